Source: an optimization exercise on an open RTL-to-GDS flow (aim: a short achievable clock period and few clock cycles). Production flows keep margins and buffers that such runs may drop. Function was checked by simulation only, so behaviour that the tests miss may differ from the original. Order is by start time. A run may have started before the one above it ended, and the first run may already hold edits. Some runs may be left out. An edit can pass the tests and still lose a function that they never use. Power and IR drop assume default switching activity.

### constraint.sdc
create_clock -name core_clock -period 8.0 [get_ports {CLK}]
set_input_delay 1.6000 -clock core_clock [delete_from_list [all_inputs] [get_ports {CLK}]]
set_output_delay 1.6000 -clock core_clock [all_outputs]
set_load 0.01 [all_outputs]
### config.mk
export PLATFORM = sky130hd
export DESIGN_NAME = mipsCore
export DESIGN_NICKNAME = mipsCore
export VERILOG_FILES = /design/flow/design.v
export SDC_FILE = /design/flow/constraint.sdc
export NUM_CORES = 4
export LEC_CHECK = 0
export CAP_MARGIN = 20
export CORE_MARGIN = 2
export CORE_UTILIZATION = 40
export SLEW_MARGIN = 20
### run.sh
#!/bin/bash
# synth_recipe.tcl (not shown) runs the flow's synth.tcl, then flattens the netlist and writes it again
# the make line also repeats each setting of config.mk as NAME=value (left out here)
make -C /OpenROAD-flow-scripts/flow DESIGN_CONFIG=/design/flow/config.mk WORK_HOME=/design/flow/orfs CLKGATE_MAP_FILE= SYNTH_SCRIPT=/design/flow/synth_recipe.tcl finish
### design.v
`timescale 1ns/1ps
module regFile (
    input  logic                   CLK,
    input  logic [5-1:0] i_rdAddr1,
    input  logic [5-1:0] i_rdAddr2,
    output logic [32-1:0]     o_rdData1,
    output logic [32-1:0]     o_rdData2,
    input  logic                   i_wrEn,
    input  logic [5-1:0] i_wrAddr,
    input  logic [32-1:0]     i_wrData
);
    logic [32-1:0] regs [0:32-1];
    always_ff @(posedge CLK) begin
        if (i_wrEn && (i_wrAddr != '0))
            regs[i_wrAddr] <= i_wrData;
    end
    assign o_rdData1 = (i_rdAddr1 == '0) ? '0 :
                       (i_wrEn && (i_wrAddr == i_rdAddr1)) ? i_wrData : regs[i_rdAddr1];
    assign o_rdData2 = (i_rdAddr2 == '0) ? '0 :
                       (i_wrEn && (i_wrAddr == i_rdAddr2)) ? i_wrData : regs[i_rdAddr2];
endmodule
`timescale 1ns/1ps
module fetchUnit (
    input  logic               CLK,
    input  logic               rst_n,
    input  logic [32-1:0] i_instr,
    input  logic               i_branchTaken,
    input  logic               i_jump,
    input  logic [32-1:0] i_immD,
    output logic [32-1:0] o_pc,
    output logic [32-1:0] o_instrD,
    output logic [32-1:0] o_pcPlus4D,
    input  logic               i_stallF,
    input  logic               i_flushD,
    input  logic               i_memHold
);
    logic [32-1:0] pcPlus4;
    logic [32-1:0] branchTarget;
    logic [32-1:0] jumpTarget;
    logic [32-1:0] pcNext;
    assign pcPlus4 = o_pc + 32'd4;
    assign branchTarget = o_pcPlus4D + {i_immD[32-3:0], 2'b00};
    assign jumpTarget = {o_pcPlus4D[32-1:26+2], o_instrD[26-1:0], 2'b00};
    always_comb begin
        if (i_jump)
            pcNext = jumpTarget;
        else if (i_branchTaken)
            pcNext = branchTarget;
        else
            pcNext = pcPlus4;
    end
    always_ff @(posedge CLK) begin
        if (!rst_n)
            o_pc <= 32'h0000_0000;
        else if (!i_memHold && !i_stallF)
            o_pc <= pcNext;
    end
    always_ff @(posedge CLK) begin
        if (!rst_n) begin
            o_instrD <= '0;
            o_pcPlus4D <= '0;
        end else if (!i_memHold) begin
            if (i_flushD) begin
                o_instrD <= '0;
                o_pcPlus4D <= '0;
            end else if (!i_stallF) begin
                o_instrD <= i_instr;
                o_pcPlus4D <= pcPlus4;
            end
        end
    end
endmodule
`timescale 1ns/1ps
module pipeControl (
    input  logic                   CLK,
    input  logic                   rst_n,
    input  logic [32-1:0]     i_instrD,
    input  logic [32-1:0]     i_rdData1,
    input  logic [32-1:0]     i_rdData2,
    input  logic [32-1:0]     i_aluOutM,
    input  logic [5-1:0] i_destE,
    input  logic [5-1:0] i_destM,
    input  logic [5-1:0] i_destW,
    input  logic                   i_regWriteE,
    input  logic                   i_regWriteM,
    input  logic                   i_regWriteW,
    input  logic                   i_memToRegE,
    input  logic                   i_memToRegM,
    input  logic                   i_busWait,
    output logic [8-1:0]     o_ctrlD,
    output logic [32-1:0]     o_immD,
    output logic                   o_branchTaken,
    output logic                   o_jump,
    output logic                   o_stallF,
    output logic                   o_stallD,
    output logic                   o_flushD,
    output logic                   o_flushE,
    output logic [1:0]             o_fwdA,
    output logic [1:0]             o_fwdB,
    output logic                   o_memHold
);
    logic [6-1:0]   opD;
    logic [6-1:0]    functD;
    logic [5-1:0] rsD;
    logic [5-1:0] rtD;
    logic [5-1:0] rsE;
    logic [5-1:0] rtE;
    logic                   isBranch;
    logic                   usesRs;
    logic                   usesRt;
    logic                   lwStall;
    logic                   brStall;
    logic                   fwdBrA;
    logic                   fwdBrB;
    logic [32-1:0]     cmpA;
    logic [32-1:0]     cmpB;
    logic                   opEqual;
    logic                   regWrite;
    logic                   memToReg;
    logic                   memWrite;
    logic                   aluSrc;
    logic                   regDst;
    logic [2:0]             aluOp;
    assign opD = i_instrD[31:26];
    assign rsD = i_instrD[25:21];
    assign rtD = i_instrD[20:16];
    assign functD = i_instrD[5:0];
    assign isBranch = (opD == 6'd4) || (opD == 6'd5);
    assign usesRs = (opD != 6'd2);
    assign usesRt = (opD == 6'd0) || (opD == 6'd43) || isBranch;
    assign o_jump = (opD == 6'd2);
    assign o_immD = {{(32-16){i_instrD[16-1]}}, i_instrD[16-1:0]};
    always_comb begin
        regWrite = 1'b0;
        memToReg = 1'b0;
        memWrite = 1'b0;
        aluSrc = 1'b0;
        regDst = 1'b0;
        aluOp = 3'd0;
        case (opD)
            6'd0: begin
                regDst = 1'b1;
                regWrite = 1'b1;
                case (functD)
                    6'd33: aluOp = 3'd0;
                    6'd35: aluOp = 3'd1;
                    6'd36:  aluOp = 3'd2;
                    6'd37:   aluOp = 3'd3;
                    6'd42:  aluOp = 3'd4;
                    default: regWrite = 1'b0;
                endcase
            end
            6'd9: begin
                regWrite = 1'b1;
                aluSrc = 1'b1;
            end
            6'd35: begin
                regWrite = 1'b1;
                memToReg = 1'b1;
                aluSrc = 1'b1;
            end
            6'd43: begin
                memWrite = 1'b1;
                aluSrc = 1'b1;
            end
            default: ;
        endcase
    end
    assign o_ctrlD = {regWrite, memToReg, memWrite, aluSrc, regDst, aluOp};
    assign lwStall = i_memToRegE && (i_destE != '0) &&
                     ((usesRs && (i_destE == rsD)) || (usesRt && (i_destE == rtD)));
    assign brStall = isBranch && (
        (i_regWriteE && (i_destE != '0) && ((i_destE == rsD) || (i_destE == rtD))) ||
        (i_memToRegM && (i_destM != '0) && ((i_destM == rsD) || (i_destM == rtD))));
    assign fwdBrA = i_regWriteM && (i_destM != '0) && (i_destM == rsD);
    assign fwdBrB = i_regWriteM && (i_destM != '0) && (i_destM == rtD);
    assign cmpA = fwdBrA ? i_aluOutM : i_rdData1;
    assign cmpB = fwdBrB ? i_aluOutM : i_rdData2;
    assign opEqual = (cmpA == cmpB);
    assign o_branchTaken = !brStall &&
        (((opD == 6'd4) && opEqual) || ((opD == 6'd5) && !opEqual));
    assign o_stallF = lwStall || brStall;
    assign o_stallD = lwStall || brStall;
    assign o_flushE = lwStall || brStall;
    assign o_flushD = o_branchTaken || o_jump;
    assign o_memHold = i_busWait;
    always_ff @(posedge CLK) begin
        if (!rst_n) begin
            rsE <= '0;
            rtE <= '0;
        end else if (!i_busWait) begin
            rsE <= o_flushE ? '0 : rsD;
            rtE <= o_flushE ? '0 : rtD;
        end
    end
    always_comb begin
        o_fwdA = 2'd0;
        if (i_regWriteM && (i_destM != '0) && (i_destM == rsE))
            o_fwdA = 2'd2;
        else if (i_regWriteW && (i_destW != '0) && (i_destW == rsE))
            o_fwdA = 2'd1;
    end
    always_comb begin
        o_fwdB = 2'd0;
        if (i_regWriteM && (i_destM != '0) && (i_destM == rtE))
            o_fwdB = 2'd2;
        else if (i_regWriteW && (i_destW != '0) && (i_destW == rtE))
            o_fwdB = 2'd1;
    end
endmodule
`timescale 1ns/1ps
module executeUnit (
    input  logic                   CLK,
    input  logic                   rst_n,
    input  logic [8-1:0]     i_ctrl,
    input  logic [32-1:0]     i_rdData1,
    input  logic [32-1:0]     i_rdData2,
    input  logic [32-1:0]     i_imm,
    input  logic [5-1:0] i_rt,
    input  logic [5-1:0] i_rd,
    input  logic [32-1:0]     i_resultW,
    output logic                   o_regWriteM,
    output logic                   o_memToRegM,
    output logic                   o_memWriteM,
    output logic [32-1:0]     o_aluOutM,
    output logic [32-1:0]     o_wrDataM,
    output logic [5-1:0] o_destM,
    output logic [5-1:0] o_destE,
    output logic                   o_regWriteE,
    output logic                   o_memToRegE,
    input  logic                   i_flushE,
    input  logic [1:0]             i_fwdA,
    input  logic [1:0]             i_fwdB,
    input  logic                   i_memHold
);
    logic [8-1:0]     ctrlQ;
    logic [32-1:0]     rdData1Q;
    logic [32-1:0]     rdData2Q;
    logic [32-1:0]     immQ;
    logic [5-1:0] rtQ;
    logic [5-1:0] rdQ;
    logic [32-1:0]     srcA;
    logic [32-1:0]     fwdB;
    logic [32-1:0]     srcB;
    logic [32-1:0]     aluOut;
    logic                   regWriteQ;
    logic                   memToRegQ;
    logic                   memWriteQ;
    logic                   aluSrcQ;
    logic                   regDstQ;
    logic [2:0]             aluOpQ;
    always_ff @(posedge CLK) begin
        if (!rst_n) begin
            ctrlQ <= '0;
            rdData1Q <= '0;
            rdData2Q <= '0;
            immQ <= '0;
            rtQ <= '0;
            rdQ <= '0;
        end else if (!i_memHold) begin
            if (i_flushE) begin
                ctrlQ <= '0;
                rdData1Q <= '0;
                rdData2Q <= '0;
                immQ <= '0;
                rtQ <= '0;
                rdQ <= '0;
            end else begin
                ctrlQ <= i_ctrl;
                rdData1Q <= i_rdData1;
                rdData2Q <= i_rdData2;
                immQ <= i_imm;
                rtQ <= i_rt;
                rdQ <= i_rd;
            end
        end
    end
    assign {regWriteQ, memToRegQ, memWriteQ, aluSrcQ, regDstQ, aluOpQ} = ctrlQ;
    always_comb begin
        case (i_fwdA)
            2'd1:  srcA = i_resultW;
            2'd2: srcA = o_aluOutM;
            default:  srcA = rdData1Q;
        endcase
        case (i_fwdB)
            2'd1:  fwdB = i_resultW;
            2'd2: fwdB = o_aluOutM;
            default:  fwdB = rdData2Q;
        endcase
    end
    assign srcB = aluSrcQ ? immQ : fwdB;
    always_comb begin
        case (aluOpQ)
            3'd1: aluOut = srcA - srcB;
            3'd2: aluOut = srcA & srcB;
            3'd3:  aluOut = srcA | srcB;
            3'd4: aluOut = {{(32-1){1'b0}}, $signed(srcA) < $signed(srcB)};
            default:  aluOut = srcA + srcB;
        endcase
    end
    assign o_destE = regDstQ ? rdQ : rtQ;
    assign o_regWriteE = regWriteQ;
    assign o_memToRegE = memToRegQ;
    always_ff @(posedge CLK) begin
        if (!rst_n) begin
            o_regWriteM <= 1'b0;
            o_memToRegM <= 1'b0;
            o_memWriteM <= 1'b0;
            o_aluOutM <= '0;
            o_wrDataM <= '0;
            o_destM <= '0;
        end else if (!i_memHold) begin
            o_regWriteM <= regWriteQ;
            o_memToRegM <= memToRegQ;
            o_memWriteM <= memWriteQ;
            o_aluOutM <= aluOut;
            o_wrDataM <= fwdB;
            o_destM <= o_destE;
        end
    end
endmodule
`timescale 1ns/1ps
module memWriteback (
    input  logic                   CLK,
    input  logic                   rst_n,
    input  logic                   i_regWriteM,
    input  logic                   i_memToRegM,
    input  logic                   i_memWriteM,
    input  logic [32-1:0]     i_aluOutM,
    input  logic [32-1:0]     i_wrDataM,
    input  logic [5-1:0] i_destM,
    input  logic [32-1:0]     i_memRdData,
    input  logic                   i_memReady,
    output logic [32-1:0]     o_memAddr,
    output logic [32-1:0]     o_memWrData,
    output logic                   o_memWrite,
    output logic                   o_memRead,
    output logic                   o_busWait,
    output logic                   o_wbEn,
    output logic [5-1:0] o_wbAddr,
    output logic [32-1:0]     o_wbData
);
    logic               memToRegW;
    logic [32-1:0] aluOutW;
    logic [32-1:0] rdDataW;
    assign o_memAddr = i_aluOutM;
    assign o_memWrData = i_wrDataM;
    assign o_memWrite = i_memWriteM;
    assign o_memRead = i_memToRegM;
    assign o_busWait = (o_memWrite || o_memRead) && !i_memReady;
    always_ff @(posedge CLK) begin
        if (!rst_n) begin
            o_wbEn <= 1'b0;
            memToRegW <= 1'b0;
        end else if (!o_busWait) begin
            o_wbEn <= i_regWriteM;
            memToRegW <= i_memToRegM;
        end
    end
    always_ff @(posedge CLK) begin
        if (!o_busWait) begin
            o_wbAddr <= i_destM;
            aluOutW <= i_aluOutM;
            rdDataW <= i_memRdData;
        end
    end
    assign o_wbData = memToRegW ? rdDataW : aluOutW;
endmodule
`timescale 1ns/1ps
module mipsCore (
    input  logic               CLK,
    input  logic               rst_n,
    output logic [32-1:0] o_pc,
    input  logic [32-1:0] i_instr,
    output logic [32-1:0] o_memAddr,
    output logic [32-1:0] o_memWrData,
    output logic               o_memWrite,
    output logic               o_memRead,
    input  logic [32-1:0] i_memRdData,
    input  logic               i_memReady
);
    logic [32-1:0]     instrD;
    logic [32-1:0]     pcPlus4D;
    logic [32-1:0]     immD;
    logic [32-1:0]     rdData1;
    logic [32-1:0]     rdData2;
    logic [32-1:0]     wbData;
    logic [5-1:0] wbAddr;
    logic [5-1:0] destE;
    logic                   wbEn;
    logic                   regWriteE;
    logic                   memToRegE;
    logic                   branchTaken;
    logic                   jump;
    logic                   busWait;
    logic [8-1:0]     ctrlD;
    logic                   regWriteM;
    logic                   memToRegM;
    logic                   memWriteM;
    logic [32-1:0]     aluOutM;
    logic [32-1:0]     wrDataM;
    logic [5-1:0] destM;
    logic                   stallF;
    logic                   stallD;
    logic                   flushD;
    logic                   flushE;
    logic [1:0]             fwdA;
    logic [1:0]             fwdB;
    logic                   memHold;
    pipeControl u_pipeControl (
        .CLK(CLK), .rst_n(rst_n), .i_instrD(instrD),
        .i_rdData1(rdData1), .i_rdData2(rdData2), .i_aluOutM(aluOutM),
        .i_destE(destE), .i_destM(destM), .i_destW(wbAddr),
        .i_regWriteE(regWriteE), .i_regWriteM(regWriteM), .i_regWriteW(wbEn),
        .i_memToRegE(memToRegE), .i_memToRegM(memToRegM), .i_busWait(busWait),
        .o_ctrlD(ctrlD), .o_immD(immD), .o_branchTaken(branchTaken), .o_jump(jump),
        .o_stallF(stallF), .o_stallD(stallD), .o_flushD(flushD), .o_flushE(flushE),
        .o_fwdA(fwdA), .o_fwdB(fwdB), .o_memHold(memHold)
    );
    fetchUnit u_fetchUnit (
        .CLK(CLK), .rst_n(rst_n), .i_instr(i_instr), .i_branchTaken(branchTaken),
        .i_jump(jump), .i_immD(immD), .o_pc(o_pc), .o_instrD(instrD),
        .o_pcPlus4D(pcPlus4D), .i_stallF(stallF), .i_flushD(flushD), .i_memHold(memHold)
    );
    regFile u_regFile (
        .CLK(CLK), .i_rdAddr1(instrD[25:21]), .i_rdAddr2(instrD[20:16]),
        .o_rdData1(rdData1), .o_rdData2(rdData2),
        .i_wrEn(wbEn), .i_wrAddr(wbAddr), .i_wrData(wbData)
    );
    executeUnit u_executeUnit (
        .CLK(CLK), .rst_n(rst_n), .i_ctrl(ctrlD), .i_rdData1(rdData1), .i_rdData2(rdData2),
        .i_imm(immD), .i_rt(instrD[20:16]), .i_rd(instrD[15:11]), .i_resultW(wbData),
        .o_regWriteM(regWriteM), .o_memToRegM(memToRegM), .o_memWriteM(memWriteM),
        .o_aluOutM(aluOutM), .o_wrDataM(wrDataM), .o_destM(destM),
        .o_destE(destE), .o_regWriteE(regWriteE), .o_memToRegE(memToRegE),
        .i_flushE(flushE), .i_fwdA(fwdA), .i_fwdB(fwdB), .i_memHold(memHold)
    );
    memWriteback u_memWriteback (
        .CLK(CLK), .rst_n(rst_n), .i_regWriteM(regWriteM), .i_memToRegM(memToRegM),
        .i_memWriteM(memWriteM), .i_aluOutM(aluOutM), .i_wrDataM(wrDataM), .i_destM(destM),
        .i_memRdData(i_memRdData), .i_memReady(i_memReady), .o_memAddr(o_memAddr),
        .o_memWrData(o_memWrData), .o_memWrite(o_memWrite), .o_memRead(o_memRead),
        .o_busWait(busWait), .o_wbEn(wbEn), .o_wbAddr(wbAddr), .o_wbData(wbData)
    );
endmodule
==> flow_summary.toml, run 1 <==
[placed_design]
post-dp-hpwl_um = 150000
port_buffers = 164
pre_cts_slack_ns = 1.13
gp_congestion = 0.934

[synthesis]
synth_ff_type = "edfxtp_1"
yosysUniqueCellTypes = 97
synthArstFlopShare = 0
synth.yosys.warnings = 5
syn-instance-count = 5291
synth_area_um2 = 71200
synth_edf_count = 1093
synth_seq_area_share = 0.539
ys_ff_latch = 1371
synth_area_per_cell_um2 = 13.5

[clock_network]
cts-resized-gates = 0
cts_hold_buf = 0
cts-buffers-inserted = 151
cts_root_buf = "clkbuf_16"
clkLatencyLatePin_ns = 0.82
cts_setup_buffers = 0
htreeDepth = 4
clock_sinks = 1371
clockBufferDepth = 3
clk_pin_slew_ns = 0.06
cts_tree = "built"

[sta]
skew_ns = 0.0350
max_freq_mhz = 144
relSlewSlack = 0.193
rsz0062_at_grt = "no"
tns_ns = 0
min_period_over_period = 0.867
finalMaxSlewViolations = 0
report.final.hold_viol_count = 0
setup_viol = 0
period_needed_ns = 6.94
worst_pin_slew_ns = 1.19
fin_ws_ns = 1.06

[critical_path]
max_stage_delay_ns = 0.65
arrival_ns = 7.66
crit_slowest_cell = "or4b_2"
end_kind = "flip-flop"
worstSetupStartpointType = "flip-flop"
cp.required_ns = 8.73
cp_max_fo = 39
path_cells = "or3_1 -> o31ai_1 -> nor4_2 -> buf_4 -> nand2_1 -> o21ai_0 -> o21ai_0 -> mux2i_1 -> inv_1 -> ha_1 -> fa_1 -> a21o_1 -> a21oi_1 -> o21bai_1 -> a21oi_1 -> o21bai_1 -> a21oi_1 -> o21ai_0 -> a41oi_1 -> a211oi_1 -> a31oi_1 -> a31oi_1 -> or4b_2 -> o31ai_1"
critPathKind = "reg -> reg"

[floorplan]
pin_count = 165
core_area_um2 = 176000
die-area_um2 = 181000
start_util = 0.403
row_count = 154
die_h_um = 426
die_x_um = 426

[routing]
drc_errors = 0
drt-wirelength-per-cell_um = 30.8
drt_iter0_markers = 6739
dr.pass1.iters = 6
postRouteAntennaNets = 0
vias = 50400
viasPerCell = 6.40
wirelength_um = 243000

[global_route]
antenna_found_initial = 7
grt_pass1_vias = 48200
grt_max_degree = 96
grt_overflow = 0
grt_usage = 0.263
grt_pass1_wl_um = 347000

[power_and_ir_drop]
leakage_uw = 0.0273
ir_drop_mv = 0.254
internal-power_uw = 13200
p_sw_frac = 0.279
p_clk_frac = 0.386
comb_power_share = 0.159
seq_power_share = 0.454
powerDensity_nw_per_um2 = 226
switchingPower_uw = 5080

[finish]
final_cell_mix = "edfxtp_1, mux4_2, nor2_1"
syn2layout_area_growth_pct = 13.4
multi_input_area_um2 = 30700
final_common_cell = "edfxtp_1"
drive_gt1_frac = 0.183
seqCellArea_um2 = 38400
n_antenna_cell = 0
nNetsFinal = 5607
fillCellCount = 15600

[worst_hold_path]
hp-class = "reg -> reg"

[status]
run_status = "finished clean"

[job]
cap_viol_max_count = 0
==> path summary, 6_finish.rpt <==
path,to,slack [ns],start,cells past startpoint
min reg2reg,u_executeUnit.rdData2Q[28],0.46,u_executeUnit.rdData2Q[28],2
max,u_executeUnit.o_aluOutM[30],1.06,u_memWriteback.o_wbAddr[2],24
min,u_executeUnit.rdData2Q[28],0.46,u_executeUnit.rdData2Q[28],2
max reg2reg,u_executeUnit.o_aluOutM[30],1.06,u_memWriteback.o_wbAddr[2],24
==> flip-flops by register name, indices dropped and copies added (netlist names), 8 cells and up, named ones only <==
signal and count:
u_regFile.regs 1024, u_executeUnit.o_aluOutM 32, u_executeUnit.o_wrDataM 32, u_executeUnit.rdData1Q 32
u_executeUnit.rdData2Q 32, u_fetchUnit.o_instrD 32, u_fetchUnit.o_pcPlus4D 32, u_fetchUnit.o_pc 32
u_memWriteback.aluOutW 32, u_memWriteback.rdDataW 32, u_executeUnit.immQ 12, u_executeUnit.ctrlQ 8
==> synth_stat cells (54+ instances only) <==
cell / count / area (µm²)
inv_1: 151 / 567
mux2i_1: 306 / 3060
mux4_2: 467 / 10500
a21oi_1: 229 / 1150
a22oi_1: 132 / 991
xnor2_1: 76 / 666
nand2_1: 309 / 1160
edfxtp_1: 1093 / 32800
o21ai_0: 271 / 1360
dfxtp_1: 278 / 5570
nor2_1: 371 / 1390
nor3_1: 108 / 541
xor2_1: 54 / 473
a221oi_1: 75 / 657
ha_1: 126 / 1580
a22o_1: 63 / 552
clkbuf_1: 238 / 893
==> routing by layer <==
metal / wire [µm] / track usage / up-vias / share of wire
li1: - / - / 21200 / -
met2: 113000 / 0.419 / 2864 / 0.47
met3: 23800 / 0.0522 / 521 / 0.098
met5: 30 / 0 / - / 0.00012
met4: 10800 / 0.107 / 6 / 0.044
met1: 95100 / 0.354 / 25800 / 0.39
==> stage by stage <==
| step | hold WS, ns | utilization | area (µm²) | std cells | power [µW] |
|---|---|---|---|---|---|
| final | 0.463 | 0.457 | 80700 | 7877 | 18200 |
| after global routing | 0.488 | 0.457 | 80700 | 7877 | 18800 |
| after CTS | 0.460 | 0.457 | 80600 | 7876 | 18300 |
| after detailed placement | 0.454 | 0.429 | 75700 | 7597 | 11300 |
| after global placement | 0.447 | 0.429 | 75700 | 7596 | 11200 |
| after floorplan | 0.406 | - | 71300 | 5322 | 10200 |
==> area by class of cell <==
class	count	area share
flip-flops and latches	1371	0.476
clock inverters	80	0.0104
multi-input cells	3400	0.380
inverters	157	0.00749
repair buffers	330	0.0385
clock buffers	199	0.0510
well taps	2340	0.0363
==> cells by family after synthesis <==
group                    Yosys count  share of synthesized area
flip-flops                      1371                      0.539
AO/OA/AOI/OAI                   1253                      0.122
AND/OR/NAND/NOR                 1047                     0.0665
multiplexers                     809                      0.197
buffers and inverters            551                     0.0363
XOR/XNOR                         130                     0.0160
adder cells (fa/ha/maj)          129                     0.0230
other                              1                  0.0000527
==> power groups by stage <==
stage | registers (µW) | logic (µW) | clock network (µW)
3_5_place_dp | 8430 | 2830 | 0
4_1_cts | 8280 | 2840 | 7130
6_report | 8290 | 2900 | 7050
5_1_grt | 8300 | 3090 | 7390
2_1_floorplan | 8300 | 1850 | 0
3_3_place_gp | 8430 | 2790 | 0
==> critical path, delay by kind of cell (launching register included) <==
kind | cells | cell delay, ns
buffers and inverters | 2 | 0.54
adder cells (fa/ha/maj) | 2 | 0.70
flip-flops | 1 | 0.61
AND/OR/NAND/NOR | 4 | 1.73
multiplexers | 1 | 0.20
AO/OA/AOI/OAI | 15 | 3.07
Testbench counts, summed over its fixed seeds: cycles 35,110.
==> run 2: changes to the inputs <==
--- a/config.mk
+++ b/config.mk
@@ -5,7 +5,9 @@
 export SDC_FILE = /design/flow/constraint.sdc
 export NUM_CORES = 4
 export LEC_CHECK = 0
+export ABC_CLOCK_PERIOD_IN_PS = 3000
 export CAP_MARGIN = 20
 export CORE_MARGIN = 2
 export CORE_UTILIZATION = 40
+export SETUP_SLACK_MARGIN = 4
 export SLEW_MARGIN = 20
==> run 2 against run 1 <==
Against the previous run: critical path depth decreased by 4; die area unchanged; worst setup slack improved by 1.7 ns; largest power group unchanged; largest cell class unchanged; sequential share of layout area decreased by 3.5 points; still clean; first-iteration DRC count increased by 13%; worst hold slack got worse by 0.010 ns; synthesized cell count unchanged; wire length increased by 10%; highest routed layer is now met4.
==> flow_summary.toml, run 2 <==
[status]
run_status = "finished clean"

[sta]
worst_pin_slew_ns = 1.20
finalMaxSlewViolations = 0
relSlewSlack = 0.200
tns_ns = 0
setup_viol = 0
rsz0062_at_grt = "yes"
max_freq_mhz = 191
skew_ns = 0.0378
period_needed_ns = 5.24
fin_ws_ns = 2.76
report.final.hold_viol_count = 0
min_period_over_period = 0.655

[routing]
drc_errors = 0
drt_iter0_markers = 7601
postRouteAntennaNets = 0
viasPerCell = 6.48
drt-wirelength-per-cell_um = 32.6
vias = 53100
dr.pass1.iters = 8
wirelength_um = 267000

[synthesis]
synth_ff_type = "edfxtp_1"
yosys-top-cells-count = "edfxtp_1, mux4_2, nor2_1"
synth_area_per_cell_um2 = 13.5
yosysTopAreaCell = "edfxtp_1"
synth_edf_count = 1093
yosysUniqueCellTypes = 97
synth_area_um2 = 71200
synthArstFlopShare = 0
synth_seq_area_share = 0.539
synth_top_area_frac = 0.461
ys_top_cells_by_area = "edfxtp_1, mux4_2, dfxtp_1"
ys_ff_latch = 1371
synth_most_common_cell = "edfxtp_1"
synth.yosys.warnings = 5
syn-instance-count = 5291

[finish]
seqCellArea_um2 = 38400
top_register = "u_regFile.regs"
final_cell_mix = "edfxtp_1, mux4_2, nor2_1"
drive_gt1_frac = 0.279
multi_input_area_um2 = 32800
syn2layout_area_growth_pct = 22.4
nNetsFinal = 5933
final_common_cell = "edfxtp_1"
fillCellCount = 14900
fin_area_um2 = 87100
largest_register_ffs = 1024

[placed_design]
post-dp-hpwl_um = 153000
port_buffers = 164
gp_congestion = 0.928
pre_cts_slack_ns = 1.46
dpl_cell_area_um2 = 76000

[power_and_ir_drop]
total_power_uw = 18800
leakage_uw = 0.0299
ir_drop_mv = 0.243
powerDensity_nw_per_um2 = 216
p_clk_frac = 0.367
p_sw_frac = 0.287
switchingPower_uw = 5400
comb_power_share = 0.193
internal-power_uw = 13400
seq_power_share = 0.440

[global_route]
grt_pass1_vias = 50300
grt_max_degree = 109
antenna_found_initial = 6
grt_usage = 0.285
grt_pass1_wl_um = 370000
grt_overflow = 0

[clock_network]
clock_sinks = 1371
cts_tree = "built"
clockBufferDepth = 3
cts_root_buf = "clkbuf_16"
clk_pin_slew_ns = 0.06
htreeDepth = 4
cts-buffers-inserted = 150
clkLatencyLatePin_ns = 0.83
cts_hold_buf = 0

[critical_path]
r2r-end = "u_fetchUnit.o_instrD[14]"
cp.required_ns = 8.70
arrival_ns = 5.94
r2r_slack_ns = 2.76
end_kind = "flip-flop"
critPathKind = "reg -> reg"
worstSetupStartpointType = "flip-flop"
endpoint = "u_fetchUnit.o_instrD[14]"
r2r_cells = 20
cp_max_fo = 16

[floorplan]
start_util = 0.403
die-area_um2 = 181000
pin_count = 165
core_area_um2 = 176000
die_x_um = 426
die_h_um = 426
row_count = 154

[worst_hold_path]
hp-class = "reg -> reg"

[job]
cap_viol_max_count = 0
[run 2: cell count changes in the layout (fill, tap and decap cells not counted), sizes merged]
cell,previous run,this run
or2,10,11
clkbuf,199,202
a21o,33,35
bufbuf,0,13
buf,167,457
a311o,5,6
inv,163,149
bufinv,11,9
clkinv,57,56
clkinvlp,6,33
diode,0,1
[run 2: worst max-delay path: stages, from the launching register on]
cell,delay (ns)
dfxtp_4,0.40
buf_12,0.18
buf_4,0.17
bufbuf_16,0.32
mux2i_1,0.10
a221oi_1,0.36
a221oi_1,0.17
o221ai_2,0.59
o21ai_2,0.21
xor2_1,0.20
o21ai_0,0.14
a21oi_1,0.14
a2111o_1,0.45
or4_4,0.60
a21oi_4,0.20
buf_12,0.13
o41ai_4,0.06
buf_6,0.19
buf_12,0.13
buf_16,0.14
a22o_1,0.20
[run 2: cells by family (layout without fill, tap and decap cells)]
| kind of cell | after synthesis | after routing | synth area share |
|---|---|---|---|
| muxes | 809 | 809 | 0.197 |
| adders and majority gates | 129 | 129 | 0.0230 |
| xor gates and xnor gates | 130 | 130 | 0.0160 |
| DFF | 1371 | 1371 | 0.539 |
| other | 1 | 33 | 0.0000527 |
| AOI/OAI and AO/OA | 1253 | 1256 | 0.122 |
| and+or+nand+nor | 1047 | 1048 | 0.0665 |
| buffers and inverters | 551 | 1082 | 0.0363 |
[run 2: cell type report]
class,count,area share
Sequential cell,1371,0.441
Multi-Input combinational cell,3404,0.377
Timing Repair Buffer,641,0.0845
Clock buffer,194,0.0462
Tap cell,2340,0.0336
Clock inverter,78,0.00901
Inverter,157,0.00781
Timing Repair inverter,12,0.000733
Antenna cell,1,0.0000287
[run 2: layer usage]
metal  routed length (µm)  track usage
met4                15600        0.138
met3                30200       0.0652
met1                98700        0.374
met2               123000        0.448
met5                    0            0
[run 2: stage by stage]
step	utilization	hold WS, ns	std cells
detailed placement	0.430	0.447	7600
global route	0.494	0.472	8197
global placement	0.430	0.441	7599
CTS	0.482	0.453	8115
floorplan	-	0.406	5322
finish	0.494	0.453	8198
[run 2: timing repair]
action                     CTS  global route
setup endpoints to repair  141           138
gates resized for setup    378           251
setup buffers              203            70
cloned                      40            10
pin swaps                   98           122
[run 2: worst min path at each step]
stage	startpoint	to	slack [ns]	depth (start not counted)
floorplan	u_executeUnit.o_destM[0]	u_memWriteback.o_wbAddr[0]	0.41	0
global placement	u_executeUnit.rdData1Q[28]	u_executeUnit.rdData1Q[28]	0.44	2
detailed placement	u_executeUnit.rdData1Q[28]	u_executeUnit.rdData1Q[28]	0.45	2
CTS	u_executeUnit.rdData1Q[28]	u_executeUnit.rdData1Q[28]	0.45	2
global route	u_executeUnit.ctrlQ[5]	u_executeUnit.o_memWriteM	0.47	2
finish	u_executeUnit.rdData1Q[28]	u_executeUnit.rdData1Q[28]	0.45	2
[run 2: power groups by stage]
stage,sequential [µW],clock (µW),combinational [µW]
2_1_floorplan,8300,0,1910
3_3_place_gp,8450,0,2810
3_5_place_dp,8450,0,2840
4_1_cts,8270,6960,3300
5_1_grt,8290,7240,3800
6_report,8280,6910,3630
==> run 3: changes to the inputs <==
==> design.v (replaced) <==
`timescale 1ns/1ps
module mipsCore (
    input  logic               CLK,
    input  logic               rst_n,
    output logic [32-1:0] o_pc,
    input  logic [32-1:0] i_instr,
    output logic [32-1:0] o_memAddr,
    output logic [32-1:0] o_memWrData,
    output logic               o_memWrite,
    output logic               o_memRead,
    input  logic [32-1:0] i_memRdData,
    input  logic               i_memReady
);
    logic        freeze;      
    logic        stallD;      
    logic        mispE;       
    logic [31:0] pcF;
    logic [31:0] pc4F;
    logic [31:0] brTgtF;
    logic [31:0] nextF;
    logic        isJF;
    logic        predF;
    logic [31:0] instrD;
    logic [31:0] pc4D;
    logic        predD;
    logic [5:0]  opD;
    logic [5:0]  fnD;
    logic [4:0]  rsD, rtD, rdD;
    logic [31:0] immD;
    logic        regWriteD, isLoadD, isStoreD, isBrD, isBneD, aluSrcD;
    logic        useRsD, useRtD;
    logic [4:0]  destD;
    logic [3:0]  aluSelD;     
    logic        subD;
    logic [31:0] rsValD, rtValD;
    logic [31:0] brTgtD;
    logic        regWriteE, isLoadE, isStoreE, canMisE, isBneE, predE, aluSrcE, subE;
    logic [3:0]  aluSelE;
    logic [4:0]  destE;
    logic [31:0] rsValE, rtValE, immE, altE;
    logic        fwdAME, fwdAWE, fwdBME, fwdBWE;
    logic [31:0] srcA, fwdB, srcB, sumE, aluE;
    logic        sltE, takenE;
    logic [31:0] aluM, wrDataM;
    logic        memReadM, memWriteM, regWriteM;
    logic [4:0]  destM;
    logic [31:0] resW;
    logic        regWriteW;
    logic [4:0]  destW;
    logic [31:0] regs [1:31];
    assign o_pc = pcF;
    assign pc4F = pcF + 32'd4;
    assign isJF = (i_instr[31:26] == 6'd2);
    assign predF = (i_instr[31:27] == 5'b00010) && i_instr[15];
    assign brTgtF = pc4F + {{14{i_instr[15]}}, i_instr[15:0], 2'b00};
    always_comb begin
        if (isJF)
            nextF = {pc4F[31:28], i_instr[25:0], 2'b00};
        else if (predF)
            nextF = brTgtF;
        else
            nextF = pc4F;
    end
    always_ff @(posedge CLK) begin
        if (!rst_n)
            pcF <= 32'h0000_0000;
        else if (!freeze) begin
            if (mispE)
                pcF <= altE;
            else if (!stallD)
                pcF <= nextF;
        end
    end
    always_ff @(posedge CLK) begin
        if (!rst_n) begin
            instrD <= '0;
            predD <= 1'b0;
        end else if (!freeze) begin
            if (mispE) begin
                instrD <= '0;
                predD <= 1'b0;
            end else if (!stallD) begin
                instrD <= i_instr;
                predD <= predF;
            end
        end
    end
    always_ff @(posedge CLK) begin
        if (!freeze && !stallD)
            pc4D <= pc4F;
    end
    assign opD = instrD[31:26];
    assign rsD = instrD[25:21];
    assign rtD = instrD[20:16];
    assign rdD = instrD[15:11];
    assign fnD = instrD[5:0];
    assign immD = {{16{instrD[15]}}, instrD[15:0]};
    always_comb begin
        regWriteD = 1'b0;
        isLoadD = 1'b0;
        isStoreD = 1'b0;
        isBrD = 1'b0;
        isBneD = 1'b0;
        aluSrcD = 1'b0;
        useRsD = 1'b0;
        useRtD = 1'b0;
        destD = rtD;
        aluSelD = 4'b0001;
        subD = 1'b0;
        case (opD)
            6'd0: begin
                destD = rdD;
                useRsD = 1'b1;
                useRtD = 1'b1;
                regWriteD = 1'b1;
                case (fnD)
                    6'd33: ;
                    6'd35: subD = 1'b1;
                    6'd36:  aluSelD = 4'b0010;
                    6'd37:   aluSelD = 4'b0100;
                    6'd42: begin
                        aluSelD = 4'b1000;
                        subD = 1'b1;
                    end
                    default: begin
                        regWriteD = 1'b0;
                        useRsD = 1'b0;
                        useRtD = 1'b0;
                    end
                endcase
            end
            6'd9: begin
                regWriteD = 1'b1;
                aluSrcD = 1'b1;
                useRsD = 1'b1;
            end
            6'd35: begin
                regWriteD = 1'b1;
                isLoadD = 1'b1;
                aluSrcD = 1'b1;
                useRsD = 1'b1;
            end
            6'd43: begin
                isStoreD = 1'b1;
                aluSrcD = 1'b1;
                useRsD = 1'b1;
                useRtD = 1'b1;
            end
            6'd4, 6'd5: begin
                isBrD = 1'b1;
                isBneD = opD[0];
                useRsD = 1'b1;
                useRtD = 1'b1;
            end
            default: ;
        endcase
        if (destD == 5'd0)
            regWriteD = 1'b0;
    end
    assign rsValD = (rsD == 5'd0) ? 32'd0 :
                    (regWriteW && (destW == rsD)) ? resW : regs[rsD];
    assign rtValD = (rtD == 5'd0) ? 32'd0 :
                    (regWriteW && (destW == rtD)) ? resW : regs[rtD];
    assign stallD = isLoadE && ((useRsD && (destE == rsD)) || (useRtD && (destE == rtD)));
    assign brTgtD = pc4D + {immD[29:0], 2'b00};
    always_ff @(posedge CLK) begin
        if (!rst_n) begin
            regWriteE <= 1'b0;
            isLoadE <= 1'b0;
            isStoreE <= 1'b0;
            canMisE <= 1'b0;
        end else if (!freeze) begin
            if (mispE || stallD) begin
                regWriteE <= 1'b0;
                isLoadE <= 1'b0;
                isStoreE <= 1'b0;
                canMisE <= 1'b0;
            end else begin
                regWriteE <= regWriteD;
                isLoadE <= isLoadD;
                isStoreE <= isStoreD;
                canMisE <= isBrD && (instrD[15:0] != 16'd0);
            end
        end
    end
    always_ff @(posedge CLK) begin
        if (!freeze) begin
            isBneE <= isBneD;
            predE <= predD;
            aluSrcE <= aluSrcD;
            subE <= subD;
            aluSelE <= aluSelD;
            destE <= destD;
            rsValE <= rsValD;
            rtValE <= rtValD;
            immE <= immD;
            altE <= predD ? pc4D : brTgtD;
            fwdAME <= regWriteE && (destE == rsD);
            fwdAWE <= regWriteM && (destM == rsD);
            fwdBME <= regWriteE && (destE == rtD);
            fwdBWE <= regWriteM && (destM == rtD);
        end
    end
    assign srcA = fwdAME ? aluM : fwdAWE ? resW : rsValE;
    assign fwdB = fwdBME ? aluM : fwdBWE ? resW : rtValE;
    assign srcB = aluSrcE ? immE : fwdB;
    assign sumE = srcA + (subE ? ~srcB : srcB) + {31'd0, subE};
    assign sltE = (srcA[31] != srcB[31]) ? srcA[31] : sumE[31];
    assign aluE = ({32{aluSelE[0]}} & sumE) |
                  ({32{aluSelE[1]}} & (srcA & srcB)) |
                  ({32{aluSelE[2]}} & (srcA | srcB)) |
                  {31'd0, aluSelE[3] & sltE};
    assign takenE = (srcA == fwdB) ^ isBneE;
    assign mispE = canMisE && (takenE != predE);
    always_ff @(posedge CLK) begin
        if (!rst_n) begin
            memReadM <= 1'b0;
            memWriteM <= 1'b0;
            regWriteM <= 1'b0;
        end else if (!freeze) begin
            memReadM <= isLoadE;
            memWriteM <= isStoreE;
            regWriteM <= regWriteE;
        end
    end
    always_ff @(posedge CLK) begin
        if (!freeze) begin
            aluM <= aluE;
            wrDataM <= fwdB;
            destM <= destE;
        end
    end
    assign o_memAddr = aluM;
    assign o_memWrData = wrDataM;
    assign o_memRead = memReadM;
    assign o_memWrite = memWriteM;
    assign freeze = (memReadM || memWriteM) && !i_memReady;
    always_ff @(posedge CLK) begin
        if (!rst_n)
            regWriteW <= 1'b0;
        else if (!freeze)
            regWriteW <= regWriteM;
    end
    always_ff @(posedge CLK) begin
        if (!freeze) begin
            resW <= memReadM ? i_memRdData : aluM;
            destW <= destM;
        end
    end
    always_ff @(posedge CLK) begin
        if (regWriteW)
            regs[destW] <= resW;
    end
endmodule
--- a/config.mk
+++ b/config.mk
@@ -5,9 +5,9 @@
 export SDC_FILE = /design/flow/constraint.sdc
 export NUM_CORES = 4
 export LEC_CHECK = 0
-export ABC_CLOCK_PERIOD_IN_PS = 3000
+export ABC_CLOCK_PERIOD_IN_PS = 2500
 export CAP_MARGIN = 20
 export CORE_MARGIN = 2
 export CORE_UTILIZATION = 40
-export SETUP_SLACK_MARGIN = 4
+export SETUP_SLACK_MARGIN = 5
 export SLEW_MARGIN = 20
==> run 3 against run 2 <==
Against the previous run: synthesized cell count shrank 13%; worst setup slack better by 0.93 ns; register-to-register slack improved by 0.93 ns; via count down 11%; critical endpoint is now instrD[12]; largest cell class unchanged; combinational power is 18% higher; final cell count decreased by 9.5%; clock skew shrank 0.0070 ns; worst hold slack worse by 0.036 ns; still clean; core utilization is 0.068 points higher; clock power down 4.9%; wire length shrank 12%; critical path type unchanged.
==> flow_summary.toml, run 3 <==
[floorplan]
die_x_um = 414
row_count = 150
pin_count = 165
core_area_um2 = 167000
die-area_um2 = 172000
die_h_um = 414
start_util = 0.403

[synthesis]
synth_area_um2 = 67300
muxShareOfSynthArea = 0.206
synth_top_area_frac = 0.562
synth_most_common_cell = "edfxtp_1"
yosysUniqueCellTypes = 73
yosys.area_share.simple = 0.0565
synthAdderAreaFrac = 0.0189
synthArstFlopShare = 0
synth.yosys.warnings = 1
synth_comb_area_leader = "multiplexers"
synth_area_per_cell_um2 = 14.6
yosysTopAreaCell = "edfxtp_1"
synth_seq_area_share = 0.584
ys_ff_latch = 1332
ys_top_cells_by_area = "edfxtp_1, mux4_2, mux2i_1"
yosys-top-cells-count = "edfxtp_1, mux4_2, a21oi_1"
synth_compound_area_frac = 0.0874
syn-instance-count = 4623
synth_ff_type = "edfxtp_1"
synth_xor_area_frac = 0.0243
synth_edf_count = 1259

[routing]
vias = 47500
wirelength_um = 236000
viasPerCell = 6.40
drt-wirelength-per-cell_um = 31.9
dr.pass1.iters = 6
drt_iter0_markers = 6658
postRouteAntennaNets = 0
drc_errors = 0

[clock_network]
cts_tree = "built"
clock_sinks = 1332
cts_hold_buf = 0
clk_pin_slew_ns = 0.07
cts_root_buf = "clkbuf_16"
cts-buffers-inserted = 147
htreeDepth = 4
clkLatencyLatePin_ns = 0.80
clockBufferDepth = 3

[placed_design]
gp_congestion = 0.897
post-dp-hpwl_um = 134000
dpl_cell_area_um2 = 72300
dp_cells = 6796
port_buffers = 164

[sta]
report.final.hold_viol_count = 0
period_needed_ns = 4.31
max_freq_mhz = 232
tns_ns = 0
rsz0062_at_grt = "yes"
finalMaxSlewViolations = 0
skew_ns = 0.0308
relSlewSlack = 0.214
setup_viol = 0
hold_ws_ns = 0.417
worst_pin_slew_ns = 1.18
min_period_over_period = 0.538

[finish]
final_common_cell = "edfxtp_1"
fillCellCount = 14000
nNetsFinal = 5265
drive_gt1_frac = 0.334
largest_register_ffs = 992
top_register = "regs"
syn2layout_area_growth_pct = 22.7
fin_area_um2 = 82600
stdcell_count = 7421
final_cell_mix = "edfxtp_1, mux4_2, buf_4"

[critical_path]
cp.required_ns = 8.71
arrival_ns = 5.01
end_kind = "flip-flop"
critPathKind = "reg -> reg"
worstSetupStartpointType = "flip-flop"
cp_max_fo = 7

[global_route]
grt_overflow = 0
grt_pass1_vias = 45900
grt_pass1_wl_um = 332000
grt_max_degree = 73
grt_usage = 0.267
antenna_found_initial = 4

[power_and_ir_drop]
powerDensity_nw_per_um2 = 240
ir_drop_mv = 0.171
leakage_uw = 0.0280

[job]
cap_viol_max_count = 0

[worst_hold_path]
hp-class = "reg -> reg"

[status]
run_status = "finished clean"
-- run 3: timing repair --
action                     4_1_cts  5_1_grt
setup buffers                  270       57
cloned                          23        7
setup endpoints to repair      739      386
pin swaps                      102       69
resized for setup              902      169
-- run 3: cells by family after synthesis --
kind of cell,after synthesis
buffers and inverters,392
adder cells (fa/ha/maj),100
XOR/XNOR,187
AO/OA/AOI/OAI,949
flip-flops,1332
multiplexers,827
AND/OR/NAND/NOR,836
-- run 3: metrics by stage --
| stage | utilization | setup WS [ns] | power, µW |
|---|---|---|---|
| floorplan | - | 4.13 | 10800 |
| global placement | 0.432 | 2.71 | 12300 |
| detailed placement | 0.433 | 2.66 | 12400 |
| CTS | 0.487 | 3.89 | 19700 |
| global route | 0.494 | 3.60 | 20300 |
| finish | 0.494 | 3.69 | 19800 |
-- run 3: path summary, 6_finish.rpt --
| path | start | end | slack (ns) | depth (start not counted) |
|---|---|---|---|---|
| min | pc4D[1] | altE[1] | 0.42 | 0 |
| min reg2reg | pc4D[1] | altE[1] | 0.42 | 0 |
| max | fwdBWE | instrD[12] | 3.69 | 24 |
| max reg2reg | fwdBWE | instrD[12] | 3.69 | 24 |
-- run 3: power breakdown --
part / switching, µW / leakage [µW] / internal, µW / total (µW)
clock network: 2850 / 0.00222 / 3730 / 6570
registers: 260 / 0.0126 / 8710 / 8970
logic: 2600 / 0.0132 / 1690 / 4290
-- run 3: layer usage --
layer / routed length, µm / track usage
met1: 92100 / 0.362
met2: 110000 / 0.423
met3: 21700 / 0.0410
met4: 12600 / 0.125
met5: 41 / 0
-- run 3: area by class of cell --
type / instances / area [µm²] / share of cell area
antenna: 1 / 2.50 / 0.0000303
inverter: 68 / 287 / 0.00347
clock inverter: 72 / 603 / 0.00731
clock buffer: 195 / 3980 / 0.0482
multi-input combinational: 2906 / 29000 / 0.351
tap: 2204 / 2760 / 0.0334
timing repair inverter: 1 / 16.3 / 0.000197
sequential: 1332 / 39400 / 0.478
timing repair buffer: 642 / 6470 / 0.0783
-- run 3: worst max-delay path: stages, from the launching register on --
cell and delay (ns):
edfxtp_1 0.40, buf_4 0.16, buf_8 0.13, buf_12 0.15, mux2i_4 0.19, o21ai_2 0.10, buf_4 0.13, buf_4 0.12
buf_4 0.12, buf_4 0.12, buf_4 0.12, buf_4 0.12, buf_6 0.10, buf_6 0.12, xor2_4 0.15, nor4_1 0.20
nand2_1 0.15, nor4_4 0.18, buf_6 0.19, mux2_4 0.37, buf_12 0.17, a21oi_4 0.26, buf_6 0.20, nand2_1 0.09
a21oi_2 0.17
Testbench counts for the RTL of run 3, summed over its fixed seeds: cycles 32,235.
==> run 4: changes to the inputs <==
--- a/design.v
+++ b/design.v
@@ -11,7 +11,9 @@
     input  logic [32-1:0] i_memRdData,
     input  logic               i_memReady
 );
-    logic        freeze;      
+    logic        memStall;    
+    logic        busFree;     
+    logic        ldDone;      
     logic        stallD;      
     logic        mispE;       
     logic [31:0] pcF;
@@ -28,22 +30,29 @@
     logic [4:0]  rsD, rtD, rdD;
     logic [31:0] immD;
     logic        regWriteD, isLoadD, isStoreD, isBrD, isBneD, aluSrcD;
-    logic        useRsD, useRtD;
+    logic        useRsD, useRtD, wrD;
     logic [4:0]  destD;
     logic [3:0]  aluSelD;     
     logic        subD;
     logic [31:0] rsValD, rtValD;
     logic [31:0] brTgtD;
+    logic        hzRs, hzRt, hzDest;
     logic        regWriteE, isLoadE, isStoreE, canMisE, isBneE, predE, aluSrcE, subE;
     logic [3:0]  aluSelE;
-    logic [4:0]  destE;
+    logic [4:0]  destE;       
     logic [31:0] rsValE, rtValE, immE, altE;
-    logic        fwdAME, fwdAWE, fwdBME, fwdBWE;
+    logic        fwdAME, fwdAWE, fwdALE, fwdBME, fwdBWE, fwdBLE;
     logic [31:0] srcA, fwdB, srcB, sumE, aluE;
     logic        sltE, takenE;
-    logic [31:0] aluM, wrDataM;
-    logic        memReadM, memWriteM, regWriteM;
+    logic [31:0] aluM;
+    logic        regWriteM;
     logic [4:0]  destM;
+    logic [31:0] busAddr, busData;
+    logic        busRd, busWr;
+    logic [4:0]  busDest;
+    logic        ldV;
+    logic [4:0]  ldDest;
+    logic [31:0] ldData;
     logic [31:0] resW;
     logic        regWriteW;
     logic [4:0]  destW;
@@ -64,29 +73,25 @@
     always_ff @(posedge CLK) begin
         if (!rst_n)
             pcF <= 32'h0000_0000;
-        else if (!freeze) begin
-            if (mispE)
-                pcF <= altE;
-            else if (!stallD)
-                pcF <= nextF;
-        end
+        else if (mispE)
+            pcF <= altE;
+        else if (!stallD && !memStall)
+            pcF <= nextF;
     end
     always_ff @(posedge CLK) begin
         if (!rst_n) begin
             instrD <= '0;
             predD <= 1'b0;
-        end else if (!freeze) begin
-            if (mispE) begin
-                instrD <= '0;
-                predD <= 1'b0;
-            end else if (!stallD) begin
-                instrD <= i_instr;
-                predD <= predF;
-            end
-        end
-    end
-    always_ff @(posedge CLK) begin
-        if (!freeze && !stallD)
+        end else if (mispE) begin
+            instrD <= '0;
+            predD <= 1'b0;
+        end else if (!stallD && !memStall) begin
+            instrD <= i_instr;
+            predD <= predF;
+        end
+    end
+    always_ff @(posedge CLK) begin
+        if (!stallD && !memStall)
             pc4D <= pc4F;
     end
     assign opD = instrD[31:26];
@@ -135,7 +140,6 @@
                 useRsD = 1'b1;
             end
             6'd35: begin
-                regWriteD = 1'b1;
                 isLoadD = 1'b1;
                 aluSrcD = 1'b1;
                 useRsD = 1'b1;
@@ -156,12 +160,34 @@
         endcase
         if (destD == 5'd0)
             regWriteD = 1'b0;
-    end
-    assign rsValD = (rsD == 5'd0) ? 32'd0 :
-                    (regWriteW && (destW == rsD)) ? resW : regs[rsD];
-    assign rtValD = (rtD == 5'd0) ? 32'd0 :
-                    (regWriteW && (destW == rtD)) ? resW : regs[rtD];
-    assign stallD = isLoadE && ((useRsD && (destE == rsD)) || (useRtD && (destE == rtD)));
+        wrD = (regWriteD || isLoadD) && (destD != 5'd0);
+    end
+    always_comb begin
+        if (rsD == 5'd0)
+            rsValD = 32'd0;
+        else if (regWriteW && (destW == rsD))
+            rsValD = resW;
+        else if (ldV && (ldDest == rsD))
+            rsValD = ldData;
+        else
+            rsValD = regs[rsD];
+        if (rtD == 5'd0)
+            rtValD = 32'd0;
+        else if (regWriteW && (destW == rtD))
+            rtValD = resW;
+        else if (ldV && (ldDest == rtD))
+            rtValD = ldData;
+        else
+            rtValD = regs[rtD];
+    end
+    assign ldDone = busRd && i_memReady;
+    assign hzRs = (rsD != 5'd0) && ((isLoadE && (destE == rsD)) ||
+                                    (busRd && !i_memReady && (busDest == rsD)));
+    assign hzRt = (rtD != 5'd0) && ((isLoadE && (destE == rtD)) ||
+                                    (busRd && !i_memReady && (busDest == rtD)));
+    assign hzDest = (isLoadE && (destE == destD)) ||
+                    (busRd && !i_memReady && (busDest == destD));
+    assign stallD = (useRsD && hzRs) || (useRtD && hzRt) || (wrD && hzDest);
     assign brTgtD = pc4D + {immD[29:0], 2'b00};
     always_ff @(posedge CLK) begin
         if (!rst_n) begin
@@ -169,7 +195,7 @@
             isLoadE <= 1'b0;
             isStoreE <= 1'b0;
             canMisE <= 1'b0;
-        end else if (!freeze) begin
+        end else if (!memStall) begin
             if (mispE || stallD) begin
                 regWriteE <= 1'b0;
                 isLoadE <= 1'b0;
@@ -184,25 +210,52 @@
         end
     end
     always_ff @(posedge CLK) begin
-        if (!freeze) begin
+        if (memStall) begin
+            rsValE <= srcA;
+            rtValE <= fwdB;
+            fwdAME <= 1'b0;
+            fwdAWE <= 1'b0;
+            fwdALE <= 1'b0;
+            fwdBME <= 1'b0;
+            fwdBWE <= 1'b0;
+            fwdBLE <= 1'b0;
+        end else begin
             isBneE <= isBneD;
             predE <= predD;
             aluSrcE <= aluSrcD;
             subE <= subD;
             aluSelE <= aluSelD;
-            destE <= destD;
+            destE <= wrD ? destD : 5'd0;
             rsValE <= rsValD;
             rtValE <= rtValD;
             immE <= immD;
             altE <= predD ? pc4D : brTgtD;
             fwdAME <= regWriteE && (destE == rsD);
             fwdAWE <= regWriteM && (destM == rsD);
+            fwdALE <= ldDone && (busDest != 5'd0) && (busDest == rsD);
             fwdBME <= regWriteE && (destE == rtD);
             fwdBWE <= regWriteM && (destM == rtD);
-        end
-    end
-    assign srcA = fwdAME ? aluM : fwdAWE ? resW : rsValE;
-    assign fwdB = fwdBME ? aluM : fwdBWE ? resW : rtValE;
+            fwdBLE <= ldDone && (busDest != 5'd0) && (busDest == rtD);
+        end
+    end
+    always_comb begin
+        if (fwdAME)
+            srcA = aluM;
+        else if (fwdAWE)
+            srcA = resW;
+        else if (fwdALE)
+            srcA = ldData;
+        else
+            srcA = rsValE;
+        if (fwdBME)
+            fwdB = aluM;
+        else if (fwdBWE)
+            fwdB = resW;
+        else if (fwdBLE)
+            fwdB = ldData;
+        else
+            fwdB = rtValE;
+    end
     assign srcB = aluSrcE ? immE : fwdB;
     assign sumE = srcA + (subE ? ~srcB : srcB) + {31'd0, subE};
     assign sltE = (srcA[31] != srcB[31]) ? srcA[31] : sumE[31];
@@ -213,42 +266,63 @@
     assign takenE = (srcA == fwdB) ^ isBneE;
     assign mispE = canMisE && (takenE != predE);
     always_ff @(posedge CLK) begin
+        if (!rst_n)
+            regWriteM <= 1'b0;
+        else
+            regWriteM <= regWriteE && !memStall;
+    end
+    always_ff @(posedge CLK) begin
+        aluM <= aluE;
+        destM <= destE;
+    end
+    assign busFree = !(busRd || busWr) || i_memReady;
+    assign memStall = (isLoadE || isStoreE) && !busFree;
+    always_ff @(posedge CLK) begin
         if (!rst_n) begin
-            memReadM <= 1'b0;
-            memWriteM <= 1'b0;
-            regWriteM <= 1'b0;
-        end else if (!freeze) begin
-            memReadM <= isLoadE;
-            memWriteM <= isStoreE;
-            regWriteM <= regWriteE;
-        end
-    end
-    always_ff @(posedge CLK) begin
-        if (!freeze) begin
-            aluM <= aluE;
-            wrDataM <= fwdB;
-            destM <= destE;
-        end
-    end
-    assign o_memAddr = aluM;
-    assign o_memWrData = wrDataM;
-    assign o_memRead = memReadM;
-    assign o_memWrite = memWriteM;
-    assign freeze = (memReadM || memWriteM) && !i_memReady;
+            busRd <= 1'b0;
+            busWr <= 1'b0;
+        end else if (busFree) begin
+            busRd <= isLoadE;
+            busWr <= isStoreE;
+        end
+    end
+    always_ff @(posedge CLK) begin
+        if (busFree) begin
+            busAddr <= aluE;
+            busData <= fwdB;
+            busDest <= destE;
+        end
+    end
+    assign o_memAddr = busAddr;
+    assign o_memWrData = busData;
+    assign o_memRead = busRd;
+    assign o_memWrite = busWr;
+    always_ff @(posedge CLK) begin
+        if (!rst_n)
+            ldV <= 1'b0;
+        else
+            ldV <= ldDone && (busDest != 5'd0);
+    end
+    always_ff @(posedge CLK) begin
+        if (ldDone) begin
+            ldDest <= busDest;
+            ldData <= i_memRdData;
+        end
+    end
     always_ff @(posedge CLK) begin
         if (!rst_n)
             regWriteW <= 1'b0;
-        else if (!freeze)
+        else
             regWriteW <= regWriteM;
     end
     always_ff @(posedge CLK) begin
-        if (!freeze) begin
-            resW <= memReadM ? i_memRdData : aluM;
-            destW <= destM;
-        end
+        resW <= aluM;
+        destW <= destM;
     end
     always_ff @(posedge CLK) begin
         if (regWriteW)
             regs[destW] <= resW;
+        if (ldV)
+            regs[ldDest] <= ldData;
     end
 endmodule
==> run 4 against run 3 <==
Against the previous run: power up 17%; worst hold slack worse by 0.043 ns; clock skew about the same.
==> flow_summary.toml, run 4 <==
[placed_design]
gp_congestion = 0.961
port_buffers = 164
post-dp-hpwl_um = 175000
dp_cells = 8658
pre_cts_slack_ns = 2.38

[clock_network]
clk_pin_slew_ns = 0.06
clockBufferDepth = 3
cts_tree = "built"
htreeDepth = 4
clock_sinks = 1419
cts-buffers-inserted = 160
cts_root_buf = "clkbuf_16"
clkLatencyLatePin_ns = 0.83

[job]
cap_viol_max_count = 0

[global_route]
grt_pass1_wl_um = 450000
grt_overflow = 0
grt_pass1_vias = 58900
grt_max_degree = 70
grt_usage = 0.299
antenna_found_initial = 5

[finish]
final_cell_mix = "edfxtp_1, mux2_2, mux4_2"
final_common_cell = "edfxtp_1"
nNetsFinal = 6587
largest_register_ffs = 992
drive_gt1_frac = 0.461
syn2layout_area_growth_pct = 20.7
top_register = "regs"
stdcell_count = 9341
finalCoreUtilization = 0.486

[sta]
period_needed_ns = 4.21
rsz0062_at_grt = "yes"
relSlewSlack = 0.247
report.final.hold_viol_count = 0
fin_ws_ns = 3.79
max_freq_mhz = 238
worst_pin_slew_ns = 1.13
setup_viol = 0
skew_ns = 0.0305
finalMaxSlewViolations = 0
tns_ns = 0
min_period_over_period = 0.526

[power_and_ir_drop]
ir_drop_mv = 0.232
powerDensity_nw_per_um2 = 231
leakage_uw = 0.0344

[synthesis]
synth_ff_type = "edfxtp_1"
ys_ff_latch = 1419
synthArstFlopShare = 0
synth_top_area_frac = 0.429
synth_edf_count = 1191
yosysUniqueCellTypes = 89
synth_area_um2 = 83400
ys_top_cells_by_area = "edfxtp_1, mux4_2, mux2_2"
synth_area_per_cell_um2 = 13.5
yosys-top-cells-count = "edfxtp_1, mux2_2, mux4_2"
yosysTopAreaCell = "edfxtp_1"
synth_seq_area_share = 0.483
synth.yosys.warnings = 1
synth_most_common_cell = "edfxtp_1"
syn-instance-count = 6159

[critical_path]
reg2reg_from = "fwdBLE"
r2r-end = "busAddr[20]"
r2r_cells = 19
critPathKind = "reg -> reg"
r2r_slack_ns = 3.79
cp_max_fo = 6
cp.required_ns = 8.56
arrival_ns = 4.77
worstSetupStartpointType = "flip-flop"
end_kind = "flip-flop"

[routing]
drt_iter0_markers = 8359
drc_errors = 0
dr.pass1.iters = 6
drt-wirelength-per-cell_um = 35.0
viasPerCell = 6.53
wirelength_um = 327000
vias = 61000
postRouteAntennaNets = 0

[worst_hold_path]
hold_start = "aluM[1]"
hold_end = "resW[1]"
hp-class = "reg -> reg"
hold_depth = 0

[floorplan]
die_h_um = 461
start_util = 0.403
pin_count = 165
row_count = 167
die-area_um2 = 212000
die_x_um = 461
core_area_um2 = 207000

[status]
run_status = "finished clean"
## run 4: changes by cell type after synthesis, sizes merged, moves of 35 or more
cell,before,now
clkbuf,220,481
mux2i,293,258
edfxtp,1259,1191
a221oi,39,4
buf,104,157
mux4,436,576
mux2,98,1041
dfxtp,73,228
nor2,260,324
## run 4: repair_timing
item                       CTS  global route
hold buffers                 0             0
pin swaps                  113           120
gates resized for setup    976           189
gates cloned                32            13
setup endpoints to repair  914           787
setup buffers              231           107
## run 4: power breakdown
part           total (µW)  leakage, µW  internal, µW  switching, µW
combinational        5830       0.0188          3090           2740
sequential           9800       0.0130          9130            676
clock                7600      0.00259          4360           3240
total               23200       0.0344         16600           6650
## run 4: final cells by class
class	instances	area [µm²]
diodes	5	12.5
fillers	17900	107000
inverters	99	399
multi-input cells	4007	43300
clock buffers	214	4510
clock inverters	81	790
repair buffers	728	7690
well taps	2788	3490
flip-flops and latches	1419	40500
## run 4: critical path: stages, from the launching register on
cell      delay [ns]
dfxtp_4         0.43
buf_8           0.17
mux2_4          0.32
mux2i_4         0.16
o21ai_1         0.08
buf_4           0.16
mux2_4          0.28
xor2_2          0.14
ha_1            0.33
nor2b_4         0.14
o21ai_2         0.14
a21boi_2        0.10
o21ai_2         0.13
a31oi_2         0.12
o21ai_2         0.25
a21oi_2         0.09
o21a_1          0.18
o21a_1          0.18
o211a_1         0.20
or3_4           0.35
## run 4: routing by layer
layer | vias up | part of all wire | track usage
met3 | 853 | 0.11 | 0.0718
li1 | 24700 | - | -
met4 | 4 | 0.059 | 0.151
met5 | - | 0.000067 | 0
met1 | 31600 | 0.38 | 0.393
met2 | 3852 | 0.45 | 0.461
## run 4: kinds of logic (layout without fill, tap and decap cells)
logic type	count (synthesis)	in the layout	synth area share
other cells	0	5	0
buf+inv	737	1122	0.0345
xor+xnor	218	218	0.0229
simple gates	918	921	0.0508
mux	1875	1876	0.327
flops	1419	1419	0.483
compound gates	887	887	0.0653
fa+ha+maj	105	105	0.0160
## run 4: per-stage QoR
| stage | cell area (µm²) | power, µW | hold WS, ns |
|---|---|---|---|
| 5_1_grt | 101000 | 23900 | 0.387 |
| 6_report | 101000 | 23200 | 0.374 |
| 4_1_cts | 98600 | 22900 | 0.374 |
| 2_1_floorplan | 84000 | 13500 | 0.329 |
| 3_3_place_gp | 88500 | 15000 | 0.369 |
| 3_5_place_dp | 88600 | 15100 | 0.366 |
## run 4: worst max-delay path by stage
stage / from / slack [ns] / end / depth (start not counted)
3_3_place_gp: i_memReady / 2.39 / pcF[15] / 13
2_1_floorplan: fwdBLE / 4.05 / busAddr[20] / 22
6_report: fwdBLE / 3.79 / busAddr[20] / 19
4_1_cts: fwdBLE / 3.86 / busAddr[20] / 18
3_5_place_dp: fwdALE / 2.38 / pcF[28] / 13
5_1_grt: fwdBLE / 3.67 / busAddr[30] / 19
Testbench counts for the RTL of run 4, summed over its fixed seeds: cycles 30,808.
==> run 5: changes to the inputs <==
==> design.v (replaced) <==
`timescale 1ns/1ps
module mipsCore (
    input  logic               CLK,
    input  logic               rst_n,
    output logic [32-1:0] o_pc,
    input  logic [32-1:0] i_instr,
    output logic [32-1:0] o_memAddr,
    output logic [32-1:0] o_memWrData,
    output logic               o_memWrite,
    output logic               o_memRead,
    input  logic [32-1:0] i_memRdData,
    input  logic               i_memReady
);
    logic        memStall;    
    logic        busFree;     
    logic        ldDone;      
    logic        stallF;      
    logic        mispE;       
    logic [31:0] pcF;
    logic [31:0] pc4F;
    logic [31:0] brTgtF;
    logic [31:0] nextF;
    logic        isJF;
    logic        predF;
    logic [5:0]  opF;
    logic [5:0]  fnF;
    logic [4:0]  rsF, rtF, rdF;
    logic [31:0] immF;
    logic        regWriteF, isLoadF, isStoreF, isBrF, aluSrcF;
    logic        useRsF, useRtF, wrF;
    logic [4:0]  destF;
    logic [4:0]  aluSelF;     
    logic [31:0] rsValF, rtValF;
    logic        hzRs, hzRt, hzDest;
    logic        regWriteE, isLoadE, isStoreE, canMisE, isBneE, predE;
    logic [4:0]  aluSelE;
    logic [4:0]  destE;       
    logic [31:0] rsValE, rtValE, opBE, altE;
    logic        fwdAME, fwdAWE, fwdALE, fwdBME, fwdBWE, fwdBLE;
    logic        fwdOME, fwdOWE, fwdOLE;   
    logic [31:0] srcA, fwdB, srcB, sumE, difE, aluE;
    logic        sltE, takenE;
    logic [31:0] aluM;
    logic        regWriteM;
    logic [4:0]  destM;
    logic [31:0] busAddr, busData;
    logic        busRd, busWr;
    logic [4:0]  busDest;
    logic        ldV;
    logic [4:0]  ldDest;
    logic [31:0] ldData;
    logic [31:0] resW;
    logic        regWriteW;
    logic [4:0]  destW;
    logic [31:0] regs [1:31];
    assign o_pc = pcF;
    assign pc4F = pcF + 32'd4;
    assign opF = i_instr[31:26];
    assign rsF = i_instr[25:21];
    assign rtF = i_instr[20:16];
    assign rdF = i_instr[15:11];
    assign fnF = i_instr[5:0];
    assign immF = {{16{i_instr[15]}}, i_instr[15:0]};
    assign isJF = (opF == 6'd2);
    assign predF = (opF[5:1] == 5'b00010) && i_instr[15];
    assign brTgtF = pc4F + {immF[29:0], 2'b00};
    always_comb begin
        if (isJF)
            nextF = {pc4F[31:28], i_instr[25:0], 2'b00};
        else if (predF)
            nextF = brTgtF;
        else
            nextF = pc4F;
    end
    always_ff @(posedge CLK) begin
        if (!rst_n)
            pcF <= 32'h0000_0000;
        else if (mispE)
            pcF <= altE;
        else if (!stallF && !memStall)
            pcF <= nextF;
    end
    always_comb begin
        regWriteF = 1'b0;
        isLoadF = 1'b0;
        isStoreF = 1'b0;
        isBrF = 1'b0;
        aluSrcF = 1'b0;
        useRsF = 1'b0;
        useRtF = 1'b0;
        destF = rtF;
        aluSelF = 5'b00001;
        case (opF)
            6'd0: begin
                destF = rdF;
                useRsF = 1'b1;
                useRtF = 1'b1;
                regWriteF = 1'b1;
                case (fnF)
                    6'd33: ;
                    6'd35: aluSelF = 5'b00010;
                    6'd36:  aluSelF = 5'b00100;
                    6'd37:   aluSelF = 5'b01000;
                    6'd42:  aluSelF = 5'b10000;
                    default: begin
                        regWriteF = 1'b0;
                        useRsF = 1'b0;
                        useRtF = 1'b0;
                    end
                endcase
            end
            6'd9: begin
                regWriteF = 1'b1;
                aluSrcF = 1'b1;
                useRsF = 1'b1;
            end
            6'd35: begin
                isLoadF = 1'b1;
                aluSrcF = 1'b1;
                useRsF = 1'b1;
            end
            6'd43: begin
                isStoreF = 1'b1;
                aluSrcF = 1'b1;
                useRsF = 1'b1;
                useRtF = 1'b1;
            end
            6'd4, 6'd5: begin
                isBrF = 1'b1;
                useRsF = 1'b1;
                useRtF = 1'b1;
            end
            default: ;
        endcase
        if (destF == 5'd0)
            regWriteF = 1'b0;
        wrF = (regWriteF || isLoadF) && (destF != 5'd0);
    end
    always_comb begin
        if (rsF == 5'd0)
            rsValF = 32'd0;
        else if (regWriteW && (destW == rsF))
            rsValF = resW;
        else if (ldV && (ldDest == rsF))
            rsValF = ldData;
        else
            rsValF = regs[rsF];
        if (rtF == 5'd0)
            rtValF = 32'd0;
        else if (regWriteW && (destW == rtF))
            rtValF = resW;
        else if (ldV && (ldDest == rtF))
            rtValF = ldData;
        else
            rtValF = regs[rtF];
    end
    assign ldDone = busRd && i_memReady;
    assign hzRs = (rsF != 5'd0) && ((isLoadE && (destE == rsF)) ||
                                    (busRd && !i_memReady && (busDest == rsF)));
    assign hzRt = (rtF != 5'd0) && ((isLoadE && (destE == rtF)) ||
                                    (busRd && !i_memReady && (busDest == rtF)));
    assign hzDest = (isLoadE && (destE == destF)) ||
                    (busRd && !i_memReady && (busDest == destF));
    assign stallF = (useRsF && hzRs) || (useRtF && hzRt) || (wrF && hzDest);
    always_ff @(posedge CLK) begin
        if (!rst_n) begin
            regWriteE <= 1'b0;
            isLoadE <= 1'b0;
            isStoreE <= 1'b0;
            canMisE <= 1'b0;
        end else if (!memStall) begin
            if (mispE || stallF) begin
                regWriteE <= 1'b0;
                isLoadE <= 1'b0;
                isStoreE <= 1'b0;
                canMisE <= 1'b0;
            end else begin
                regWriteE <= regWriteF;
                isLoadE <= isLoadF;
                isStoreE <= isStoreF;
                canMisE <= isBrF && (i_instr[15:0] != 16'd0);
            end
        end
    end
    always_ff @(posedge CLK) begin
        if (memStall) begin
            rsValE <= srcA;
            rtValE <= fwdB;
            opBE <= srcB;
            fwdOME <= 1'b0;
            fwdOWE <= 1'b0;
            fwdOLE <= 1'b0;
            fwdAME <= 1'b0;
            fwdAWE <= 1'b0;
            fwdALE <= 1'b0;
            fwdBME <= 1'b0;
            fwdBWE <= 1'b0;
            fwdBLE <= 1'b0;
        end else begin
            isBneE <= opF[0];
            predE <= predF;
            aluSelE <= aluSelF;
            destE <= wrF ? destF : 5'd0;
            rsValE <= rsValF;
            rtValE <= rtValF;
            opBE <= aluSrcF ? immF : rtValF;
            altE <= predF ? pc4F : brTgtF;
            fwdAME <= regWriteE && (destE == rsF);
            fwdAWE <= regWriteM && (destM == rsF);
            fwdALE <= ldDone && (busDest != 5'd0) && (busDest == rsF);
            fwdBME <= regWriteE && (destE == rtF);
            fwdBWE <= regWriteM && (destM == rtF);
            fwdBLE <= ldDone && (busDest != 5'd0) && (busDest == rtF);
            fwdOME <= !aluSrcF && regWriteE && (destE == rtF);
            fwdOWE <= !aluSrcF && regWriteM && (destM == rtF);
            fwdOLE <= !aluSrcF && ldDone && (busDest != 5'd0) && (busDest == rtF);
        end
    end
    always_comb begin
        if (fwdAME)
            srcA = aluM;
        else if (fwdAWE)
            srcA = resW;
        else if (fwdALE)
            srcA = ldData;
        else
            srcA = rsValE;
        if (fwdBME)
            fwdB = aluM;
        else if (fwdBWE)
            fwdB = resW;
        else if (fwdBLE)
            fwdB = ldData;
        else
            fwdB = rtValE;
        if (fwdOME)
            srcB = aluM;
        else if (fwdOWE)
            srcB = resW;
        else if (fwdOLE)
            srcB = ldData;
        else
            srcB = opBE;
    end
    assign sumE = srcA + srcB;
    assign difE = srcA - srcB;
    assign sltE = (srcA[31] != srcB[31]) ? srcA[31] : difE[31];
    assign aluE = ({32{aluSelE[0]}} & sumE) |
                  ({32{aluSelE[1]}} & difE) |
                  ({32{aluSelE[2]}} & (srcA & srcB)) |
                  ({32{aluSelE[3]}} & (srcA | srcB)) |
                  {31'd0, aluSelE[4] & sltE};
    assign takenE = (srcA == fwdB) ^ isBneE;
    assign mispE = canMisE && (takenE != predE);
    always_ff @(posedge CLK) begin
        if (!rst_n)
            regWriteM <= 1'b0;
        else
            regWriteM <= regWriteE && !memStall;
    end
    always_ff @(posedge CLK) begin
        aluM <= aluE;
        destM <= destE;
    end
    assign busFree = !(busRd || busWr) || i_memReady;
    assign memStall = (isLoadE || isStoreE) && !busFree;
    always_ff @(posedge CLK) begin
        if (!rst_n) begin
            busRd <= 1'b0;
            busWr <= 1'b0;
        end else if (busFree) begin
            busRd <= isLoadE;
            busWr <= isStoreE;
        end
    end
    always_ff @(posedge CLK) begin
        if (busFree) begin
            busAddr <= aluE;
            busData <= fwdB;
            busDest <= destE;
        end
    end
    assign o_memAddr = busAddr;
    assign o_memWrData = busData;
    assign o_memRead = busRd;
    assign o_memWrite = busWr;
    always_ff @(posedge CLK) begin
        if (!rst_n)
            ldV <= 1'b0;
        else
            ldV <= ldDone && (busDest != 5'd0);
    end
    always_ff @(posedge CLK) begin
        if (ldDone) begin
            ldDest <= busDest;
            ldData <= i_memRdData;
        end
    end
    always_ff @(posedge CLK) begin
        if (!rst_n)
            regWriteW <= 1'b0;
        else
            regWriteW <= regWriteM;
    end
    always_ff @(posedge CLK) begin
        resW <= aluM;
        destW <= destM;
    end
    always_ff @(posedge CLK) begin
        if (regWriteW)
            regs[destW] <= resW;
        if (ldV)
            regs[ldDest] <= ldData;
    end
endmodule
==> run 5 against run 4 <==
Against the previous run: synthesized cell count grew 6.6%; core utilization grew 2.6 points; sequential cell count shrank 57; worst hold slack gained 0.00082 ns; global-route usage grew 4.0 points; first-iteration DRC count grew 37%; die area shrank 0.38%; combinational power grew 16%; via count grew 10%; sequential power shrank 7.1%; sequential share of layout area shrank 3.6 points; largest cell class unchanged.
==> flow_summary.toml, run 5 <==
[synthesis]
yosysTopAreaCell = "edfxtp_1"
ys_top_cells_by_area = "edfxtp_1, mux2_2, mux4_2"
synth_seq_area_share = 0.466
synth_xor_area_frac = 0.0163
synthArstFlopShare = 0
synth_comb_area_leader = "multiplexers"
muxShareOfSynthArea = 0.314
synth_area_um2 = 83100
ys_ff_latch = 1362
syn-instance-count = 6564
yosys-top-cells-count = "edfxtp_1, mux2_2, clkbuf_1"
synthAdderAreaFrac = 0.0208
synth_top_area_frac = 0.413
synth_edf_count = 1142
synth.yosys.warnings = 1
yosysUniqueCellTypes = 91
synth_ff_type = "edfxtp_1"
synth_compound_area_frac = 0.0845
yosys.area_share.simple = 0.0573
synth_area_per_cell_um2 = 12.7
synth_most_common_cell = "edfxtp_1"

[finish]
top_register = "regs"
drive_gt1_frac = 0.494
final_common_cell = "edfxtp_1"
final_cell_mix = "edfxtp_1, mux2_2, mux4_2"
fin_area_um2 = 106000
largest_register_ffs = 992
syn2layout_area_growth_pct = 27.4
nNetsFinal = 7197

[sta]
period_needed_ns = 4.63
skew_ns = 0.0347
relSlewSlack = 0.188
max_freq_mhz = 216
tns_ns = 0
rsz0062_at_grt = "yes"
report.final.hold_viol_count = 0
min_period_over_period = 0.578
setup_viol = 0
worst_pin_slew_ns = 1.21
finalMaxSlewViolations = 0

[floorplan]
start_util = 0.402
row_count = 167
die_x_um = 460
die_h_um = 460
core_area_um2 = 207000
die-area_um2 = 211000
pin_count = 165

[critical_path]
cp_max_fo = 7
max_stage_delay_ns = 0.54
path_buf_inv = 3
arrival_ns = 5.21
worstSetupStartpointType = "flip-flop"
crit_slowest_cell = "fa_2"
cpLargestDelayFamily = "compound AO/OA/AOI/OAI gates"
cpMostUsedCell = "buf_4"
path_cells = "buf_4 -> mux2i_2 -> o21ai_2 -> mux2i_4 -> ha_4 -> o21bai_1 -> a21o_1 -> a21oi_2 -> nor3b_4 -> o211ai_1 -> buf_4 -> a211oi_2 -> buf_4 -> o2111ai_4 -> o311ai_4 -> nor2_2 -> o31ai_2 -> a31oi_1 -> fa_2 -> o22ai_1 -> a221o_1"
cp.required_ns = 8.59
critPathKind = "reg -> reg"
end_kind = "flip-flop"

[job]
cap_viol_max_count = 0

[routing]
met1_length_um = 135000
drc_errors = 0
drt_iter0_markers = 11400
met2WireLength_um = 154000
drt-wirelength-per-cell_um = 37.6
postRouteAntennaNets = 0
viasPerCell = 6.84
highest_layer = "met5"
wl_met3_um = 56600
wirelength_um = 370000
dr.pass1.iters = 6
vias = 67300

[global_route]
grt_max_degree = 94
grt_pass1_wl_um = 504000
grt_pass1_vias = 63800
antenna_found_initial = 18
grt_overflow = 0
grt_usage = 0.339

[placed_design]
port_buffers = 164
post-dp-hpwl_um = 190000
dpl_cell_area_um2 = 88100
gp_congestion = 0.955

[clock_network]
clk_pin_slew_ns = 0.06
clkLatencyLatePin_ns = 0.86
cts_tree = "built"
cts_hold_buf = 0
htreeDepth = 4
cts_root_buf = "clkbuf_16"
clockBufferDepth = 3
cts-buffers-inserted = 154
clock_sinks = 1362

[power_and_ir_drop]
p_sw_frac = 0.303
seq_power_share = 0.394
comb_power_share = 0.294
p_clk_frac = 0.312
switchingPower_uw = 7000
leakage_uw = 0.0371
ir_drop_mv = 0.241
powerDensity_nw_per_um2 = 218
internal-power_uw = 16100

[worst_hold_path]
hp-class = "reg -> reg"

[status]
run_status = "finished clean"
run 5: routing by layer:
| metal | GRT usage | vias up |
|---|---|---|
| met4 | 0.183 | 21 |
| met2 | 0.480 | 5521 |
| li1 | - | 26300 |
| met1 | 0.449 | 34200 |
| met5 | 0.00344 | - |
| met3 | 0.126 | 1220 |
run 5: what timing repair did:
action | CTS | global route
endpoints found under the setup margin | 924 | 854
resized for setup | 1455 | 343
pin swaps | 231 | 179
setup buffers | 401 | 124
hold endpoints to repair | 0 | 0
cloned | 101 | 6
run 5: layout make-up:
cell class | instances | area, µm²
Antenna cell | 9 | 22.5
Inverter | 148 | 593
Fill cell | 17300 | 101000
Multi-Input combinational cell | 4338 | 46100
Sequential cell | 1362 | 38800
Clock inverter | 72 | 712
Timing Repair inverter | 2 | 12.5
Timing Repair Buffer | 988 | 12100
Clock buffer | 209 | 4220
Tap cell | 2704 | 3380
run 5: worst paths after layout:
kind / startpoint / end / slack (ns) / cells after the start
worst max-delay path: fwdALE / busAddr[31] / 3.37 / 21
worst min-delay path: destM[1] / destW[1] / 0.37 / 0
worst max register to register: fwdALE / busAddr[31] / 3.37 / 21
worst min register to register: destM[1] / destW[1] / 0.37 / 0
run 5: through the flow:
stage                     std cells  hold WS, ns  utilization  power (µW)  setup WS (ns)
after detailed placement       8910        0.380        0.426       14900           2.04
after floorplan                6564        0.329            -       13200           3.48
after CTS                      9693        0.381        0.499       22600           3.48
after global placement         8908        0.374        0.426       14700           2.13
after global routing           9827        0.392        0.512       23700           3.20
final                          9832        0.375        0.512       23100           3.37
run 5: power groups by stage:
| stage | sequential (µW) | clock, µW | combinational [µW] |
|---|---|---|---|
| after floorplan | 9050 | 0 | 4170 |
| after CTS | 9080 | 7210 | 6350 |
| final | 9100 | 7210 | 6790 |
| after detailed placement | 9230 | 0 | 5640 |
| after global placement | 9220 | 0 | 5520 |
| after global routing | 9120 | 7480 | 7120 |
run 5: cell families after synthesis:
group	Yosys count
multiplexers	1847
AND/OR/NAND/NOR	1059
flip-flops	1362
AO/OA/AOI/OAI	1126
buffers and inverters	880
adder cells (fa/ha/maj)	136
XOR/XNOR	154
run 5: worst reg2reg max path, delay by kind of cell, from the launching register on:
family	cells	cell delay, ns
compound gates	12	1.76
fa+ha+maj	2	0.79
buf+inv	3	0.52
flops	1	0.48
mux	2	0.50
simple gates	2	0.33
Testbench counts for the RTL of run 5, summed over its fixed seeds: cycles 29,431.
==> run 6: changes to the inputs <==
--- a/design.v
+++ b/design.v
@@ -32,26 +32,20 @@
     logic [4:0]  aluSelF;     
     logic [31:0] rsValF, rtValF;
     logic        hzRs, hzRt, hzDest;
+    logic        fAE, fBE;    
     logic        regWriteE, isLoadE, isStoreE, canMisE, isBneE, predE;
     logic [4:0]  aluSelE;
     logic [4:0]  destE;       
-    logic [31:0] rsValE, rtValE, opBE, altE;
-    logic        fwdAME, fwdAWE, fwdALE, fwdBME, fwdBWE, fwdBLE;
-    logic        fwdOME, fwdOWE, fwdOLE;   
-    logic [31:0] srcA, fwdB, srcB, sumE, difE, aluE;
-    logic        sltE, takenE;
+    logic [31:0] rsValE, rtValE, opBE, immE, altE;
+    logic        fwdAE, fwdBE, fwdOE;
+    logic [31:0] srcA, fwdB, srcB, sumE, difE, addrE, aluE;
+    logic        sltE, eqE;
     logic [31:0] aluM;
     logic        regWriteM;
     logic [4:0]  destM;
     logic [31:0] busAddr, busData;
     logic        busRd, busWr;
     logic [4:0]  busDest;
-    logic        ldV;
-    logic [4:0]  ldDest;
-    logic [31:0] ldData;
-    logic [31:0] resW;
-    logic        regWriteW;
-    logic [4:0]  destW;
     logic [31:0] regs [1:31];
     assign o_pc = pcF;
     assign pc4F = pcF + 32'd4;
@@ -136,25 +130,27 @@
             regWriteF = 1'b0;
         wrF = (regWriteF || isLoadF) && (destF != 5'd0);
     end
+    assign ldDone = busRd && i_memReady;
     always_comb begin
         if (rsF == 5'd0)
             rsValF = 32'd0;
-        else if (regWriteW && (destW == rsF))
-            rsValF = resW;
-        else if (ldV && (ldDest == rsF))
-            rsValF = ldData;
+        else if (regWriteM && (destM == rsF))
+            rsValF = aluM;
+        else if (ldDone && (busDest == rsF))
+            rsValF = i_memRdData;
         else
             rsValF = regs[rsF];
         if (rtF == 5'd0)
             rtValF = 32'd0;
-        else if (regWriteW && (destW == rtF))
-            rtValF = resW;
-        else if (ldV && (ldDest == rtF))
-            rtValF = ldData;
+        else if (regWriteM && (destM == rtF))
+            rtValF = aluM;
+        else if (ldDone && (busDest == rtF))
+            rtValF = i_memRdData;
         else
             rtValF = regs[rtF];
     end
-    assign ldDone = busRd && i_memReady;
+    assign fAE = regWriteE && (destE == rsF);
+    assign fBE = regWriteE && (destE == rtF);
     assign hzRs = (rsF != 5'd0) && ((isLoadE && (destE == rsF)) ||
                                     (busRd && !i_memReady && (busDest == rsF)));
     assign hzRt = (rtF != 5'd0) && ((isLoadE && (destE == rtF)) ||
@@ -187,15 +183,9 @@
             rsValE <= srcA;
             rtValE <= fwdB;
             opBE <= srcB;
-            fwdOME <= 1'b0;
-            fwdOWE <= 1'b0;
-            fwdOLE <= 1'b0;
-            fwdAME <= 1'b0;
-            fwdAWE <= 1'b0;
-            fwdALE <= 1'b0;
-            fwdBME <= 1'b0;
-            fwdBWE <= 1'b0;
-            fwdBLE <= 1'b0;
+            fwdAE <= 1'b0;
+            fwdBE <= 1'b0;
+            fwdOE <= 1'b0;
         end else begin
             isBneE <= opF[0];
             predE <= predF;
@@ -204,54 +194,31 @@
             rsValE <= rsValF;
             rtValE <= rtValF;
             opBE <= aluSrcF ? immF : rtValF;
+            immE <= immF;
             altE <= predF ? pc4F : brTgtF;
-            fwdAME <= regWriteE && (destE == rsF);
-            fwdAWE <= regWriteM && (destM == rsF);
-            fwdALE <= ldDone && (busDest != 5'd0) && (busDest == rsF);
-            fwdBME <= regWriteE && (destE == rtF);
-            fwdBWE <= regWriteM && (destM == rtF);
-            fwdBLE <= ldDone && (busDest != 5'd0) && (busDest == rtF);
-            fwdOME <= !aluSrcF && regWriteE && (destE == rtF);
-            fwdOWE <= !aluSrcF && regWriteM && (destM == rtF);
-            fwdOLE <= !aluSrcF && ldDone && (busDest != 5'd0) && (busDest == rtF);
-        end
-    end
-    always_comb begin
-        if (fwdAME)
-            srcA = aluM;
-        else if (fwdAWE)
-            srcA = resW;
-        else if (fwdALE)
-            srcA = ldData;
-        else
-            srcA = rsValE;
-        if (fwdBME)
-            fwdB = aluM;
-        else if (fwdBWE)
-            fwdB = resW;
-        else if (fwdBLE)
-            fwdB = ldData;
-        else
-            fwdB = rtValE;
-        if (fwdOME)
-            srcB = aluM;
-        else if (fwdOWE)
-            srcB = resW;
-        else if (fwdOLE)
-            srcB = ldData;
-        else
-            srcB = opBE;
-    end
+            fwdAE <= fAE;
+            fwdBE <= fBE;
+            fwdOE <= fBE && !aluSrcF;
+        end
+    end
+    assign srcA = fwdAE ? aluM : rsValE;
+    assign fwdB = fwdBE ? aluM : rtValE;
+    assign srcB = fwdOE ? aluM : opBE;
     assign sumE = srcA + srcB;
     assign difE = srcA - srcB;
+    assign addrE = srcA + immE;
     assign sltE = (srcA[31] != srcB[31]) ? srcA[31] : difE[31];
     assign aluE = ({32{aluSelE[0]}} & sumE) |
                   ({32{aluSelE[1]}} & difE) |
                   ({32{aluSelE[2]}} & (srcA & srcB)) |
                   ({32{aluSelE[3]}} & (srcA | srcB)) |
                   {31'd0, aluSelE[4] & sltE};
-    assign takenE = (srcA == fwdB) ^ isBneE;
-    assign mispE = canMisE && (takenE != predE);
+    logic eqRR, eqRM, eqMR;
+    assign eqRR = (rsValE == rtValE);
+    assign eqRM = (rsValE == aluM);
+    assign eqMR = (aluM == rtValE);
+    assign eqE = fwdAE ? (fwdBE || eqMR) : (fwdBE ? eqRM : eqRR);
+    assign mispE = canMisE && ((eqE ^ isBneE) != predE);
     always_ff @(posedge CLK) begin
         if (!rst_n)
             regWriteM <= 1'b0;
@@ -275,7 +242,7 @@
     end
     always_ff @(posedge CLK) begin
         if (busFree) begin
-            busAddr <= aluE;
+            busAddr <= addrE;
             busData <= fwdB;
             busDest <= destE;
         end
@@ -285,31 +252,9 @@
     assign o_memRead = busRd;
     assign o_memWrite = busWr;
     always_ff @(posedge CLK) begin
-        if (!rst_n)
-            ldV <= 1'b0;
-        else
-            ldV <= ldDone && (busDest != 5'd0);
-    end
-    always_ff @(posedge CLK) begin
-        if (ldDone) begin
-            ldDest <= busDest;
-            ldData <= i_memRdData;
-        end
-    end
-    always_ff @(posedge CLK) begin
-        if (!rst_n)
-            regWriteW <= 1'b0;
-        else
-            regWriteW <= regWriteM;
-    end
-    always_ff @(posedge CLK) begin
-        resW <= aluM;
-        destW <= destM;
-    end
-    always_ff @(posedge CLK) begin
-        if (regWriteW)
-            regs[destW] <= resW;
-        if (ldV)
-            regs[ldDest] <= ldData;
+        if (regWriteM)
+            regs[destM] <= aluM;
+        if (ldDone && (busDest != 5'd0))
+            regs[busDest] <= i_memRdData;
     end
 endmodule
--- a/config.mk
+++ b/config.mk
@@ -5,7 +5,6 @@
 export SDC_FILE = /design/flow/constraint.sdc
 export NUM_CORES = 4
 export LEC_CHECK = 0
-export ABC_CLOCK_PERIOD_IN_PS = 2500
 export CAP_MARGIN = 20
 export CORE_MARGIN = 2
 export CORE_UTILIZATION = 40
==> run 6 against run 5 <==
Against the previous run: cell area increased by 0.29%; wire length decreased by 4.7%; core utilization increased by 1.9 points; non-clock buffer count increased by 21; sequential cell count decreased by 66; register-to-register slack improved by 0.52 ns; first-iteration DRC count decreased by 7.9%; combinational power increased by 9.3%; critical path type unchanged; critical endpoint is now aluM[31].
==> flow_summary.toml, run 6 <==
[power_and_ir_drop]
ir_drop_mv = 0.246
powerDensity_nw_per_um2 = 217
total_power_uw = 23000
leakage_uw = 0.0374

[sta]
skew_ns = 0.0342
rsz0062_at_grt = "yes"
fin_ws_ns = 3.89
min_period_over_period = 0.513
tns_ns = 0
finalMaxSlewViolations = 0
worst_pin_slew_ns = 1.17
period_needed_ns = 4.11
max_freq_mhz = 244
relSlewSlack = 0.218
setup_viol = 0
report.final.hold_viol_count = 0

[finish]
final_cell_mix = "edfxtp_1, mux2_2, mux4_2"
stdcell_count = 9431
seqCellArea_um2 = 37300
multi_input_area_um2 = 47300
syn2layout_area_growth_pct = 32.1
fin_area_um2 = 106000
top_register = "regs"
largest_register_ffs = 992
final_common_cell = "edfxtp_1"
drive_gt1_frac = 0.536
fillCellCount = 16200
nNetsFinal = 6879

[placed_design]
dp_cells = 8489
post-dp-hpwl_um = 179000
pre_cts_slack_ns = 2.20
dpl_cell_area_um2 = 87400
port_buffers = 164
gp_congestion = 0.921

[synthesis]
synth_edf_count = 1121
yosys-top-cells-count = "edfxtp_1, mux2_2, mux4_2"
synth.yosys.warnings = 1
synth_area_per_cell_um2 = 13.2
synth_ff_type = "edfxtp_1"
synth_top_area_frac = 0.418
ys_top_cells_by_area = "edfxtp_1, mux2_2, mux4_2"
ys_ff_latch = 1296
yosysTopAreaCell = "edfxtp_1"
synthArstFlopShare = 0
synth_seq_area_share = 0.462
synth_area_um2 = 80400
yosysUniqueCellTypes = 89
synth_most_common_cell = "edfxtp_1"
syn-instance-count = 6117

[global_route]
antenna_found_initial = 17
grt_usage = 0.330
grt_pass1_wl_um = 476000
grt_pass1_vias = 60400
grt_max_degree = 93
grt_overflow = 0

[worst_hold_path]
hold_start = "pcF[1]"
hold_depth = 0
hold_end = "altE[1]"
hp-class = "reg -> reg"

[routing]
drt_iter0_markers = 10500
dr.pass1.iters = 6
postRouteAntennaNets = 0
highest_layer = "met5"
viasPerCell = 6.77
wirelength_um = 353000
drc_errors = 0
wl_met3_um = 47500
vias = 63900
drt-wirelength-per-cell_um = 37.4
met2WireLength_um = 153000
met1_length_um = 128000

[clock_network]
cts_tree = "built"
clockBufferDepth = 3
cts-buffers-inserted = 150
cts_root_buf = "clkbuf_16"
clk_pin_slew_ns = 0.06
cts_hold_buf = 0
clkLatencyLatePin_ns = 0.83
htreeDepth = 4
clock_sinks = 1296

[floorplan]
die_x_um = 452
row_count = 164
die-area_um2 = 205000
start_util = 0.402
pin_count = 165
core_area_um2 = 200000
die_h_um = 452

[critical_path]
cp.required_ns = 8.76
r2r_slack_ns = 3.89
r2r-end = "aluM[31]"
arrival_ns = 4.87
reg2reg_from = "fwdAE"
end_kind = "flip-flop"
r2r_cells = 20
critPathKind = "reg -> reg"
worstSetupStartpointType = "flip-flop"
cp_max_fo = 6

[job]
cap_viol_max_count = 0

[status]
run_status = "finished clean"
[run 6: logic make-up after synthesis]
logic type               after synthesis  synth area share
multiplexers                        1796             0.322
flip-flops                          1296             0.462
AO/OA/AOI/OAI                       1021            0.0807
AND/OR/NAND/NOR                      843            0.0489
buffers and inverters                794            0.0380
XOR/XNOR                             199            0.0217
adder cells (fa/ha/maj)              168            0.0266
[run 6: final cells by class]
cell class | count | area share
multi-input cells | 4034 | 0.446
diodes | 8 | 0.000188
clock buffers | 196 | 0.0383
flip-flops and latches | 1296 | 0.351
repair buffers | 1009 | 0.119
clock inverters | 79 | 0.00787
repair inverters | 1 | 0.0000471
inverters | 152 | 0.00620
well taps | 2656 | 0.0313
[run 6: what timing repair did]
action,CTS,global route
pin swaps,242,278
endpoints found under the setup margin,2240,786
cloned,94,13
resized for setup,1547,441
setup buffers,372,180
[run 6: through the flow]
stage          hold WS, ns   util
2_1_floorplan        0.439      -
3_3_place_gp         0.452  0.436
3_5_place_dp         0.469  0.437
4_1_cts              0.460  0.512
5_1_grt              0.479  0.531
6_report             0.461  0.532
[run 6: worst max-delay path by stage]
stage,from,to,slack (ns),cells past startpoint
6_report,fwdAE,aluM[31],3.89,20
5_1_grt,aluM[22],aluM[31],3.78,18
4_1_cts,fwdOE,aluM[31],4.00,16
3_5_place_dp,i_memReady,pcF[3],2.20,11
3_3_place_gp,i_memReady,pcF[7],2.32,11
2_1_floorplan,i_instr[26],pcF[6],3.86,11
[run 6: layer usage]
layer  vias up  track usage
met5         -            0
met4        16        0.182
met3      1159       0.0938
met2      4860        0.490
met1     32800        0.435
li1      25000            -
[run 6: power by group]
part	internal (µW)	total, µW	leakage, µW	switching (µW)
clock	4030	7070	0.00240	3050
combinational	3810	7420	0.0233	3610
sequential	8280	8540	0.0118	258
[run 6: critical path: stages, from the launching register on]
cell and delay (ns):
dfxtp_4 0.46, buf_12 0.19, mux2i_4 0.37, buf_6 0.15
buf_8 0.12, inv_8 0.04, ha_1 0.17, o21bai_2 0.21
nand3_2 0.10, nand3_2 0.11, nand2_2 0.14, o31a_1 0.32
o21ai_4 0.11, a221oi_2 0.33, o21ai_2 0.11, a21oi_2 0.17
fa_2 0.44, o22ai_1 0.17, a21oi_1 0.07, o311ai_1 0.09
or2_4 0.17
Testbench counts for the RTL of run 6, summed over its fixed seeds: cycles 29,431.
==> run 7: changes to the inputs <==
==> flow/run.sh (new file) <==
#!/bin/bash
# The standard layout (standard.sh, unchanged settings and steps),
# except that synthesis leaves full and half adders to abc as plain gates
# instead of mapping them to the platform's adder cells: an empty
# ADDER_MAP_FILE skips ORFS's extract_fa/techmap adder step. Registers,
# their names and cell types are the same as in the standard synthesis.
set -euo pipefail
export ADDER_MAP_FILE=
bash standard.sh > flow_make.log 2>&1
==> standard.sh (new file) <==
#!/bin/bash
# synth_recipe.tcl (not shown) runs the flow's synth.tcl, then flattens the netlist and writes it again
# the make line also repeats each setting of config.mk as NAME=value (left out here)
make -C /OpenROAD-flow-scripts/flow DESIGN_CONFIG=/design/flow/config.mk WORK_HOME=/design/flow/orfs CLKGATE_MAP_FILE= SYNTH_SCRIPT=/design/flow/synth_recipe.tcl "${@:-finish}"
removed: run.sh
==> run 7 against run 6 <==
Against the previous run: sequential cell count is the same; core utilization down 1.3 points; sequential share of layout area is 0.47 points higher; largest cell class unchanged; global-route usage shrank 0.36 points; sequential power shrank 0.6%; synthesized cell count is 3.8% higher; final cell count up 1.9%; critical path type is now in -> reg; wire length about the same.
==> flow_summary.toml, run 7 <==
[clock_network]
cts_root_buf = "clkbuf_16"
cts_tree = "built"
clock_sinks = 1296
htreeDepth = 4
clk_pin_slew_ns = 0.06
cts-buffers-inserted = 152
clockBufferDepth = 3
clkLatencyLatePin_ns = 0.85

[critical_path]
path_cells = "buf_12 -> inv_8 -> a311oi_4 -> o22ai_4 -> a211o_1 -> a21oi_4 -> o311ai_4 -> a311o_1 -> buf_4 -> a22oi_2 -> buf_4 -> o21ai_4 -> o2111ai_2 -> o31ai_2 -> xnor2_1"
path_buf_inv = 4
cpMostUsedCell = "buf_4"
end_kind = "flip-flop"
cp.required_ns = 8.56
cp_max_fo = 7
critPathKind = "in -> reg"
crit_slowest_cell = "a311oi_4"
max_stage_delay_ns = 0.36
cpLargestDelayFamily = "compound AO/OA/AOI/OAI gates"
arrival_ns = 4.39
worstSetupStartpointType = "input port"

[sta]
period_needed_ns = 3.83
tns_ns = 0
max_freq_mhz = 261
hold_ws_ns = 0.484
rsz0062_at_grt = "yes"
skew_ns = 0.0386
min_period_over_period = 0.478
worst_pin_slew_ns = 1.09
fin_ws_ns = 4.17
relSlewSlack = 0.271
finalMaxSlewViolations = 0
setup_viol = 0
report.final.hold_viol_count = 0

[floorplan]
die_x_um = 456
core_area_um2 = 202000
die-area_um2 = 208000
die_h_um = 456
pin_count = 165
start_util = 0.403
row_count = 165

[finish]
final_common_cell = "edfxtp_1"
top_register = "regs"
stdcell_count = 9610
nNetsFinal = 6877
fillCellCount = 16800
drive_gt1_frac = 0.499
largest_register_ffs = 992
final_cell_mix = "edfxtp_1, mux2_2, mux4_2"
syn2layout_area_growth_pct = 28.5

[synthesis]
synth_comb_area_leader = "multiplexers"
synthAdderAreaFrac = 0.00433
yosys.area_share.simple = 0.0628
yosys-top-cells-count = "edfxtp_1, mux2_2, mux4_2"
synth_seq_area_share = 0.456
yosysUniqueCellTypes = 111
muxShareOfSynthArea = 0.331
ys_ff_latch = 1296
syn-instance-count = 6350
synth_area_um2 = 81600
synth_ff_type = "edfxtp_1"
synth_edf_count = 1121
synth_xor_area_frac = 0.0364
ys_top_cells_by_area = "edfxtp_1, mux4_2, mux2_2"
synth_compound_area_frac = 0.0732
synth.yosys.warnings = 1
synthArstFlopShare = 0
synth_area_per_cell_um2 = 12.8
synth_most_common_cell = "edfxtp_1"
synth_top_area_frac = 0.413
yosysTopAreaCell = "edfxtp_1"

[routing]
dr.pass1.iters = 8
vias = 65000
postRouteAntennaNets = 0
drt_iter0_markers = 10200
viasPerCell = 6.76
drc_errors = 0
wirelength_um = 353000
drt-wirelength-per-cell_um = 36.7

[job]
cap_viol_max_count = 0

[power_and_ir_drop]
seq_power_share = 0.367
switchingPower_uw = 7140
powerDensity_nw_per_um2 = 221
leakage_uw = 0.0367
comb_power_share = 0.334
internal-power_uw = 16000
ir_drop_mv = 0.167
p_sw_frac = 0.308
total_power_uw = 23100
p_clk_frac = 0.300

[placed_design]
dp_cells = 8697
gp_congestion = 0.893
port_buffers = 164
post-dp-hpwl_um = 178000
pre_cts_slack_ns = 2.17

[global_route]
antenna_found_initial = 8
grt_pass1_wl_um = 483000
grt_pass1_vias = 61900
grt_max_degree = 75
grt_overflow = 0
grt_usage = 0.326

[status]
run_status = "finished clean"

[worst_hold_path]
hp-class = "reg -> reg"
## run 7: area by class of cell
cell class | instances | area (µm²) | share of cell area
clock inverter | 80 | 706 | 0.00673
tap | 2672 | 3340 | 0.0319
inverter | 78 | 357 | 0.00340
timing repair buffer | 978 | 12300 | 0.118
antenna | 5 | 12.5 | 0.000119
timing repair inverter | 2 | 20.0 | 0.000191
clock buffer | 197 | 4090 | 0.0390
multi-input combinational | 4302 | 46600 | 0.445
sequential | 1296 | 37300 | 0.356
## run 7: repair_timing
action	in CTS	in global routing
gates cloned	118	12
gates resized for setup	1400	336
hold buffers	0	0
setup endpoints to repair	2254	854
setup buffers	352	149
pin swaps	230	230
## run 7: layer usage
| metal | up-vias | part of all wire | global-route usage |
|---|---|---|---|
| li1 | 25700 | - | - |
| met1 | 32800 | 0.35 | 0.408 |
| met2 | 5117 | 0.44 | 0.493 |
| met3 | 1320 | 0.13 | 0.0987 |
| met4 | 8 | 0.080 | 0.208 |
| met5 | - | 0.00029 | 0 |
## run 7: power by group through the flow
stage          sequential [µW]  combinational [µW]  clock (µW)
2_1_floorplan             8640                4870           0
3_3_place_gp              8610                6340           0
3_5_place_dp              8620                6480           0
4_1_cts                   8470                7180        6950
5_1_grt                   8500                8110        7200
6_report                  8490                7720        6940
## run 7: worst reg2reg max path, stage by stage, from the launching register on
cell and delay [ns]:
dfxtp_4 0.39, buf_12 0.15, clkbuf_16 0.19, buf_4 0.13
mux2i_4 0.26, xor2_2 0.19, o22a_2 0.25, a31oi_2 0.12
o41ai_4 0.39, a211oi_2 0.06, or3_4 0.39, o221a_4 0.31
o21bai_4 0.19, a21oi_4 0.09, mux2i_1 0.14, a221o_1 0.34
## run 7: stage by stage
step	cell area, µm²	util
after detailed placement	87400	0.432
after floorplan	85600	-
after global routing	105000	0.518
final	105000	0.518
after CTS	102000	0.503
after global placement	87300	0.432
## run 7: final timing paths
| check | start | endpoint | slack [ns] | depth (start not counted) |
|---|---|---|---|---|
| setup / recovery | i_instr[0] | altE[28] | 4.17 | 15 |
| hold / removal | pcF[0] | altE[0] | 0.48 | 0 |
| setup reg to reg | fwdAE | aluM[30] | 4.26 | 15 |
| hold reg to reg | pcF[0] | altE[0] | 0.48 | 0 |
## run 7: cells by family after synthesis
kind of cell	after synthesis
multiplexers	1881
flip-flops	1296
AND/OR/NAND/NOR	1105
AO/OA/AOI/OAI	926
buffers and inverters	769
XOR/XNOR	339
adder cells (fa/ha/maj)	34
==> run 8: changes to the inputs <==
--- a/design.v
+++ b/design.v
@@ -31,14 +31,18 @@
     logic [4:0]  destF;
     logic [4:0]  aluSelF;     
     logic [31:0] rsValF, rtValF;
-    logic        hzRs, hzRt, hzDest;
+    logic        hzRs, hzRt;
+    logic        advF;        
+    logic        killE, killP;  
+    logic [16:0] brLoF;
+    logic [13:0] brHiF, hiIncF, hiDecF;
     logic        fAE, fBE;    
+    logic [31:0] rsNextF, rtNextF;
     logic        regWriteE, isLoadE, isStoreE, canMisE, isBneE, predE;
     logic [4:0]  aluSelE;
     logic [4:0]  destE;       
-    logic [31:0] rsValE, rtValE, opBE, immE, altE;
-    logic        fwdAE, fwdBE, fwdOE;
-    logic [31:0] srcA, fwdB, srcB, sumE, difE, addrE, aluE;
+    logic [31:0] rsValE, rtValE, opBE, immE, pc4E, altE;
+    logic [31:0] sumE, difE, addrE, aluE;
     logic        sltE, eqE;
     logic [31:0] aluM;
     logic        regWriteM;
@@ -46,6 +50,11 @@
     logic [31:0] busAddr, busData;
     logic        busRd, busWr;
     logic [4:0]  busDest;
+    logic [31:0] q1Addr, q1Data;
+    logic        q1Rd, q1Wr, q1V;
+    logic [4:0]  q1Dest;
+    logic        killQ1;
+    logic [4:0]  eDest;
     logic [31:0] regs [1:31];
     assign o_pc = pcF;
     assign pc4F = pcF + 32'd4;
@@ -56,8 +65,15 @@
     assign fnF = i_instr[5:0];
     assign immF = {{16{i_instr[15]}}, i_instr[15:0]};
     assign isJF = (opF == 6'd2);
-    assign predF = (opF[5:1] == 5'b00010) && i_instr[15];
-    assign brTgtF = pc4F + {immF[29:0], 2'b00};
+    assign predF = (opF[5:1] == 5'b00010) &&
+                   ((rsF == rtF) ? !opF[0] : i_instr[15]);
+    assign brLoF = {1'b0, pc4F[17:2]} + {1'b0, i_instr[15:0]};
+    assign hiIncF = pc4F[31:18] + 14'd1;
+    assign hiDecF = pc4F[31:18] - 14'd1;
+    assign brHiF = ({14{brLoF[16] && !i_instr[15]}} & hiIncF) |
+                   ({14{!brLoF[16] && i_instr[15]}} & hiDecF) |
+                   ({14{brLoF[16] == i_instr[15]}} & pc4F[31:18]);
+    assign brTgtF = {brHiF, brLoF[15:0], 2'b00};
     always_comb begin
         if (isJF)
             nextF = {pc4F[31:28], i_instr[25:0], 2'b00};
@@ -152,12 +168,16 @@
     assign fAE = regWriteE && (destE == rsF);
     assign fBE = regWriteE && (destE == rtF);
     assign hzRs = (rsF != 5'd0) && ((isLoadE && (destE == rsF)) ||
-                                    (busRd && !i_memReady && (busDest == rsF)));
+                                    (busRd && !i_memReady && (busDest == rsF)) ||
+                                    (q1Rd && (q1Dest == rsF)));
     assign hzRt = (rtF != 5'd0) && ((isLoadE && (destE == rtF)) ||
-                                    (busRd && !i_memReady && (busDest == rtF)));
-    assign hzDest = (isLoadE && (destE == destF)) ||
-                    (busRd && !i_memReady && (busDest == destF));
-    assign stallF = (useRsF && hzRs) || (useRtF && hzRt) || (wrF && hzDest);
+                                    (busRd && !i_memReady && (busDest == rtF)) ||
+                                    (q1Rd && (q1Dest == rtF)));
+    assign stallF = (useRsF && hzRs) || (useRtF && hzRt);
+    assign advF = !memStall && !stallF && !mispE;
+    assign killE = advF && wrF && isLoadE && (destE == destF);
+    assign killP = advF && wrF && busRd && (busDest == destF);
+    assign killQ1 = advF && wrF && q1Rd && (q1Dest == destF);
     always_ff @(posedge CLK) begin
         if (!rst_n) begin
             regWriteE <= 1'b0;
@@ -178,46 +198,32 @@
             end
         end
     end
-    always_ff @(posedge CLK) begin
-        if (memStall) begin
-            rsValE <= srcA;
-            rtValE <= fwdB;
-            opBE <= srcB;
-            fwdAE <= 1'b0;
-            fwdBE <= 1'b0;
-            fwdOE <= 1'b0;
-        end else begin
+    assign rsNextF = fAE ? aluE : rsValF;
+    assign rtNextF = fBE ? aluE : rtValF;
+    always_ff @(posedge CLK) begin
+        if (!memStall) begin
             isBneE <= opF[0];
             predE <= predF;
             aluSelE <= aluSelF;
             destE <= wrF ? destF : 5'd0;
-            rsValE <= rsValF;
-            rtValE <= rtValF;
-            opBE <= aluSrcF ? immF : rtValF;
+            rsValE <= rsNextF;
+            rtValE <= rtNextF;
+            opBE <= aluSrcF ? immF : rtNextF;
             immE <= immF;
-            altE <= predF ? pc4F : brTgtF;
-            fwdAE <= fAE;
-            fwdBE <= fBE;
-            fwdOE <= fBE && !aluSrcF;
+            pc4E <= pc4F;
         end
     end
-    assign srcA = fwdAE ? aluM : rsValE;
-    assign fwdB = fwdBE ? aluM : rtValE;
-    assign srcB = fwdOE ? aluM : opBE;
-    assign sumE = srcA + srcB;
-    assign difE = srcA - srcB;
-    assign addrE = srcA + immE;
-    assign sltE = (srcA[31] != srcB[31]) ? srcA[31] : difE[31];
+    assign sumE = rsValE + opBE;
+    assign difE = rsValE - opBE;
+    assign addrE = rsValE + immE;
+    assign sltE = (rsValE[31] != opBE[31]) ? rsValE[31] : difE[31];
     assign aluE = ({32{aluSelE[0]}} & sumE) |
                   ({32{aluSelE[1]}} & difE) |
-                  ({32{aluSelE[2]}} & (srcA & srcB)) |
-                  ({32{aluSelE[3]}} & (srcA | srcB)) |
+                  ({32{aluSelE[2]}} & (rsValE & opBE)) |
+                  ({32{aluSelE[3]}} & (rsValE | opBE)) |
                   {31'd0, aluSelE[4] & sltE};
-    logic eqRR, eqRM, eqMR;
-    assign eqRR = (rsValE == rtValE);
-    assign eqRM = (rsValE == aluM);
-    assign eqMR = (aluM == rtValE);
-    assign eqE = fwdAE ? (fwdBE || eqMR) : (fwdBE ? eqRM : eqRR);
+    assign eqE = (rsValE == rtValE);
+    assign altE = predE ? pc4E : (pc4E + {immE[29:0], 2'b00});
     assign mispE = canMisE && ((eqE ^ isBneE) != predE);
     always_ff @(posedge CLK) begin
         if (!rst_n)
@@ -230,22 +236,40 @@
         destM <= destE;
     end
     assign busFree = !(busRd || busWr) || i_memReady;
-    assign memStall = (isLoadE || isStoreE) && !busFree;
+    assign q1V = q1Rd || q1Wr;
+    assign memStall = (isLoadE || isStoreE) && q1V && !busFree;
+    assign eDest = killE ? 5'd0 : destE;
     always_ff @(posedge CLK) begin
         if (!rst_n) begin
             busRd <= 1'b0;
             busWr <= 1'b0;
+            q1Rd <= 1'b0;
+            q1Wr <= 1'b0;
         end else if (busFree) begin
-            busRd <= isLoadE;
-            busWr <= isStoreE;
+            busRd <= q1V ? q1Rd : isLoadE;
+            busWr <= q1V ? q1Wr : isStoreE;
+            q1Rd <= q1V && isLoadE;
+            q1Wr <= q1V && isStoreE;
+        end else if (!q1V) begin
+            q1Rd <= isLoadE;
+            q1Wr <= isStoreE;
         end
     end
     always_ff @(posedge CLK) begin
         if (busFree) begin
-            busAddr <= addrE;
-            busData <= fwdB;
-            busDest <= destE;
-        end
+            busAddr <= q1V ? q1Addr : addrE;
+            busData <= q1V ? q1Data : rtValE;
+            busDest <= q1V ? (killQ1 ? 5'd0 : q1Dest) : eDest;
+        end else if (killP)
+            busDest <= 5'd0;
+    end
+    always_ff @(posedge CLK) begin
+        if (busFree || !q1V) begin
+            q1Addr <= addrE;
+            q1Data <= rtValE;
+            q1Dest <= eDest;
+        end else if (killQ1)
+            q1Dest <= 5'd0;
     end
     assign o_memAddr = busAddr;
     assign o_memWrData = busData;
==> run 8 against run 7 <==
Against the previous run: die area rose by 2.5%; critical endpoint is now rtValE[25]; clock skew fell by 0.0049 ns; global-route usage fell by 2.3 points; clock-buffer cell count fell by 1; cell area fell by 0.46%; largest power group unchanged; clock power rose by 3%; register-to-register slack got worse by 0.12 ns; via count fell by 2.6%; wire length fell by 6.1%; combinational power fell by 19%.
==> flow_summary.toml, run 8 <==
[placed_design]
port_buffers = 164
post-dp-hpwl_um = 176000
gp_congestion = 0.880
dpl_cell_area_um2 = 88400

[clock_network]
cts_root_buf = "clkbuf_16"
htreeDepth = 4
cts-buffers-inserted = 154
clkLatencyLatePin_ns = 0.84
clk_pin_slew_ns = 0.06
cts_tree = "built"
clock_sinks = 1364
cts_hold_buf = 0
clockBufferDepth = 3

[worst_hold_path]
hold_depth = 0
hold_start = "pcF[0]"
hold_end = "pc4E[0]"
hp-class = "reg -> reg"

[sta]
skew_ns = 0.0337
max_freq_mhz = 259
rsz0062_at_grt = "yes"
relSlewSlack = 0.201
tns_ns = 0
worst_pin_slew_ns = 1.19
report.final.hold_viol_count = 0
hold_ws_ns = 0.443
setup_viol = 0
min_period_over_period = 0.483
finalMaxSlewViolations = 0
period_needed_ns = 3.86

[synthesis]
synth_seq_area_share = 0.480
synth_comb_area_leader = "multiplexers"
muxShareOfSynthArea = 0.310
yosys-top-cells-count = "edfxtp_1, mux2_2, mux4_2"
yosysUniqueCellTypes = 101
synthArstFlopShare = 0
synth_ff_type = "edfxtp_1"
synth.yosys.warnings = 1
synth_area_um2 = 83600
syn-instance-count = 6302
yosys.area_share.simple = 0.0641
synth_edf_count = 1281
synth_area_per_cell_um2 = 13.3
synth_xor_area_frac = 0.0342
synth_top_area_frac = 0.460
ys_top_cells_by_area = "edfxtp_1, mux4_2, mux2_2"
ys_ff_latch = 1364
synth_most_common_cell = "edfxtp_1"
yosysTopAreaCell = "edfxtp_1"
synth_compound_area_frac = 0.0679
synthAdderAreaFrac = 0.00792

[critical_path]
timing.critical_path.from = "opBE[4]"
worstSetupStartpointType = "flip-flop"
cp.required_ns = 8.55
r2r_cells = 13
critPathKind = "reg -> reg"
end_kind = "flip-flop"
r2r-end = "rtValE[25]"
reg2reg_from = "opBE[4]"
arrival_ns = 4.41
r2r_slack_ns = 4.14
cp_max_fo = 6

[routing]
vias = 63300
drc_errors = 0
viasPerCell = 6.58
dr.pass1.iters = 6
met1_length_um = 119000
met2WireLength_um = 148000
wirelength_um = 331000
wl_met3_um = 39600
postRouteAntennaNets = 0
drt_iter0_markers = 9429
highest_layer = "met5"
drt-wirelength-per-cell_um = 34.4

[finish]
syn2layout_area_growth_pct = 24.8
largest_register_ffs = 992
top_register = "regs"
fillCellCount = 17300
final_common_cell = "edfxtp_1"
finalCoreUtilization = 0.503
final_cell_mix = "edfxtp_1, mux2_2, mux4_2"
drive_gt1_frac = 0.495
fin_area_um2 = 104000
nNetsFinal = 6775

[floorplan]
die-area_um2 = 213000
start_util = 0.403
pin_count = 165
die_x_um = 461
row_count = 167
core_area_um2 = 207000
die_h_um = 461

[power_and_ir_drop]
leakage_uw = 0.0361
ir_drop_mv = 0.171
powerDensity_nw_per_um2 = 221
total_power_uw = 23100

[global_route]
grt_pass1_vias = 60700
grt_max_degree = 158
antenna_found_initial = 17
grt_overflow = 0
grt_usage = 0.303
grt_pass1_wl_um = 459000

[status]
run_status = "finished clean"

[job]
cap_viol_max_count = 0
[run 8: cell count changes in the layout (fill, tap and decap cells not counted), sizes merged, moves of 44 or more]
cell	previous run	this run
dfxtp	175	83
nand2	358	406
o21ai	247	201
mux2i	306	146
edfxtp	1121	1281
xnor2	240	196
[run 8: where the power goes]
| part | switching [µW] | internal (µW) |
|---|---|---|
| clock | 3120 | 4010 |
| sequential | 770 | 8880 |
| combinational | 2840 | 3440 |
[run 8: per-layer routing]
metal	global-route usage	up-vias
met2	0.463	4469
met5	0.000918	-
met4	0.178	12
li1	-	25500
met3	0.0844	1108
met1	0.384	32300
[run 8: critical path, stage by stage (launching register included)]
cell and delay, ns:
edfxtp_1 0.57, xnor2_4 0.27, nor2_2 0.07, a311oi_2 0.39
nand2_1 0.15, o21a_2 0.28, a31o_4 0.24, a211o_4 0.39
a21o_1 0.20, maj3_2 0.32, xnor2_2 0.16, a221oi_4 0.29
buf_6 0.17, o21ai_2 0.10
[run 8: worst max-delay path by stage]
stage / end / slack (ns) / depth (start not counted)
after detailed placement: pcF[21] / 2.08 / 13
after global placement: pcF[21] / 2.13 / 13
after floorplan: busDest[3] / -0.34 / 14
after global routing: busAddr[29] / 4.05 / 16
after CTS: rsValE[25] / 4.21 / 14
final: rtValE[25] / 4.14 / 13
[run 8: metrics by stage]
step | instances | setup WS, ns
detailed placement | 8743 | 2.08
finish | 9634 | 4.14
floorplan | 6302 | -0.335
CTS | 9476 | 4.21
global route | 9630 | 4.05
global placement | 8733 | 2.13
[run 8: kinds of logic (layout without fill, tap and decap cells)]
| family | Yosys count | count (layout) |
|---|---|---|
| compound gates | 876 | 877 |
| other cells | 0 | 8 |
| buf+inv | 782 | 1310 |
| flops | 1364 | 1364 |
| simple gates | 1148 | 1155 |
| fa+ha+maj | 66 | 66 |
| mux | 1744 | 1744 |
| xor+xnor | 322 | 322 |
[run 8: what timing repair did]
item / in CTS / in global routing
setup buffers: 381 / 145
endpoints found under the setup margin: 2505 / 1106
pin swaps: 221 / 170
gates cloned: 66 / 5
gates resized for setup: 1353 / 318
[run 8: layout make-up]
type                       instances  area [µm²]  share of cell area
antenna                            8        20.0            0.000192
clock buffer                     196        4150              0.0398
multi-input combinational       4164       44500               0.426
tap                             2788        3490              0.0334
clock inverter                    90         811             0.00777
sequential                      1364       40300               0.386
timing repair buffer             937       10800               0.103
inverter                          87         359             0.00344
Testbench counts for the RTL of run 8, summed over its fixed seeds: cycles 28,554.
==> run 9: changes to the inputs <==
--- a/design.v
+++ b/design.v
@@ -32,10 +32,10 @@
     logic [4:0]  aluSelF;     
     logic [31:0] rsValF, rtValF;
     logic        hzRs, hzRt;
-    logic        advF;        
-    logic        killE, killP;  
-    logic [16:0] brLoF;
-    logic [13:0] brHiF, hiIncF, hiDecF;
+    logic        killP;       
+    logic        shortF;      
+    logic [6:0]  brLoF;
+    logic [23:0] brHiF, hiIncF, hiDecF;
     logic        fAE, fBE;    
     logic [31:0] rsNextF, rtNextF;
     logic        regWriteE, isLoadE, isStoreE, canMisE, isBneE, predE;
@@ -54,7 +54,6 @@
     logic        q1Rd, q1Wr, q1V;
     logic [4:0]  q1Dest;
     logic        killQ1;
-    logic [4:0]  eDest;
     logic [31:0] regs [1:31];
     assign o_pc = pcF;
     assign pc4F = pcF + 32'd4;
@@ -65,15 +64,16 @@
     assign fnF = i_instr[5:0];
     assign immF = {{16{i_instr[15]}}, i_instr[15:0]};
     assign isJF = (opF == 6'd2);
-    assign predF = (opF[5:1] == 5'b00010) &&
+    assign shortF = (i_instr[15:6] == {10{i_instr[15]}});
+    assign predF = (opF[5:1] == 5'b00010) && shortF &&
                    ((rsF == rtF) ? !opF[0] : i_instr[15]);
-    assign brLoF = {1'b0, pc4F[17:2]} + {1'b0, i_instr[15:0]};
-    assign hiIncF = pc4F[31:18] + 14'd1;
-    assign hiDecF = pc4F[31:18] - 14'd1;
-    assign brHiF = ({14{brLoF[16] && !i_instr[15]}} & hiIncF) |
-                   ({14{!brLoF[16] && i_instr[15]}} & hiDecF) |
-                   ({14{brLoF[16] == i_instr[15]}} & pc4F[31:18]);
-    assign brTgtF = {brHiF, brLoF[15:0], 2'b00};
+    assign brLoF = {1'b0, pc4F[7:2]} + {1'b0, i_instr[5:0]};
+    assign hiIncF = pc4F[31:8] + 24'd1;
+    assign hiDecF = pc4F[31:8] - 24'd1;
+    assign brHiF = ({24{brLoF[6] && !i_instr[15]}} & hiIncF) |
+                   ({24{!brLoF[6] && i_instr[15]}} & hiDecF) |
+                   ({24{brLoF[6] == i_instr[15]}} & pc4F[31:8]);
+    assign brTgtF = {brHiF, brLoF[5:0], 2'b00};
     always_comb begin
         if (isJF)
             nextF = {pc4F[31:28], i_instr[25:0], 2'b00};
@@ -168,16 +168,14 @@
     assign fAE = regWriteE && (destE == rsF);
     assign fBE = regWriteE && (destE == rtF);
     assign hzRs = (rsF != 5'd0) && ((isLoadE && (destE == rsF)) ||
-                                    (busRd && !i_memReady && (busDest == rsF)) ||
-                                    (q1Rd && (q1Dest == rsF)));
+                                    (!fAE && busRd && !i_memReady && (busDest == rsF)) ||
+                                    (!fAE && q1Rd && (q1Dest == rsF)));
     assign hzRt = (rtF != 5'd0) && ((isLoadE && (destE == rtF)) ||
-                                    (busRd && !i_memReady && (busDest == rtF)) ||
-                                    (q1Rd && (q1Dest == rtF)));
+                                    (!fBE && busRd && !i_memReady && (busDest == rtF)) ||
+                                    (!fBE && q1Rd && (q1Dest == rtF)));
     assign stallF = (useRsF && hzRs) || (useRtF && hzRt);
-    assign advF = !memStall && !stallF && !mispE;
-    assign killE = advF && wrF && isLoadE && (destE == destF);
-    assign killP = advF && wrF && busRd && (busDest == destF);
-    assign killQ1 = advF && wrF && q1Rd && (q1Dest == destF);
+    assign killP = (regWriteE || isLoadE) && (busDest == destE);
+    assign killQ1 = (regWriteE || isLoadE) && (q1Dest == destE);
     always_ff @(posedge CLK) begin
         if (!rst_n) begin
             regWriteE <= 1'b0;
@@ -238,7 +236,6 @@
     assign busFree = !(busRd || busWr) || i_memReady;
     assign q1V = q1Rd || q1Wr;
     assign memStall = (isLoadE || isStoreE) && q1V && !busFree;
-    assign eDest = killE ? 5'd0 : destE;
     always_ff @(posedge CLK) begin
         if (!rst_n) begin
             busRd <= 1'b0;
@@ -259,7 +256,7 @@
         if (busFree) begin
             busAddr <= q1V ? q1Addr : addrE;
             busData <= q1V ? q1Data : rtValE;
-            busDest <= q1V ? (killQ1 ? 5'd0 : q1Dest) : eDest;
+            busDest <= q1V ? (killQ1 ? 5'd0 : q1Dest) : destE;
         end else if (killP)
             busDest <= 5'd0;
     end
@@ -267,7 +264,7 @@
         if (busFree || !q1V) begin
             q1Addr <= addrE;
             q1Data <= rtValE;
-            q1Dest <= eDest;
+            q1Dest <= destE;
         end else if (killQ1)
             q1Dest <= 5'd0;
     end
==> run 9 against run 8 <==
Against the previous run: die area up 0.42%; first-iteration DRC count is 16% higher; largest power group unchanged; highest routed layer unchanged; global-route usage up 2.7 points.
==> flow_summary.toml, run 9 <==
[power_and_ir_drop]
powerDensity_nw_per_um2 = 217
leakage_uw = 0.0395
ir_drop_mv = 0.240
total_power_uw = 23800

[floorplan]
core_area_um2 = 209000
die-area_um2 = 214000
pin_count = 165
die_x_um = 462
die_h_um = 462
start_util = 0.402
row_count = 168

[synthesis]
synth.yosys.warnings = 1
ys_ff_latch = 1364
ys_top_cells_by_area = "edfxtp_1, mux2_2, mux4_2"
synthArstFlopShare = 0
synth_comb_area_leader = "multiplexers"
synth_area_um2 = 84000
yosysUniqueCellTypes = 107
yosysTopAreaCell = "edfxtp_1"
synth_area_per_cell_um2 = 12.7
muxShareOfSynthArea = 0.286
yosys.area_share.simple = 0.0683
synth_edf_count = 1281
syn-instance-count = 6622
yosys-top-cells-count = "edfxtp_1, mux2_2, clkbuf_1"
synth_ff_type = "edfxtp_1"
synth_compound_area_frac = 0.0858
synth_xor_area_frac = 0.0354
synth_seq_area_share = 0.478
synth_most_common_cell = "edfxtp_1"
synthAdderAreaFrac = 0.00766
synth_top_area_frac = 0.458

[sta]
tns_ns = 0
report.final.hold_viol_count = 0
period_needed_ns = 3.77
finalMaxSlewViolations = 0
skew_ns = 0.0503
worst_pin_slew_ns = 1.10
max_freq_mhz = 265
setup_viol = 0
min_period_over_period = 0.471
relSlewSlack = 0.265
rsz0062_at_grt = "yes"

[critical_path]
r2r_cells = 13
end_kind = "flip-flop"
arrival_ns = 4.36
endpoint = "opBE[15]"
worstSetupStartpointType = "input port"
timing.critical_path.from = "i_instr[16]"
r2r-end = "opBE[24]"
cp_max_fo = 8
reg2reg_from = "rsValE[10]"
r2r_slack_ns = 4.41
cp.required_ns = 8.59
critPathKind = "in -> reg"

[routing]
drc_errors = 0
viasPerCell = 6.75
dr.pass1.iters = 9
drt-wirelength-per-cell_um = 36.6
postRouteAntennaNets = 0
drt_iter0_markers = 11000
vias = 68700
wirelength_um = 373000

[finish]
final_common_cell = "edfxtp_1"
largest_register_ffs = 992
seqCellArea_um2 = 40300
final_cell_mix = "edfxtp_1, mux2_2, buf_4"
nNetsFinal = 7301
syn2layout_area_growth_pct = 30.9
multi_input_area_um2 = 47400
drive_gt1_frac = 0.509
top_register = "regs"
fillCellCount = 17100

[global_route]
grt_pass1_wl_um = 498000
grt_pass1_vias = 64800
grt_usage = 0.330
antenna_found_initial = 13
grt_overflow = 0
grt_max_degree = 75

[clock_network]
cts_tree = "built"
cts_hold_buf = 0
clockBufferDepth = 3
htreeDepth = 4
clkLatencyLatePin_ns = 0.86
cts_root_buf = "clkbuf_16"
clock_sinks = 1364
cts-buffers-inserted = 156
clk_pin_slew_ns = 0.06

[placed_design]
post-dp-hpwl_um = 194000
port_buffers = 164
gp_congestion = 0.913

[worst_hold_path]
hp-class = "reg -> reg"
hold_start = "pcF[1]"

[job]
cap_viol_max_count = 0

[status]
run_status = "finished clean"
[run 9: changes by cell type after synthesis, moves of 45 or more]
| cell | delta |
|---|---|
| a221oi_1 | +70 |
| mux2_2 | +80 |
| nor3_1 | +83 |
| a211oi_1 | -66 |
| o221ai_1 | +45 |
| a21oi_1 | +115 |
| buf_2 | +62 |
| mux4_2 | -136 |
[run 9: repair_timing]
| item | CTS | global route |
|---|---|---|
| resized for setup | 1379 | 555 |
| pin swaps | 184 | 290 |
| setup buffers | 457 | 266 |
| gates cloned | 79 | 16 |
| setup endpoints to repair | 2406 | 578 |
[run 9: cell type report]
cell class	instances	share of cell area
multi-input combinational	4446	0.431
sequential	1364	0.366
timing repair buffer	1163	0.120
clock buffer	204	0.0387
tap	2805	0.0319
clock inverter	85	0.00739
inverter	100	0.00386
timing repair inverter	3	0.000353
antenna	12	0.000273
[run 9: worst min-delay path by stage]
stage	slack, ns	depth (start not counted)	end
2_1_floorplan	0.35	0	destM[0]
3_3_place_gp	0.44	0	pc4E[1]
3_5_place_dp	0.46	0	pc4E[1]
4_1_cts	0.48	0	pc4E[1]
5_1_grt	0.50	0	pc4E[1]
6_report	0.49	0	pc4E[1]
[run 9: cell families (layout without fill, tap and decap cells)]
logic type | count (synthesis) | in the layout
adders and majority gates | 63 | 64
xor gates and xnor gates | 327 | 327
and+or+nand+nor | 1221 | 1236
AOI/OAI and AO/OA | 1108 | 1108
buffers and inverters | 828 | 1555
other | 0 | 12
DFF | 1364 | 1364
muxes | 1711 | 1711
[run 9: critical path, stage by stage]
cell,delay [ns]
buf_16,0.16
buf_16,0.20
buf_4,0.16
buf_16,0.11
mux4_2,0.49
mux2_4,0.29
a221oi_4,0.33
nor3_2,0.09
a21oi_2,0.21
nor2_2,0.08
a21oi_4,0.25
o22ai_2,0.13
o21a_1,0.20
[run 9: per-layer routing]
layer | global-route usage | vias up | share of wire | routed length [µm]
li1 | - | 27000 | - | -
met1 | 0.414 | 34800 | 0.35 | 130000
met2 | 0.492 | 5508 | 0.43 | 161000
met3 | 0.107 | 1417 | 0.14 | 52400
met4 | 0.202 | 12 | 0.077 | 28600
met5 | 0.00882 | - | 0.00093 | 346
[run 9: report_power, final]
group / total, µW / internal, µW / leakage [µW] / switching, µW
combinational: 6990 / 3810 / 0.0243 / 3180
sequential: 9490 / 8810 / 0.0128 / 684
clock: 7340 / 4140 / 0.00247 / 3190
total: 23800 / 16800 / 0.0395 / 7060
[run 9: per-stage QoR]
step / worst slack, ns / std cells / area (µm²) / utilization / hold slack (ns)
after floorplan: 2.07 / 6622 / 88000 / - / 0.346
after global routing: 4.24 / 10200 / 110000 / 0.525 / 0.502
after CTS: 4.32 / 9887 / 105000 / 0.501 / 0.481
final: 4.23 / 10200 / 110000 / 0.525 / 0.488
after global placement: 2.16 / 9059 / 90100 / 0.431 / 0.445
after detailed placement: 2.17 / 9062 / 90200 / 0.431 / 0.455
Testbench counts for the RTL of run 9, summed over its fixed seeds: cycles 28,554.
==> run 10: changes to the inputs <==
--- a/design.v
+++ b/design.v
@@ -18,7 +18,6 @@
     logic        mispE;       
     logic [31:0] pcF;
     logic [31:0] pc4F;
-    logic [31:0] brTgtF;
     logic [31:0] nextF;
     logic        isJF;
     logic        predF;
@@ -30,12 +29,15 @@
     logic        useRsF, useRtF, wrF;
     logic [4:0]  destF;
     logic [4:0]  aluSelF;     
-    logic [31:0] rsValF, rtValF;
+    logic [31:0] rsRegF, rtRegF;
+    logic        eA, mA, lA, rA, eB, mB, lB, rB;  
     logic        hzRs, hzRt;
     logic        killP;       
     logic        shortF;      
     logic [6:0]  brLoF;
-    logic [23:0] brHiF, hiIncF, hiDecF;
+    logic [23:0] hiIncF, hiDecF, hiC1F, hiC0F;
+    logic [31:0] baseF;
+    logic        holdF, useBrF;
     logic        fAE, fBE;    
     logic [31:0] rsNextF, rtNextF;
     logic        regWriteE, isLoadE, isStoreE, canMisE, isBneE, predE;
@@ -70,24 +72,27 @@
     assign brLoF = {1'b0, pc4F[7:2]} + {1'b0, i_instr[5:0]};
     assign hiIncF = pc4F[31:8] + 24'd1;
     assign hiDecF = pc4F[31:8] - 24'd1;
-    assign brHiF = ({24{brLoF[6] && !i_instr[15]}} & hiIncF) |
-                   ({24{!brLoF[6] && i_instr[15]}} & hiDecF) |
-                   ({24{brLoF[6] == i_instr[15]}} & pc4F[31:8]);
-    assign brTgtF = {brHiF, brLoF[5:0], 2'b00};
+    assign holdF = stallF || memStall;
     always_comb begin
-        if (isJF)
-            nextF = {pc4F[31:28], i_instr[25:0], 2'b00};
-        else if (predF)
-            nextF = brTgtF;
+        if (mispE)
+            baseF = altE;
+        else if (holdF)
+            baseF = pcF;
+        else if (isJF)
+            baseF = {pc4F[31:28], i_instr[25:0], 2'b00};
         else
-            nextF = pc4F;
-    end
+            baseF = pc4F;
+    end
+    assign useBrF = predF && !mispE && !holdF;
+    assign hiC1F = useBrF ? (i_instr[15] ? pc4F[31:8] : hiIncF) : baseF[31:8];
+    assign hiC0F = useBrF ? (i_instr[15] ? hiDecF : pc4F[31:8]) : baseF[31:8];
+    assign nextF = {brLoF[6] ? hiC1F : hiC0F,
+                    useBrF ? brLoF[5:0] : baseF[7:2],
+                    useBrF ? 2'b00 : baseF[1:0]};
     always_ff @(posedge CLK) begin
         if (!rst_n)
             pcF <= 32'h0000_0000;
-        else if (mispE)
-            pcF <= altE;
-        else if (!stallF && !memStall)
+        else
             pcF <= nextF;
     end
     always_comb begin
@@ -147,26 +152,18 @@
         wrF = (regWriteF || isLoadF) && (destF != 5'd0);
     end
     assign ldDone = busRd && i_memReady;
-    always_comb begin
-        if (rsF == 5'd0)
-            rsValF = 32'd0;
-        else if (regWriteM && (destM == rsF))
-            rsValF = aluM;
-        else if (ldDone && (busDest == rsF))
-            rsValF = i_memRdData;
-        else
-            rsValF = regs[rsF];
-        if (rtF == 5'd0)
-            rtValF = 32'd0;
-        else if (regWriteM && (destM == rtF))
-            rtValF = aluM;
-        else if (ldDone && (busDest == rtF))
-            rtValF = i_memRdData;
-        else
-            rtValF = regs[rtF];
-    end
+    assign rsRegF = regs[rsF];
+    assign rtRegF = regs[rtF];
     assign fAE = regWriteE && (destE == rsF);
     assign fBE = regWriteE && (destE == rtF);
+    assign eA = fAE;
+    assign mA = !eA && regWriteM && (destM == rsF);
+    assign lA = !eA && !mA && ldDone && (busDest != 5'd0) && (busDest == rsF);
+    assign rA = !eA && !mA && !lA && (rsF != 5'd0);
+    assign eB = fBE;
+    assign mB = !eB && regWriteM && (destM == rtF);
+    assign lB = !eB && !mB && ldDone && (busDest != 5'd0) && (busDest == rtF);
+    assign rB = !eB && !mB && !lB && (rtF != 5'd0);
     assign hzRs = (rsF != 5'd0) && ((isLoadE && (destE == rsF)) ||
                                     (!fAE && busRd && !i_memReady && (busDest == rsF)) ||
                                     (!fAE && q1Rd && (q1Dest == rsF)));
@@ -174,6 +171,9 @@
                                     (!fBE && busRd && !i_memReady && (busDest == rtF)) ||
                                     (!fBE && q1Rd && (q1Dest == rtF)));
     assign stallF = (useRsF && hzRs) || (useRtF && hzRt);
+    assign memStall = (isLoadF || isStoreF) &&
+                      ((q1V && (isLoadE || isStoreE || !i_memReady)) ||
+                       ((busRd || busWr) && (isLoadE || isStoreE) && !i_memReady));
     assign killP = (regWriteE || isLoadE) && (busDest == destE);
     assign killQ1 = (regWriteE || isLoadE) && (q1Dest == destE);
     always_ff @(posedge CLK) begin
@@ -182,8 +182,8 @@
             isLoadE <= 1'b0;
             isStoreE <= 1'b0;
             canMisE <= 1'b0;
-        end else if (!memStall) begin
-            if (mispE || stallF) begin
+        end else begin
+            if (mispE || stallF || memStall) begin
                 regWriteE <= 1'b0;
                 isLoadE <= 1'b0;
                 isStoreE <= 1'b0;
@@ -196,17 +196,21 @@
             end
         end
     end
-    assign rsNextF = fAE ? aluE : rsValF;
-    assign rtNextF = fBE ? aluE : rtValF;
-    always_ff @(posedge CLK) begin
-        if (!memStall) begin
+    assign rsNextF = ({32{eA}} & aluE) | ({32{mA}} & aluM) |
+                     ({32{lA}} & i_memRdData) | ({32{rA}} & rsRegF);
+    assign rtNextF = ({32{eB}} & aluE) | ({32{mB}} & aluM) |
+                     ({32{lB}} & i_memRdData) | ({32{rB}} & rtRegF);
+    always_ff @(posedge CLK) begin
+        begin
             isBneE <= opF[0];
             predE <= predF;
             aluSelE <= aluSelF;
             destE <= wrF ? destF : 5'd0;
             rsValE <= rsNextF;
             rtValE <= rtNextF;
-            opBE <= aluSrcF ? immF : rtNextF;
+            opBE <= ({32{aluSrcF}} & immF) |
+                    ({32{!aluSrcF && eB}} & aluE) | ({32{!aluSrcF && mB}} & aluM) |
+                    ({32{!aluSrcF && lB}} & i_memRdData) | ({32{!aluSrcF && rB}} & rtRegF);
             immE <= immF;
             pc4E <= pc4F;
         end
@@ -227,7 +231,7 @@
         if (!rst_n)
             regWriteM <= 1'b0;
         else
-            regWriteM <= regWriteE && !memStall;
+            regWriteM <= regWriteE;
     end
     always_ff @(posedge CLK) begin
         aluM <= aluE;
@@ -235,7 +239,6 @@
     end
     assign busFree = !(busRd || busWr) || i_memReady;
     assign q1V = q1Rd || q1Wr;
-    assign memStall = (isLoadE || isStoreE) && q1V && !busFree;
     always_ff @(posedge CLK) begin
         if (!rst_n) begin
             busRd <= 1'b0;
==> run 10 against run 9 <==
Against the previous run: still clean; cell area down 4.4%; combinational power grew 8.2%; first-iteration DRC count is 15% lower; critical endpoint is now opBE[14]; highest routed layer unchanged.
==> flow_summary.toml, run 10 <==
[job]
cap_viol_max_count = 0

[critical_path]
cp.required_ns = 8.69
path_buf_inv = 3
path_depth = 9
crit_slowest_cell = "mux4_2"
timing.critical_path.from = "i_instr[16]"
critPathKind = "in -> reg"
end_kind = "flip-flop"
cpLargestDelayFamily = "multiplexers"
r2r_slack_ns = 4.62
path_cells = "buf_16 -> buf_12 -> buf_16 -> mux4_2 -> mux4_2 -> mux2_4 -> a222oi_1 -> o21ai_1 -> mux2_4"
r2r-end = "pcF[31]"
reg2reg_from = "pcF[3]"
worstSetupStartpointType = "input port"
arrival_ns = 4.45
r2r_cells = 11
max_stage_delay_ns = 0.54
cp_max_fo = 7

[sta]
tns_ns = 0
report.final.hold_viol_count = 0
skew_ns = 0.0431
rsz0062_at_grt = "yes"
finalMaxSlewViolations = 0
min_period_over_period = 0.471
setup_viol = 0
max_freq_mhz = 266
relSlewSlack = 0.270
worst_pin_slew_ns = 1.09
period_needed_ns = 3.77

[synthesis]
synth_area_per_cell_um2 = 12.9
ys_top_cells_by_area = "edfxtp_1, mux4_2, mux2_2"
yosysUniqueCellTypes = 105
yosysTopAreaCell = "edfxtp_1"
synth_seq_area_share = 0.465
synth_most_common_cell = "edfxtp_1"
synth_top_area_frac = 0.407
synth.yosys.warnings = 1
syn-instance-count = 6415
ys_ff_latch = 1364
yosys-top-cells-count = "edfxtp_1, mux2_2, mux4_2"
synth_area_um2 = 82900
synthArstFlopShare = 0
synth_edf_count = 1125
synth_ff_type = "edfxtp_1"

[placed_design]
port_buffers = 164
post-dp-hpwl_um = 184000
gp_congestion = 0.942

[routing]
drt-wirelength-per-cell_um = 34.4
vias = 64000
postRouteAntennaNets = 0
dr.pass1.iters = 7
wirelength_um = 331000
drt_iter0_markers = 9323
viasPerCell = 6.64
drc_errors = 0

[global_route]
grt_usage = 0.302
grt_overflow = 0
grt_max_degree = 70
grt_pass1_wl_um = 460000
antenna_found_initial = 6
grt_pass1_vias = 61200

[worst_hold_path]
hold_start = "pcF[0]"
hold_depth = 0
hold_end = "pc4E[0]"
hp-class = "reg -> reg"

[clock_network]
cts_root_buf = "clkbuf_16"
clock_sinks = 1364
cts-buffers-inserted = 147
clockBufferDepth = 3
clkLatencyLatePin_ns = 0.83
clk_pin_slew_ns = 0.06
cts_hold_buf = 0
htreeDepth = 4
cts_tree = "built"

[power_and_ir_drop]
total_power_uw = 23600
powerDensity_nw_per_um2 = 224
ir_drop_mv = 0.258
leakage_uw = 0.0369

[floorplan]
die_h_um = 459
die-area_um2 = 211000
start_util = 0.401
pin_count = 165
row_count = 167
die_x_um = 459
core_area_um2 = 207000

[finish]
final_common_cell = "edfxtp_1"
finalCoreUtilization = 0.509
largest_register_ffs = 992
top_register = "regs"
syn2layout_area_growth_pct = 26.8
final_cell_mix = "edfxtp_1, mux4_2, mux2_2"
drive_gt1_frac = 0.484
nNetsFinal = 6886

[status]
run_status = "finished clean"
run 10: cell types whose count changed in the layout (fill, tap and decap cells not counted), sizes merged, moves of 39 or more:
cell    change
a21oi     -117
a221oi     -70
buf       -210
dfxtp     +156
edfxtp    -156
mux2      -110
mux4      +136
nand2      +57
nor2       -56
nor3       -65
o21ai      -39
run 10: area by class of cell:
cell class	instances	area [µm²]
repair inverters	1	5.00
inverters	104	415
multi-input cells	4246	47000
clock buffers	195	4020
fillers	17200	102000
well taps	2704	3380
clock inverters	72	691
diodes	2	5.00
repair buffers	955	10700
flip-flops and latches	1364	38900
run 10: power by group:
group          switching [µW]  leakage (µW)  internal (µW)  total (µW)
sequential                413        0.0123           8740        9150
combinational            3470        0.0223           4090        7560
clock                    3080       0.00231           3790        6870
run 10: kinds of logic (layout without fill, tap and decap cells):
logic type,Yosys count,after routing,synth area share
xor+xnor,330,330,0.0363
simple gates,1209,1215,0.0686
compound gates,941,941,0.0767
flops,1364,1364,0.465
fa+ha+maj,53,53,0.00655
mux,1707,1707,0.308
buf+inv,811,1327,0.0386
other cells,0,2,0
run 10: how the worst max path moves through the flow:
| stage | end | slack [ns] |
|---|---|---|
| 2_1_floorplan | q1Addr[0] | 3.52 |
| 3_3_place_gp | regs[22][10] | 2.36 |
| 3_5_place_dp | regs[20][21] | 2.41 |
| 4_1_cts | opBE[14] | 4.38 |
| 5_1_grt | opBE[14] | 4.27 |
| 6_report | opBE[14] | 4.23 |
run 10: layer usage:
| layer | vias up | global-route usage | wire, µm |
|---|---|---|---|
| met5 | - | 0 | 37 |
| met4 | 6 | 0.168 | 21600 |
| met2 | 4280 | 0.469 | 151000 |
| met3 | 992 | 0.0667 | 35400 |
| met1 | 32900 | 0.393 | 124000 |
| li1 | 25800 | - | - |
run 10: through the flow:
step / cell area (µm²) / setup slack, ns / hold WS, ns / std cells
2_1_floorplan: 87600 / 3.52 / 0.326 / 6415
3_3_place_gp: 89500 / 2.36 / 0.362 / 8761
3_5_place_dp: 89500 / 2.41 / 0.363 / 8763
4_1_cts: 102000 / 4.38 / 0.363 / 9466
5_1_grt: 105000 / 4.27 / 0.372 / 9642
6_report: 105000 / 4.23 / 0.362 / 9643
run 10: what timing repair did:
action	4_1_cts	5_1_grt
pin swaps	181	187
setup buffers	373	152
cloned	63	23
gates resized for setup	1239	320
endpoints found under the setup margin	2376	659
Testbench counts for the RTL of run 10, summed over its fixed seeds: cycles 28,695.
==> run 11: changes to the inputs <==
--- a/design.v
+++ b/design.v
@@ -68,7 +68,7 @@
     assign isJF = (opF == 6'd2);
     assign shortF = (i_instr[15:6] == {10{i_instr[15]}});
     assign predF = (opF[5:1] == 5'b00010) && shortF &&
-                   ((rsF == rtF) ? !opF[0] : i_instr[15]);
+                   ((rsF == rtF) ? !opF[0] : (i_instr[15] || opF[0]));
     assign brLoF = {1'b0, pc4F[7:2]} + {1'b0, i_instr[5:0]};
     assign hiIncF = pc4F[31:8] + 24'd1;
     assign hiDecF = pc4F[31:8] - 24'd1;
==> run 11 against run 10 <==
Against the previous run: combinational power decreased by 4.1%; worst hold slack about the same; still clean; wire length increased by 3.0%; highest routed layer unchanged; fmax increased by 13%; critical path type unchanged; clock skew decreased by 0.0034 ns; critical endpoint is now opBE[30]; critical path depth increased by 3; synthesized cell count decreased by 0.23%.
==> flow_summary.toml, run 11 <==
[clock_network]
cts_root_buf = "clkbuf_16"
clockBufferDepth = 3
cts_tree = "built"
htreeDepth = 4
clk_pin_slew_ns = 0.06
cts-buffers-inserted = 154
clock_sinks = 1364
clkLatencyLatePin_ns = 0.83

[critical_path]
reg2reg_from = "rsValE[6]"
critPathKind = "in -> reg"
path_cells = "buf_16 -> buf_12 -> buf_16 -> buf_12 -> buf_6 -> buf_12 -> mux4_2 -> mux4_2 -> mux2i_4 -> o21ai_2 -> a21oi_2 -> a21oi_1"
path_buf_inv = 6
cpMostUsedCell = "buf_12"
cpLargestDelayFamily = "multiplexers"
arrival_ns = 4.01
timing.critical_path.from = "i_instr[16]"
cp_max_fo = 6
end_kind = "flip-flop"
crit_slowest_cell = "mux4_2"
worstSetupStartpointType = "input port"
cp.required_ns = 8.66
max_stage_delay_ns = 0.51

[worst_hold_path]
hold_start = "pcF[1]"
hp-class = "reg -> reg"

[routing]
viasPerCell = 6.64
drt_iter0_markers = 9179
dr.pass1.iters = 6
drc_errors = 0
wirelength_um = 341000
vias = 63900
drt-wirelength-per-cell_um = 35.5
postRouteAntennaNets = 0

[status]
run_status = "finished clean"

[finish]
syn2layout_area_growth_pct = 27.5
finalCoreUtilization = 0.513
final_common_cell = "edfxtp_1"
largest_register_ffs = 992
final_cell_mix = "edfxtp_1, mux2_2, mux4_2"
nNetsFinal = 6865
top_register = "regs"
drive_gt1_frac = 0.484

[synthesis]
yosysUniqueCellTypes = 99
syn-instance-count = 6400
synth_seq_area_share = 0.469
synth_most_common_cell = "edfxtp_1"
ys_ff_latch = 1364
synth_ff_type = "edfxtp_1"
synth.yosys.warnings = 1
yosysTopAreaCell = "edfxtp_1"
synthArstFlopShare = 0
yosys-top-cells-count = "edfxtp_1, mux2_2, mux4_2"
synth_edf_count = 1125
ys_top_cells_by_area = "edfxtp_1, mux4_2, mux2_2"
synth_area_um2 = 82200
synth_top_area_frac = 0.411
synth_area_per_cell_um2 = 12.8

[power_and_ir_drop]
p_clk_frac = 0.301
powerDensity_nw_per_um2 = 224
leakage_uw = 0.0370
seq_power_share = 0.391
switchingPower_uw = 6920
comb_power_share = 0.309
internal-power_uw = 16600
p_sw_frac = 0.295
ir_drop_mv = 0.232

[placed_design]
post-dp-hpwl_um = 183000
pre_cts_slack_ns = 2.34
gp_congestion = 0.899
port_buffers = 164

[floorplan]
row_count = 166
die_x_um = 457
core_area_um2 = 204000
die-area_um2 = 209000
die_h_um = 457
pin_count = 165
start_util = 0.402

[global_route]
grt_pass1_vias = 60600
grt_max_degree = 66
grt_usage = 0.307
antenna_found_initial = 5
grt_overflow = 0
grt_pass1_wl_um = 462000

[sta]
skew_ns = 0.0397
max_freq_mhz = 299
report.final.hold_viol_count = 0
period_needed_ns = 3.35
fin_ws_ns = 4.65
worst_pin_slew_ns = 1.11
relSlewSlack = 0.260
tns_ns = 0
min_period_over_period = 0.418
rsz0062_at_grt = "yes"
finalMaxSlewViolations = 0
setup_viol = 0

[job]
cap_viol_max_count = 0
[run 11: cell count changes after synthesis, sizes merged, moves of 17 or more]
| cell | delta |
|---|---|
| o21ai | +33 |
| mux2 | -17 |
| xor2 | +40 |
| nand2 | +52 |
| xnor2 | -38 |
| buf | -48 |
| o22ai | -17 |
| a21oi | +18 |
| clkbuf | +45 |
[run 11: what timing repair did]
item / in CTS / in global routing
hold buffers: 0 / 0
pin swaps: 156 / 163
setup buffers: 349 / 141
setup endpoints to repair: 2313 / 865
cloned: 88 / 27
gates resized for setup: 1292 / 327
[run 11: cells by family after synthesis]
family                   after synthesis  share of synthesized area
AO/OA/AOI/OAI                        923                     0.0722
AND/OR/NAND/NOR                     1225                     0.0686
flip-flops                          1364                      0.469
multiplexers                        1702                      0.310
adder cells (fa/ha/maj)               51                    0.00630
XOR/XNOR                             332                     0.0359
buffers and inverters                803                     0.0377
[run 11: power by group through the flow]
| stage | clock network (µW) | logic [µW] | registers (µW) |
|---|---|---|---|
| 2_1_floorplan | 0 | 4810 | 9090 |
| 5_1_grt | 7360 | 7630 | 9210 |
| 6_report | 7070 | 7250 | 9180 |
| 4_1_cts | 7100 | 6750 | 9170 |
| 3_3_place_gp | 0 | 5960 | 9330 |
| 3_5_place_dp | 0 | 6100 | 9330 |
[run 11: routing by layer]
layer  up-vias  track usage  wire, µm
li1      25700            -         -
met1     32500        0.395    123000
met2      4586        0.481    155000
met3      1129       0.0660     37700
met4         2        0.174     26000
met5         -            0        12
[run 11: worst paths after layout]
kind              slack (ns)  cells past startpoint        to
hold / removal          0.36                      0   pc4E[1]
setup / recovery        4.65                     12  opBE[30]
hold reg to reg         0.36                      0   pc4E[1]
setup reg to reg        4.67                     11  opBE[12]
[run 11: stage by stage]
stage | hold slack (ns) | instances | total power (µW) | cell area [µm²]
2_1_floorplan | 0.329 | 6400 | 13900 | 86500
3_3_place_gp | 0.359 | 8723 | 15300 | 88300
3_5_place_dp | 0.361 | 8725 | 15400 | 88400
4_1_cts | 0.364 | 9442 | 23000 | 102000
5_1_grt | 0.374 | 9611 | 24200 | 105000
6_report | 0.362 | 9615 | 23500 | 105000
[run 11: area by class of cell]
cell class                      instances  area, µm²
Sequential cell                      1364      38900
Multi-Input combinational cell       4248      46200
Tap cell                             2688       3360
Timing Repair inverter                  1       7.51
Fill cell                           17000      99600
Clock buffer                          212       4280
Clock inverter                         68        623
Inverter                               99        387
Timing Repair Buffer                  930      11000
Antenna cell                            5       12.5
[run 11: worst reg2reg max path: cells and delay by family, from the launching register on]
| family | cells | cell delay, ns |
|---|---|---|
| compound gates | 3 | 0.83 |
| xor+xnor | 1 | 0.16 |
| fa+ha+maj | 3 | 0.96 |
| flops | 1 | 0.39 |
| mux | 1 | 0.26 |
| simple gates | 3 | 0.62 |
Testbench counts for the RTL of run 11, summed over its fixed seeds: cycles 28,300.
==> run 12: changes to the inputs <==
--- a/design.v
+++ b/design.v
@@ -21,6 +21,9 @@
     logic [31:0] nextF;
     logic        isJF;
     logic        predF;
+    logic        statPredF;   
+    logic        zeroE;       
+    logic        resolvedF;   
     logic [5:0]  opF;
     logic [5:0]  fnF;
     logic [4:0]  rsF, rtF, rdF;
@@ -67,8 +70,12 @@
     assign immF = {{16{i_instr[15]}}, i_instr[15:0]};
     assign isJF = (opF == 6'd2);
     assign shortF = (i_instr[15:6] == {10{i_instr[15]}});
+    assign statPredF = (rsF == rtF) ? !opF[0] : (i_instr[15] || opF[0]);
+    assign resolvedF = (opF[5:1] == 5'b00010) && shortF && (rsF != rtF) &&
+                       (((rtF == 5'd0) && fAE) || ((rsF == 5'd0) && fBE)) &&
+                       (aluSelE[3:0] != 4'd0);
     assign predF = (opF[5:1] == 5'b00010) && shortF &&
-                   ((rsF == rtF) ? !opF[0] : (i_instr[15] || opF[0]));
+                   (resolvedF ? (zeroE ^ opF[0]) : statPredF);
     assign brLoF = {1'b0, pc4F[7:2]} + {1'b0, i_instr[5:0]};
     assign hiIncF = pc4F[31:8] + 24'd1;
     assign hiDecF = pc4F[31:8] - 24'd1;
@@ -192,7 +199,7 @@
                 regWriteE <= regWriteF;
                 isLoadE <= isLoadF;
                 isStoreE <= isStoreF;
-                canMisE <= isBrF && (i_instr[15:0] != 16'd0);
+                canMisE <= isBrF && (i_instr[15:0] != 16'd0) && !resolvedF;
             end
         end
     end
@@ -225,6 +232,13 @@
                   ({32{aluSelE[3]}} & (rsValE | opBE)) |
                   {31'd0, aluSelE[4] & sltE};
     assign eqE = (rsValE == rtValE);
+    logic zSum, zDif, zAnd, zOr;
+    assign zSum = ((rsValE ^ opBE) == {rsValE[30:0] | opBE[30:0], 1'b0});
+    assign zDif = (rsValE == opBE);
+    assign zAnd = ((rsValE & opBE) == 32'd0);
+    assign zOr = ((rsValE | opBE) == 32'd0);
+    assign zeroE = (aluSelE[0] & zSum) | (aluSelE[1] & zDif) |
+                   (aluSelE[2] & zAnd) | (aluSelE[3] & zOr);
     assign altE = predE ? pc4E : (pc4E + {immE[29:0], 2'b00});
     assign mispE = canMisE && ((eqE ^ isBneE) != predE);
     always_ff @(posedge CLK) begin
--- a/config.mk
+++ b/config.mk
@@ -7,6 +7,7 @@
 export LEC_CHECK = 0
 export CAP_MARGIN = 20
 export CORE_MARGIN = 2
-export CORE_UTILIZATION = 40
+export CORE_UTILIZATION = 50
+export PLACE_DENSITY = 0.68
 export SETUP_SLACK_MARGIN = 5
 export SLEW_MARGIN = 20
==> run 12 against run 11 <==
Against the previous run: non-clock buffer count increased by 3; clock-buffer cell count shrank 12; power rose by 3.4%; fmax shrank 6.5%; still clean on timing, DRC and antenna; sequential power grew 5.1%; clock skew shrank 0.011 ns; cell area is 0.79% higher; critical path depth fell by 1; wire length increased by 1.2%; clock power about the same; die area down 19%.
==> flow_summary.toml, run 12 <==
[placed_design]
pre_cts_slack_ns = 2.36
port_buffers = 164
post-dp-hpwl_um = 180000
gp_congestion = 0.968

[routing]
drc_errors = 0
drt_iter0_markers = 11100
postRouteAntennaNets = 0
viasPerCell = 7.22
dr.pass1.iters = 12
drt-wirelength-per-cell_um = 37.7
vias = 66200
wirelength_um = 346000

[floorplan]
die-area_um2 = 169000
start_util = 0.502
die_x_um = 411
pin_count = 165
row_count = 149
core_area_um2 = 165000
die_h_um = 411

[power_and_ir_drop]
leakage_uw = 0.0376
powerDensity_nw_per_um2 = 230
total_power_uw = 24300
ir_drop_mv = 0.192

[synthesis]
synth_top_area_frac = 0.408
synth_compound_area_frac = 0.0699
synth_area_um2 = 82700
synth_edf_count = 1125
yosys-top-cells-count = "edfxtp_1, mux2_2, mux4_2"
yosysTopAreaCell = "edfxtp_1"
ys_top_cells_by_area = "edfxtp_1, mux4_2, mux2_2"
yosysUniqueCellTypes = 98
synthArstFlopShare = 0
synth_area_per_cell_um2 = 12.8
synth_ff_type = "edfxtp_1"
synth_seq_area_share = 0.466
muxShareOfSynthArea = 0.309
synth_most_common_cell = "edfxtp_1"
yosys.area_share.simple = 0.0717
synthAdderAreaFrac = 0.00850
synth_xor_area_frac = 0.0373
synth_comb_area_leader = "multiplexers"
ys_ff_latch = 1364
syn-instance-count = 6445
synth.yosys.warnings = 1

[critical_path]
r2r_slack_ns = 4.42
endpoint = "pcF[28]"
critPathKind = "reg -> reg"
r2r-end = "pcF[28]"
cp.required_ns = 8.69
end_kind = "flip-flop"
worstSetupStartpointType = "flip-flop"
reg2reg_from = "pcF[14]"
timing.critical_path.from = "pcF[14]"
r2r_cells = 11
cp_max_fo = 5
arrival_ns = 4.27

[clock_network]
htreeDepth = 4
clk_pin_slew_ns = 0.07
clockBufferDepth = 3
cts_tree = "built"
clock_sinks = 1364
clkLatencyLatePin_ns = 0.82
cts_root_buf = "clkbuf_16"
cts-buffers-inserted = 152

[finish]
fillCellCount = 11400
nNetsFinal = 6908
syn2layout_area_growth_pct = 27.7
final_cell_mix = "edfxtp_1, mux4_2, mux2_2"
drive_gt1_frac = 0.496
multi_input_area_um2 = 47400
top_register = "regs"
largest_register_ffs = 992
seqCellArea_um2 = 38900
final_common_cell = "edfxtp_1"

[global_route]
grt_max_degree = 68
grt_usage = 0.391
grt_pass1_vias = 63300
grt_pass1_wl_um = 472000
antenna_found_initial = 16
grt_overflow = 0

[sta]
min_period_over_period = 0.447
max_freq_mhz = 280
relSlewSlack = 0.221
worst_pin_slew_ns = 1.16
period_needed_ns = 3.58
hold_ws_ns = 0.371
report.final.hold_viol_count = 0
rsz0062_at_grt = "yes"
skew_ns = 0.0287
setup_viol = 0
tns_ns = 0
fin_ws_ns = 4.42
finalMaxSlewViolations = 0

[job]
cap_viol_max_count = 0

[status]
run_status = "finished clean"

[worst_hold_path]
hp-class = "reg -> reg"
run 12: cell count changes in the layout (fill, tap and decap cells not counted), sizes merged, moves of 16 or more:
cell    change
nor2       +22
xnor2      +24
a21o       +17
nand2      -25
a21oi      -29
nor4       +26
nand3      -18
clkbuf     -16
maj3       +19
run 12: cells by family after synthesis:
family / Yosys count
buffers and inverters: 800
AOI/OAI and AO/OA: 887
muxes: 1712
DFF: 1364
xor gates and xnor gates: 349
adders and majority gates: 70
and+or+nand+nor: 1263
run 12: per-stage QoR:
stage | instance area, µm² | std cells | utilization
2_1_floorplan | 87300 | 6445 | -
3_3_place_gp | 88500 | 8280 | 0.537
3_5_place_dp | 88500 | 8281 | 0.537
4_1_cts | 102000 | 8982 | 0.621
5_1_grt | 106000 | 9156 | 0.641
6_report | 106000 | 9162 | 0.641
run 12: cell type report:
| class | count | area share |
|---|---|---|
| clock buffers | 200 | 0.0395 |
| multi-input cells | 4289 | 0.449 |
| well taps | 2189 | 0.0259 |
| flip-flops and latches | 1364 | 0.368 |
| repair buffers | 933 | 0.107 |
| clock inverters | 76 | 0.00655 |
| inverters | 101 | 0.00372 |
| diodes | 10 | 0.000237 |
run 12: worst max-delay path, cell delays in order (launching register included):
cell	delay, ns
dfxtp_4	0.37
and3_4	0.20
or4b_4	0.55
xnor2_4	0.23
nand4b_4	0.14
or4b_4	0.56
or4_4	0.56
or2_4	0.30
mux2i_4	0.18
xnor2_2	0.14
nand2_1	0.07
and3_1	0.16
run 12: power by group:
| group | total, µW | internal (µW) | switching [µW] |
|---|---|---|---|
| Clock | 7090 | 4000 | 3080 |
| Combinational | 7560 | 4220 | 3340 |
| Sequential | 9650 | 8760 | 894 |
run 12: routing by layer:
layer | track usage | share of wire | vias to the layer above
li1 | - | - | 25800
met1 | 0.478 | 0.33 | 33000
met2 | 0.587 | 0.44 | 5668
met3 | 0.129 | 0.14 | 1639
met4 | 0.272 | 0.091 | 10
met5 | 0.00339 | 0.00045 | -
run 12: how the worst min path moves through the flow:
stage | start | to | slack (ns) | cells after the start
6_report | pcF[1] | pc4E[1] | 0.37 | 0
5_1_grt | pcF[0] | pc4E[0] | 0.38 | 0
4_1_cts | pcF[1] | pc4E[1] | 0.37 | 0
3_5_place_dp | pcF[1] | pc4E[1] | 0.37 | 0
3_3_place_gp | pcF[0] | pc4E[0] | 0.38 | 0
2_1_floorplan | destE[0] | destM[0] | 0.33 | 0
run 12: what timing repair did:
action,4_1_cts,5_1_grt
cloned,77,21
gates resized for setup,1440,336
endpoints found under the setup margin,2353,972
pin swaps,223,197
setup buffers,348,149
hold buffers,0,0
Testbench counts for the RTL of run 12, summed over its fixed seeds: cycles 27,765.
==> run 13: changes to the inputs <==
--- a/config.mk
+++ b/config.mk
@@ -7,7 +7,7 @@
 export LEC_CHECK = 0
 export CAP_MARGIN = 20
 export CORE_MARGIN = 2
-export CORE_UTILIZATION = 50
-export PLACE_DENSITY = 0.68
+export CORE_UTILIZATION = 45
+export PLACE_DENSITY = 0.64
 export SETUP_SLACK_MARGIN = 5
 export SLEW_MARGIN = 20
==> run 13 against run 12 <==
Against the previous run: combinational power up 6.1%; critical endpoint is now pcF[29]; global-route usage shrank 4.0 points; clock skew rose by 0.017 ns; highest routed layer unchanged; via count is 0.77% lower; sequential share of layout area fell by 0.17 points; worst setup slack better by 0.068 ns; clock-buffer cell count down 2; power down 0.57%; area after synthesis unchanged; wire length shrank 1.1%; clock power shrank 2%; fmax rose by 1.9%.
==> flow_summary.toml, run 13 <==
[status]
run_status = "finished clean"

[synthesis]
yosysUniqueCellTypes = 98
syn-instance-count = 6445
synth_seq_area_share = 0.466
synth_ff_type = "edfxtp_1"
synthArstFlopShare = 0
synth_edf_count = 1125
ys_ff_latch = 1364
synth.yosys.warnings = 1
synth_most_common_cell = "edfxtp_1"
ys_top_cells_by_area = "edfxtp_1, mux4_2, mux2_2"
synth_top_area_frac = 0.408
yosys-top-cells-count = "edfxtp_1, mux2_2, mux4_2"
synth_area_per_cell_um2 = 12.8
synth_area_um2 = 82700
yosysTopAreaCell = "edfxtp_1"

[routing]
drt_iter0_markers = 9849
vias = 65700
postRouteAntennaNets = 0
met1_length_um = 118000
dr.pass1.iters = 9
highest_layer = "met5"
wl_met3_um = 40400
viasPerCell = 6.90
wirelength_um = 342000
met2WireLength_um = 156000
drc_errors = 0
drt-wirelength-per-cell_um = 35.9

[critical_path]
worstSetupStartpointType = "flip-flop"
critPathKind = "reg -> reg"
cp_max_fo = 6
arrival_ns = 4.22
end_kind = "flip-flop"
cp.required_ns = 8.71

[finish]
final_common_cell = "edfxtp_1"
largest_register_ffs = 992
nNetsFinal = 6993
stdcell_count = 9520
top_register = "regs"
final_cell_mix = "edfxtp_1, mux4_2, mux2_2"
syn2layout_area_growth_pct = 28.4
drive_gt1_frac = 0.497

[placed_design]
gp_congestion = 0.971
post-dp-hpwl_um = 185000
dp_cells = 8555
port_buffers = 164

[sta]
setup_viol = 0
skew_ns = 0.0452
period_needed_ns = 3.51
relSlewSlack = 0.137
rsz0062_at_grt = "yes"
finalMaxSlewViolations = 0
max_freq_mhz = 285
min_period_over_period = 0.439
tns_ns = 0
report.final.hold_viol_count = 0
worst_pin_slew_ns = 1.29

[clock_network]
cts_hold_buf = 0
cts_root_buf = "clkbuf_16"
htreeDepth = 4
clkLatencyLatePin_ns = 0.85
cts_tree = "built"
clock_sinks = 1364
cts-buffers-inserted = 150
clk_pin_slew_ns = 0.07
clockBufferDepth = 3

[power_and_ir_drop]
leakage_uw = 0.0378
p_sw_frac = 0.301
ir_drop_mv = 0.251
powerDensity_nw_per_um2 = 227
p_clk_frac = 0.286
switchingPower_uw = 7280
comb_power_share = 0.332
seq_power_share = 0.382
internal-power_uw = 16900

[floorplan]
die-area_um2 = 187000
row_count = 157
pin_count = 165
start_util = 0.452
die_h_um = 433
die_x_um = 433
core_area_um2 = 183000

[global_route]
antenna_found_initial = 21
grt_pass1_wl_um = 470000
grt_overflow = 0
grt_pass1_vias = 62400
grt_max_degree = 68
grt_usage = 0.351

[job]
cap_viol_max_count = 0

[worst_hold_path]
hp-class = "reg -> reg"
[run 13: cell counts after synthesis]
No cell type changed its count.
[run 13: path summary, 6_finish.rpt]
path | startpoint | to | slack (ns) | cells past startpoint
worst min-delay path | pcF[0] | pc4E[0] | 0.35 | 0
worst min register to register | pcF[0] | pc4E[0] | 0.35 | 0
worst max-delay path | pcF[4] | pcF[29] | 4.49 | 11
worst max register to register | pcF[4] | pcF[29] | 4.49 | 11
[run 13: cell families after synthesis]
group,Yosys count,synth area share
AO/OA/AOI/OAI,887,0.0699
XOR/XNOR,349,0.0373
adder cells (fa/ha/maj),70,0.00850
buffers and inverters,800,0.0370
flip-flops,1364,0.466
multiplexers,1712,0.309
AND/OR/NAND/NOR,1263,0.0717
[run 13: worst max-delay path, stage by stage (launching register included)]
cell and delay, ns:
dfxtp_4 0.37, nand4_4 0.16, or4b_4 0.64, xnor2_4 0.21, nand4b_4 0.13, or4b_4 0.49
or4_4 0.52, or2_4 0.28, nor2_4 0.09, nor2_1 0.06, xnor2_1 0.13, a211o_1 0.29
[run 13: what timing repair did]
item | 4_1_cts | 5_1_grt
endpoints found under the setup margin | 2353 | 1013
pin swaps | 219 | 169
gates resized for setup | 1417 | 366
setup buffers | 387 | 203
gates cloned | 75 | 18
[run 13: power by group through the flow]
| stage | sequential [µW] | combinational (µW) | clock, µW |
|---|---|---|---|
| after floorplan | 9090 | 5030 | 0 |
| after global placement | 9350 | 6220 | 0 |
| after detailed placement | 9360 | 6380 | 0 |
| after CTS | 9190 | 7360 | 6950 |
| after global routing | 9240 | 8390 | 7220 |
| final | 9220 | 8020 | 6920 |
[run 13: cell type report]
class | count | area (µm²)
Antenna cell | 8 | 20.0
Timing Repair Buffer | 1017 | 11800
Timing Repair inverter | 1 | 7.51
Multi-Input combinational cell | 4291 | 47200
Clock inverter | 76 | 726
Tap cell | 2464 | 3080
Fill cell | 13900 | 76600
Sequential cell | 1364 | 38900
Inverter | 101 | 395
Clock buffer | 198 | 4050
[run 13: stage by stage]
| step | worst slack [ns] | utilization | power (µW) | hold WS (ns) | instance area (µm²) |
|---|---|---|---|---|---|
| 6_report | 4.49 | 0.581 | 24200 | 0.353 | 106000 |
| 5_1_grt | 4.42 | 0.581 | 24800 | 0.365 | 106000 |
| 4_1_cts | 4.49 | 0.561 | 23500 | 0.357 | 103000 |
| 3_5_place_dp | 2.42 | 0.486 | 15700 | 0.364 | 88900 |
| 3_3_place_gp | 2.46 | 0.486 | 15600 | 0.366 | 88800 |
| 2_1_floorplan | 3.52 | - | 14100 | 0.329 | 87300 |
[run 13: layer usage]
| metal | global-route usage | vias to the layer above |
|---|---|---|
| met5 | 0 | - |
| met4 | 0.225 | 10 |
| met3 | 0.0821 | 1355 |
| met2 | 0.550 | 5137 |
| met1 | 0.438 | 33200 |
| li1 | - | 26000 |
==> run 14: changes to the inputs <==
--- a/config.mk
+++ b/config.mk
@@ -7,7 +7,7 @@
 export LEC_CHECK = 0
 export CAP_MARGIN = 20
 export CORE_MARGIN = 2
-export CORE_UTILIZATION = 45
-export PLACE_DENSITY = 0.64
+export CORE_UTILIZATION = 40
+export GPL_ROUTABILITY_DRIVEN = 0
 export SETUP_SLACK_MARGIN = 5
 export SLEW_MARGIN = 20
==> run 14 against run 13 <==
Against the previous run: die area rose by 12%; final cell count is 1.2% higher; largest power group unchanged; still clean; synthesized cell count unchanged; cell area fell by 0.95%; sequential cell count unchanged; critical endpoint is now rsValE[30]; worst setup slack lost 0.11 ns.
==> flow_summary.toml, run 14 <==
[critical_path]
path_buf_inv = 2
cpLargestDelayFamily = "compound AO/OA/AOI/OAI gates"
max_stage_delay_ns = 0.45
cp_max_fo = 4
arrival_ns = 4.36
critPathKind = "reg -> reg"
crit_slowest_cell = "or4_4"
cpMostUsedCell = "buf_12"
path_cells = "buf_12 -> xnor2_4 -> nor4_2 -> nand3_1 -> a311oi_2 -> o31a_1 -> a2111o_1 -> nand2_2 -> or4_4 -> o21ai_4 -> a221oi_4 -> buf_12 -> o221ai_4"
cp.required_ns = 8.74
end_kind = "flip-flop"
worstSetupStartpointType = "flip-flop"

[finish]
syn2layout_area_growth_pct = 27.2
seqCellArea_um2 = 38900
fin_area_um2 = 105000
final_cell_mix = "edfxtp_1, mux4_2, mux2_2"
top_register = "regs"
final_common_cell = "edfxtp_1"
multi_input_area_um2 = 46800
largest_register_ffs = 992
fillCellCount = 16800
drive_gt1_frac = 0.482
stdcell_count = 9637
nNetsFinal = 6876

[routing]
drt-wirelength-per-cell_um = 36.7
vias = 65400
dr.pass1.iters = 10
drc_errors = 0
wirelength_um = 353000
viasPerCell = 6.79
postRouteAntennaNets = 0
drt_iter0_markers = 10800

[synthesis]
yosys.area_share.simple = 0.0717
yosys-top-cells-count = "edfxtp_1, mux2_2, mux4_2"
synthArstFlopShare = 0
synth_compound_area_frac = 0.0699
synth_xor_area_frac = 0.0373
yosysTopAreaCell = "edfxtp_1"
synth_edf_count = 1125
synth_ff_type = "edfxtp_1"
synth_seq_area_share = 0.466
synth_area_um2 = 82700
ys_top_cells_by_area = "edfxtp_1, mux4_2, mux2_2"
synth_top_area_frac = 0.408
yosysUniqueCellTypes = 98
synth_most_common_cell = "edfxtp_1"
syn-instance-count = 6445
synth_area_per_cell_um2 = 12.8
synthAdderAreaFrac = 0.00850
muxShareOfSynthArea = 0.309
ys_ff_latch = 1364
synth_comb_area_leader = "multiplexers"
synth.yosys.warnings = 1

[sta]
report.final.hold_viol_count = 0
min_period_over_period = 0.453
setup_viol = 0
rsz0062_at_grt = "yes"
period_needed_ns = 3.62
finalMaxSlewViolations = 0
max_freq_mhz = 276
skew_ns = 0.0398
tns_ns = 0
worst_pin_slew_ns = 1.23
hold_ws_ns = 0.372
relSlewSlack = 0.177

[job]
cap_viol_max_count = 0

[global_route]
grt_max_degree = 73
grtUsageMet1 = 0.409
grtUsageMet2 = 0.481
grt_busiest_layer = "met2"
met3_usage = 0.106
grt_usage = 0.325
grt_pass1_wl_um = 485000
antenna_found_initial = 20
grt_overflow = 0
grt_pass1_vias = 62800

[placed_design]
post-dp-hpwl_um = 186000
dpl_cell_area_um2 = 89300
dp_cells = 8794
port_buffers = 164

[power_and_ir_drop]
ir_drop_mv = 0.177
total_power_uw = 24200
leakage_uw = 0.0373
powerDensity_nw_per_um2 = 230

[floorplan]
die_x_um = 459
start_util = 0.403
die_h_um = 459
row_count = 166
die-area_um2 = 210000
pin_count = 165
core_area_um2 = 205000

[clock_network]
cts-buffers-inserted = 154
clkLatencyLatePin_ns = 0.88
htreeDepth = 4
cts_root_buf = "clkbuf_16"
cts_tree = "built"
clockBufferDepth = 3
clock_sinks = 1364
clk_pin_slew_ns = 0.06
cts_hold_buf = 0

[status]
run_status = "finished clean"

[worst_hold_path]
hp-class = "reg -> reg"
==> run 14: cell types whose count changed in the layout (fill, tap and decap cells not counted), sizes merged, moves of 3 or more <==
| cell | delta |
|---|---|
| bufbuf | -4 |
| dlygate4sd2 | +3 |
| clkinv | -5 |
| clkdlybuf4s50 | +6 |
| inv | +6 |
| buf | -112 |
| clkinvlp | -8 |
| clkbuf | +8 |
==> run 14: path summary, 6_finish.rpt <==
kind	startpoint	endpoint	slack, ns	depth (start not counted)
worst min-delay path	pcF[0]	pc4E[0]	0.37	0
worst min register to register	pcF[0]	pc4E[0]	0.37	0
worst max register to register	rsValE[7]	rsValE[30]	4.38	13
worst max-delay path	rsValE[7]	rsValE[30]	4.38	13
==> run 14: final cells by class <==
cell class / count / share of cell area
clock buffers: 215 / 0.0402
diodes: 10 / 0.000238
inverters: 101 / 0.00372
repair buffers: 900 / 0.102
well taps: 2688 / 0.0320
clock inverters: 71 / 0.00760
flip-flops and latches: 1364 / 0.369
multi-input cells: 4287 / 0.445
repair inverters: 1 / 0.0000713
==> run 14: through the flow <==
step                       util  setup WS (ns)
final                     0.513           4.38
after global routing      0.513           4.37
after CTS                 0.501           4.42
after detailed placement  0.435           2.12
after global placement    0.435           2.08
after floorplan               -           3.52
==> run 14: logic make-up (layout without fill, tap and decap cells) <==
kind of cell | after synthesis | in the layout
other | 0 | 10
adders and majority gates | 70 | 70
muxes | 1712 | 1712
and+or+nand+nor | 1263 | 1269
DFF | 1364 | 1364
xor gates and xnor gates | 349 | 349
buffers and inverters | 800 | 1288
AOI/OAI and AO/OA | 887 | 887
==> run 14: layer usage <==
metal / wire, µm / share of wire
met1: 125000 / 0.35
met5: 294 / 0.00083
met2: 153000 / 0.43
met3: 48500 / 0.14
met4: 26500 / 0.075
==> run 14: power by group <==
| group | leakage (µW) | switching (µW) | total, µW | internal (µW) |
|---|---|---|---|---|
| sequential | 0.0124 | 977 | 9730 | 8760 |
| clock | 0.00244 | 3200 | 7240 | 4040 |
| combinational | 0.0225 | 3100 | 7230 | 4130 |
| total | 0.0373 | 7280 | 24200 | 16900 |
==> run 14: worst register-to-register path: cells and delay by family (launching register included) <==
kind	cells	cell delay, ns
AOI/OAI and AO/OA	6	1.62
xor gates and xnor gates	1	0.15
buffers and inverters	2	0.33
DFF	1	0.39
and+or+nand+nor	4	1.03
==> run 14: timing repair <==
action / 4_1_cts / 5_1_grt
cloned: 71 / 9
endpoints found under the setup margin: 2278 / 545
pin swaps: 209 / 125
setup buffers: 349 / 118
resized for setup: 1387 / 271
==> run 15: changes to the inputs <==
--- a/design.v
+++ b/design.v
@@ -21,9 +21,6 @@
     logic [31:0] nextF;
     logic        isJF;
     logic        predF;
-    logic        statPredF;   
-    logic        zeroE;       
-    logic        resolvedF;   
     logic [5:0]  opF;
     logic [5:0]  fnF;
     logic [4:0]  rsF, rtF, rdF;
@@ -70,12 +67,8 @@
     assign immF = {{16{i_instr[15]}}, i_instr[15:0]};
     assign isJF = (opF == 6'd2);
     assign shortF = (i_instr[15:6] == {10{i_instr[15]}});
-    assign statPredF = (rsF == rtF) ? !opF[0] : (i_instr[15] || opF[0]);
-    assign resolvedF = (opF[5:1] == 5'b00010) && shortF && (rsF != rtF) &&
-                       (((rtF == 5'd0) && fAE) || ((rsF == 5'd0) && fBE)) &&
-                       (aluSelE[3:0] != 4'd0);
     assign predF = (opF[5:1] == 5'b00010) && shortF &&
-                   (resolvedF ? (zeroE ^ opF[0]) : statPredF);
+                   ((rsF == rtF) ? !opF[0] : (i_instr[15] || opF[0]));
     assign brLoF = {1'b0, pc4F[7:2]} + {1'b0, i_instr[5:0]};
     assign hiIncF = pc4F[31:8] + 24'd1;
     assign hiDecF = pc4F[31:8] - 24'd1;
@@ -199,7 +192,7 @@
                 regWriteE <= regWriteF;
                 isLoadE <= isLoadF;
                 isStoreE <= isStoreF;
-                canMisE <= isBrF && (i_instr[15:0] != 16'd0) && !resolvedF;
+                canMisE <= isBrF && (i_instr[15:0] != 16'd0);
             end
         end
     end
@@ -232,13 +225,6 @@
                   ({32{aluSelE[3]}} & (rsValE | opBE)) |
                   {31'd0, aluSelE[4] & sltE};
     assign eqE = (rsValE == rtValE);
-    logic zSum, zDif, zAnd, zOr;
-    assign zSum = ((rsValE ^ opBE) == {rsValE[30:0] | opBE[30:0], 1'b0});
-    assign zDif = (rsValE == opBE);
-    assign zAnd = ((rsValE & opBE) == 32'd0);
-    assign zOr = ((rsValE | opBE) == 32'd0);
-    assign zeroE = (aluSelE[0] & zSum) | (aluSelE[1] & zDif) |
-                   (aluSelE[2] & zAnd) | (aluSelE[3] & zOr);
     assign altE = predE ? pc4E : (pc4E + {immE[29:0], 2'b00});
     assign mispE = canMisE && ((eqE ^ isBneE) != predE);
     always_ff @(posedge CLK) begin
--- a/config.mk
+++ b/config.mk
@@ -7,7 +7,7 @@
 export LEC_CHECK = 0
 export CAP_MARGIN = 20
 export CORE_MARGIN = 2
-export CORE_UTILIZATION = 40
-export GPL_ROUTABILITY_DRIVEN = 0
+export CORE_UTILIZATION = 45
+export PLACE_DENSITY = 0.64
 export SETUP_SLACK_MARGIN = 5
 export SLEW_MARGIN = 20
==> run 15 against run 14 <==
Against the previous run: combinational power fell by 5.5%; synthesized cell count down 0.70%; die area fell by 12%; wire length fell by 7.1%; critical path depth is 3 lower; clock skew rose by 0.0033 ns; largest power group unchanged; largest cell class unchanged.
==> flow_summary.toml, run 15 <==
[critical_path]
max_stage_delay_ns = 0.55
crit_slowest_cell = "mux4_2"
cp.required_ns = 8.73
arrival_ns = 4.18
reg2reg_from = "rsValE[3]"
critPathKind = "in -> reg"
path_cells = "buf_16 -> buf_12 -> buf_16 -> buf_12 -> mux4_2 -> mux4_2 -> mux2i_4 -> o21ai_2 -> o21bai_4 -> mux2_4"
worstSetupStartpointType = "input port"
cp_max_fo = 7
end_kind = "flip-flop"
timing.critical_path.from = "i_instr[16]"

[synthesis]
synth_ff_type = "edfxtp_1"
yosysUniqueCellTypes = 99
synth_top_area_frac = 0.411
synthArstFlopShare = 0
synth_area_per_cell_um2 = 12.8
synth_most_common_cell = "edfxtp_1"
yosys-top-cells-count = "edfxtp_1, mux2_2, mux4_2"
synth_seq_area_share = 0.469
ys_ff_latch = 1364
yosysTopAreaCell = "edfxtp_1"
ys_top_cells_by_area = "edfxtp_1, mux4_2, mux2_2"
synth.yosys.warnings = 1
synth_edf_count = 1125
synth_area_um2 = 82200
syn-instance-count = 6400

[job]
cap_viol_max_count = 0

[floorplan]
row_count = 156
pin_count = 165
die_x_um = 431
start_util = 0.454
die_h_um = 431
core_area_um2 = 181000
die-area_um2 = 186000

[clock_network]
clock_sinks = 1364
cts_root_buf = "clkbuf_16"
cts_tree = "built"
cts-buffers-inserted = 152
clk_pin_slew_ns = 0.07
htreeDepth = 4
clkLatencyLatePin_ns = 0.85
clockBufferDepth = 3
cts_hold_buf = 0

[global_route]
grt_pass1_wl_um = 455000
grt_usage = 0.342
grt_pass1_vias = 61500
antenna_found_initial = 9
grt_overflow = 0
grt_max_degree = 68

[sta]
rsz0062_at_grt = "yes"
finalMaxSlewViolations = 0
skew_ns = 0.0431
worst_pin_slew_ns = 1.15
relSlewSlack = 0.234
max_freq_mhz = 290
min_period_over_period = 0.430
setup_viol = 0
report.final.hold_viol_count = 0
tns_ns = 0
period_needed_ns = 3.44

[power_and_ir_drop]
p_clk_frac = 0.308
seq_power_share = 0.404
comb_power_share = 0.287
powerDensity_nw_per_um2 = 228
ir_drop_mv = 0.161
switchingPower_uw = 6870
p_sw_frac = 0.289
leakage_uw = 0.0369
internal-power_uw = 16900
total_power_uw = 23800

[routing]
dr.pass1.iters = 7
vias = 64300
wirelength_um = 328000
drt-wirelength-per-cell_um = 35.3
drt_iter0_markers = 10200
postRouteAntennaNets = 0
drc_errors = 0
viasPerCell = 6.90

[finish]
top_register = "regs"
drive_gt1_frac = 0.488
stdcell_count = 9316
final_common_cell = "edfxtp_1"
syn2layout_area_growth_pct = 26.8
final_cell_mix = "edfxtp_1, mux2_2, mux4_2"
largest_register_ffs = 992
fillCellCount = 13900
nNetsFinal = 6884

[worst_hold_path]
hold_start = "pcF[0]"
hp-class = "reg -> reg"

[status]
run_status = "finished clean"

[placed_design]
port_buffers = 164
post-dp-hpwl_um = 178000
dp_cells = 8400
gp_congestion = 0.934
## run 15: changes by cell type after synthesis, sizes merged, moves of 13 or more
cell	delta
or2	-15
o21ai	+14
nand2b	+13
nor4	-25
nand2	+22
maj3	-19
a31oi	+14
nand3	+17
o221ai	-13
a21oi	+29
nor2	-23
xnor2	-24
a21o	-17
## run 15: timing repair
action | CTS | global route
endpoints found under the hold margin | 0 | 0
pin swaps | 166 | 189
cloned | 73 | 8
resized for setup | 1290 | 308
endpoints found under the setup margin | 2246 | 316
setup buffers | 395 | 156
## run 15: path summary, 6_finish.rpt
path	end	slack (ns)	cells after the start
setup reg to reg	opBE[25]	4.57	11
hold reg to reg	pc4E[0]	0.37	0
hold / removal	pc4E[0]	0.37	0
setup / recovery	opBE[15]	4.56	10
## run 15: kinds of logic (layout without fill, tap and decap cells)
logic type | Yosys count | after routing | synth area share
fa+ha+maj | 51 | 51 | 0.00630
buf+inv | 803 | 1331 | 0.0377
other cells | 0 | 9 | 0
flops | 1364 | 1364 | 0.469
compound gates | 923 | 927 | 0.0722
xor+xnor | 332 | 332 | 0.0359
simple gates | 1225 | 1230 | 0.0686
mux | 1702 | 1702 | 0.310
## run 15: stage by stage
| step | setup WS (ns) | hold WS [ns] | utilization | area (µm²) |
|---|---|---|---|---|
| final | 4.56 | 0.369 | 0.575 | 104000 |
| after global routing | 4.56 | 0.380 | 0.575 | 104000 |
| after CTS | 4.62 | 0.368 | 0.559 | 101000 |
| after detailed placement | 2.01 | 0.372 | 0.486 | 88000 |
| after global placement | 2.10 | 0.369 | 0.485 | 87800 |
| after floorplan | 3.44 | 0.329 | - | 86500 |
## run 15: critical path, delay by kind of cell
family                 cells  cell delay (ns)
AO/OA/AOI/OAI              2             0.29
buffers and inverters      4             0.57
multiplexers               4             1.68
## run 15: area by class of cell
class                      count  area (µm²)  area share
multi-input combinational   4242       46200       0.443
sequential                  1364       38900       0.373
timing repair buffer         957       10700       0.102
clock buffer                 205        4330      0.0415
tap                         2370        2970      0.0285
clock inverter                69         767     0.00736
inverter                      99         390     0.00375
antenna                        9        22.5    0.000216
timing repair inverter         1        7.51   0.0000721
## run 15: power groups by stage
| stage | Combinational (µW) | Clock [µW] | Sequential [µW] |
|---|---|---|---|
| after detailed placement | 5610 | 0 | 9740 |
| after global routing | 7170 | 7600 | 9660 |
| after CTS | 6330 | 7330 | 9570 |
| final | 6830 | 7320 | 9610 |
| after floorplan | 4810 | 0 | 9090 |
| after global placement | 5460 | 0 | 9720 |
## run 15: layer usage
metal	wire (µm)	GRT usage	up-vias
li1	-	-	25700
met1	116000	0.424	32300
met2	147000	0.528	4938
met3	40600	0.103	1332
met4	24800	0.203	2
met5	20	0	-
Testbench counts for the RTL of run 15, summed over its fixed seeds: cycles 28,300.
==> run 16: changes to the inputs <==
--- a/config.mk
+++ b/config.mk
@@ -7,7 +7,6 @@
 export LEC_CHECK = 0
 export CAP_MARGIN = 20
 export CORE_MARGIN = 2
-export CORE_UTILIZATION = 45
-export PLACE_DENSITY = 0.64
+export CORE_UTILIZATION = 35
 export SETUP_SLACK_MARGIN = 5
 export SLEW_MARGIN = 20
==> run 16 against run 15 <==
Against the previous run: via count rose by 0.56%; fmax rose by 1.1%; area after synthesis did not move; worst hold slack improved by 0.010 ns; wire length rose by 5.5%; die area rose by 28%; non-clock buffer count rose by 40; sequential share of layout area fell by 0.73 points; final cell count rose by 8.7%; first-iteration DRC count rose by 0.82%; cell area rose by 2.0%; critical endpoint is now opBE[9]; highest routed layer unchanged.
==> flow_summary.toml, run 16 <==
[status]
run_status = "finished clean"

[routing]
viasPerCell = 6.39
wirelength_um = 346000
postRouteAntennaNets = 0
vias = 64700
drt_iter0_markers = 10300
drc_errors = 0
drt-wirelength-per-cell_um = 34.2
dr.pass1.iters = 7

[power_and_ir_drop]
total_power_uw = 23700
switchingPower_uw = 6960
powerDensity_nw_per_um2 = 223
p_clk_frac = 0.302
leakage_uw = 0.0374
ir_drop_mv = 0.179
seq_power_share = 0.393
internal-power_uw = 16700
comb_power_share = 0.306
p_sw_frac = 0.294

[synthesis]
ys_top_cells_by_area = "edfxtp_1, mux4_2, mux2_2"
synthArstFlopShare = 0
synth_area_per_cell_um2 = 12.8
synth_top_area_frac = 0.411
yosysUniqueCellTypes = 99
syn-instance-count = 6400
synth_area_um2 = 82200
yosys-top-cells-count = "edfxtp_1, mux2_2, mux4_2"
synth_edf_count = 1125
synth.yosys.warnings = 1
yosysTopAreaCell = "edfxtp_1"
synth_most_common_cell = "edfxtp_1"
ys_ff_latch = 1364
synth_seq_area_share = 0.469
synth_ff_type = "edfxtp_1"

[global_route]
grt_pass1_wl_um = 470000
grt_pass1_vias = 61100
grt_usage = 0.277
grt_max_degree = 68
antenna_found_initial = 18
grt_overflow = 0

[finish]
largest_register_ffs = 992
final_common_cell = "edfxtp_1"
nNetsFinal = 6929
finalCoreUtilization = 0.456
stdcell_count = 10100
fillCellCount = 20300
final_cell_mix = "edfxtp_1, mux2_2, mux4_2"
syn2layout_area_growth_pct = 29.3
drive_gt1_frac = 0.494
top_register = "regs"

[sta]
relSlewSlack = 0.203
tns_ns = 0
report.final.hold_viol_count = 0
skew_ns = 0.0435
setup_viol = 0
rsz0062_at_grt = "yes"
min_period_over_period = 0.426
finalMaxSlewViolations = 0
fin_ws_ns = 4.59
worst_pin_slew_ns = 1.20
period_needed_ns = 3.41
max_freq_mhz = 294

[critical_path]
r2r-end = "opBE[12]"
path_buf_inv = 3
cp_max_fo = 6
path_cells = "buf_16 -> buf_12 -> buf_16 -> mux4_2 -> mux4_2 -> mux2i_4 -> o211ai_1 -> mux2_4"
reg2reg_from = "rsValE[8]"
max_stage_delay_ns = 0.55
end_kind = "flip-flop"
timing.critical_path.from = "i_instr[16]"
cp.required_ns = 8.71
cpLargestDelayFamily = "multiplexers"
r2r_cells = 11
crit_slowest_cell = "mux4_2"
r2r_slack_ns = 4.68
arrival_ns = 4.11
critPathKind = "in -> reg"
worstSetupStartpointType = "input port"

[clock_network]
clockBufferDepth = 3
cts_root_buf = "clkbuf_16"
clk_pin_slew_ns = 0.06
htreeDepth = 4
cts_hold_buf = 0
cts-buffers-inserted = 154
clkLatencyLatePin_ns = 0.84
cts_tree = "built"
clock_sinks = 1364

[placed_design]
dp_cells = 9174
pre_cts_slack_ns = 1.90
port_buffers = 164
post-dp-hpwl_um = 184000
gp_congestion = 0.909

[floorplan]
start_util = 0.353
die-area_um2 = 239000
row_count = 177
die_x_um = 489
core_area_um2 = 233000
pin_count = 165
die_h_um = 489

[worst_hold_path]
hold_start = "pcF[0]"
hold_end = "pc4E[0]"
hold_depth = 0
hp-class = "reg -> reg"

[job]
cap_viol_max_count = 0
-- run 16: changes by cell type in the layout (fill, tap and decap cells not counted), sizes merged, moves of 3 or more --
cell and change:
clkbuf -3, buf +36, diode -4, bufinv -4
clkinvlp -3, clkinv +20, nand3 +3
-- run 16: worst max path at each step --
stage | cells after the start | end | slack, ns
detailed placement | 11 | pcF[17] | 1.90
global placement | 11 | pcF[17] | 1.86
CTS | 11 | opBE[12] | 4.68
floorplan | 4 | q1Addr[0] | 3.44
global route | 15 | rsValE[31] | 4.62
finish | 8 | opBE[9] | 4.59
-- run 16: cell type report --
| type | count | area [µm²] | share of cell area |
|---|---|---|---|
| Antenna cell | 5 | 12.5 | 0.000118 |
| Sequential cell | 1364 | 38900 | 0.366 |
| Inverter | 99 | 392 | 0.00368 |
| Multi-Input combinational cell | 4246 | 46400 | 0.437 |
| Tap cell | 3132 | 3920 | 0.0369 |
| Clock buffer | 199 | 4200 | 0.0396 |
| Clock inverter | 82 | 761 | 0.00716 |
| Timing Repair Buffer | 997 | 11700 | 0.110 |
-- run 16: per-layer routing --
layer	global-route usage	wire length (µm)	vias up
li1	-	-	25800
met1	0.342	123000	32800
met2	0.423	152000	4861
met3	0.0840	44000	1233
met4	0.170	27600	24
met5	0.00408	404	-
-- run 16: cell families (layout without fill, tap and decap cells) --
group / count (synthesis) / count (layout) / synth area share
buffers and inverters: 803 / 1377 / 0.0377
AND/OR/NAND/NOR: 1225 / 1237 / 0.0686
XOR/XNOR: 332 / 332 / 0.0359
other: 0 / 5 / 0
AO/OA/AOI/OAI: 923 / 924 / 0.0722
multiplexers: 1702 / 1702 / 0.310
flip-flops: 1364 / 1364 / 0.469
adder cells (fa/ha/maj): 51 / 51 / 0.00630
-- run 16: worst register-to-register path: cells and delay by family, from the launching register on --
kind                     cells  cell delay, ns
adder cells (fa/ha/maj)      3            0.93
AO/OA/AOI/OAI                3            0.92
AND/OR/NAND/NOR              3            0.59
flip-flops                   1            0.36
multiplexers                 1            0.27
XOR/XNOR                     1            0.14
-- run 16: metrics by stage --
stage,hold WS [ns],area [µm²]
after floorplan,0.329,86500
after global placement,0.380,88800
after detailed placement,0.384,89000
after CTS,0.379,103000
after global routing,0.391,106000
final,0.379,106000
-- run 16: power by group through the flow --
stage                     sequential [µW]  combinational, µW  clock [µW]
after floorplan                      9090               4810           0
after global placement               9420               5810           0
after detailed placement             9430               5960           0
after CTS                            9270               6780        7170
after global routing                 9330               7600        7420
final                                9300               7240        7140
-- run 16: what timing repair did --
item | in CTS | in global routing
endpoints found under the setup margin | 2315 | 637
setup buffers | 398 | 162
pin swaps | 199 | 185
gates cloned | 89 | 13
resized for setup | 1402 | 332

## static timing again, ports no longer ideal
In the flow no input, the clock included, has a driving cell. The finished layouts below were timed again as built, in two steps. Step 1 (the two cells are an assumption about what drives the block):
set clk [get_ports {CLK}]
set_driving_cell -lib_cell sky130_fd_sc_hd__clkbuf_16 $clk
set_driving_cell -lib_cell sky130_fd_sc_hd__buf_2 [delete_from_list [all_inputs] $clk]
Step 2, shift: input delay + t, output delay - t, t = (earliest + latest rising clock arrival at the registers) / 2. This alone moves slack from input paths to output paths. a / b / c = ideal / step 1 / step 2; a / b = the first two.
run	t (ns)	setup WS [ns]	latest minus earliest clock arrival (ns)
run 1	0.893	1.065 / 1.065 / 1.065	0.037 / 0.037
run 2	0.903	2.760 / 2.760 / 2.760	0.042 / 0.042
run 3	0.860	3.694 / 3.694 / 3.314	0.040 / 0.040
run 4	0.907	3.789 / 3.789 / 3.236	0.038 / 0.037
run 5	0.946	3.373 / 3.373 / 3.057	0.038 / 0.039
run 6	0.913	3.893 / 3.893 / 3.168	0.034 / 0.034
run 7	0.915	4.172 / 4.089 / 3.174	0.042 / 0.042
run 8	0.913	4.138 / 3.738 / 2.825	0.035 / 0.035
run 9	0.916	4.230 / 3.938 / 3.022	0.058 / 0.059
run 10	0.899	4.235 / 4.037 / 3.138	0.045 / 0.045
run 11	0.898	4.655 / 4.162 / 3.264	0.044 / 0.044
run 12	0.887	4.423 / 4.134 / 3.247	0.032 / 0.033
run 13	0.910	4.490 / 4.126 / 3.216	0.052 / 0.052
run 14	0.945	4.378 / 4.112 / 3.168	0.041 / 0.041
run 15	0.921	4.557 / 4.305 / 3.384	0.045 / 0.045
run 16	0.909	4.594 / 4.058 / 3.149	0.049 / 0.048
After both steps every run listed still meets setup and hold. The setup slack of run 16, which loses most, moves by -0.536 ns with the drivers and by -1.445 ns with both steps.
